From an optimization exercise on the open Yosys and OpenROAD flow, aimed at small area, a short achievable clock period and few clock cycles per item; shortcuts taken in it are not production practice. Where RTL was checked, it was by simulation tests only, not by an equivalence proof against the original. Runs are listed by start time; runs that overlapped did not see each other's results, and the first one shown may already differ from the original design. Not every run is shown, and edits may drop behaviour that the tests do not exercise. The RTL of runs 3 to 5 was laid out without a check of its function.

==> config.mk <==
export PLATFORM = sky130hd
export DESIGN_NAME = thread_id_deque_with_keyed_removal
export DESIGN_NICKNAME = thread_id_deque_with_keyed_removal
export VERILOG_FILES = /design/flow/design.v
export SDC_FILE = /design/flow/constraint.sdc
export NUM_CORES = 4
export LEC_CHECK = 0
export CAP_MARGIN = 20
export CORE_MARGIN = 2
export CORE_UTILIZATION = 40
export SLEW_MARGIN = 20
==> constraint.sdc <==
create_clock -name core_clock -period 5.0 [get_ports {clk}]
set_input_delay 1.0000 -clock core_clock [delete_from_list [all_inputs] [get_ports {clk}]]
set_output_delay 1.0000 -clock core_clock [all_outputs]
set_load 0.01 [all_outputs]
==> design.v <==
`default_nettype none
package tidq_pkg;
    localparam int DEPTH_DEF    = 16;
    localparam int ID_WIDTH_DEF = 16;
    localparam int CMD_W  = 3;
    localparam int STAT_W = 2;
    localparam int POS_W  = 4;
    localparam logic [CMD_W-1:0] CMD_PUSH_FRONT = 3'd0;
    localparam logic [CMD_W-1:0] CMD_PUSH_BACK  = 3'd1;
    localparam logic [CMD_W-1:0] CMD_POP_FRONT  = 3'd2;
    localparam logic [CMD_W-1:0] CMD_POP_BACK   = 3'd3;
    localparam logic [CMD_W-1:0] CMD_REMOVE     = 3'd4;
    localparam logic [CMD_W-1:0] CMD_FIND       = 3'd5;
    localparam logic [STAT_W-1:0] ST_OK    = 2'd0;
    localparam logic [STAT_W-1:0] ST_EMPTY = 2'd1;
    localparam logic [STAT_W-1:0] ST_FULL  = 2'd2;
    typedef enum logic [1:0] {
        S_IDLE,
        S_EXEC,
        S_SCAN,
        S_RESP
    } state_t;
    typedef enum logic [1:0] {
        CELL_HOLD,
        CELL_SHIFT_LEFT,
        CELL_SHIFT_RIGHT,
        CELL_WRITE
    } cell_op_t;
    typedef struct packed {
        cell_op_t op;
        logic     wr;
    } cell_ctl_t;
endpackage
`default_nettype wire
`default_nettype none
import tidq_pkg::*;
module tidq_cell #(
    parameter int IDX   = 0,
    parameter int ID_W  = 16,
    parameter int SEL_W = 4
) (
    input  wire logic              clk,
    input  wire tidq_pkg::cell_ctl_t ctl,
    input  wire logic [SEL_W-1:0]  sel,
    input  wire logic [ID_W-1:0]   wdata,
    input  wire logic [ID_W-1:0]   left_in,
    input  wire logic [ID_W-1:0]   right_in,
    output logic      [ID_W-1:0]   slot,
    output logic      [ID_W-1:0]   tap
);
    localparam logic [SEL_W-1:0] MY_IDX = SEL_W'(IDX);
    logic [ID_W-1:0] slot_reg;
    logic [ID_W-1:0] slot_next;
    logic            below_sel;
    logic            at_sel;
    assign below_sel = MY_IDX < sel;
    assign at_sel    = MY_IDX == sel;
    always_comb
    begin
        slot_next = slot_reg;
        case (ctl.op)
            CELL_SHIFT_LEFT:
            begin
                if (below_sel)
                begin
                    slot_next = right_in;
                end
                else if (at_sel && ctl.wr)
                begin
                    slot_next = wdata;
                end
            end
            CELL_SHIFT_RIGHT:
            begin
                slot_next = (IDX == 0) ? wdata : left_in;
            end
            CELL_WRITE:
            begin
                if (at_sel)
                begin
                    slot_next = wdata;
                end
            end
            default:
            begin
                slot_next = slot_reg;
            end
        endcase
    end
    always_ff @(posedge clk)
    begin
        slot_reg <= slot_next;
    end
    assign slot = slot_reg;
    assign tap  = at_sel ? slot_reg : '0;
endmodule
`default_nettype wire
`default_nettype none
import tidq_pkg::*;
module tidq_ctrl #(
    parameter int DEPTH    = tidq_pkg::DEPTH_DEF,
    parameter int ID_WIDTH = tidq_pkg::ID_WIDTH_DEF,
    localparam int SW      = $clog2(DEPTH),
    localparam int CW      = $clog2(DEPTH + 1)
) (
    input  wire logic                        clk,
    input  wire logic                        rst_n,
    input  wire logic                        cmd_valid,
    output logic                             cmd_ready,
    input  wire logic [tidq_pkg::CMD_W-1:0]  cmd,
    input  wire logic [ID_WIDTH-1:0]         thread_id,
    output logic                             rsp_valid,
    input  wire logic                        rsp_ready,
    output logic      [tidq_pkg::STAT_W-1:0] status,
    output logic      [ID_WIDTH-1:0]         result_id,
    output logic      [tidq_pkg::POS_W-1:0]  position,
    output logic      [CW-1:0]               entry_count,
    input  wire logic [ID_WIDTH-1:0]         head,
    input  wire logic [ID_WIDTH-1:0]         tail_tap,
    output tidq_pkg::cell_ctl_t              cell_ctl,
    output logic      [SW-1:0]               cell_sel,
    output logic      [ID_WIDTH-1:0]         cell_wdata
);
    localparam logic [CW-1:0] FULL_CNT = CW'(DEPTH);
    localparam logic [CW-1:0] ONE_CNT  = CW'(1);
    tidq_pkg::state_t            state_reg;
    tidq_pkg::state_t            state_next;
    logic [CMD_W-1:0]    cmd_reg, cmd_next;
    logic [ID_WIDTH-1:0] key_reg, key_next;
    logic [CW-1:0]       count_reg, count_next;
    logic [CW-1:0]       left_reg, left_next;
    logic [POS_W-1:0]    step_reg, step_next;
    logic                found_reg, found_next;
    logic [STAT_W-1:0]   res_stat_reg, res_stat_next;
    logic [ID_WIDTH-1:0] res_id_reg, res_id_next;
    logic [POS_W-1:0]    res_pos_reg, res_pos_next;
    logic                rsp_valid_reg, rsp_valid_next;
    logic [STAT_W-1:0]   status_reg, status_next;
    logic [ID_WIDTH-1:0] result_id_reg, result_id_next;
    logic [POS_W-1:0]    position_reg, position_next;
    logic [CW-1:0]       entry_count_reg, entry_count_next;
    logic                full;
    logic                empty;
    logic                hit;
    logic                out_free;
    logic [SW-1:0]       last_sel;
    assign full     = count_reg == FULL_CNT;
    assign empty    = count_reg == '0;
    assign hit      = !found_reg && (head == key_reg);
    assign out_free = !rsp_valid_reg || rsp_ready;
    assign last_sel = SW'(count_reg - ONE_CNT);
    always_comb
    begin
        state_next       = state_reg;
        cmd_next         = cmd_reg;
        key_next         = key_reg;
        count_next       = count_reg;
        left_next        = left_reg;
        step_next        = step_reg;
        found_next       = found_reg;
        res_stat_next    = res_stat_reg;
        res_id_next      = res_id_reg;
        res_pos_next     = res_pos_reg;
        rsp_valid_next   = rsp_valid_reg;
        status_next      = status_reg;
        result_id_next   = result_id_reg;
        position_next    = position_reg;
        entry_count_next = entry_count_reg;
        cell_ctl         = {CELL_HOLD, 1'b0};
        cell_sel         = last_sel;
        cell_wdata       = key_reg;
        if (rsp_valid_reg && rsp_ready)
        begin
            rsp_valid_next = 1'b0;
        end
        case (state_reg)
            S_IDLE:
            begin
                if (cmd_valid)
                begin
                    cmd_next   = cmd;
                    key_next   = thread_id;
                    state_next = S_EXEC;
                end
            end
            S_EXEC:
            begin
                res_stat_next = ST_OK;
                res_id_next   = '0;
                res_pos_next  = '0;
                state_next    = S_RESP;
                case (cmd_reg)
                    CMD_PUSH_FRONT:
                    begin
                        if (full)
                        begin
                            res_stat_next = ST_FULL;
                        end
                        else
                        begin
                            cell_ctl   = {CELL_SHIFT_RIGHT, 1'b1};
                            count_next = count_reg + ONE_CNT;
                        end
                    end
                    CMD_PUSH_BACK:
                    begin
                        if (full)
                        begin
                            res_stat_next = ST_FULL;
                        end
                        else
                        begin
                            cell_ctl   = {CELL_WRITE, 1'b1};
                            cell_sel   = SW'(count_reg);
                            count_next = count_reg + ONE_CNT;
                        end
                    end
                    CMD_POP_FRONT:
                    begin
                        if (empty)
                        begin
                            res_stat_next = ST_EMPTY;
                        end
                        else
                        begin
                            res_id_next = head;
                            cell_ctl    = {CELL_SHIFT_LEFT, 1'b0};
                            count_next  = count_reg - ONE_CNT;
                        end
                    end
                    CMD_POP_BACK:
                    begin
                        if (empty)
                        begin
                            res_stat_next = ST_EMPTY;
                        end
                        else
                        begin
                            res_id_next = tail_tap;
                            count_next  = count_reg - ONE_CNT;
                        end
                    end
                    CMD_REMOVE, CMD_FIND:
                    begin
                        res_stat_next = ST_EMPTY;
                        if (!empty)
                        begin
                            left_next  = count_reg;
                            step_next  = '0;
                            found_next = 1'b0;
                            state_next = S_SCAN;
                        end
                    end
                    default:
                    begin
                        res_stat_next = ST_OK;
                    end
                endcase
            end
            S_SCAN:
            begin
                if (hit)
                begin
                    found_next    = 1'b1;
                    res_stat_next = ST_OK;
                    res_id_next   = head;
                    res_pos_next  = step_reg;
                end
                if (hit && (cmd_reg == CMD_REMOVE))
                begin
                    cell_ctl   = {CELL_SHIFT_LEFT, 1'b0};
                    count_next = count_reg - ONE_CNT;
                end
                else
                begin
                    cell_ctl   = {CELL_SHIFT_LEFT, 1'b1};
                    cell_wdata = head;
                end
                step_next = step_reg + POS_W'(1);
                left_next = left_reg - ONE_CNT;
                if (left_reg == ONE_CNT)
                begin
                    state_next = S_RESP;
                end
            end
            S_RESP:
            begin
                if (out_free)
                begin
                    rsp_valid_next   = 1'b1;
                    status_next      = res_stat_reg;
                    result_id_next   = res_id_reg;
                    position_next    = res_pos_reg;
                    entry_count_next = count_reg;
                    state_next       = S_IDLE;
                end
            end
            default:
            begin
                state_next = S_IDLE;
            end
        endcase
    end
    always_ff @(posedge clk or negedge rst_n)
    begin
        if (!rst_n)
        begin
            state_reg     <= S_IDLE;
            count_reg     <= '0;
            left_reg      <= '0;
            found_reg     <= 1'b0;
            rsp_valid_reg <= 1'b0;
        end
        else
        begin
            state_reg     <= state_next;
            count_reg     <= count_next;
            left_reg      <= left_next;
            found_reg     <= found_next;
            rsp_valid_reg <= rsp_valid_next;
        end
    end
    always_ff @(posedge clk)
    begin
        cmd_reg         <= cmd_next;
        key_reg         <= key_next;
        step_reg        <= step_next;
        res_stat_reg    <= res_stat_next;
        res_id_reg      <= res_id_next;
        res_pos_reg     <= res_pos_next;
        status_reg      <= status_next;
        result_id_reg   <= result_id_next;
        position_reg    <= position_next;
        entry_count_reg <= entry_count_next;
    end
    assign cmd_ready   = state_reg == S_IDLE;
    assign rsp_valid   = rsp_valid_reg;
    assign status      = status_reg;
    assign result_id   = result_id_reg;
    assign position    = position_reg;
    assign entry_count = entry_count_reg;
endmodule
`default_nettype wire
`default_nettype none
import tidq_pkg::*;
module thread_id_deque_with_keyed_removal #(
    parameter int DEPTH    = tidq_pkg::DEPTH_DEF,
    parameter int ID_WIDTH = tidq_pkg::ID_WIDTH_DEF,
    localparam int CW      = $clog2(DEPTH + 1)
) (
    input  wire logic                        clk,
    input  wire logic                        rst_n,
    input  wire logic                        cmd_valid,
    output logic                             cmd_ready,
    input  wire logic [tidq_pkg::CMD_W-1:0]  cmd,
    input  wire logic [ID_WIDTH-1:0]         thread_id,
    output logic                             rsp_valid,
    input  wire logic                        rsp_ready,
    output logic      [tidq_pkg::STAT_W-1:0] status,
    output logic      [ID_WIDTH-1:0]         result_id,
    output logic      [tidq_pkg::POS_W-1:0]  position,
    output logic      [CW-1:0]               entry_count
);
    localparam int SW = $clog2(DEPTH);
    tidq_pkg::cell_ctl_t cell_ctl;
    logic [SW-1:0]       cell_sel;
    logic [ID_WIDTH-1:0] cell_wdata;
    logic [ID_WIDTH-1:0] slots [DEPTH];
    logic [ID_WIDTH-1:0] taps  [DEPTH];
    logic [ID_WIDTH-1:0] tail_tap;
    tidq_ctrl #(
        .DEPTH    (DEPTH),
        .ID_WIDTH (ID_WIDTH)
    ) u_ctrl (
        .clk         (clk),
        .rst_n       (rst_n),
        .cmd_valid   (cmd_valid),
        .cmd_ready   (cmd_ready),
        .cmd         (cmd),
        .thread_id   (thread_id),
        .rsp_valid   (rsp_valid),
        .rsp_ready   (rsp_ready),
        .status      (status),
        .result_id   (result_id),
        .position    (position),
        .entry_count (entry_count),
        .head        (slots[0]),
        .tail_tap    (tail_tap),
        .cell_ctl    (cell_ctl),
        .cell_sel    (cell_sel),
        .cell_wdata  (cell_wdata)
    );
    for (genvar i = 0; i < DEPTH; i++)
    begin : g_cell
        logic [ID_WIDTH-1:0] left_in;
        logic [ID_WIDTH-1:0] right_in;
        if (i == 0)
        begin : g_first
            assign left_in = cell_wdata;
        end
        else
        begin : g_mid_l
            assign left_in = slots[i-1];
        end
        if (i == DEPTH - 1)
        begin : g_last
            assign right_in = slots[i];
        end
        else
        begin : g_mid_r
            assign right_in = slots[i+1];
        end
        tidq_cell #(
            .IDX   (i),
            .ID_W  (ID_WIDTH),
            .SEL_W (SW)
        ) u_cell (
            .clk      (clk),
            .ctl      (cell_ctl),
            .sel      (cell_sel),
            .wdata    (cell_wdata),
            .left_in  (left_in),
            .right_in (right_in),
            .slot     (slots[i]),
            .tap      (taps[i])
        );
    end
    always_comb
    begin
        tail_tap = '0;
        for (int k = 0; k < DEPTH; k++)
        begin
            tail_tap = tail_tap | taps[k];
        end
    end
endmodule
`default_nettype wire
==> run.sh <==
#!/bin/bash
# synth_recipe.tcl (not shown) runs the flow's synth.tcl, then flattens the netlist and writes it again
# the make line also repeats each setting of config.mk as NAME=value (left out here)
make -C /OpenROAD-flow-scripts/flow DESIGN_CONFIG=/design/flow/config.mk WORK_HOME=/design/flow/orfs CLKGATE_MAP_FILE= SYNTH_SCRIPT=/design/flow/synth_recipe.tcl finish
==> results of run 1 <==
## final cells by class
cell class,count,area [µm²],area share
timing repair buffer,155,1300,0.0564
clock inverter,17,216,0.00937
tap,672,841,0.0364
inverter,49,184,0.00796
clock buffer,56,1110,0.0482
multi-input combinational,1378,9240,0.400
sequential,342,10200,0.442
## per-layer routing
metal,vias up,global-route usage
li1,7852,-
met2,1279,0.471
met3,264,0.0606
met1,9156,0.380
met4,4,0.189
met5,-,0
## worst max path at each step
stage,depth (start not counted),endpoint,startpoint
after floorplan,14,g_cell[15].u_cell.slot_reg[0],u_ctrl.count_reg[0]
after global placement,10,g_cell[11].u_cell.slot_reg[11],u_ctrl.state_reg[0]
after detailed placement,10,g_cell[11].u_cell.slot_reg[3],u_ctrl.state_reg[0]
after CTS,10,g_cell[11].u_cell.slot_reg[11],u_ctrl.state_reg[0]
after global routing,12,g_cell[1].u_cell.slot_reg[5],u_ctrl.state_reg[0]
final,10,g_cell[11].u_cell.slot_reg[2],u_ctrl.state_reg[0]
## through the flow
| step | area [µm²] | setup slack [ns] | hold slack, ns | utilization | cells |
|---|---|---|---|---|---|
| final | 23100 | 0.663 | 0.411 | 0.460 | 2669 |
| after global routing | 23100 | 0.367 | 0.414 | 0.460 | 2669 |
| after CTS | 23100 | 0.743 | 0.398 | 0.460 | 2669 |
| after detailed placement | 21800 | 0.762 | 0.405 | 0.434 | 2596 |
| after global placement | 21800 | 0.912 | 0.403 | 0.434 | 2596 |
| after floorplan | 20300 | 0.174 | 0.400 | - | 1952 |
## placed cells by master (no fill, tap or decap), types with 12 or more instances in the layout
cell type	instances
dfrtp_1	12
xor2_1	20
a221o_1	20
ha_1	16
nand4_1	36
a32o_1	15
clkdlybuf4s50_1	51
mux2i_1	49
nor3b_1	50
a22oi_1	140
nor2_1	69
nand3_1	59
clkbuf_16	42
o221ai_1	18
and2_1	32
nor3_1	18
o211ai_1	72
nor4_1	32
clkbuf_1	13
a21oi_1	110
a222oi_1	28
o21ai_0	222
a31oi_1	38
nand2_1	93
edfxtp_1	328
and3_1	21
a32oi_1	18
and3b_1	12
buf_4	103
a221oi_1	28
inv_1	46
## kinds of logic (layout without fill, tap and decap cells)
| kind of cell | after synthesis | count (layout) | share of synthesized area |
|---|---|---|---|
| AOI/OAI and AO/OA | 796 | 796 | 0.266 |
| muxes | 53 | 53 | 0.0264 |
| buffers and inverters | 232 | 277 | 0.0494 |
| and+or+nand+nor | 483 | 483 | 0.133 |
| adders and majority gates | 17 | 17 | 0.0105 |
| xor gates and xnor gates | 29 | 29 | 0.0125 |
| DFF | 342 | 342 | 0.502 |
==> results.yml, run 1 <==
floorplanning:
  io_pins: 52
  die_y_um: 229
  die_area_um2: 52600
  core_area_um2: 50200
  num_rows: 82
  initial_core_util: 0.405
  die-width_um: 229
timing:
  finalHoldViolCount: 0
  finalSetupViolations: 0
  rsz0062_at_grt: "no"
  fmax_ghz: 0.231
  period_share: 0.867
  skew_ns: 0.0288
  slew_violations: 0
  slew_headroom: 0.224
  fin_tns_setup_ns: 0
  worstMarginPinSlew_ns: 1.15
  period_minus_slack_ns: 4.34
clock_network:
  cts_tree: "done"
  hold_buffers: 0
  cts_sinks: 342
  htree_levels: 2
  cts_resized: 0
  clock_latency_ns: 0.59
  path_clk_slew_ns: 0.05
  cts_buffers: 41
  clockBufferDepth: 3
  post_cts.repair.setup_buffers: 0
  ctsRootBufferMaster: "clkbuf_16"
synth:
  synth.top_cells.by_area: "edfxtp_1 48%, o21ai_0 5.5%, a22oi_1 5.2%, a21oi_1 2.9%, o211ai_1 2.7%"
  yosysSeqAreaShare: 0.502
  synth_top_area_frac: 0.485
  ys_top_cells_by_count: "328 x edfxtp_1, 222 x o21ai_0, 140 x a22oi_1"
  syn_inst: 1952
  async_flop_share: 0.0409
  synth_top_cell_by_area: "edfxtp_1"
  ys.warnings.count: 20
  synth_cell_types: 90
  synthFlopType: "edfxtp_1"
  synth_edf_count: 328
  post_synth.cell_area_avg_um2: 10.4
  syn-cell-area_um2: 20300
  synth_seq_cells: 342
  synth_most_common_cell: "edfxtp_1"
worst_setup_path:
  crit_family: "buffers and inverters"
  ff2ff_path_depth: 10
  critPathRequiredTime_ns: 5.37
  cpPeakStageDelay_ns: 0.70
  rrSetupSlack_ns: 0.66
  path_cells: "inv_1, ha_1, clkinv_1, nor2_1, a31oi_1, ha_4, inv_2, buf_4, nand2_1, o211ai_1"
  start_kind: "register"
  reg2reg_to: "g_cell[11].u_cell.slot_reg[2]"
  path_class: "reg2reg"
  cp_num_buf_inv: 4
  crit_fanout: 31
  crit_slowest_cell: "nand2_1"
  critPathArrivalTime_ns: 4.71
  cp-end-kind: "register"
  regToRegStartpoint: "u_ctrl.state_reg[0]"
global_route:
  grt_max_degree: 225
  grt_antenna_before_repair: 2
  globalRouteOverflowTotal: 0
  grt_pass1_wl_um: 118000
  grt_usage: 0.300
  grt_pass1_vias: 17600
job:
  drv_cap: 0
route:
  wl_um: 80600
  first_iter_violations: 2643
  vias: 18600
  wl_met1_um: 30100
  met3_length_um: 8420
  dr_wl_met2_um: 36700
  antenna_left: 0
  drt-vias-per-instance: 6.95
  drt-wirelength-per-cell_um: 30.2
  first_pass_iters: 10
  drc: 0
  top_layer: "met5"
placement:
  dp_hpwl_um: 55900
  place.gp.congestion: 1.00
  io_buffers: 51
final_layout:
  fill_cells: 4595
  largest_reg_flops: 256
  diodes: 0
  drive_above_1_share: 0.114
  layout.nets: 2007
  syn_to_final_growth_pct: 13.7
hold_path:
  hold_path_end: "u_ctrl.result_id_reg[11]"
  min_from: "u_ctrl.res_id_reg[11]"
  worstHoldPathType: "reg2reg"
  min_path_cells: 0
status:
  status: "no timing/DRC/antenna violations"
Testbench counts, summed over its fixed seeds: cycles 25,603, items 4,800.
Power of run 1 is not shown: the default activity estimate is doubtful for this run.
==> run 2, diff against run 1 <==
==> design.v (replaced) <==
`default_nettype none
package tidq_pkg;
    localparam int DEPTH_DEF    = 16;
    localparam int ID_WIDTH_DEF = 16;
    localparam int CMD_W  = 3;
    localparam int STAT_W = 2;
    localparam int POS_W  = 4;
    localparam logic [CMD_W-1:0] CMD_PUSH_FRONT = 3'd0;
    localparam logic [CMD_W-1:0] CMD_PUSH_BACK  = 3'd1;
    localparam logic [CMD_W-1:0] CMD_POP_FRONT  = 3'd2;
    localparam logic [CMD_W-1:0] CMD_POP_BACK   = 3'd3;
    localparam logic [CMD_W-1:0] CMD_REMOVE     = 3'd4;
    localparam logic [CMD_W-1:0] CMD_FIND       = 3'd5;
    localparam logic [STAT_W-1:0] ST_OK    = 2'd0;
    localparam logic [STAT_W-1:0] ST_EMPTY = 2'd1;
    localparam logic [STAT_W-1:0] ST_FULL  = 2'd2;
    typedef enum logic [1:0] {
        S_IDLE,
        S_EXEC,
        S_SCAN,
        S_RESP
    } state_t;
    typedef enum logic [1:0] {
        CELL_HOLD,
        CELL_SHIFT_LEFT,
        CELL_SHIFT_RIGHT,
        CELL_WRITE
    } cell_op_t;
    typedef struct packed {
        cell_op_t op;
        logic     wr;
    } cell_ctl_t;
endpackage
`default_nettype wire
`default_nettype none
module thread_id_deque_with_keyed_removal (
    input  wire logic        clk,
    input  wire logic        rst_n,
    input  wire logic        cmd_valid,
    output logic             cmd_ready,
    input  wire logic [2:0]  cmd,
    input  wire logic [15:0] thread_id,
    output logic             rsp_valid,
    input  wire logic        rsp_ready,
    output logic      [1:0]  status,
    output logic      [15:0] result_id,
    output logic      [3:0]  position,
    output logic      [4:0]  entry_count
);
    localparam int N = 16;
    localparam int W = 16;
    logic          c_v;
    logic [2:0]    c_cmd;
    logic [W-1:0]  c_key;
    logic          rdy_reg;
    logic [W-1:0]  slot [N];
    logic [4:0]    count;
    logic          o_v, s_v;
    logic [26:0]   o_word, s_word;
    logic          fire;
    logic          accept;
    logic [N-1:0]  vld;
    logic [N-1:0]  m;
    logic [N-1:0]  lm;
    logic          full, empty, found;
    logic [N-1:0]  tail_oh;
    logic [W-1:0]  tail_val;
    logic [3:0]    pos;
    logic          is_pf, is_pb, is_of, is_ob, is_rm, is_fd;
    logic [1:0]    x_stat;
    logic [W-1:0]  x_id;
    logic [3:0]    x_pos;
    logic [4:0]    x_cnt;
    logic [26:0]   x_word;
    assign fire   = c_v && !s_v;
    assign accept = cmd_valid && rdy_reg;
    assign is_pf = c_cmd == 3'd0;
    assign is_pb = c_cmd == 3'd1;
    assign is_of = c_cmd == 3'd2;
    assign is_ob = c_cmd == 3'd3;
    assign is_rm = c_cmd == 3'd4;
    assign is_fd = c_cmd == 3'd5;
    assign full  = count[4];
    assign empty = count == 5'd0;
    always_comb
    begin
        for (int i = 0; i < N; i++)
        begin
            vld[i] = count > 5'(i);
            m[i]   = vld[i] && (slot[i] == c_key);
        end
        lm[0] = m[0];
        for (int i = 1; i < N; i++)
            lm[i] = lm[i-1] | m[i];
        for (int i = 0; i < N - 1; i++)
            tail_oh[i] = vld[i] && !vld[i+1];
        tail_oh[N-1] = vld[N-1];
    end
    assign found = lm[N-1];
    assign pos[3] = !lm[7];
    assign pos[2] = (!lm[3] && lm[7]) || !lm[11];
    assign pos[1] = (!lm[1] && lm[3]) || (!lm[5] && lm[7]) || (!lm[9] && lm[11]) || !lm[13];
    assign pos[0] = (!lm[0] && lm[1]) || (!lm[2] && lm[3]) || (!lm[4] && lm[5]) || (!lm[6] && lm[7])
                 || (!lm[8] && lm[9]) || (!lm[10] && lm[11]) || (!lm[12] && lm[13]) || !lm[14];
    always_comb
    begin
        tail_val = '0;
        for (int i = 0; i < N; i++)
            tail_val = tail_val | ({W{tail_oh[i]}} & slot[i]);
    end
    always_comb
    begin
        x_stat = 2'd0;
        x_id   = '0;
        x_pos  = '0;
        x_cnt  = count;
        if (is_pf || is_pb)
        begin
            if (full) x_stat = 2'd2;
            else      x_cnt  = count + 5'd1;
        end
        else if (is_of || is_ob)
        begin
            if (empty) x_stat = 2'd1;
            else
            begin
                x_id  = is_of ? slot[0] : tail_val;
                x_cnt = count - 5'd1;
            end
        end
        else if (is_rm || is_fd)
        begin
            if (!found) x_stat = 2'd1;
            else
            begin
                x_id  = c_key;
                x_pos = pos;
                if (is_rm) x_cnt = count - 5'd1;
            end
        end
        x_word = {x_stat, x_id, x_pos, x_cnt};
    end
    always_ff @(posedge clk)
    begin
        if (fire)
        begin
            for (int i = 0; i < N; i++)
            begin
                if (is_pf && !full)
                    slot[i] <= (i == 0) ? c_key : slot[i == 0 ? 0 : i-1];
                else if (is_pb && !vld[i])
                    slot[i] <= c_key;
                else if (is_of || (is_rm && lm[i]))
                    slot[i] <= (i == N - 1) ? c_key : slot[i == N - 1 ? i : i+1];
            end
        end
    end
    always_ff @(posedge clk or negedge rst_n)
    begin
        if (!rst_n)
        begin
            c_v     <= 1'b0;
            rdy_reg <= 1'b1;
            o_v     <= 1'b0;
            s_v     <= 1'b0;
            count   <= '0;
        end
        else
        begin
            logic c_v_n, s_v_n, o_v_n;
            c_v_n = accept || (c_v && !fire);
            o_v_n = o_v;
            s_v_n = s_v;
            if (o_v && rsp_ready)
            begin
                o_v_n = s_v;
                s_v_n = 1'b0;
            end
            if (fire)
            begin
                if (o_v_n) s_v_n = 1'b1;
                else       o_v_n = 1'b1;
            end
            c_v     <= c_v_n;
            o_v     <= o_v_n;
            s_v     <= s_v_n;
            rdy_reg <= !c_v_n || !s_v_n;
            if (fire)
                count <= x_cnt;
        end
    end
    always_ff @(posedge clk)
    begin
        if (accept)
        begin
            c_cmd <= cmd;
            c_key <= thread_id;
        end
        if (!o_v || rsp_ready)
            o_word <= s_v ? s_word : x_word;
        if (fire && o_v && !rsp_ready)
            s_word <= x_word;
    end
    assign cmd_ready   = rdy_reg;
    assign rsp_valid   = o_v;
    assign status      = o_word[26:25];
    assign result_id   = o_word[24:9];
    assign position    = o_word[8:5];
    assign entry_count = o_word[4:0];
endmodule
`default_nettype wire
==> run 2 against run 1 <==
Maximum frequency decreased by 1.9%. Critical path depth decreased by 1. Hold slack improved by 0.12 ns. Worst setup slack got worse by 0.082 ns. Clock-buffer cell count decreased by 6. Via count decreased by 1.2%. Final cell count increased by 5.2%. Sequential cell count decreased by 4. First-iteration DRC count increased by 7.0%. Non-clock buffer count decreased by 15. Synthesized cell count increased by 6.6%. Routed wire length increased by 15%.
==> results.yml, run 2 <==
hold_path:
  worstHoldPathType: "reg2reg"
timing:
  worstMarginPinSlew_ns: 1.11
  slew_headroom: 0.258
  rsz0062_at_grt: "no"
  period_minus_slack_ns: 4.42
  finalSetupViolations: 0
  finalHoldViolCount: 0
  slew_violations: 0
  fin_tns_setup_ns: 0
  skew_ns: 0.0320
  fmax_ghz: 0.226
  period_share: 0.884
route:
  dr_wl_met2_um: 38800
  wl_met1_um: 36600
  vias: 18300
  wl_um: 92600
  first_pass_iters: 10
  drt-wirelength-per-cell_um: 33.0
  drc: 0
  antenna_left: 0
  met3_length_um: 11500
  first_iter_violations: 2829
  top_layer: "met4"
  drt-vias-per-instance: 6.53
clock_network:
  path_clk_slew_ns: 0.06
  post_cts.repair.setup_buffers: 0
  clock_latency_ns: 0.60
  cts_tree: "done"
  clockBufferDepth: 3
  htree_levels: 2
  cts_sinks: 338
  cts_buffers: 41
  hold_buffers: 0
  cts_resized: 0
  ctsRootBufferMaster: "clkbuf_16"
global_route:
  grt_pass1_wl_um: 131000
  grt_max_degree: 130
  grt_usage: 0.324
  grt_antenna_before_repair: 1
  globalRouteOverflowTotal: 0
  grt_pass1_vias: 17300
floorplanning:
  io_pins: 52
  num_rows: 85
  die_area_um2: 55900
  core_area_um2: 53600
  initial_core_util: 0.403
  die-width_um: 237
  die_y_um: 237
synth:
  syn-cell-area_um2: 21600
  synth_seq_cells: 338
  synthFlopType: "edfxtp_1"
  post_synth.cell_area_avg_um2: 10.4
  synth_cell_types: 73
  syn_inst: 2081
  ys.warnings.count: 2
  ys_top_cells_by_count: "329 x edfxtp_1, 313 x nand2_1, 258 x o21ai_0"
  async_flop_share: 0.0266
  yosysSeqAreaShare: 0.467
  synth.top_cells.by_area: "edfxtp_1 46%, mux2i_1 11%, xor2_1 7.4%, o21ai_0 6.0%, nand2_1 5.4%"
  synth_top_area_frac: 0.457
  synth_most_common_cell: "edfxtp_1"
  synth_top_cell_by_area: "edfxtp_1"
  synth_edf_count: 329
worst_setup_path:
  start_kind: "register"
  cp-end-kind: "register"
  critPathRequiredTime_ns: 5.27
  path_class: "reg2reg"
  path_cells: "buf_4, xor2_1, nand4bb_1, or4_1, and4b_1, nand2_1, o21ai_0, a31oi_1, buf_4"
  critPathArrivalTime_ns: 4.69
  cpPeakStageDelay_ns: 0.79
  cp_common_cell: "buf_4"
  crit_slowest_cell: "edfxtp_1"
  crit_fanout: 25
status:
  status: "no timing/DRC/antenna violations"
final_layout:
  largest_reg_flops: 256
  drive_above_1_share: 0.114
  layout_commonest_cell: "edfxtp_1"
  syn_to_final_growth_pct: 12.5
  layout.nets: 2107
  final_core_util: 0.454
  stdcell_area_um2: 24300
  largestRegisters: "slot: 256 flops, o_word: 27 flops, s_word: 27 flops"
  final_cell_mix: "329 x edfxtp_1, 313 x nand2_1, 258 x o21ai_0"
placement:
  placed_cell_area_um2: 23000
  place.gp.congestion: 1.08
  dp_hpwl_um: 65400
  io_buffers: 51
job:
  drv_cap: 0
## run 2: changes by cell type in the layout (fill, tap and decap cells not counted), sizes merged, moves of 69 or more
cell | before | now
xor2 | 20 | 183
xnor2 | 9 | 78
mux2i | 49 | 229
o211ai | 73 | 3
nand2 | 93 | 313
a21oi | 121 | 39
a22oi | 140 | 49
## run 2: layer usage
metal / vias up / global-route usage
met4: 0 / 0.166
met3: 351 / 0.0993
met2: 1310 / 0.469
met1: 8949 / 0.438
met5: - / 0
li1: 7714 / -
## run 2: worst max-delay path: cells and delay by family, from the launching register on
kind	cells	cell delay (ns)
simple gates	4	1.65
buf+inv	2	0.89
flops	1	0.79
compound gates	2	0.58
xor+xnor	1	0.17
## run 2: final timing paths
check	from	end	slack, ns	cells after the start
setup / recovery	c_key[9]	slot[7][10]	0.58	9
hold / removal	c_v	c_v	0.53	1
setup reg to reg	c_key[9]	slot[7][10]	0.58	9
hold reg to reg	c_v	c_v	0.53	1
max in group asynchronous	rst_n	rdy_reg	3.91	1
min in group asynchronous	rst_n	s_v	0.73	1
## run 2: stage by stage
stage | setup slack, ns | std cells | hold slack, ns
2_1_floorplan | 1.44 | 2081 | 0.496
4_1_cts | 0.755 | 2806 | 0.527
3_3_place_gp | 0.779 | 2732 | 0.511
6_report | 0.581 | 2807 | 0.528
3_5_place_dp | 0.789 | 2732 | 0.515
5_1_grt | 0.626 | 2806 | 0.534
## run 2: cells by family (layout without fill, tap and decap cells)
kind of cell	Yosys count	after routing	synth area share
DFF	338	338	0.467
muxes	281	281	0.133
buffers and inverters	194	223	0.0409
AOI/OAI and AO/OA	477	477	0.137
and+or+nand+nor	525	525	0.113
adders and majority gates	5	5	0.00289
xor gates and xnor gates	261	261	0.106
other	0	1	0
## run 2: cell type report
cell class / instances / area [µm²]
tap: 696 / 871
inverter: 9 / 33.8
fill: 5096 / 29300
antenna: 1 / 2.50
sequential: 338 / 10100
multi-input combinational: 1549 / 10800
clock buffer: 50 / 1060
clock inverter: 24 / 259
timing repair buffer: 140 / 1240
Testbench counts for the RTL of run 2, summed over its fixed seeds: cycles 4,816, items 4,800.
Power of run 2 is not shown: the default activity estimate is doubtful for this run.
==> run 3, diff against run 2 <==
--- a/design.v
+++ b/design.v
@@ -49,21 +49,25 @@
 );
     localparam int N = 16;
     localparam int W = 16;
-    logic          c_v;
-    logic [2:0]    c_cmd;
-    logic [W-1:0]  c_key;
+    logic          a_v;
+    logic [2:0]    a_cmd;
+    logic [W-1:0]  a_key;
     logic          rdy_reg;
-    logic [W-1:0]  slot [N];
+    logic          x_v;
+    logic [2:0]    x_cmd;
+    logic [W-1:0]  x_key;
+    logic [N-1:0]  e;           
+    logic [W-1:0]  st [N];
     logic [4:0]    count;
     logic          o_v, s_v;
     logic [26:0]   o_word, s_word;
-    logic          fire;
-    logic          accept;
-    logic [N-1:0]  vld;
-    logic [N-1:0]  m;
+    logic          fire, adv, accept;
+    logic [N-1:0]  vld, cnt_oh, tail_oh;
     logic [N-1:0]  lm;
+    logic [N-1:0]  sl, sr, sk;
+    logic [N-1:0]  eq_in, e_next;
+    logic          eq_w;
     logic          full, empty, found;
-    logic [N-1:0]  tail_oh;
     logic [W-1:0]  tail_val;
     logic [3:0]    pos;
     logic          is_pf, is_pb, is_of, is_ob, is_rm, is_fd;
@@ -72,29 +76,27 @@
     logic [3:0]    x_pos;
     logic [4:0]    x_cnt;
     logic [26:0]   x_word;
-    assign fire   = c_v && !s_v;
+    assign fire   = x_v && !s_v;
+    assign adv    = a_v && (!x_v || !s_v);
     assign accept = cmd_valid && rdy_reg;
-    assign is_pf = c_cmd == 3'd0;
-    assign is_pb = c_cmd == 3'd1;
-    assign is_of = c_cmd == 3'd2;
-    assign is_ob = c_cmd == 3'd3;
-    assign is_rm = c_cmd == 3'd4;
-    assign is_fd = c_cmd == 3'd5;
+    assign is_pf = x_cmd == 3'd0;
+    assign is_pb = x_cmd == 3'd1;
+    assign is_of = x_cmd == 3'd2;
+    assign is_ob = x_cmd == 3'd3;
+    assign is_rm = x_cmd == 3'd4;
+    assign is_fd = x_cmd == 3'd5;
     assign full  = count[4];
     assign empty = count == 5'd0;
     always_comb
     begin
         for (int i = 0; i < N; i++)
         begin
-            vld[i] = count > 5'(i);
-            m[i]   = vld[i] && (slot[i] == c_key);
-        end
-        lm[0] = m[0];
-        for (int i = 1; i < N; i++)
-            lm[i] = lm[i-1] | m[i];
-        for (int i = 0; i < N - 1; i++)
-            tail_oh[i] = vld[i] && !vld[i+1];
-        tail_oh[N-1] = vld[N-1];
+            vld[i]    = count > 5'(i);
+            cnt_oh[i] = count == 5'(i);
+            tail_oh[i] = count == 5'(i + 1);
+        end
+        for (int i = 0; i < N; i++)
+            lm[i] = |(e & N'((32'd2 << i) - 32'd1));
     end
     assign found = lm[N-1];
     assign pos[3] = !lm[7];
@@ -106,7 +108,35 @@
     begin
         tail_val = '0;
         for (int i = 0; i < N; i++)
-            tail_val = tail_val | ({W{tail_oh[i]}} & slot[i]);
+            tail_val = tail_val | ({W{tail_oh[i]}} & (st[i] ^ {W{i[0]}}));
+    end
+    always_comb
+    begin
+        for (int i = 0; i < N; i++)
+        begin
+            sl[i] = fire && (is_of || (is_rm && lm[i]));
+            sr[i] = fire && is_pf && !full && (i != 0);
+            sk[i] = fire && ((is_pf && !full && (i == 0)) || (is_pb && cnt_oh[i]));
+        end
+    end
+    for (genvar i = 0; i < N; i++)
+    begin : g_eq
+        assign eq_in[i] = vld[i] && ((st[i] ^ {W{i % 2 == 1}}) == a_key);
+    end
+    assign eq_w = x_key == a_key;
+    always_comb
+    begin
+        for (int i = 0; i < N; i++)
+        begin
+            if (sk[i])
+                e_next[i] = eq_w;
+            else if (sr[i])
+                e_next[i] = eq_in[(i + N - 1) % N];
+            else if (sl[i])
+                e_next[i] = (i == N - 1) ? 1'b0 : eq_in[(i + 1) % N];
+            else
+                e_next[i] = eq_in[i] && !(fire && is_ob && tail_oh[i]);
+        end
     end
     always_comb
     begin
@@ -124,7 +154,7 @@
             if (empty) x_stat = 2'd1;
             else
             begin
-                x_id  = is_of ? slot[0] : tail_val;
+                x_id  = is_of ? st[0] : tail_val;
                 x_cnt = count - 5'd1;
             end
         end
@@ -133,33 +163,45 @@
             if (!found) x_stat = 2'd1;
             else
             begin
-                x_id  = c_key;
+                x_id  = x_key;
                 x_pos = pos;
                 if (is_rm) x_cnt = count - 5'd1;
             end
         end
         x_word = {x_stat, x_id, x_pos, x_cnt};
     end
-    always_ff @(posedge clk)
-    begin
-        if (fire)
-        begin
-            for (int i = 0; i < N; i++)
-            begin
-                if (is_pf && !full)
-                    slot[i] <= (i == 0) ? c_key : slot[i == 0 ? 0 : i-1];
-                else if (is_pb && !vld[i])
-                    slot[i] <= c_key;
-                else if (is_of || (is_rm && lm[i]))
-                    slot[i] <= (i == N - 1) ? c_key : slot[i == N - 1 ? i : i+1];
-            end
+    for (genvar i = 0; i < N; i++)
+    begin : g_slot
+        logic [W-1:0] r_in, l_in, k_in;
+        if (i == N - 1)
+        begin : g_last
+            assign r_in = '0;
+        end
+        else
+        begin : g_mid_r
+            assign r_in = st[i+1];
+        end
+        if (i == 0)
+        begin : g_first
+            assign l_in = '0;
+        end
+        else
+        begin : g_mid_l
+            assign l_in = st[i-1];
+        end
+        assign k_in = (i % 2 == 0) ? ~x_key : x_key;
+        always_ff @(posedge clk)
+        begin
+            if (sl[i] || sr[i] || sk[i])
+                st[i] <= ~(({W{sl[i]}} & r_in) | ({W{sr[i]}} & l_in) | ({W{sk[i]}} & k_in));
         end
     end
     always_ff @(posedge clk or negedge rst_n)
     begin
         if (!rst_n)
         begin
-            c_v     <= 1'b0;
+            a_v     <= 1'b0;
+            x_v     <= 1'b0;
             rdy_reg <= 1'b1;
             o_v     <= 1'b0;
             s_v     <= 1'b0;
@@ -167,8 +209,9 @@
         end
         else
         begin
-            logic c_v_n, s_v_n, o_v_n;
-            c_v_n = accept || (c_v && !fire);
+            logic a_v_n, x_v_n, s_v_n, o_v_n;
+            a_v_n = accept || (a_v && !adv);
+            x_v_n = adv || (x_v && !fire);
             o_v_n = o_v;
             s_v_n = s_v;
             if (o_v && rsp_ready)
@@ -181,10 +224,11 @@
                 if (o_v_n) s_v_n = 1'b1;
                 else       o_v_n = 1'b1;
             end
-            c_v     <= c_v_n;
+            a_v     <= a_v_n;
+            x_v     <= x_v_n;
             o_v     <= o_v_n;
             s_v     <= s_v_n;
-            rdy_reg <= !c_v_n || !s_v_n;
+            rdy_reg <= !a_v_n || !x_v_n || !s_v_n;
             if (fire)
                 count <= x_cnt;
         end
@@ -193,8 +237,14 @@
     begin
         if (accept)
         begin
-            c_cmd <= cmd;
-            c_key <= thread_id;
+            a_cmd <= cmd;
+            a_key <= thread_id;
+        end
+        if (adv)
+        begin
+            x_cmd <= a_cmd;
+            x_key <= a_key;
+            e     <= e_next;
         end
         if (!o_v || rsp_ready)
             o_word <= s_v ? s_word : x_word;
--- a/config.mk
+++ b/config.mk
@@ -5,7 +5,9 @@
 export SDC_FILE = /design/flow/constraint.sdc
 export NUM_CORES = 4
 export LEC_CHECK = 0
+export ABC_CLOCK_PERIOD_IN_PS = 2000
 export CAP_MARGIN = 20
 export CORE_MARGIN = 2
-export CORE_UTILIZATION = 40
+export CORE_UTILIZATION = 60
+export SETUP_SLACK_MARGIN = 2.8
 export SLEW_MARGIN = 20
==> run 3 against run 2 <==
The flow now stops in global routing. Synthesized area up 1.5%. Synthesized cell count down 5.4%.
==> results.yml, run 3 <==
clock_network:
  ctsRootBufferMaster: "clkbuf_16"
  cts_sinks: 374
  clockBufferDepth: 3
  htree_levels: 2
  hold_buffers: 0
  cts_buffers: 40
placement:
  place.gp.congestion: 1.13
  dp_hpwl_um: 76000
  pre_cts_ws_ns: 1.23
  io_buffers: 51
synth:
  syn-cell-area_um2: 21900
  synthFlopType: "edfxtp_1"
  synth_most_common_cell: "edfxtp_1"
  ys_top_cells_by_count: "364 x edfxtp_1, 199 x nor2_1, 144 x xor2_1"
  synth_seq_cells: 374
  synth_top_area_frac: 0.498
  yosysSeqAreaShare: 0.510
  async_flop_share: 0.0267
  syn_inst: 1969
  synth_edf_count: 364
  post_synth.cell_area_avg_um2: 11.1
  synth.top_cells.by_area: "edfxtp_1 50%, xor2_1 5.7%, xnor2_1 5.2%, a221oi_1 4.6%, a222oi_1 4.4%"
  ys.warnings.count: 2
  synth_top_cell_by_area: "edfxtp_1"
  synth_cell_types: 79
status:
  error_line: "[ERROR GRT-0232] Routing congestion too high. Check the congestion heatmap in the GUI."
  status: "did not finish"
  lastStage: "global routing"
global_route:
  globalRouteOverflowTotal: 15
  grt_usage: 0.805
  grt_max_degree: 38
floorplanning:
  die_y_um: 195
  io_pins: 52
  initial_core_util: 0.604
  num_rows: 70
  die-width_um: 195
==> run 3: cell count changes after synthesis, moves of 34 or more <==
cell,change
nand2_1,-235
o21ai_0,-208
mux2i_1,-201
nor2_1,+162
a221oi_1,+98
a222oi_1,+64
o22ai_1,+55
xnor2_1,+53
xor2_1,-39
edfxtp_1,+35
buf_2,+34
==> run 3: metrics by stage <==
step           cell area, µm²  instances
2_1_floorplan           22400       1969
3_3_place_gp            22900       2351
3_5_place_dp            22900       2351
4_1_cts                 30100       2808
==> run 3: logic make-up after synthesis <==
kind of cell / synth area share
AND/OR/NAND/NOR: 0.111
XOR/XNOR: 0.110
multiplexers: 0.0335
AO/OA/AOI/OAI: 0.191
adder cells (fa/ha/maj): 0.00285
buffers and inverters: 0.0428
flip-flops: 0.510
==> run 3: timing repair <==
action                                  CTS
setup buffers                           334
pin swaps                               177
gates resized for setup                 658
endpoints found under the setup margin  641
gates cloned                             51
==> run 3: worst max-delay path by stage <==
stage | cells after the start | slack (ns) | from | end
after global placement | 8 | 1.27 | count[1] | o_word[10]
after CTS | 9 | 2.23 | count[1] | o_word[17]
after detailed placement | 8 | 1.23 | count[1] | o_word[10]
after floorplan | 9 | 2.32 | count[0] | st[14][0]
==> run 3: per-layer routing <==
metal | overflow | track usage
met1 | 1 | 0.848
met2 | 6 | 0.915
met3 | 0 | 0.684
met4 | 8 | 0.753
met5 | 0 | 0.416
==> run 4, diff against run 3 <==
--- a/config.mk
+++ b/config.mk
@@ -5,9 +5,8 @@
 export SDC_FILE = /design/flow/constraint.sdc
 export NUM_CORES = 4
 export LEC_CHECK = 0
-export ABC_CLOCK_PERIOD_IN_PS = 2000
 export CAP_MARGIN = 20
 export CORE_MARGIN = 2
-export CORE_UTILIZATION = 60
-export SETUP_SLACK_MARGIN = 2.8
+export CORE_UTILIZATION = 40
+export SETUP_SLACK_MARGIN = 2.5
 export SLEW_MARGIN = 20
==> run 4 against run 3 <==
Synthesized cell count stayed put. Synthesized area stayed put. Now clean on timing, DRC and antenna.
==> results.yml, run 4 <==
timing:
  finalHoldViolCount: 0
  skew_ns: 0.0436
  period_share: 0.566
  slew_violations: 0
  finalSetupViolations: 0
  fin_tns_setup_ns: 0
  worstMarginPinSlew_ns: 0.824
  period_minus_slack_ns: 2.83
  fmax_ghz: 0.353
  rsz0062_at_grt: "yes"
  whs_ns: 0.509
  slew_headroom: 0.449
worst_setup_path:
  crit_fanout: 19
  critPathArrivalTime_ns: 3.17
  path_cells: "buf_4, or3_1, or2_4, o22ai_1, or4_4, o221ai_4, nand2_2, mux2_4"
  critPathRequiredTime_ns: 5.34
  startpoint: "count[2]"
  start_kind: "register"
  cp_num_buf_inv: 1
  regToRegStartpoint: "count[2]"
  crit_slowest_cell: "or4_4"
  ff2ff_path_depth: 8
  cp-end-kind: "register"
  cpPeakStageDelay_ns: 0.56
  path_depth: 8
  crit_family: "simple AND/OR/NAND/NOR gates"
  path_class: "reg2reg"
route:
  first_iter_violations: 4363
  drt-wirelength-per-cell_um: 43.8
  first_pass_iters: 14
  drt-vias-per-instance: 7.51
  vias: 21700
  wl_um: 126000
  antenna_left: 0
  drc: 0
synth:
  synth_cell_types: 79
  synth_seq_cells: 374
  synthFlopType: "edfxtp_1"
  synth_most_common_cell: "edfxtp_1"
  syn-cell-area_um2: 21900
  async_flop_share: 0.0267
  synth_top_area_frac: 0.498
  yosysSeqAreaShare: 0.510
  synth_top_cell_by_area: "edfxtp_1"
  ys_top_cells_by_count: "364 x edfxtp_1, 199 x nor2_1, 144 x xor2_1"
  syn_inst: 1969
  ys.warnings.count: 2
  synth.top_cells.by_area: "edfxtp_1 50%, xor2_1 5.7%, xnor2_1 5.2%, a221oi_1 4.6%, a222oi_1 4.4%"
  post_synth.cell_area_avg_um2: 11.1
  synth_edf_count: 364
hold_path:
  min_from: "a_cmd[0]"
  worstHoldPathType: "reg2reg"
  min_path_cells: 0
final_layout:
  layout_commonest_cell: "edfxtp_1"
  largestRegisters: "st: 256 flops, o_word: 27 flops, s_word: 27 flops"
  syn_to_final_growth_pct: 29.6
  final_cell_mix: "364 x edfxtp_1, 195 x buf_4, 180 x nor2_1"
  largest_reg_flops: 256
  final_core_util: 0.526
  layout.nets: 2183
  drive_above_1_share: 0.297
global_route:
  grt_busiest_layer: "met2"
  globalRouteMet2Util: 0.609
  grt_antenna_before_repair: 4
  grt_usage: 0.428
  grt_pass1_vias: 19300
  use_met3: 0.155
  grt_pass1_wl_um: 166000
  grt_max_degree: 73
  grtUsageMet1: 0.548
  globalRouteOverflowTotal: 0
floorplanning:
  initial_core_util: 0.406
  die_area_um2: 56700
  core_area_um2: 54000
  io_pins: 52
  die_y_um: 238
  die-width_um: 238
  num_rows: 85
clock_network:
  path_clk_slew_ns: 0.06
  ctsRootBufferMaster: "clkbuf_16"
  clock_latency_ns: 0.62
  cts_tree: "done"
  cts_buffers: 43
  hold_buffers: 0
  clockBufferDepth: 3
  htree_levels: 2
  cts_sinks: 374
placement:
  io_buffers: 51
  dp_hpwl_um: 85500
  place.gp.congestion: 1.10
status:
  status: "no timing/DRC/antenna violations"
job:
  drv_cap: 0
==> run 4: cell counts after synthesis <==
No cell type changed its count.
==> run 4: worst paths after layout <==
check                              to  slack (ns)
hold / removal               x_cmd[0]        0.51
setup / recovery           o_word[17]        2.17
setup reg to reg           o_word[17]        2.17
max in group asynchronous    count[4]        3.86
hold reg to reg              x_cmd[0]        0.51
min in group asynchronous         x_v        0.75
==> run 4: repair_timing <==
action,4_1_cts,5_1_grt
endpoints found under the hold margin,0,0
pin swaps,53,99
cloned,11,8
resized for setup,250,216
endpoints found under the setup margin,614,401
setup buffers,81,108
==> run 4: logic make-up (layout without fill, tap and decap cells) <==
group / after synthesis / in the layout / share of synthesized area
fa+ha+maj: 5 / 5 / 0.00285
buf+inv: 214 / 422 / 0.0428
other cells: 0 / 4 / 0
simple gates: 491 / 502 / 0.111
compound gates: 548 / 550 / 0.191
mux: 62 / 62 / 0.0335
xor+xnor: 275 / 275 / 0.110
flops: 374 / 374 / 0.510
==> run 4: area by class of cell <==
class	instances	area [µm²]
fillers	4675	25600
multi-input cells	1394	11600
flip-flops and latches	374	11200
repair buffers	329	3260
clock buffers	54	1160
well taps	696	871
clock inverters	26	240
inverters	13	56.3
diodes	4	10.0
==> run 4: through the flow <==
stage          area, µm²  instances  setup slack [ns]
4_1_cts            26500       2770              2.26
5_1_grt            28400       2886              2.19
2_1_floorplan      22000       1969              2.32
3_3_place_gp       23200       2597              1.34
6_report           28400       2890              2.17
3_5_place_dp       23200       2598              1.26
==> run 4: routing by layer <==
metal	part of all wire	vias to the layer above
met5	0.00090	-
met4	0.085	6
met3	0.15	569
met2	0.40	2317
met1	0.36	10600
li1	-	8191
Power of run 4 is not shown: the default activity estimate is doubtful for this run.
==> run 5, diff against run 4 <==
--- a/design.v
+++ b/design.v
@@ -49,9 +49,6 @@
 );
     localparam int N = 16;
     localparam int W = 16;
-    logic          a_v;
-    logic [2:0]    a_cmd;
-    logic [W-1:0]  a_key;
     logic          rdy_reg;
     logic          x_v;
     logic [2:0]    x_cmd;
@@ -61,7 +58,7 @@
     logic [4:0]    count;
     logic          o_v, s_v;
     logic [26:0]   o_word, s_word;
-    logic          fire, adv, accept;
+    logic          fire, accept;
     logic [N-1:0]  vld, cnt_oh, tail_oh;
     logic [N-1:0]  lm;
     logic [N-1:0]  sl, sr, sk;
@@ -77,7 +74,6 @@
     logic [4:0]    x_cnt;
     logic [26:0]   x_word;
     assign fire   = x_v && !s_v;
-    assign adv    = a_v && (!x_v || !s_v);
     assign accept = cmd_valid && rdy_reg;
     assign is_pf = x_cmd == 3'd0;
     assign is_pb = x_cmd == 3'd1;
@@ -121,9 +117,9 @@
     end
     for (genvar i = 0; i < N; i++)
     begin : g_eq
-        assign eq_in[i] = vld[i] && ((st[i] ^ {W{i % 2 == 1}}) == a_key);
-    end
-    assign eq_w = x_key == a_key;
+        assign eq_in[i] = vld[i] && ((st[i] ^ {W{i % 2 == 1}}) == thread_id);
+    end
+    assign eq_w = x_key == thread_id;
     always_comb
     begin
         for (int i = 0; i < N; i++)
@@ -200,7 +196,6 @@
     begin
         if (!rst_n)
         begin
-            a_v     <= 1'b0;
             x_v     <= 1'b0;
             rdy_reg <= 1'b1;
             o_v     <= 1'b0;
@@ -209,9 +204,8 @@
         end
         else
         begin
-            logic a_v_n, x_v_n, s_v_n, o_v_n;
-            a_v_n = accept || (a_v && !adv);
-            x_v_n = adv || (x_v && !fire);
+            logic x_v_n, s_v_n, o_v_n;
+            x_v_n = accept || (x_v && !fire);
             o_v_n = o_v;
             s_v_n = s_v;
             if (o_v && rsp_ready)
@@ -224,11 +218,10 @@
                 if (o_v_n) s_v_n = 1'b1;
                 else       o_v_n = 1'b1;
             end
-            a_v     <= a_v_n;
             x_v     <= x_v_n;
             o_v     <= o_v_n;
             s_v     <= s_v_n;
-            rdy_reg <= !a_v_n || !x_v_n || !s_v_n;
+            rdy_reg <= !x_v_n || !s_v_n;
             if (fire)
                 count <= x_cnt;
         end
@@ -237,13 +230,8 @@
     begin
         if (accept)
         begin
-            a_cmd <= cmd;
-            a_key <= thread_id;
-        end
-        if (adv)
-        begin
-            x_cmd <= a_cmd;
-            x_key <= a_key;
+            x_cmd <= cmd;
+            x_key <= thread_id;
             e     <= e_next;
         end
         if (!o_v || rsp_ready)
--- a/config.mk
+++ b/config.mk
@@ -8,5 +8,5 @@
 export CAP_MARGIN = 20
 export CORE_MARGIN = 2
 export CORE_UTILIZATION = 40
-export SETUP_SLACK_MARGIN = 2.5
+export SETUP_SLACK_MARGIN = 2.8
 export SLEW_MARGIN = 20
==> run 5 against run 4 <==
Clock skew shrank 0.011 ns. Register-to-register slack lost 0.16 ns. Global-route usage grew 4.1 points. Critical path type unchanged. Maximum frequency shrank 5.3%. Critical endpoint is now o_word[23]. Non-clock buffer count grew 187. Die area shrank 2.9%. Synthesized cell count shrank 1.7%. Worst setup slack lost 0.16 ns. Largest cell class unchanged. Synthesized area shrank 2.9%. Hold slack gained 0.025 ns. Clock-buffer cell count shrank 2. First-iteration DRC count grew 16%.
==> results.yml, run 5 <==
worst_setup_path:
  crit_fanout: 7
  reg2reg_to: "o_word[23]"
  cp-end-kind: "register"
  path_class: "reg2reg"
  critPathRequiredTime_ns: 5.34
  start_kind: "register"
  cp_common_cell: "buf_6"
  rrSetupSlack_ns: 2.01
  ff2ff_path_depth: 10
  crit_path_end: "o_word[23]"
  cpPeakStageDelay_ns: 0.59
  path_cells: "or3b_4, buf_6, buf_6, buf_6, buf_4, nor3_1, nor4_1, a31oi_1, a21o_1, mux2_2"
  critPathArrivalTime_ns: 3.33
  startpoint: "count[2]"
  regToRegStartpoint: "count[2]"
  crit_slowest_cell: "nor4_1"
floorplanning:
  die_area_um2: 55100
  die-width_um: 235
  die_y_um: 235
  num_rows: 84
  initial_core_util: 0.405
  io_pins: 52
  core_area_um2: 52600
route:
  first_pass_iters: 13
  drt-wirelength-per-cell_um: 46.1
  drt-vias-per-instance: 7.76
  first_iter_violations: 5071
  wl_um: 140000
  vias: 23600
  drc: 0
  antenna_left: 0
synth:
  synth.top_cells.by_area: "edfxtp_1 49%, xnor2_1 5.8%, xor2_1 5.6%, a222oi_1 5.3%, a221oi_1 4.7%"
  synth_top_area_frac: 0.486
  ys_top_cells_by_count: "345 x edfxtp_1, 190 x nor2_1, 146 x clkbuf_1"
  synth_edf_count: 345
  ys.warnings.count: 2
  synth_cell_types: 80
  synth_top_cell_by_area: "edfxtp_1"
  syn_inst: 1935
  syn-cell-area_um2: 21300
  synth_seq_cells: 354
  yosysSeqAreaShare: 0.497
  async_flop_share: 0.0254
  synthFlopType: "edfxtp_1"
  post_synth.cell_area_avg_um2: 11.0
  synth_most_common_cell: "edfxtp_1"
final_layout:
  final_cell_mix: "345 x edfxtp_1, 238 x buf_4, 134 x xor2_1"
  multi_input_area_um2: 13300
  layout_commonest_cell: "edfxtp_1"
  drive_above_1_share: 0.451
  syn_to_final_growth_pct: 50.6
  largestRegisters: "st: 256 flops, o_word: 27 flops, s_word: 27 flops"
  largest_reg_flops: 256
  fill_cells: 4119
  layout.nets: 2344
  seq_area_um2: 10600
clock_network:
  path_clk_slew_ns: 0.06
  clockBufferDepth: 3
  cts_sinks: 354
  cts_tree: "done"
  hold_buffers: 0
  clock_latency_ns: 0.60
  cts_buffers: 41
  ctsRootBufferMaster: "clkbuf_16"
  htree_levels: 2
timing:
  worstMarginPinSlew_ns: 0.950
  rsz0062_at_grt: "yes"
  skew_ns: 0.0327
  setup_ws_ns: 2.01
  slew_violations: 0
  fmax_ghz: 0.334
  finalHoldViolCount: 0
  finalSetupViolations: 0
  period_minus_slack_ns: 2.99
  fin_tns_setup_ns: 0
  slew_headroom: 0.367
  period_share: 0.598
global_route:
  grt_usage: 0.469
  grt_pass1_wl_um: 179000
  grt_antenna_before_repair: 5
  grt_pass1_vias: 21100
  globalRouteOverflowTotal: 0
  grt_max_degree: 44
placement:
  place.gp.congestion: 1.09
  dp_hpwl_um: 86400
  io_buffers: 51
  pre_cts_ws_ns: 0.868
hold_path:
  worstHoldPathType: "reg2reg"
status:
  status: "no timing/DRC/antenna violations"
job:
  drv_cap: 0
-- run 5: changes by cell type after synthesis, moves of 12 or more --
cell | before | now
clkbuf_1 | 93 | 146
buf_2 | 75 | 36
nor3_1 | 17 | 37
o22ai_1 | 57 | 37
edfxtp_1 | 364 | 345
a222oi_1 | 96 | 113
buf_1 | 26 | 14
nor4_1 | 44 | 56
o21ai_0 | 50 | 38
-- run 5: timing repair --
| item | 4_1_cts | 5_1_grt |
|---|---|---|
| gates cloned | 46 | 16 |
| gates resized for setup | 680 | 333 |
| pin swaps | 134 | 125 |
| endpoints found under the setup margin | 652 | 588 |
| setup buffers | 221 | 111 |
-- run 5: per-stage QoR --
stage / cell area [µm²] / hold slack (ns) / cells / utilization
after floorplan: 22500 / 0.498 / 1935 / -
after global placement: 23100 / 0.513 / 2566 / 0.439
after detailed placement: 23100 / 0.515 / 2567 / 0.440
after CTS: 29300 / 0.528 / 2905 / 0.558
after global routing: 32100 / 0.552 / 3034 / 0.610
final: 32100 / 0.533 / 3037 / 0.610
-- run 5: cell type report --
| class | count | share of cell area |
|---|---|---|
| Multi-Input combinational cell | 1393 | 0.414 |
| Sequential cell | 354 | 0.331 |
| Timing Repair Buffer | 516 | 0.186 |
| Clock buffer | 52 | 0.0336 |
| Tap cell | 688 | 0.0268 |
| Clock inverter | 19 | 0.00644 |
| Inverter | 10 | 0.00168 |
| Antenna cell | 5 | 0.000390 |
-- run 5: per-layer routing --
metal | GRT usage | routed length (µm) | part of all wire
met5 | 0 | 103 | 0.00074
met4 | 0.341 | 14300 | 0.10
met3 | 0.183 | 24000 | 0.17
met2 | 0.647 | 54700 | 0.39
met1 | 0.594 | 47000 | 0.34
-- run 5: critical path: cells and delay by family (launching register included) --
kind / cells / cell delay, ns
mux: 1 / 0.26
flops: 1 / 0.57
buf+inv: 4 / 0.40
compound gates: 2 / 0.54
simple gates: 3 / 0.98
-- run 5: worst min path at each step --
stage / from / endpoint / slack (ns) / cells after the start
global placement: s_word[4] / o_word[4] / 0.51 / 2
global route: s_word[5] / o_word[5] / 0.55 / 2
detailed placement: s_word[5] / o_word[5] / 0.51 / 2
CTS: s_word[5] / o_word[5] / 0.53 / 2
finish: s_word[5] / o_word[5] / 0.53 / 2
floorplan: s_word[3] / o_word[3] / 0.50 / 2
-- run 5: cells by family after synthesis --
group / after synthesis / synth area share
AOI/OAI and AO/OA: 518 / 0.193
xor gates and xnor gates: 276 / 0.114
adders and majority gates: 5 / 0.00294
buffers and inverters: 210 / 0.0400
DFF: 354 / 0.497
muxes: 54 / 0.0306
and+or+nand+nor: 518 / 0.123
Power of run 5 is not shown: the default activity estimate is doubtful for this run.
==> run 6, diff against run 5 <==
--- a/design.v
+++ b/design.v
@@ -54,42 +54,39 @@
     logic [2:0]    x_cmd;
     logic [W-1:0]  x_key;
     logic [N-1:0]  e;           
+    logic          f_pf, f_pfnf, f_pb, f_of, f_ob, f_rm, f_fd;
     logic [W-1:0]  st [N];
     logic [4:0]    count;
+    logic [N-1:0]  vld;
     logic          o_v, s_v;
     logic [26:0]   o_word, s_word;
     logic          fire, accept;
-    logic [N-1:0]  vld, cnt_oh, tail_oh;
+    logic          x_v_n, s_v_n, o_v_n, go_n;
+    logic [2:0]    cmd_n;
+    logic [N-1:0]  pb_oh, tail_oh;
     logic [N-1:0]  lm;
-    logic [N-1:0]  sl, sr, sk;
-    logic [N-1:0]  eq_in, e_next;
+    logic [N-1:0]  sl, sr, sk, sh;
+    logic [N-1:0]  eq_raw, e_next;
     logic          eq_w;
-    logic          full, empty, found;
+    logic          full, empty, found, inc, dec;
     logic [W-1:0]  tail_val;
     logic [3:0]    pos;
-    logic          is_pf, is_pb, is_of, is_ob, is_rm, is_fd;
+    logic [N-1:0]  vld_next;
+    logic [4:0]    cnt_next;
     logic [1:0]    x_stat;
     logic [W-1:0]  x_id;
     logic [3:0]    x_pos;
-    logic [4:0]    x_cnt;
     logic [26:0]   x_word;
     assign fire   = x_v && !s_v;
     assign accept = cmd_valid && rdy_reg;
-    assign is_pf = x_cmd == 3'd0;
-    assign is_pb = x_cmd == 3'd1;
-    assign is_of = x_cmd == 3'd2;
-    assign is_ob = x_cmd == 3'd3;
-    assign is_rm = x_cmd == 3'd4;
-    assign is_fd = x_cmd == 3'd5;
-    assign full  = count[4];
-    assign empty = count == 5'd0;
-    always_comb
-    begin
-        for (int i = 0; i < N; i++)
-        begin
-            vld[i]    = count > 5'(i);
-            cnt_oh[i] = count == 5'(i);
-            tail_oh[i] = count == 5'(i + 1);
+    assign full  = vld[N-1];
+    assign empty = !vld[0];
+    always_comb
+    begin
+        for (int i = 0; i < N; i++)
+        begin
+            pb_oh[i]   = (i == 0) ? !vld[0] : (vld[(i + N - 1) % N] && !vld[i]);
+            tail_oh[i] = (i == N - 1) ? vld[i] : (vld[i] && !vld[(i + 1) % N]);
         end
         for (int i = 0; i < N; i++)
             lm[i] = |(e & N'((32'd2 << i) - 32'd1));
@@ -110,61 +107,58 @@
     begin
         for (int i = 0; i < N; i++)
         begin
-            sl[i] = fire && (is_of || (is_rm && lm[i]));
-            sr[i] = fire && is_pf && !full && (i != 0);
-            sk[i] = fire && ((is_pf && !full && (i == 0)) || (is_pb && cnt_oh[i]));
+            sl[i] = f_of || (f_rm && lm[i]);
+            sr[i] = f_pfnf && (i != 0);
+            sk[i] = (f_pfnf && (i == 0)) || (f_pb && pb_oh[i]);
+            sh[i] = !(sl[i] || sr[i] || sk[i]);
         end
     end
     for (genvar i = 0; i < N; i++)
     begin : g_eq
-        assign eq_in[i] = vld[i] && ((st[i] ^ {W{i % 2 == 1}}) == thread_id);
+        assign eq_raw[i] = (st[i] ^ {W{i % 2 == 1}}) == thread_id;
     end
     assign eq_w = x_key == thread_id;
     always_comb
     begin
         for (int i = 0; i < N; i++)
         begin
-            if (sk[i])
-                e_next[i] = eq_w;
-            else if (sr[i])
-                e_next[i] = eq_in[(i + N - 1) % N];
-            else if (sl[i])
-                e_next[i] = (i == N - 1) ? 1'b0 : eq_in[(i + 1) % N];
+            logic k0, kl, kr;
+            k0 = sh[i] && vld[i] && !(f_ob && tail_oh[i]);
+            kr = sr[i] && vld[(i + N - 1) % N];
+            kl = sl[i] && (i != N - 1) && vld[(i + 1) % N];
+            e_next[i] = (sk[i] && eq_w)
+                     || (kr && eq_raw[(i + N - 1) % N])
+                     || (kl && eq_raw[(i + 1) % N])
+                     || (k0 && eq_raw[i]);
+        end
+    end
+    assign inc = f_pfnf || (f_pb && !full);
+    assign dec = ((f_of || f_ob) && !empty) || (f_rm && found);
+    always_comb
+    begin
+        logic [4:0] cnt_up, cnt_dn;
+        cnt_up = count + 5'd1;
+        cnt_dn = count - 5'd1;
+        for (int i = 0; i < N; i++)
+        begin
+            if (inc)
+                vld_next[i] = (i == 0) ? 1'b1 : vld[(i + N - 1) % N];
+            else if (dec)
+                vld_next[i] = (i == N - 1) ? 1'b0 : vld[(i + 1) % N];
             else
-                e_next[i] = eq_in[i] && !(fire && is_ob && tail_oh[i]);
-        end
-    end
-    always_comb
-    begin
-        x_stat = 2'd0;
-        x_id   = '0;
-        x_pos  = '0;
-        x_cnt  = count;
-        if (is_pf || is_pb)
-        begin
-            if (full) x_stat = 2'd2;
-            else      x_cnt  = count + 5'd1;
-        end
-        else if (is_of || is_ob)
-        begin
-            if (empty) x_stat = 2'd1;
-            else
-            begin
-                x_id  = is_of ? st[0] : tail_val;
-                x_cnt = count - 5'd1;
-            end
-        end
-        else if (is_rm || is_fd)
-        begin
-            if (!found) x_stat = 2'd1;
-            else
-            begin
-                x_id  = x_key;
-                x_pos = pos;
-                if (is_rm) x_cnt = count - 5'd1;
-            end
-        end
-        x_word = {x_stat, x_id, x_pos, x_cnt};
+                vld_next[i] = vld[i];
+        end
+        cnt_next = inc ? cnt_up : dec ? cnt_dn : count;
+    end
+    always_comb
+    begin
+        x_stat[1] = (f_pf || f_pb) && full;
+        x_stat[0] = ((f_of || f_ob) && empty) || ((f_rm || f_fd) && !found);
+        x_id      = ({W{f_of && !empty}} & st[0])
+                  | ({W{f_ob && !empty}} & tail_val)
+                  | ({W{(f_rm || f_fd) && found}} & x_key);
+        x_pos     = {4{(f_rm || f_fd) && found}} & pos;
+        x_word    = {x_stat, x_id, x_pos, cnt_next};
     end
     for (genvar i = 0; i < N; i++)
     begin : g_slot
@@ -188,9 +182,27 @@
         assign k_in = (i % 2 == 0) ? ~x_key : x_key;
         always_ff @(posedge clk)
         begin
-            if (sl[i] || sr[i] || sk[i])
+            if (!sh[i])
                 st[i] <= ~(({W{sl[i]}} & r_in) | ({W{sr[i]}} & l_in) | ({W{sk[i]}} & k_in));
         end
+    end
+    always_comb
+    begin
+        x_v_n = accept || (x_v && !fire);
+        o_v_n = o_v;
+        s_v_n = s_v;
+        if (o_v && rsp_ready)
+        begin
+            o_v_n = s_v;
+            s_v_n = 1'b0;
+        end
+        if (fire)
+        begin
+            if (o_v_n) s_v_n = 1'b1;
+            else       o_v_n = 1'b1;
+        end
+        go_n  = x_v_n && !s_v_n;
+        cmd_n = accept ? cmd : x_cmd;
     end
     always_ff @(posedge clk or negedge rst_n)
     begin
@@ -201,29 +213,33 @@
             o_v     <= 1'b0;
             s_v     <= 1'b0;
             count   <= '0;
+            vld     <= '0;
+            f_pf    <= 1'b0;
+            f_pfnf  <= 1'b0;
+            f_pb    <= 1'b0;
+            f_of    <= 1'b0;
+            f_ob    <= 1'b0;
+            f_rm    <= 1'b0;
+            f_fd    <= 1'b0;
         end
         else
         begin
-            logic x_v_n, s_v_n, o_v_n;
-            x_v_n = accept || (x_v && !fire);
-            o_v_n = o_v;
-            s_v_n = s_v;
-            if (o_v && rsp_ready)
-            begin
-                o_v_n = s_v;
-                s_v_n = 1'b0;
-            end
-            if (fire)
-            begin
-                if (o_v_n) s_v_n = 1'b1;
-                else       o_v_n = 1'b1;
-            end
             x_v     <= x_v_n;
             o_v     <= o_v_n;
             s_v     <= s_v_n;
             rdy_reg <= !x_v_n || !s_v_n;
             if (fire)
-                count <= x_cnt;
+            begin
+                count <= cnt_next;
+                vld   <= vld_next;
+            end
+            f_pf    <= go_n && (cmd_n == 3'd0);
+            f_pfnf  <= go_n && (cmd_n == 3'd0) && !(fire ? vld_next[N-1] : vld[N-1]);
+            f_pb    <= go_n && (cmd_n == 3'd1);
+            f_of    <= go_n && (cmd_n == 3'd2);
+            f_ob    <= go_n && (cmd_n == 3'd3);
+            f_rm    <= go_n && (cmd_n == 3'd4);
+            f_fd    <= go_n && (cmd_n == 3'd5);
         end
     end
     always_ff @(posedge clk)
--- a/config.mk
+++ b/config.mk
@@ -8,5 +8,6 @@
 export CAP_MARGIN = 20
 export CORE_MARGIN = 2
 export CORE_UTILIZATION = 40
-export SETUP_SLACK_MARGIN = 2.8
+export SETUP_SLACK_MARGIN = 2.5
 export SLEW_MARGIN = 20
+export TNS_END_PERCENT = 5
==> run 6 against run 5 <==
Still clean. Sequential cell count rose by 23. Core utilization fell by 14 points. Cell area fell by 21%. Critical path depth fell by 4. Synthesized cell count rose by 1.7%. Synthesized area rose by 2.0%.
==> results.yml, run 6 <==
synth:
  synth.top_cells.by_area: "edfxtp_1 47%, xnor2_1 5.9%, xor2_1 5.3%, a222oi_1 5.2%, a221oi_1 4.6%"
  synth_edf_count: 342
  synth_top_area_frac: 0.473
  async_flop_share: 0.0849
  synth_top_cell_by_area: "edfxtp_1"
  ys.warnings.count: 2
  ys_top_cells_by_count: "342 x edfxtp_1, 200 x nor2_1, 146 x xnor2_1"
  post_synth.cell_area_avg_um2: 11.0
  synth_most_common_cell: "edfxtp_1"
  yosysSeqAreaShare: 0.512
  synth_cell_types: 75
  syn_inst: 1967
  synthFlopType: "edfxtp_1"
  synth_seq_cells: 377
  syn-cell-area_um2: 21700
route:
  wl_um: 91800
  antenna_left: 0
  first_iter_violations: 3561
  drc: 0
  drt-vias-per-instance: 7.06
  drt-wirelength-per-cell_um: 33.9
  vias: 19100
  first_pass_iters: 10
final_layout:
  final_cell_mix: "342 x edfxtp_1, 195 x nor2_1, 144 x xnor2_1"
  drive_above_1_share: 0.141
  largestRegisters: "st: 256 flops, o_word: 27 flops, s_word: 27 flops"
  fin_cells: 2706
  layout_commonest_cell: "edfxtp_1"
  final_core_util: 0.469
  syn_to_final_growth_pct: 16.2
  layout.nets: 2003
  diodes: 0
  largest_reg_flops: 256
timing:
  period_minus_slack_ns: 2.74
  finalSetupViolations: 0
  slew_headroom: 0.331
  fin_tns_setup_ns: 0
  finalHoldViolCount: 0
  slew_violations: 0
  worstMarginPinSlew_ns: 1.00
  skew_ns: 0.0140
  period_share: 0.547
  fmax_ghz: 0.365
  rsz0062_at_grt: "yes"
placement:
  place.gp.congestion: 0.986
  dp_hpwl_um: 65800
  dp_cells: 2598
  io_buffers: 51
clock_network:
  htree_levels: 2
  cts_tree: "done"
  cts_buffers: 44
  ctsRootBufferMaster: "clkbuf_16"
  cts_sinks: 377
  hold_buffers: 0
  clock_latency_ns: 0.59
  clockBufferDepth: 3
  path_clk_slew_ns: 0.06
floorplanning:
  core_area_um2: 53800
  die_area_um2: 56200
  num_rows: 85
  die_y_um: 237
  initial_core_util: 0.404
  io_pins: 52
  die-width_um: 237
global_route:
  grt_antenna_before_repair: 2
  grt_pass1_wl_um: 133000
  grt_pass1_vias: 18400
  grt_usage: 0.320
  grt_max_degree: 106
  globalRouteOverflowTotal: 0
worst_setup_path:
  critPathRequiredTime_ns: 5.30
  critPathArrivalTime_ns: 3.04
  crit_fanout: 11
  cp-end-kind: "register"
  start_kind: "register"
  path_class: "reg2reg"
status:
  status: "no timing/DRC/antenna violations"
job:
  drv_cap: 0
hold_path:
  worstHoldPathType: "reg2reg"
[run 6: per-layer routing]
metal / track usage / up-vias / share of wire
met5: 0 / - / 0.0016
met4: 0.122 / 6 / 0.048
met3: 0.0666 / 245 / 0.11
met2: 0.492 / 1419 / 0.44
met1: 0.445 / 9584 / 0.39
li1: - / 7839 / -
[run 6: path summary, 6_finish.rpt]
kind	slack, ns	endpoint	start	cells past startpoint
setup / recovery	2.26	o_word[18]	vld[4]	6
hold / removal	0.47	x_cmd[2]	x_cmd[2]	2
setup reg to reg	2.26	o_word[18]	vld[4]	6
hold reg to reg	0.47	x_cmd[2]	x_cmd[2]	2
max in group asynchronous	3.95	f_pfnf	rst_n	1
min in group asynchronous	0.49	f_ob	rst_n	1
[run 6: through the flow]
stage	cell area (µm²)	worst slack (ns)	hold WS [ns]
detailed placement	22900	1.16	0.460
finish	25300	2.26	0.470
CTS	25000	2.32	0.475
global route	25300	2.25	0.501
floorplan	21700	2.43	0.440
global placement	22900	1.22	0.457
[run 6: final cells by class]
cell class / count / area [µm²]
Sequential cell: 377 / 11100
Timing Repair Buffer: 155 / 1370
Inverter: 33 / 128
Tap cell: 696 / 871
Clock inverter: 24 / 367
Clock buffer: 54 / 1200
Fill cell: 4918 / 28600
Multi-Input combinational cell: 1367 / 10200
[run 6: cell families (layout without fill, tap and decap cells)]
family	Yosys count	count (layout)	share of synthesized area
flops	377	377	0.512
xor+xnor	277	277	0.112
fa+ha+maj	2	2	0.00115
compound gates	562	562	0.211
buf+inv	224	266	0.0413
mux	22	22	0.0104
simple gates	503	504	0.112
[run 6: repair_timing]
action / in CTS / in global routing
endpoints found under the hold margin: 0 / 0
setup endpoints to repair: 478 / 254
setup buffers: 15 / 13
pin swaps: 13 / 5
resized for setup: 127 / 44
gates cloned: 2 / 0
[run 6: critical path: stages (launching register included)]
cell       delay, ns
dfrtp_1         0.57
nand2b_2        0.35
buf_4           0.26
o2bb2ai_1       0.13
or4_1           0.58
o31ai_2         0.38
a31oi_1         0.15
Testbench counts for the RTL of run 6, summed over its fixed seeds: cycles 4,816, items 4,800.
Power of run 6 is not shown: the default activity estimate is doubtful for this run.
==> run 7, diff against run 6 <==
--- a/config.mk
+++ b/config.mk
@@ -7,7 +7,7 @@
 export LEC_CHECK = 0
 export CAP_MARGIN = 20
 export CORE_MARGIN = 2
-export CORE_UTILIZATION = 40
-export SETUP_SLACK_MARGIN = 2.5
+export CORE_UTILIZATION = 45
+export SETUP_SLACK_MARGIN = 2.8
 export SLEW_MARGIN = 20
-export TNS_END_PERCENT = 5
+export TNS_END_PERCENT = 20
==> run 7 against run 6 <==
Non-clock buffer count increased by 131. Via count rose by 4.8%. Worst setup slack gained 0.28 ns. Global-route usage grew 5.3 points. Synthesized area unchanged. Sequential share of layout area fell by 3.7 points. Cell area rose by 9.3%. Hold slack better by 0.013 ns. Critical path depth fell by 1. Synthesized cell count unchanged. Clock skew grew 0.0050 ns. Clock-buffer cell count increased by 2. Critical endpoint is now e[6]. Largest cell class is now multi-input gates.
==> results.yml, run 7 <==
status:
  status: "no timing/DRC/antenna violations"
final_layout:
  drive_above_1_share: 0.259
  largestRegisters: "st: 256 flops, o_word: 27 flops, s_word: 27 flops"
  layout.nets: 2135
  stdcell_area_um2: 27600
  largest_reg_flops: 256
  final_cell_mix: "342 x edfxtp_1, 195 x nor2_1, 168 x buf_4"
  diodes: 0
  layout_commonest_cell: "edfxtp_1"
  syn_to_final_growth_pct: 27.1
timing:
  skew_ns: 0.0190
  slew_violations: 0
  finalHoldViolCount: 0
  period_minus_slack_ns: 2.46
  period_share: 0.491
  slew_headroom: 0.311
  fmax_ghz: 0.407
  rsz0062_at_grt: "yes"
  finalSetupViolations: 0
  worstMarginPinSlew_ns: 1.03
  fin_tns_setup_ns: 0
  whs_ns: 0.483
placement:
  place.gp.congestion: 1.02
  dp_hpwl_um: 65500
  placed_cell_area_um2: 22900
  io_buffers: 51
synth:
  synth_top_area_frac: 0.473
  synth_comb_area_leader: "compound AO/OA/AOI/OAI gates"
  ys.warnings.count: 2
  syn-cell-area_um2: 21700
  syn_inst: 1967
  synth_fa_ha_area_frac: 0.00115
  synth_top_cell_by_area: "edfxtp_1"
  synth_most_common_cell: "edfxtp_1"
  synth_compound_area_frac: 0.211
  synth_xor_area_frac: 0.112
  yosys.area_share.simple: 0.112
  synth.top_cells.by_area: "edfxtp_1 47%, xnor2_1 5.9%, xor2_1 5.3%, a222oi_1 5.2%, a221oi_1 4.6%"
  yosysSeqAreaShare: 0.512
  synth_seq_cells: 377
  synth_edf_count: 342
  post_synth.cell_area_avg_um2: 11.0
  synth_mux_area_frac: 0.0104
  async_flop_share: 0.0849
  ys_top_cells_by_count: "342 x edfxtp_1, 200 x nor2_1, 146 x xnor2_1"
  synthFlopType: "edfxtp_1"
  synth_cell_types: 75
worst_setup_path:
  cp-end-kind: "register"
  crit_fanout: 3
  critPathArrivalTime_ns: 2.81
  ff2ff_path_depth: 5
  critPathRequiredTime_ns: 5.35
  start_kind: "register"
  path_class: "reg2reg"
clock_network:
  cts_tree: "done"
  ctsRootBufferMaster: "clkbuf_16"
  clock_latency_ns: 0.60
  cts_buffers: 45
  cts_sinks: 377
  hold_buffers: 0
  htree_levels: 2
  path_clk_slew_ns: 0.06
  clockBufferDepth: 3
floorplanning:
  num_rows: 80
  core_area_um2: 47700
  io_pins: 52
  initial_core_util: 0.455
  die_y_um: 224
  die-width_um: 224
  die_area_um2: 50100
job:
  drv_cap: 0
route:
  first_pass_iters: 13
  drt-wirelength-per-cell_um: 35.1
  first_iter_violations: 3747
  drt-vias-per-instance: 7.26
  wl_um: 96800
  vias: 20000
  antenna_left: 0
  drc: 0
hold_path:
  min_path_cells: 2
  worstHoldPathType: "reg2reg"
global_route:
  grt_max_degree: 105
  grt_antenna_before_repair: 2
  grt_usage: 0.374
  globalRouteOverflowTotal: 0
  grt_pass1_wl_um: 136000
  grt_pass1_vias: 18900
==> run 7: worst paths after layout <==
kind	startpoint	to	slack, ns
setup / recovery	e[3]	e[6]	2.54
hold / removal	x_cmd[2]	x_cmd[2]	0.48
setup reg to reg	e[3]	e[6]	2.54
hold reg to reg	x_cmd[2]	x_cmd[2]	0.48
max in group asynchronous	rst_n	vld[14]	3.90
min in group asynchronous	rst_n	s_v	0.49
==> run 7: metrics by stage <==
step | cells | setup WS (ns) | utilization
2_1_floorplan | 1967 | 2.62 | -
4_1_cts | 2719 | 2.61 | 0.562
5_1_grt | 2756 | 2.51 | 0.578
6_report | 2756 | 2.54 | 0.578
3_3_place_gp | 2523 | 1.19 | 0.481
3_5_place_dp | 2523 | 1.13 | 0.481
==> run 7: critical path, stage by stage, from the launching register on <==
cell and delay, ns:
edfxtp_1 0.41, or4_4 0.60, or4_4 0.52, a21o_4 0.24, nor3b_1 0.14, a2111o_1 0.29
==> run 7: cells by family after synthesis <==
| logic type | count (synthesis) |
|---|---|
| adders and majority gates | 2 |
| muxes | 22 |
| xor gates and xnor gates | 277 |
| AOI/OAI and AO/OA | 562 |
| and+or+nand+nor | 503 |
| DFF | 377 |
| buffers and inverters | 224 |
==> run 7: final cells by class <==
class                      count  area, µm²
sequential                   377      11200
clock buffer                  56       1190
timing repair buffer         286       2870
fill                        3921      20100
tap                          615        769
clock inverter                22        175
multi-input combinational   1367      11300
inverter                      33        139
==> run 7: what timing repair did <==
item	CTS	global route
gates cloned	7	4
setup endpoints to repair	635	495
pin swaps	90	28
gates resized for setup	408	89
setup buffers	111	33
==> run 7: per-layer routing <==
layer,track usage,share of wire,vias to the layer above
met5,0,0.00028,-
met4,0.177,0.061,4
met3,0.0968,0.13,320
met2,0.562,0.43,1686
met1,0.505,0.38,9890
li1,-,-,8108
Power of run 7 is not shown: the default activity estimate is doubtful for this run.
==> run 8, diff against run 7 <==
--- a/design.v
+++ b/design.v
@@ -49,7 +49,6 @@
 );
     localparam int N = 16;
     localparam int W = 16;
-    logic          rdy_reg;
     logic          x_v;
     logic [2:0]    x_cmd;
     logic [W-1:0]  x_key;
@@ -58,10 +57,11 @@
     logic [W-1:0]  st [N];
     logic [4:0]    count;
     logic [N-1:0]  vld;
-    logic          o_v, s_v;
-    logic [26:0]   o_word, s_word;
-    logic          fire, accept;
-    logic          x_v_n, s_v_n, o_v_n, go_n;
+    logic          o_v;
+    logic [26:0]   o_word;
+    logic          ofree, fire, accept;
+    logic          x_v_n;
+    logic          g_pf, g_pfnf, g_pb, g_of, g_ob, g_rm, g_fd;
     logic [2:0]    cmd_n;
     logic [N-1:0]  pb_oh, tail_oh;
     logic [N-1:0]  lm;
@@ -77,8 +77,17 @@
     logic [W-1:0]  x_id;
     logic [3:0]    x_pos;
     logic [26:0]   x_word;
-    assign fire   = x_v && !s_v;
-    assign accept = cmd_valid && rdy_reg;
+    assign ofree     = !o_v || rsp_ready;
+    assign fire      = x_v && ofree;
+    assign cmd_ready = !x_v || ofree;
+    assign accept    = cmd_valid && cmd_ready;
+    assign g_pf   = f_pf && ofree;
+    assign g_pfnf = f_pfnf && ofree;
+    assign g_pb   = f_pb && ofree;
+    assign g_of   = f_of && ofree;
+    assign g_ob   = f_ob && ofree;
+    assign g_rm   = f_rm && ofree;
+    assign g_fd   = f_fd && ofree;
     assign full  = vld[N-1];
     assign empty = !vld[0];
     always_comb
@@ -107,9 +116,9 @@
     begin
         for (int i = 0; i < N; i++)
         begin
-            sl[i] = f_of || (f_rm && lm[i]);
-            sr[i] = f_pfnf && (i != 0);
-            sk[i] = (f_pfnf && (i == 0)) || (f_pb && pb_oh[i]);
+            sl[i] = g_of || (g_rm && lm[i]);
+            sr[i] = g_pfnf && (i != 0);
+            sk[i] = (g_pfnf && (i == 0)) || (g_pb && pb_oh[i]);
             sh[i] = !(sl[i] || sr[i] || sk[i]);
         end
     end
@@ -123,7 +132,7 @@
         for (int i = 0; i < N; i++)
         begin
             logic k0, kl, kr;
-            k0 = sh[i] && vld[i] && !(f_ob && tail_oh[i]);
+            k0 = sh[i] && vld[i] && !(g_ob && tail_oh[i]);
             kr = sr[i] && vld[(i + N - 1) % N];
             kl = sl[i] && (i != N - 1) && vld[(i + 1) % N];
             e_next[i] = (sk[i] && eq_w)
@@ -132,8 +141,8 @@
                      || (k0 && eq_raw[i]);
         end
     end
-    assign inc = f_pfnf || (f_pb && !full);
-    assign dec = ((f_of || f_ob) && !empty) || (f_rm && found);
+    assign inc = g_pfnf || (g_pb && !full);
+    assign dec = ((g_of || g_ob) && !empty) || (g_rm && found);
     always_comb
     begin
         logic [4:0] cnt_up, cnt_dn;
@@ -152,12 +161,12 @@
     end
     always_comb
     begin
-        x_stat[1] = (f_pf || f_pb) && full;
-        x_stat[0] = ((f_of || f_ob) && empty) || ((f_rm || f_fd) && !found);
-        x_id      = ({W{f_of && !empty}} & st[0])
-                  | ({W{f_ob && !empty}} & tail_val)
-                  | ({W{(f_rm || f_fd) && found}} & x_key);
-        x_pos     = {4{(f_rm || f_fd) && found}} & pos;
+        x_stat[1] = (g_pf || g_pb) && full;
+        x_stat[0] = ((g_of || g_ob) && empty) || ((g_rm || g_fd) && !found);
+        x_id      = ({W{g_of && !empty}} & st[0])
+                  | ({W{g_ob && !empty}} & tail_val)
+                  | ({W{(g_rm || g_fd) && found}} & x_key);
+        x_pos     = {4{(g_rm || g_fd) && found}} & pos;
         x_word    = {x_stat, x_id, x_pos, cnt_next};
     end
     for (genvar i = 0; i < N; i++)
@@ -189,19 +198,6 @@
     always_comb
     begin
         x_v_n = accept || (x_v && !fire);
-        o_v_n = o_v;
-        s_v_n = s_v;
-        if (o_v && rsp_ready)
-        begin
-            o_v_n = s_v;
-            s_v_n = 1'b0;
-        end
-        if (fire)
-        begin
-            if (o_v_n) s_v_n = 1'b1;
-            else       o_v_n = 1'b1;
-        end
-        go_n  = x_v_n && !s_v_n;
         cmd_n = accept ? cmd : x_cmd;
     end
     always_ff @(posedge clk or negedge rst_n)
@@ -209,9 +205,7 @@
         if (!rst_n)
         begin
             x_v     <= 1'b0;
-            rdy_reg <= 1'b1;
             o_v     <= 1'b0;
-            s_v     <= 1'b0;
             count   <= '0;
             vld     <= '0;
             f_pf    <= 1'b0;
@@ -225,21 +219,19 @@
         else
         begin
             x_v     <= x_v_n;
-            o_v     <= o_v_n;
-            s_v     <= s_v_n;
-            rdy_reg <= !x_v_n || !s_v_n;
+            o_v     <= fire || (o_v && !rsp_ready);
             if (fire)
             begin
                 count <= cnt_next;
                 vld   <= vld_next;
             end
-            f_pf    <= go_n && (cmd_n == 3'd0);
-            f_pfnf  <= go_n && (cmd_n == 3'd0) && !(fire ? vld_next[N-1] : vld[N-1]);
-            f_pb    <= go_n && (cmd_n == 3'd1);
-            f_of    <= go_n && (cmd_n == 3'd2);
-            f_ob    <= go_n && (cmd_n == 3'd3);
-            f_rm    <= go_n && (cmd_n == 3'd4);
-            f_fd    <= go_n && (cmd_n == 3'd5);
+            f_pf    <= x_v_n && (cmd_n == 3'd0);
+            f_pfnf  <= x_v_n && (cmd_n == 3'd0) && !(fire ? vld_next[N-1] : vld[N-1]);
+            f_pb    <= x_v_n && (cmd_n == 3'd1);
+            f_of    <= x_v_n && (cmd_n == 3'd2);
+            f_ob    <= x_v_n && (cmd_n == 3'd3);
+            f_rm    <= x_v_n && (cmd_n == 3'd4);
+            f_fd    <= x_v_n && (cmd_n == 3'd5);
         end
     end
     always_ff @(posedge clk)
@@ -250,12 +242,9 @@
             x_key <= thread_id;
             e     <= e_next;
         end
-        if (!o_v || rsp_ready)
-            o_word <= s_v ? s_word : x_word;
-        if (fire && o_v && !rsp_ready)
-            s_word <= x_word;
-    end
-    assign cmd_ready   = rdy_reg;
+        if (fire)
+            o_word <= x_word;
+    end
     assign rsp_valid   = o_v;
     assign status      = o_word[26:25];
     assign result_id   = o_word[24:9];
==> run 8 against run 7 <==
Die area fell by 6.7%. Synthesized area fell by 6.8%. Hold slack improved by 0.020 ns. Non-clock buffer count fell by 12. Worst setup slack got worse by 0.023 ns. Clock skew rose by 0.0067 ns. Highest routed layer unchanged.
==> results.yml, run 8 <==
synth:
  synth_top_cell_by_area: "edfxtp_1"
  ys.warnings.count: 2
  post_synth.cell_area_avg_um2: 10.7
  async_flop_share: 0.0862
  ys_top_cells_by_count: "315 x edfxtp_1, 194 x nor2_1, 153 x xnor2_1"
  synth_top_area_frac: 0.467
  synth.top_cells.by_area: "edfxtp_1 47%, xnor2_1 6.6%, a221oi_1 5.7%, a222oi_1 5.5%, xor2_1 5.5%"
  synth_mux_area_frac: 0.00649
  synthFlopType: "edfxtp_1"
  synth_cell_types: 64
  synth_fa_ha_area_frac: 0.00124
  synth_edf_count: 315
  synth_comb_area_leader: "compound AO/OA/AOI/OAI gates"
  synth_compound_area_frac: 0.204
  yosys.area_share.simple: 0.118
  synth_most_common_cell: "edfxtp_1"
  syn-cell-area_um2: 20200
  syn_inst: 1885
  synth_xor_area_frac: 0.121
  synth_seq_cells: 348
  yosysSeqAreaShare: 0.507
placement:
  dp_hpwl_um: 61700
  place.gp.congestion: 1.01
  io_buffers: 51
final_layout:
  layout.nets: 2044
  syn_to_final_growth_pct: 27.4
  drive_above_1_share: 0.239
  final_cell_mix: "315 x edfxtp_1, 185 x nor2_1, 165 x buf_4"
  largestRegisters: "st: 256 flops, o_word: 27 flops"
  largest_reg_flops: 256
  layout_commonest_cell: "edfxtp_1"
clock_network:
  htree_levels: 2
  cts_tree: "done"
  cts_sinks: 348
  path_clk_slew_ns: 0.06
  clock_latency_ns: 0.59
  clockBufferDepth: 3
  ctsRootBufferMaster: "clkbuf_16"
  hold_buffers: 0
  cts_buffers: 41
worst_setup_path:
  startpoint: "rsp_ready"
  crit_fanout: 2
  crit_slowest_cell: "buf_6"
  regToRegStartpoint: "e[0]"
  rrSetupSlack_ns: 2.55
  cp_common_cell: "buf_6"
  path_class: "in2out"
  critPathRequiredTime_ns: 4.00
  crit_family: "buffers and inverters"
  ff2ff_path_depth: 9
  cpPeakStageDelay_ns: 0.12
  start_kind: "primary input"
  cp-end-kind: "primary output"
  crit_path_end: "cmd_ready"
  reg2reg_to: "e[6]"
  critPathArrivalTime_ns: 1.48
  path_cells: "buf_6, nor2b_4, buf_6, nand2_8, buf_6"
  path_depth: 5
  cp_num_buf_inv: 3
floorplanning:
  num_rows: 77
  core_area_um2: 44300
  die_area_um2: 46700
  initial_core_util: 0.457
  io_pins: 52
  die_y_um: 216
  die-width_um: 216
hold_path:
  worstHoldPathType: "reg2reg"
route:
  drt-vias-per-instance: 7.26
  vias: 19200
  drt-wirelength-per-cell_um: 35.0
  antenna_left: 0
  first_iter_violations: 4163
  wl_um: 92600
  first_pass_iters: 13
  drc: 0
global_route:
  grt_pass1_wl_um: 130000
  grt_antenna_before_repair: 2
  globalRouteOverflowTotal: 0
  grt_usage: 0.380
  grt_max_degree: 63
  grt_pass1_vias: 18000
job:
  drv_cap: 0
timing:
  skew_ns: 0.0257
  slew_headroom: 0.409
  finalSetupViolations: 0
  period_minus_slack_ns: 2.48
  fin_tns_setup_ns: 0
  finalHoldViolCount: 0
  fmax_ghz: 0.403
  rsz0062_at_grt: "yes"
  period_share: 0.496
  slew_violations: 0
  worstMarginPinSlew_ns: 0.887
status:
  status: "no timing/DRC/antenna violations"
## run 8: cell types whose count changed after synthesis, sizes merged, moves of 11 or more
| cell | previous run | this run |
|---|---|---|
| o21ai | 21 | 89 |
| edfxtp | 342 | 315 |
| a22oi | 51 | 26 |
| nand2 | 88 | 113 |
| o2bb2ai | 25 | 0 |
| a21oi | 69 | 48 |
| nand4 | 30 | 50 |
| a221oi | 114 | 132 |
| a2bb2oi | 21 | 3 |
| inv | 31 | 15 |
| nor3 | 30 | 18 |
| o31ai | 16 | 5 |
## run 8: routing by layer
metal	vias to the layer above	wire length [µm]	global-route usage
met5	-	9	0
met4	2	6760	0.213
met3	354	12900	0.0954
met2	1768	39200	0.554
met1	9347	33600	0.517
li1	7711	-	-
## run 8: how the worst min path moves through the flow
stage | from | to | slack, ns | cells after the start
2_1_floorplan | x_v | o_v | 0.46 | 1
3_3_place_gp | x_v | o_v | 0.47 | 1
3_5_place_dp | x_v | o_v | 0.48 | 1
4_1_cts | x_cmd[2] | x_cmd[2] | 0.51 | 2
5_1_grt | x_cmd[2] | x_cmd[2] | 0.54 | 2
6_report | x_cmd[2] | x_cmd[2] | 0.50 | 2
## run 8: layout make-up
type                            instances  area (µm²)
Multi-Input combinational cell       1338       10600
Antenna cell                            1        2.50
Clock inverter                         24         233
Timing Repair Buffer                  274        2770
Sequential cell                       348       10300
Clock buffer                           49        1100
Tap cell                              592         741
Fill cell                            3668       18500
Inverter                               16        65.1
## run 8: repair_timing
action | 4_1_cts | 5_1_grt
cloned | 10 | 5
setup buffers | 80 | 70
gates resized for setup | 331 | 111
setup endpoints to repair | 668 | 514
pin swaps | 57 | 31
## run 8: per-stage QoR
step / instance area [µm²] / hold slack (ns) / setup slack, ns / util / std cells
2_1_floorplan: 20700 / 0.457 / 2.03 / - / 1885
3_3_place_gp: 21500 / 0.470 / 0.919 / 0.485 / 2403
3_5_place_dp: 21500 / 0.484 / 0.873 / 0.485 / 2403
4_1_cts: 24600 / 0.509 / 2.52 / 0.556 / 2566
5_1_grt: 25800 / 0.543 / 2.49 / 0.582 / 2641
6_report: 25800 / 0.503 / 2.52 / 0.582 / 2642
## run 8: kinds of logic (layout without fill, tap and decap cells)
logic type      count (synthesis)  after routing
buf+inv                       207            363
simple gates                  505            512
fa+ha+maj                       2              2
compound gates                530            531
xor+xnor                      280            280
other cells                     0              1
flops                         348            348
mux                            13             13
## run 8: worst register-to-register path: cells and delay by family, from the launching register on
kind | cells | cell delay [ns]
and+or+nand+nor | 2 | 0.66
buffers and inverters | 4 | 0.64
AOI/OAI and AO/OA | 3 | 0.45
DFF | 1 | 0.43
Testbench counts for the RTL of run 8, summed over its fixed seeds: cycles 4,816, items 4,800.
Power of run 8 is not shown: the default activity estimate is doubtful for this run.
==> run 9, diff against run 8 <==
--- a/design.v
+++ b/design.v
@@ -58,7 +58,7 @@
     logic [4:0]    count;
     logic [N-1:0]  vld;
     logic          o_v;
-    logic [26:0]   o_word;
+    logic [21:0]   o_word;
     logic          ofree, fire, accept;
     logic          x_v_n;
     logic          g_pf, g_pfnf, g_pb, g_of, g_ob, g_rm, g_fd;
@@ -76,7 +76,7 @@
     logic [1:0]    x_stat;
     logic [W-1:0]  x_id;
     logic [3:0]    x_pos;
-    logic [26:0]   x_word;
+    logic [21:0]   x_word;
     assign ofree     = !o_v || rsp_ready;
     assign fire      = x_v && ofree;
     assign cmd_ready = !x_v || ofree;
@@ -167,7 +167,7 @@
                   | ({W{g_ob && !empty}} & tail_val)
                   | ({W{(g_rm || g_fd) && found}} & x_key);
         x_pos     = {4{(g_rm || g_fd) && found}} & pos;
-        x_word    = {x_stat, x_id, x_pos, cnt_next};
+        x_word    = {x_stat, x_id, x_pos};
     end
     for (genvar i = 0; i < N; i++)
     begin : g_slot
@@ -246,9 +246,9 @@
             o_word <= x_word;
     end
     assign rsp_valid   = o_v;
-    assign status      = o_word[26:25];
-    assign result_id   = o_word[24:9];
-    assign position    = o_word[8:5];
-    assign entry_count = o_word[4:0];
+    assign status      = o_word[21:20];
+    assign result_id   = o_word[19:4];
+    assign position    = o_word[3:0];
+    assign entry_count = count;
 endmodule
 `default_nettype wire
==> run 9 against run 8 <==
Still clean on timing, DRC and antenna. Via count is 0.92% lower. Hold slack got worse by 0.045 ns. Register-to-register slack lost 0.06 ns. Core utilization down 3.0 points. Final cell count shrank 4.9%. Largest cell class unchanged. Highest routed layer is now met4.
==> results.yml, run 9 <==
synth:
  synth_seq_cells: 343
  ys_top_cells_by_count: "310 x edfxtp_1, 181 x nor2_1, 174 x xor2_1"
  synth_top_cell_by_area: "edfxtp_1"
  synth_edf_count: 310
  post_synth.cell_area_avg_um2: 11.3
  async_flop_share: 0.0875
  synth_most_common_cell: "edfxtp_1"
  syn-cell-area_um2: 20500
  synthFlopType: "edfxtp_1"
  ys.warnings.count: 2
  synth_top_area_frac: 0.454
  synth.top_cells.by_area: "edfxtp_1 45%, xor2_1 7.4%, a221oi_1 5.6%, a222oi_1 5.5%, xnor2_1 4.4%"
  yosysSeqAreaShare: 0.493
  syn_inst: 1820
  synth_cell_types: 81
floorplanning:
  die_y_um: 218
  die-width_um: 218
  die_area_um2: 47300
  io_pins: 52
  initial_core_util: 0.454
  num_rows: 78
  core_area_um2: 45200
timing:
  fin_tns_setup_ns: 0
  finalHoldViolCount: 0
  worstMarginPinSlew_ns: 1.03
  skew_ns: 0.0161
  fmax_ghz: 0.399
  period_minus_slack_ns: 2.51
  finalSetupViolations: 0
  slew_violations: 0
  rsz0062_at_grt: "yes"
  period_share: 0.502
  slew_headroom: 0.310
placement:
  dp_hpwl_um: 65200
  place.gp.congestion: 0.999
  io_buffers: 51
  placed_cell_area_um2: 21700
job:
  drv_cap: 0
worst_setup_path:
  crit_slowest_cell: "a221o_2"
  cpPeakStageDelay_ns: 0.53
  path_class: "reg2reg"
  critPathRequiredTime_ns: 5.30
  critPathArrivalTime_ns: 2.80
  crit_fanout: 8
  cp-end-kind: "register"
  path_cells: "nor4_4, buf_4, nand4_4, or3_4, nor2b_4, a221o_2"
  ff2ff_path_depth: 6
  start_kind: "register"
final_layout:
  largest_reg_flops: 256
  largestRegisters: "st: 256 flops, o_word: 22 flops"
  syn_to_final_growth_pct: 21.4
  diodes: 0
  layout_commonest_cell: "edfxtp_1"
  drive_above_1_share: 0.234
  layout.nets: 1911
  final_cell_mix: "310 x edfxtp_1, 177 x nor2_1, 168 x xor2_1"
  stdcell_area_um2: 24900
global_route:
  use_met3: 0.109
  grt_pass1_vias: 17900
  grt_busiest_layer: "met2"
  globalRouteMet2Util: 0.597
  grt_usage: 0.401
  globalRouteOverflowTotal: 0
  grtUsageMet1: 0.535
  grt_antenna_before_repair: 1
  grt_pass1_wl_um: 136000
  grt_max_degree: 59
hold_path:
  min_path_cells: 1
  worstHoldPathType: "reg2reg"
route:
  first_pass_iters: 8
  antenna_left: 0
  wl_um: 96900
  drc: 0
  first_iter_violations: 3907
  vias: 19000
  drt-wirelength-per-cell_um: 38.6
  drt-vias-per-instance: 7.56
status:
  status: "no timing/DRC/antenna violations"
clock_network:
  htree_levels: 2
  clockBufferDepth: 3
  ctsRootBufferMaster: "clkbuf_16"
  path_clk_slew_ns: 0.06
  hold_buffers: 0
  cts_tree: "done"
  clock_latency_ns: 0.58
  cts_sinks: 343
  cts_buffers: 41
run 9: repair_timing:
item,4_1_cts,5_1_grt
cloned,10,6
setup endpoints to repair,653,470
resized for setup,277,77
pin swaps,45,30
setup buffers,48,18
run 9: worst max-delay path, delay by kind of cell, from the launching register on:
kind | cells | cell delay [ns]
and+or+nand+nor | 4 | 1.02
AOI/OAI and AO/OA | 1 | 0.53
DFF | 1 | 0.47
buffers and inverters | 1 | 0.19
run 9: through the flow:
step | hold slack, ns | instances | utilization | setup WS (ns)
2_1_floorplan | 0.446 | 1820 | - | 2.29
3_3_place_gp | 0.452 | 2359 | 0.480 | 0.915
3_5_place_dp | 0.462 | 2359 | 0.480 | 0.930
4_1_cts | 0.470 | 2489 | 0.538 | 2.51
5_1_grt | 0.479 | 2513 | 0.552 | 2.44
6_report | 0.458 | 2513 | 0.552 | 2.49
run 9: cell families after synthesis:
group,synth area share
adder cells (fa/ha/maj),0.00280
AND/OR/NAND/NOR,0.109
multiplexers,0.0173
AO/OA/AOI/OAI,0.210
buffers and inverters,0.0498
XOR/XNOR,0.118
flip-flops,0.493
run 9: area by class of cell:
class	count	area, µm²
Inverter	20	82.6
Multi-Input combinational cell	1270	10600
Sequential cell	343	10100
Clock buffer	49	1060
Clock inverter	23	320
Timing Repair Buffer	208	1960
Fill cell	3848	20300
Tap cell	600	751
run 9: routing by layer:
layer | vias up | wire (µm)
met5 | - | 0
met4 | 0 | 5900
met3 | 297 | 13800
met2 | 1753 | 41800
met1 | 9492 | 35400
li1 | 7464 | -
run 9: path summary, 6_finish.rpt:
kind | endpoint | from | slack (ns)
worst max-delay path | o_word[5] | e[1] | 2.49
worst min-delay path | count[4] | count[4] | 0.46
max in group asynchronous | vld[14] | rst_n | 3.85
worst max register to register | o_word[5] | e[1] | 2.49
min in group asynchronous | o_v | rst_n | 0.82
worst min register to register | count[4] | count[4] | 0.46
Testbench counts for the RTL of run 9, summed over its fixed seeds: cycles 4,816, items 4,800.
Power of run 9 is not shown: the default activity estimate is doubtful for this run.
==> run 10, diff against run 9 <==
==> flow/run.sh (new file) <==
#!/bin/bash
# The standard layout (standard.sh, unchanged synthesis and steps),
# with the port buffers that ORFS's buffer_ports inserts made plain buf_4
# cells instead of its default choice of a delay buffer.
set -euo pipefail
export BUFFER_PORTS_ARGS="-buffer_cell sky130_fd_sc_hd__buf_4"
bash standard.sh > standard.log 2>&1
==> standard.sh (new file) <==
#!/bin/bash
# synth_recipe.tcl (not shown) runs the flow's synth.tcl, then flattens the netlist and writes it again
# the make line also repeats each setting of config.mk as NAME=value (left out here)
make -C /OpenROAD-flow-scripts/flow DESIGN_CONFIG=/design/flow/config.mk WORK_HOME=/design/flow/orfs CLKGATE_MAP_FILE= SYNTH_SCRIPT=/design/flow/synth_recipe.tcl "${@:-finish}"
removed: run.sh
==> run 10 against run 9 <==
Synthesized area stayed put. First-iteration DRC count up 16%. Sequential share of layout area increased by 1.5 points. Sequential cell count unchanged. Critical path type unchanged. Largest cell class unchanged. Highest routed layer unchanged.
==> results.yml, run 10 <==
floorplanning:
  die_y_um: 218
  io_pins: 52
  num_rows: 78
  die-width_um: 218
  initial_core_util: 0.454
  core_area_um2: 45200
  die_area_um2: 47300
clock_network:
  cts_sinks: 343
  clock_latency_ns: 0.58
  ctsRootBufferMaster: "clkbuf_16"
  htree_levels: 2
  clockBufferDepth: 3
  cts_tree: "done"
  cts_buffers: 40
  path_clk_slew_ns: 0.06
synth:
  synth.top_cells.by_area: "edfxtp_1 45%, xor2_1 7.4%, a221oi_1 5.6%, a222oi_1 5.5%, xnor2_1 4.4%"
  syn_inst: 1820
  synthFlopType: "edfxtp_1"
  ys.warnings.count: 2
  synth_cell_types: 81
  ys_top_cells_by_count: "310 x edfxtp_1, 181 x nor2_1, 174 x xor2_1"
  synth_top_cell_by_area: "edfxtp_1"
  synth_seq_cells: 343
  synth_top_area_frac: 0.454
  post_synth.cell_area_avg_um2: 11.3
  synth_edf_count: 310
  synth_most_common_cell: "edfxtp_1"
  yosysSeqAreaShare: 0.493
  syn-cell-area_um2: 20500
  async_flop_share: 0.0875
final_layout:
  final_cell_mix: "310 x edfxtp_1, 178 x nor2_1, 168 x xor2_1"
  layout.nets: 1850
  drive_above_1_share: 0.212
  layout_commonest_cell: "edfxtp_1"
  largestRegisters: "st: 256 flops, o_word: 22 flops"
  largest_reg_flops: 256
  syn_to_final_growth_pct: 17.0
  diodes: 0
  stdcell_area_um2: 24000
global_route:
  grt_antenna_before_repair: 0
  grt_pass1_wl_um: 130000
  grt_pass1_vias: 17300
  grt_max_degree: 88
  grt_usage: 0.378
  globalRouteOverflowTotal: 0
worst_setup_path:
  crit_fanout: 17
  reg2reg_to: "o_word[17]"
  crit_slowest_cell: "dfrtp_1"
  critPathArrivalTime_ns: 2.89
  path_class: "reg2reg"
  critPathRequiredTime_ns: 5.32
  ff2ff_path_depth: 6
  startpoint: "vld[10]"
  regToRegStartpoint: "vld[10]"
  path_cells: "nor2b_1, buf_4, o2bb2ai_1, a221oi_1, a31oi_1, a221o_1"
  cp-end-kind: "register"
  rrSetupSlack_ns: 2.43
  cpPeakStageDelay_ns: 0.54
  start_kind: "register"
  crit_path_end: "o_word[17]"
timing:
  fin_tns_setup_ns: 0
  skew_ns: 0.0192
  slew_violations: 0
  rsz0062_at_grt: "yes"
  period_minus_slack_ns: 2.57
  finalSetupViolations: 0
  period_share: 0.513
  fmax_ghz: 0.390
  slew_headroom: 0.244
  finalHoldViolCount: 0
  worstMarginPinSlew_ns: 1.13
hold_path:
  worstHoldPathType: "in2async"
route:
  antenna_left: 0
  wl_um: 92300
  first_iter_violations: 4515
  drt-vias-per-instance: 7.61
  vias: 18600
  drt-wirelength-per-cell_um: 37.7
  first_pass_iters: 14
  drc: 0
placement:
  place.gp.congestion: 1.10
  placed_cell_area_um2: 21300
  dp_hpwl_um: 62100
  io_buffers: 51
job:
  drv_cap: 0
status:
  status: "no timing/DRC/antenna violations"
## run 10: cell families (layout without fill, tap and decap cells)
family | Yosys count | count (layout) | share of synthesized area
buf+inv | 218 | 240 | 0.0498
fa+ha+maj | 4 | 4 | 0.00280
mux | 32 | 32 | 0.0173
xor+xnor | 276 | 276 | 0.118
flops | 343 | 343 | 0.493
simple gates | 437 | 443 | 0.109
compound gates | 510 | 513 | 0.210
## run 10: area by class of cell
class                           instances  area (µm²)
Timing Repair Buffer                  150        1390
Fill cell                            3852       21200
Tap cell                              600         751
Inverter                               20        82.6
Clock inverter                         16         175
Clock buffer                           54        1090
Multi-Input combinational cell       1268       10400
Sequential cell                       343       10100
## run 10: critical path: cells and delay by family, from the launching register on
kind / cells / cell delay [ns]
AOI/OAI and AO/OA: 4 / 1.29
DFF: 1 / 0.54
and+or+nand+nor: 1 / 0.21
buffers and inverters: 1 / 0.26
## run 10: worst min-delay path by stage
stage,start,endpoint,cells past startpoint,slack (ns)
final,rst_n,f_pb,1,0.35
after CTS,rst_n,f_pb,1,0.36
after global placement,count[4],count[4],1,0.46
after floorplan,x_cmd[2],x_cmd[2],2,0.45
after global routing,rst_n,f_pb,1,0.38
after detailed placement,count[4],count[4],1,0.46
## run 10: through the flow
| stage | setup slack [ns] | std cells | util | hold slack (ns) |
|---|---|---|---|---|
| final | 2.43 | 2451 | 0.531 | 0.350 |
| after global routing | 2.43 | 2451 | 0.531 | 0.379 |
| after CTS | 2.51 | 2423 | 0.515 | 0.359 |
| after detailed placement | 1.13 | 2317 | 0.470 | 0.456 |
| after global placement | 1.27 | 2317 | 0.470 | 0.455 |
| after floorplan | 2.29 | 1820 | - | 0.446 |
## run 10: repair_timing
action                     4_1_cts  5_1_grt
pin swaps                       23       42
setup buffers                   28       24
setup endpoints to repair      570      502
hold buffers                     0        0
resized for setup              109       94
cloned                           8        4
## run 10: per-layer routing
layer / routed length, µm / vias to the layer above / global-route usage / part of all wire
met5: 0 / - / 0 / 0
met4: 5920 / 0 / 0.196 / 0.064
met3: 14100 / 334 / 0.110 / 0.15
met2: 38500 / 1861 / 0.546 / 0.42
met1: 33800 / 9115 / 0.514 / 0.37
li1: - / 7333 / - / -
Power of run 10 is not shown: the default activity estimate is doubtful for this run.
==> run 11, diff against run 10 <==
==> flow/run.sh (replaced) <==
#!/bin/bash
set -euo pipefail
export BUFFER_PORTS_ARGS="-buffer_cell sky130_fd_sc_hd__buf_4"
export REMOVE_ABC_BUFFERS=1
bash standard.sh > standard.log 2>&1
==> run 11 against run 10 <==
Via count down 1.3%. Core utilization about the same. Synthesized cell count stayed put. Final cell count is 0.78% higher. Sequential share of layout area about the same. First-iteration DRC count is 6.1% lower. Synthesized area unchanged. Clock skew barely moved. Non-clock buffer count rose by 19.
==> results.yml, run 11 <==
floorplanning:
  die_area_um2: 47300
  io_pins: 52
  die_y_um: 218
  initial_core_util: 0.454
  die-width_um: 218
  core_area_um2: 45200
  num_rows: 78
final_layout:
  drive_above_1_share: 0.212
  fin_cells: 2470
  largestRegisters: "st: 256 flops, o_word: 22 flops"
  fill_cells: 3873
  syn_to_final_growth_pct: 17.0
  largest_reg_flops: 256
  layout_commonest_cell: "edfxtp_1"
  layout.nets: 1871
  final_cell_mix: "310 x edfxtp_1, 179 x nor2_1, 170 x xor2_1"
synth:
  synth_mux_area_frac: 0.0173
  synth_compound_area_frac: 0.210
  synth_xor_area_frac: 0.118
  yosys.area_share.simple: 0.109
  synth_cell_types: 81
  ys.warnings.count: 2
  syn-cell-area_um2: 20500
  synth_top_cell_by_area: "edfxtp_1"
  synth_seq_cells: 343
  async_flop_share: 0.0875
  synth_top_area_frac: 0.454
  yosysSeqAreaShare: 0.493
  synth_fa_ha_area_frac: 0.00280
  post_synth.cell_area_avg_um2: 11.3
  synth_edf_count: 310
  synthFlopType: "edfxtp_1"
  syn_inst: 1820
  synth_comb_area_leader: "compound AO/OA/AOI/OAI gates"
  ys_top_cells_by_count: "310 x edfxtp_1, 181 x nor2_1, 174 x xor2_1"
  synth.top_cells.by_area: "edfxtp_1 45%, xor2_1 7.4%, a221oi_1 5.6%, a222oi_1 5.5%, xnor2_1 4.4%"
  synth_most_common_cell: "edfxtp_1"
timing:
  slew_violations: 0
  slew_headroom: 0.330
  finalHoldViolCount: 0
  fmax_ghz: 0.392
  finalSetupViolations: 0
  skew_ns: 0.0190
  period_share: 0.510
  rsz0062_at_grt: "yes"
  worstMarginPinSlew_ns: 0.998
  period_minus_slack_ns: 2.55
worst_setup_path:
  rrSetupSlack_ns: 2.45
  path_cells: "buf_4, nor2b_2, buf_4, o2bb2ai_1, nor4_2, a31oi_1, a221o_2"
  reg2reg_to: "o_word[6]"
  crit_path_end: "o_word[6]"
  cp-end-kind: "register"
  regToRegStartpoint: "vld[13]"
  crit_family: "compound AO/OA/AOI/OAI gates"
  cpPeakStageDelay_ns: 0.49
  ff2ff_path_depth: 7
  path_depth: 7
  startpoint: "vld[13]"
  cp_num_buf_inv: 2
  cp_common_cell: "buf_4"
  critPathArrivalTime_ns: 2.86
  crit_slowest_cell: "nor4_2"
  crit_fanout: 15
  critPathRequiredTime_ns: 5.31
  start_kind: "register"
  path_class: "reg2reg"
route:
  vias: 18400
  antenna_left: 0
  first_pass_iters: 11
  drc: 0
  drt-vias-per-instance: 7.45
  drt-wirelength-per-cell_um: 35.0
  wl_um: 86500
  first_iter_violations: 4241
clock_network:
  cts_buffers: 39
  path_clk_slew_ns: 0.06
  cts_tree: "done"
  clock_latency_ns: 0.57
  cts_sinks: 343
  hold_buffers: 0
  clockBufferDepth: 3
  htree_levels: 2
  ctsRootBufferMaster: "clkbuf_16"
placement:
  place.gp.congestion: 1.02
  dp_hpwl_um: 58900
  io_buffers: 51
  dp_cells: 2323
global_route:
  grt_usage: 0.348
  grt_max_degree: 82
  globalRouteOverflowTotal: 0
  grt_antenna_before_repair: 3
  grt_pass1_wl_um: 120000
  grt_pass1_vias: 16900
job:
  drv_cap: 0
status:
  status: "no timing/DRC/antenna violations"
hold_path:
  worstHoldPathType: "in2async"
[run 11: cell count changes in the layout (fill, tap and decap cells not counted), sizes merged]
cell | before | now
buf | 150 | 168
bufinv | 4 | 0
inv | 18 | 21
o21ai | 26 | 28
and2 | 13 | 14
and4 | 3 | 4
clkbuf | 54 | 53
clkinvlp | 3 | 2
diode | 0 | 1
or2 | 6 | 5
[run 11: cell families (layout without fill, tap and decap cells)]
family,after synthesis,count (layout)
compound gates,510,515
simple gates,437,444
flops,343,343
xor+xnor,276,276
buf+inv,218,255
mux,32,32
fa+ha+maj,4,4
other cells,0,1
[run 11: how the worst min path moves through the flow]
stage	from	endpoint	slack, ns	cells after the start
after global routing	rst_n	vld[8]	0.38	1
after detailed placement	x_cmd[2]	x_cmd[2]	0.46	2
after CTS	rst_n	vld[8]	0.35	1
final	rst_n	vld[8]	0.36	1
after global placement	x_cmd[2]	x_cmd[2]	0.46	2
after floorplan	x_cmd[2]	x_cmd[2]	0.45	2
[run 11: per-layer routing]
metal | GRT usage | wire [µm]
met1 | 0.490 | 32200
met2 | 0.518 | 37200
met3 | 0.0778 | 12600
met4 | 0.141 | 4560
met5 | 0 | 13
[run 11: area by class of cell]
class / count / area [µm²] / share of cell area
Antenna cell: 1 / 2.50 / 0.000104
Clock buffer: 52 / 1040 / 0.0435
Clock inverter: 14 / 77.6 / 0.00323
Inverter: 20 / 82.6 / 0.00344
Multi-Input combinational cell: 1271 / 10400 / 0.432
Sequential cell: 343 / 10100 / 0.422
Tap cell: 600 / 751 / 0.0313
Timing Repair Buffer: 169 / 1560 / 0.0648
[run 11: through the flow]
step	setup WS (ns)	TNS (ns)	hold WS [ns]	utilization	cell area [µm²]
2_1_floorplan	-1.85	-478.57	0.446	-	19600
3_3_place_gp	1.05	0	0.456	0.467	21100
3_5_place_dp	0.973	0	0.463	0.467	21100
4_1_cts	2.54	0	0.353	0.511	23100
5_1_grt	2.43	0	0.385	0.531	24000
6_report	2.45	0	0.357	0.531	24000
[run 11: what timing repair did]
action	in CTS	in global routing
setup buffers	36	30
setup endpoints to repair	593	485
pin swaps	15	24
gates cloned	7	7
resized for setup	107	110
Power of run 11 is not shown: the default activity estimate is doubtful for this run.
==> run 12, diff against run 11 <==
--- a/config.mk
+++ b/config.mk
@@ -8,6 +8,8 @@
 export CAP_MARGIN = 20
 export CORE_MARGIN = 2
 export CORE_UTILIZATION = 45
+export CTS_CLUSTER_DIAMETER = 70
+export CTS_CLUSTER_SIZE = 25
 export SETUP_SLACK_MARGIN = 2.8
 export SLEW_MARGIN = 20
 export TNS_END_PERCENT = 20
==> run 12 against run 11 <==
Sequential cell count did not move. Synthesized cell count did not move. Final cell count fell by 1.3%. Synthesized area did not move. Critical endpoint is now e[10]. Die area did not move. Still clean. First-iteration DRC count fell by 9.2%. Critical path depth fell by 1. Routed wire length fell by 1.5%. Clock skew rose by 0.0092 ns. Core utilization fell by 0.72 points.
==> results.yml, run 12 <==
clock_network:
  htree_levels: 1
  path_clk_slew_ns: 0.09
  ctsRootBufferMaster: "clkbuf_16"
  cts_sinks: 343
  clock_latency_ns: 0.61
  cts_tree: "done"
  cts_buffers: 27
  clockBufferDepth: 3
placement:
  dp_hpwl_um: 58900
  io_buffers: 51
  place.gp.congestion: 1.02
synth:
  syn-cell-area_um2: 20500
  synth.top_cells.by_area: "edfxtp_1 45%, xor2_1 7.4%, a221oi_1 5.6%, a222oi_1 5.5%, xnor2_1 4.4%"
  synth_top_cell_by_area: "edfxtp_1"
  ys_top_cells_by_count: "310 x edfxtp_1, 181 x nor2_1, 174 x xor2_1"
  synth_edf_count: 310
  synth_most_common_cell: "edfxtp_1"
  synth_cell_types: 81
  synth_top_area_frac: 0.454
  synth_seq_cells: 343
  syn_inst: 1820
  post_synth.cell_area_avg_um2: 11.3
  async_flop_share: 0.0875
  ys.warnings.count: 2
  synthFlopType: "edfxtp_1"
  yosysSeqAreaShare: 0.493
worst_setup_path:
  cp_num_buf_inv: 1
  crit_family: "simple AND/OR/NAND/NOR gates"
  regToRegStartpoint: "vld[12]"
  critPathRequiredTime_ns: 5.41
  startpoint: "thread_id[15]"
  path_depth: 6
  cp-end-kind: "register"
  start_kind: "primary input"
  ff2ff_path_depth: 6
  path_class: "in2reg"
  critPathArrivalTime_ns: 2.96
  crit_fanout: 18
  path_cells: "buf_6, xnor2_1, nand4_1, nor4_1, nand2_1, o221ai_1"
  cpPeakStageDelay_ns: 0.73
  crit_slowest_cell: "nor4_1"
final_layout:
  seq_area_um2: 10100
  largest_reg_flops: 256
  syn_to_final_growth_pct: 15.4
  largestRegisters: "st: 256 flops, o_word: 22 flops"
  fill_cells: 3891
  multi_input_area_um2: 10400
  drive_above_1_share: 0.211
  layout.nets: 1842
  final_cell_mix: "310 x edfxtp_1, 179 x nor2_1, 173 x xor2_1"
  layout_commonest_cell: "edfxtp_1"
floorplanning:
  initial_core_util: 0.454
  die_area_um2: 47300
  num_rows: 78
  die-width_um: 218
  io_pins: 52
  die_y_um: 218
  core_area_um2: 45200
timing:
  period_share: 0.510
  rsz0062_at_grt: "yes"
  worstMarginPinSlew_ns: 0.976
  skew_ns: 0.0282
  finalHoldViolCount: 0
  slew_violations: 0
  fmax_ghz: 0.392
  finalSetupViolations: 0
  slew_headroom: 0.345
  fin_tns_setup_ns: 0
  period_minus_slack_ns: 2.55
global_route:
  use_met3: 0.0587
  grt_usage: 0.345
  grtUsageMet1: 0.498
  grt_antenna_before_repair: 2
  grt_busiest_layer: "met2"
  grt_pass1_vias: 16800
  globalRouteMet2Util: 0.516
  grt_max_degree: 82
  grt_pass1_wl_um: 120000
  globalRouteOverflowTotal: 0
route:
  antenna_left: 0
  vias: 18200
  drt-vias-per-instance: 7.45
  drc: 0
  wl_um: 85300
  first_pass_iters: 9
  first_iter_violations: 3852
  drt-wirelength-per-cell_um: 35.0
hold_path:
  worstHoldPathType: "in2async"
job:
  drv_cap: 0
status:
  status: "no timing/DRC/antenna violations"
-- run 12: final cells by class --
class                   count  area share
repair buffers            154      0.0585
diodes                      1    0.000106
inverters                  20     0.00349
multi-input cells        1269       0.438
well taps                 600      0.0317
flip-flops and latches    343       0.428
clock inverters            21      0.0116
clock buffers              29      0.0288
-- run 12: routing by layer --
metal,vias to the layer above,share of wire
li1,7318,-
met1,8935,0.38
met2,1683,0.44
met3,230,0.14
met4,0,0.047
met5,-,0
-- run 12: cell families (layout without fill, tap and decap cells) --
| kind of cell | Yosys count | after routing | synth area share |
|---|---|---|---|
| AOI/OAI and AO/OA | 510 | 515 | 0.210 |
| and+or+nand+nor | 437 | 442 | 0.109 |
| DFF | 343 | 343 | 0.493 |
| xor gates and xnor gates | 276 | 276 | 0.118 |
| buffers and inverters | 218 | 224 | 0.0498 |
| muxes | 32 | 32 | 0.0173 |
| adders and majority gates | 4 | 4 | 0.00280 |
| other | 0 | 1 | 0 |
-- run 12: path summary, 6_finish.rpt --
check                            endpoint  slack (ns)
worst min-delay path               vld[8]        0.33
worst min register to register   x_cmd[2]        0.48
min in group core_clock          x_cmd[2]        0.48
max in group asynchronous             o_v        4.35
worst max-delay path                e[10]        2.45
worst max register to register  o_word[6]        2.46
-- run 12: worst reg2reg max path: cells and delay by family (launching register included) --
family / cells / cell delay [ns]
compound gates: 3 / 0.83
simple gates: 2 / 0.68
flops: 1 / 0.53
buf+inv: 1 / 0.25
-- run 12: metrics by stage --
step                      setup slack (ns)  instance area [µm²]  hold WS (ns)  utilization  instances
after global placement                1.05                21100         0.456        0.467       2323
after CTS                             2.54                22900         0.324        0.507       2412
after floorplan                      -1.85                19600         0.446            -       1622
after global routing                  2.45                23700         0.352        0.524       2436
after detailed placement             0.973                21100         0.463        0.467       2323
final                                 2.45                23700         0.326        0.524       2437
-- run 12: repair_timing --
action,in CTS,in global routing
gates resized for setup,115,105
hold buffers,0,0
endpoints found under the setup margin,593,405
hold endpoints to repair,0,0
pin swaps,16,34
setup buffers,30,19
gates cloned,9,5
Power of run 12 is not shown: the default activity estimate is doubtful for this run.
==> run 13, diff against run 12 <==
==> run.sh (new file) <==
#!/bin/bash
# synth_recipe.tcl (not shown) runs the flow's synth.tcl, then flattens the netlist and writes it again
# the make line also repeats each setting of config.mk as NAME=value (left out here)
make -C /OpenROAD-flow-scripts/flow DESIGN_CONFIG=/design/flow/config.mk WORK_HOME=/design/flow/orfs CLKGATE_MAP_FILE= SYNTH_SCRIPT=/design/flow/synth_recipe.tcl finish
removed: flow/run.sh
removed: standard.sh
==> run 13 against run 12 <==
Still clean. Sequential share of layout area down 1.3 points. Register-to-register slack about the same. Synthesized cell count unchanged. Clock skew shrank 0.0085 ns. Die area did not move. Maximum frequency decreased by 0.16%. Routed wire length increased by 11%. Core utilization is 1.7 points higher.
==> results.yml, run 13 <==
status:
  status: "no timing/DRC/antenna violations"
hold_path:
  worstHoldPathType: "reg2reg"
  hold_path_end: "count[4]"
  min_from: "count[4]"
  min_path_cells: 1
clock_network:
  htree_levels: 1
  path_clk_slew_ns: 0.08
  ctsRootBufferMaster: "clkbuf_16"
  cts_buffers: 30
  clock_latency_ns: 0.62
  cts_sinks: 343
  clockBufferDepth: 3
  hold_buffers: 0
  cts_tree: "done"
timing:
  finalHoldViolCount: 0
  slew_headroom: 0.338
  period_minus_slack_ns: 2.55
  whs_ns: 0.458
  setup_ws_ns: 2.45
  slew_violations: 0
  skew_ns: 0.0197
  worstMarginPinSlew_ns: 0.994
  rsz0062_at_grt: "yes"
  finalSetupViolations: 0
  fmax_ghz: 0.392
  period_share: 0.511
  fin_tns_setup_ns: 0
worst_setup_path:
  crit_slowest_cell: "dfrtp_2"
  ff2ff_path_depth: 6
  cpPeakStageDelay_ns: 0.64
  start_kind: "register"
  cp_num_buf_inv: 1
  crit_family: "compound AO/OA/AOI/OAI gates"
  regToRegStartpoint: "vld[13]"
  reg2reg_to: "o_word[6]"
  cp-end-kind: "register"
  rrSetupSlack_ns: 2.45
  path_cells: "nor2b_1, buf_6, o2bb2ai_1, nor4_1, a31oi_1, a221o_2"
  crit_fanout: 16
  critPathArrivalTime_ns: 2.90
  path_class: "reg2reg"
  critPathRequiredTime_ns: 5.34
final_layout:
  largest_reg_flops: 256
  layout_commonest_cell: "edfxtp_1"
  drive_above_1_share: 0.230
  largestRegisters: "st: 256 flops, o_word: 22 flops"
  layout.nets: 1897
  final_cell_mix: "310 x edfxtp_1, 176 x nor2_1, 170 x xor2_1"
  syn_to_final_growth_pct: 19.0
  fill_cells: 3915
  stdcell_area_um2: 24400
route:
  first_pass_iters: 7
  vias: 18500
  wl_um: 94700
  antenna_left: 0
  drt-wirelength-per-cell_um: 38.0
  first_iter_violations: 3504
  drc: 0
  drt-vias-per-instance: 7.41
floorplanning:
  io_pins: 52
  die_y_um: 218
  die-width_um: 218
  core_area_um2: 45200
  die_area_um2: 47300
  num_rows: 78
  initial_core_util: 0.454
placement:
  place.gp.congestion: 0.999
  dp_hpwl_um: 65200
  placed_cell_area_um2: 21700
  pre_cts_ws_ns: 0.930
  io_buffers: 51
synth:
  syn_inst: 1820
  synth_seq_cells: 343
  post_synth.cell_area_avg_um2: 11.3
  synth.top_cells.by_area: "edfxtp_1 45%, xor2_1 7.4%, a221oi_1 5.6%, a222oi_1 5.5%, xnor2_1 4.4%"
  ys_top_cells_by_count: "310 x edfxtp_1, 181 x nor2_1, 174 x xor2_1"
  yosysSeqAreaShare: 0.493
  syn-cell-area_um2: 20500
  synth_top_cell_by_area: "edfxtp_1"
  synthFlopType: "edfxtp_1"
  async_flop_share: 0.0875
  synth_cell_types: 81
  synth_most_common_cell: "edfxtp_1"
  synth_edf_count: 310
  synth_top_area_frac: 0.454
  ys.warnings.count: 2
global_route:
  grt_pass1_vias: 17800
  globalRouteOverflowTotal: 0
  grt_usage: 0.392
  grt_pass1_wl_um: 134000
  grt_antenna_before_repair: 0
  grt_max_degree: 117
job:
  drv_cap: 0
==> run 13: cell counts after synthesis <==
Identical to the previous run, type by type.
==> run 13: cell type report <==
| type | instances | area, µm² | area share |
|---|---|---|---|
| Clock inverter | 25 | 319 | 0.0131 |
| Multi-Input combinational cell | 1267 | 10500 | 0.428 |
| Tap cell | 600 | 751 | 0.0307 |
| Antenna cell | 2 | 5.00 | 0.000205 |
| Clock buffer | 31 | 776 | 0.0317 |
| Inverter | 20 | 82.6 | 0.00338 |
| Timing Repair Buffer | 208 | 1900 | 0.0778 |
| Sequential cell | 343 | 10100 | 0.415 |
==> run 13: worst max path at each step <==
stage / slack [ns] / depth (start not counted) / from / endpoint
final: 2.45 / 6 / vld[13] / o_word[6]
after detailed placement: 0.93 / 7 / thread_id[3] / e[4]
after global placement: 0.91 / 7 / thread_id[3] / e[4]
after floorplan: 2.29 / 11 / rsp_ready / count[4]
after global routing: 2.42 / 6 / e[1] / o_word[6]
after CTS: 2.48 / 1 / o_word[7] / result_id[3]
==> run 13: repair_timing <==
item / CTS / global route
pin swaps: 42 / 14
setup buffers: 52 / 16
gates cloned: 7 / 4
gates resized for setup: 267 / 74
setup endpoints to repair: 653 / 559
==> run 13: layer usage <==
metal | global-route usage | wire [µm] | vias to the layer above
li1 | - | - | 7429
met1 | 0.520 | 34800 | 9169
met2 | 0.587 | 41000 | 1607
met3 | 0.110 | 13000 | 295
met4 | 0.197 | 5940 | 0
met5 | 0 | 0 | -
==> run 13: kinds of logic (layout without fill, tap and decap cells) <==
logic type | count (synthesis) | in the layout | share of synthesized area
other | 0 | 2 | 0
adder cells (fa/ha/maj) | 4 | 4 | 0.00280
flip-flops | 343 | 343 | 0.493
multiplexers | 32 | 32 | 0.0173
XOR/XNOR | 276 | 276 | 0.118
AND/OR/NAND/NOR | 437 | 442 | 0.109
AO/OA/AOI/OAI | 510 | 513 | 0.210
buffers and inverters | 218 | 284 | 0.0498
==> run 13: stage by stage <==
stage	cells	utilization
final	2496	0.541
after floorplan	1820	-
after global routing	2494	0.541
after detailed placement	2359	0.480
after CTS	2474	0.531
after global placement	2359	0.480
Power of run 13 is not shown: the default activity estimate is doubtful for this run.
==> run 14, diff against run 13 <==
--- a/design.v
+++ b/design.v
@@ -110,7 +110,7 @@
     begin
         tail_val = '0;
         for (int i = 0; i < N; i++)
-            tail_val = tail_val | ({W{tail_oh[i]}} & (st[i] ^ {W{i[0]}}));
+            tail_val = tail_val | ({W{tail_oh[i]}} & st[i]);
     end
     always_comb
     begin
@@ -124,7 +124,7 @@
     end
     for (genvar i = 0; i < N; i++)
     begin : g_eq
-        assign eq_raw[i] = (st[i] ^ {W{i % 2 == 1}}) == thread_id;
+        assign eq_raw[i] = st[i] == thread_id;
     end
     assign eq_w = x_key == thread_id;
     always_comb
@@ -188,11 +188,10 @@
         begin : g_mid_l
             assign l_in = st[i-1];
         end
-        assign k_in = (i % 2 == 0) ? ~x_key : x_key;
+        assign k_in = x_key;
         always_ff @(posedge clk)
         begin
-            if (!sh[i])
-                st[i] <= ~(({W{sl[i]}} & r_in) | ({W{sr[i]}} & l_in) | ({W{sk[i]}} & k_in));
+            st[i] <= ({W{sh[i]}} & st[i]) | ({W{sl[i]}} & r_in) | ({W{sr[i]}} & l_in) | ({W{sk[i]}} & k_in);
         end
     end
     always_comb
==> flow/run.sh (new file) <==
#!/bin/bash
set -euo pipefail
export BUFFER_PORTS_ARGS="-buffer_cell sky130_fd_sc_hd__buf_4"
export REMOVE_ABC_BUFFERS=1
bash standard.sh > standard.log 2>&1
==> standard.sh (new file) <==
#!/bin/bash
# synth_recipe.tcl (not shown) runs the flow's synth.tcl, then flattens the netlist and writes it again
# the make line also repeats each setting of config.mk as NAME=value (left out here)
make -C /OpenROAD-flow-scripts/flow DESIGN_CONFIG=/design/flow/config.mk WORK_HOME=/design/flow/orfs CLKGATE_MAP_FILE= SYNTH_SCRIPT=/design/flow/synth_recipe.tcl "${@:-finish}"
--- a/config.mk
+++ b/config.mk
@@ -10,6 +10,6 @@
 export CORE_UTILIZATION = 45
 export CTS_CLUSTER_DIAMETER = 70
 export CTS_CLUSTER_SIZE = 25
-export SETUP_SLACK_MARGIN = 2.8
+export SETUP_SLACK_MARGIN = 2.6
 export SLEW_MARGIN = 20
 export TNS_END_PERCENT = 20
removed: run.sh
==> run 14 against run 13 <==
Non-clock buffer count fell by 74. Clock-buffer cell count fell by 2. Routed wire length fell by 0.81%. Via count rose by 9.2%. Critical path depth fell by 1. Still clean on timing, DRC and antenna. Sequential share of layout area fell by 7.1 points. Cell area fell by 10%. Highest routed layer is now met5.
==> results.yml, run 14 <==
global_route:
  globalRouteOverflowTotal: 0
  grt_antenna_before_repair: 4
  grt_pass1_vias: 18800
  grt_usage: 0.413
  grt_max_degree: 87
  grt_pass1_wl_um: 135000
timing:
  slew_headroom: 0.227
  skew_ns: 0.0203
  slew_violations: 0
  fmax_ghz: 0.391
  setup_ws_ns: 2.44
  finalHoldViolCount: 0
  fin_tns_setup_ns: 0
  rsz0062_at_grt: "yes"
  finalSetupViolations: 0
  period_minus_slack_ns: 2.56
  worstMarginPinSlew_ns: 1.16
  whs_ns: 0.303
  period_share: 0.512
final_layout:
  fin_cells: 2757
  layout_commonest_cell: "nand2_1"
  syn_to_final_growth_pct: 13.3
  layout.nets: 2215
  largest_reg_flops: 256
  fill_cells: 3934
  drive_above_1_share: 0.131
  largestRegisters: "st: 256 flops, o_word: 22 flops"
  final_cell_mix: "534 x nand2_1, 259 x dfxtp_1, 210 x xnor2_1"
clock_network:
  clock_latency_ns: 0.62
  cts_sinks: 343
  cts_buffers: 28
  cts_tree: "done"
  clockBufferDepth: 3
  hold_buffers: 0
  ctsRootBufferMaster: "clkbuf_16"
  path_clk_slew_ns: 0.10
  htree_levels: 1
route:
  vias: 20200
  first_iter_violations: 4608
  wl_um: 94000
  drt-vias-per-instance: 7.33
  first_pass_iters: 12
  drc: 0
  drt-wirelength-per-cell_um: 34.1
  antenna_left: 0
floorplanning:
  initial_core_util: 0.453
  io_pins: 52
  die-width_um: 212
  die_y_um: 212
  die_area_um2: 44800
  num_rows: 76
  core_area_um2: 42800
placement:
  dp_hpwl_um: 63000
  place.gp.congestion: 1.06
  io_buffers: 51
  pre_cts_ws_ns: 1.41
  dp_cells: 2667
worst_setup_path:
  regToRegStartpoint: "vld[3]"
  crit_family: "simple AND/OR/NAND/NOR gates"
  path_cells: "nor2b_1, buf_4, and3_1, a222oi_1, nand2_1"
  crit_fanout: 16
  crit_slowest_cell: "and3_1"
  critPathRequiredTime_ns: 5.56
  cp_num_buf_inv: 1
  start_kind: "register"
  startpoint: "vld[3]"
  path_class: "reg2reg"
  critPathArrivalTime_ns: 3.11
  cp-end-kind: "register"
  cpPeakStageDelay_ns: 0.83
synth:
  synthFlopType: "dfxtp_1"
  synth_top_cell_by_area: "dfxtp_1"
  synth_top_area_frac: 0.267
  synth_seq_cells: 343
  ys_top_cells_by_count: "538 x nand2_1, 259 x dfxtp_1, 210 x xnor2_1"
  synth_cell_types: 66
  synth_edf_count: 54
  syn_inst: 2240
  synth_most_common_cell: "nand2_1"
  syn-cell-area_um2: 19400
  synth.top_cells.by_area: "dfxtp_1 27%, a222oi_1 11%, nand2_1 10%, xnor2_1 9.5%, edfxtp_1 8.4%"
  post_synth.cell_area_avg_um2: 8.66
  ys.warnings.count: 2
  yosysSeqAreaShare: 0.390
  async_flop_share: 0.0875
hold_path:
  worstHoldPathType: "in2async"
status:
  status: "no timing/DRC/antenna violations"
job:
  drv_cap: 0
[run 14: through the flow]
| stage | instance area, µm² | util |
|---|---|---|
| final | 22000 | 0.514 |
| after global routing | 22000 | 0.514 |
| after CTS | 21700 | 0.507 |
| after floorplan | 18500 | - |
| after detailed placement | 20000 | 0.468 |
| after global placement | 20000 | 0.467 |
[run 14: cells by family after synthesis]
group | after synthesis | share of synthesized area
compound gates | 556 | 0.243
xor+xnor | 277 | 0.125
fa+ha+maj | 4 | 0.00297
buf+inv | 252 | 0.0508
flops | 343 | 0.390
mux | 14 | 0.00729
simple gates | 794 | 0.181
[run 14: worst paths after layout]
path | slack, ns | cells after the start | endpoint
hold reg to reg | 0.47 | 1 | count[4]
hold / removal | 0.30 | 1 | vld[5]
setup / recovery | 2.44 | 5 | st[4][10]
max in group asynchronous | 4.39 | 1 | vld[8]
setup reg to reg | 2.44 | 5 | st[4][10]
min in group core_clock | 0.47 | 1 | count[4]
[run 14: what timing repair did]
item,CTS,global route
endpoints found under the setup margin,306,254
gates resized for setup,96,39
gates cloned,3,2
hold endpoints to repair,0,0
pin swaps,9,3
setup buffers,22,10
[run 14: metal layers]
layer / track usage / up-vias / wire [µm]
li1: - / 8321 / -
met1: 0.554 / 9693 / 35400
met2: 0.582 / 1795 / 37400
met3: 0.118 / 385 / 13900
met4: 0.254 / 6 / 7140
met5: 0 / - / 37
[run 14: final cells by class]
type | count | area (µm²) | area share
Timing Repair inverter | 1 | 5.00 | 0.000228
Clock buffer | 29 | 726 | 0.0330
Multi-Input combinational cell | 1648 | 11400 | 0.519
Tap cell | 546 | 683 | 0.0311
Sequential cell | 343 | 7570 | 0.344
Inverter | 32 | 124 | 0.00564
Timing Repair Buffer | 134 | 1190 | 0.0540
Antenna cell | 1 | 2.50 | 0.000114
Clock inverter | 23 | 270 | 0.0123
Testbench counts for the RTL of run 14, summed over its fixed seeds: cycles 4,816, items 4,800.
Power of run 14 is not shown: the default activity estimate is doubtful for this run.
==> run 15, diff against run 14 <==
--- a/config.mk
+++ b/config.mk
@@ -7,7 +7,7 @@
 export LEC_CHECK = 0
 export CAP_MARGIN = 20
 export CORE_MARGIN = 2
-export CORE_UTILIZATION = 45
+export CORE_UTILIZATION = 50
 export CTS_CLUSTER_DIAMETER = 70
 export CTS_CLUSTER_SIZE = 25
 export SETUP_SLACK_MARGIN = 2.6
==> run 15 against run 14 <==
Still clean. Synthesized cell count is the same. Die area shrank 9.8%. Global-route usage is 1.9 points higher. Clock-buffer cell count shrank 2. Cell area is 0.97% lower. Via count is 0.38% lower.
==> results.yml, run 15 <==
synth:
  synth_top_cell_by_area: "dfxtp_1"
  ys_top_cells_by_count: "538 x nand2_1, 259 x dfxtp_1, 210 x xnor2_1"
  async_flop_share: 0.0875
  synth_cell_types: 66
  synth_seq_cells: 343
  synth.top_cells.by_area: "dfxtp_1 27%, a222oi_1 11%, nand2_1 10%, xnor2_1 9.5%, edfxtp_1 8.4%"
  syn-cell-area_um2: 19400
  syn_inst: 2240
  synthFlopType: "dfxtp_1"
  ys.warnings.count: 2
  yosysSeqAreaShare: 0.390
  synth_edf_count: 54
  post_synth.cell_area_avg_um2: 8.66
  synth_most_common_cell: "nand2_1"
  synth_top_area_frac: 0.267
clock_network:
  cts_tree: "done"
  htree_levels: 1
  cts_sinks: 343
  clockBufferDepth: 3
  cts_buffers: 26
  ctsRootBufferMaster: "clkbuf_16"
  path_clk_slew_ns: 0.10
  clock_latency_ns: 0.60
timing:
  finalSetupViolations: 0
  rsz0062_at_grt: "yes"
  fmax_ghz: 0.385
  skew_ns: 0.0190
  period_share: 0.520
  period_minus_slack_ns: 2.60
  slew_headroom: 0.371
  slew_violations: 0
  worstMarginPinSlew_ns: 0.944
  finalHoldViolCount: 0
route:
  antenna_left: 0
  first_iter_violations: 4719
  first_pass_iters: 14
  vias: 20100
  drt-vias-per-instance: 7.39
  drt-wirelength-per-cell_um: 33.4
  wl_um: 91000
  drc: 0
final_layout:
  syn_to_final_growth_pct: 12.2
  largest_reg_flops: 256
  fin_cells: 2722
  drive_above_1_share: 0.128
  layout_commonest_cell: "nand2_1"
  final_cell_mix: "533 x nand2_1, 259 x dfxtp_1, 210 x xnor2_1"
  layout.nets: 2208
  largestRegisters: "st: 256 flops, o_word: 22 flops"
placement:
  dp_hpwl_um: 60900
  dp_cells: 2645
  place.gp.congestion: 1.01
  io_buffers: 51
global_route:
  grt_usage: 0.432
  grt_pass1_wl_um: 130000
  grt_pass1_vias: 18200
  globalRouteOverflowTotal: 0
  grt_antenna_before_repair: 0
  grt_max_degree: 93
worst_setup_path:
  cp_num_buf_inv: 1
  critPathArrivalTime_ns: 2.94
  crit_family: "compound AO/OA/AOI/OAI gates"
  cp-end-kind: "register"
  path_class: "reg2reg"
  start_kind: "register"
  crit_slowest_cell: "dfrtp_2"
  startpoint: "vld[9]"
  crit_fanout: 18
  cpPeakStageDelay_ns: 0.51
  critPathRequiredTime_ns: 5.34
  regToRegStartpoint: "vld[9]"
  path_cells: "nor2b_1, buf_4, a22o_1, a221oi_2, a31oi_1, a221o_1"
floorplanning:
  die-width_um: 201
  io_pins: 52
  die_area_um2: 40400
  core_area_um2: 38500
  num_rows: 72
  die_y_um: 201
  initial_core_util: 0.504
job:
  drv_cap: 0
status:
  status: "no timing/DRC/antenna violations"
hold_path:
  worstHoldPathType: "in2async"
[run 15: cell types whose count changed in the layout (fill, tap and decap cells not counted), sizes merged, moves of 2 or more]
cell	delta
bufinv	+2
diode	+2
clkbuf	-2
clkinvlp	-3
buf	-2
clkinv	-3
[run 15: timing repair]
item	4_1_cts	5_1_grt
endpoints found under the setup margin	294	260
gates resized for setup	89	38
setup buffers	17	7
endpoints found under the hold margin	0	0
cloned	0	2
pin swaps	9	15
hold buffers	0	0
[run 15: cells by family (layout without fill, tap and decap cells)]
logic type | after synthesis | after routing | synth area share
AOI/OAI and AO/OA | 556 | 557 | 0.243
xor gates and xnor gates | 277 | 277 | 0.125
adders and majority gates | 4 | 4 | 0.00297
buffers and inverters | 252 | 211 | 0.0508
DFF | 343 | 343 | 0.390
muxes | 14 | 14 | 0.00729
other | 0 | 3 | 0
and+or+nand+nor | 794 | 795 | 0.181
[run 15: area by class of cell]
class	instances	area, µm²
Clock inverter	21	330
Antenna cell	3	7.51
Tap cell	518	648
Timing Repair Buffer	131	1080
Multi-Input combinational cell	1647	11300
Sequential cell	343	7570
Inverter	32	120
Fill cell	3511	16700
Clock buffer	27	676
[run 15: final timing paths]
kind | to | slack, ns | depth (start not counted)
worst max register to register | o_word[4] | 2.40 | 6
min in group core_clock | count[4] | 0.48 | 1
worst max-delay path | o_word[4] | 2.40 | 6
worst min-delay path | count[4] | 0.31 | 1
worst min register to register | count[4] | 0.48 | 1
max in group asynchronous | vld[0] | 4.35 | 1
[run 15: per-layer routing]
layer  GRT usage  share of wire
met5           0              0
met3       0.133           0.16
met1       0.585           0.36
met2       0.598           0.40
met4       0.267          0.078
[run 15: metrics by stage]
stage               utilization  hold WS [ns]  TNS [ns]  worst slack (ns)  area [µm²]
detailed placement        0.520         0.476         0              1.20       20000
global placement          0.520         0.465         0              1.29       20000
CTS                       0.560         0.323         0              2.47       21500
floorplan                     -         0.446   -420.47             -2.74       18500
global route              0.566         0.336         0              2.41       21800
finish                    0.566         0.314         0              2.40       21800
[run 15: worst register-to-register path: cells and delay by family (launching register included)]
| kind | cells | cell delay [ns] |
|---|---|---|
| AO/OA/AOI/OAI | 4 | 1.42 |
| buffers and inverters | 1 | 0.24 |
| flip-flops | 1 | 0.51 |
| AND/OR/NAND/NOR | 1 | 0.17 |
Power of run 15 is not shown: the default activity estimate is doubtful for this run.
==> run 16, diff against run 15 <==
==> run.sh (new file) <==
#!/bin/bash
# synth_recipe.tcl (not shown) runs the flow's synth.tcl, then flattens the netlist and writes it again
# the make line also repeats each setting of config.mk as NAME=value (left out here)
make -C /OpenROAD-flow-scripts/flow DESIGN_CONFIG=/design/flow/config.mk WORK_HOME=/design/flow/orfs CLKGATE_MAP_FILE= SYNTH_SCRIPT=/design/flow/synth_recipe.tcl finish
--- a/config.mk
+++ b/config.mk
@@ -7,7 +7,7 @@
 export LEC_CHECK = 0
 export CAP_MARGIN = 20
 export CORE_MARGIN = 2
-export CORE_UTILIZATION = 50
+export CORE_UTILIZATION = 45
 export CTS_CLUSTER_DIAMETER = 70
 export CTS_CLUSTER_SIZE = 25
 export SETUP_SLACK_MARGIN = 2.6
removed: flow/run.sh
removed: standard.sh
==> run 16 against run 15 <==
Maximum frequency down 1.5%. Register-to-register slack worse by 0.04 ns. Routed wire length down 0.44%. Non-clock buffer count up 32. Cell area up 2.8%. Core utilization down 4.3 points. Die area up 11%.
==> results.yml, run 16 <==
status:
  status: "no timing/DRC/antenna violations"
synth:
  synth_top_cell_by_area: "dfxtp_1"
  synth_xor_area_frac: 0.125
  syn_inst: 2240
  ys.warnings.count: 2
  yosys.area_share.simple: 0.181
  async_flop_share: 0.0875
  synth_top_area_frac: 0.267
  synth_edf_count: 54
  synth_seq_cells: 343
  ys_top_cells_by_count: "538 x nand2_1, 259 x dfxtp_1, 210 x xnor2_1"
  synth_comb_area_leader: "compound AO/OA/AOI/OAI gates"
  synth_compound_area_frac: 0.243
  synth_most_common_cell: "nand2_1"
  synth_fa_ha_area_frac: 0.00297
  post_synth.cell_area_avg_um2: 8.66
  yosysSeqAreaShare: 0.390
  synth_cell_types: 66
  synthFlopType: "dfxtp_1"
  synth.top_cells.by_area: "dfxtp_1 27%, a222oi_1 11%, nand2_1 10%, xnor2_1 9.5%, edfxtp_1 8.4%"
  synth_mux_area_frac: 0.00729
  syn-cell-area_um2: 19400
placement:
  io_buffers: 51
  dp_hpwl_um: 62700
  place.gp.congestion: 1.05
hold_path:
  worstHoldPathType: "reg2reg"
  min_path_cells: 1
timing:
  fin_tns_setup_ns: 0
  rsz0062_at_grt: "yes"
  finalHoldViolCount: 0
  skew_ns: 0.0302
  slew_violations: 0
  slew_headroom: 0.273
  finalSetupViolations: 0
  fmax_ghz: 0.379
  worstMarginPinSlew_ns: 1.09
  period_share: 0.527
  period_minus_slack_ns: 2.64
  whs_ns: 0.483
worst_setup_path:
  crit_slowest_cell: "a221oi_1"
  path_cells: "nor2b_1, buf_4, a22o_1, a221oi_1, a31oi_1, a221o_1"
  cpPeakStageDelay_ns: 0.61
  critPathArrivalTime_ns: 2.97
  ff2ff_path_depth: 6
  start_kind: "register"
  cp-end-kind: "register"
  critPathRequiredTime_ns: 5.33
  path_class: "reg2reg"
  path_depth: 6
  crit_fanout: 18
  crit_family: "compound AO/OA/AOI/OAI gates"
  cp_num_buf_inv: 1
global_route:
  grt_max_degree: 64
  globalRouteOverflowTotal: 0
  grt_usage: 0.392
  grt_antenna_before_repair: 2
  grt_pass1_wl_um: 129000
  grt_pass1_vias: 18400
route:
  drt-vias-per-instance: 7.17
  drt-wirelength-per-cell_um: 32.5
  wl_um: 90600
  first_pass_iters: 17
  first_iter_violations: 4387
  vias: 20000
  antenna_left: 0
  drc: 0
final_layout:
  largestRegisters: "st: 256 flops, o_word: 22 flops"
  drive_above_1_share: 0.126
  layout.nets: 2246
  syn_to_final_growth_pct: 15.4
  final_cell_mix: "529 x nand2_1, 259 x dfxtp_1, 208 x a222oi_1"
  layout_commonest_cell: "nand2_1"
  fill_cells: 3977
  largest_reg_flops: 256
  diodes: 0
clock_network:
  clock_latency_ns: 0.62
  cts_buffers: 30
  path_clk_slew_ns: 0.08
  ctsRootBufferMaster: "clkbuf_16"
  hold_buffers: 0
  htree_levels: 1
  clockBufferDepth: 3
  cts_sinks: 343
  cts_tree: "done"
floorplanning:
  initial_core_util: 0.453
  core_area_um2: 42800
  io_pins: 52
  die_y_um: 212
  die-width_um: 212
  num_rows: 76
  die_area_um2: 44800
job:
  drv_cap: 0
## run 16: metal layers
| layer | GRT usage | vias to the layer above | wire (µm) |
|---|---|---|---|
| met5 | 0 | - | 0 |
| met4 | 0.182 | 0 | 5190 |
| met3 | 0.103 | 284 | 12400 |
| met2 | 0.569 | 1673 | 37500 |
| met1 | 0.543 | 9658 | 35500 |
| li1 | - | 8377 | - |
## run 16: kinds of logic (layout without fill, tap and decap cells)
| kind of cell | after synthesis | after routing |
|---|---|---|
| DFF | 343 | 343 |
| adders and majority gates | 4 | 4 |
| and+or+nand+nor | 794 | 797 |
| muxes | 14 | 14 |
| xor gates and xnor gates | 277 | 277 |
| buffers and inverters | 252 | 251 |
| AOI/OAI and AO/OA | 556 | 557 |
## run 16: through the flow
stage	util	cell area [µm²]	worst slack, ns	std cells
finish	0.523	22400	2.36	2789
global route	0.523	22400	2.42	2789
CTS	0.517	22100	2.45	2773
detailed placement	0.478	20400	1.08	2690
global placement	0.478	20400	1.11	2690
floorplan	-	19800	2.42	2240
## run 16: repair_timing
item,in CTS,in global routing
setup endpoints to repair,373,360
pin swaps,19,32
setup buffers,24,13
gates resized for setup,152,35
gates cloned,3,3
## run 16: worst reg2reg max path, stage by stage (launching register included)
cell and delay, ns:
dfrtp_1 0.51, nor2b_1 0.19, buf_4 0.23, a22o_1 0.30, a221oi_1 0.61, a31oi_1 0.16
a221o_1 0.36
## run 16: path summary, 6_finish.rpt
path / startpoint / endpoint / slack, ns
worst max-delay path: vld[8] / o_word[13] / 2.36
worst min-delay path: count[4] / count[4] / 0.48
worst max register to register: vld[8] / o_word[13] / 2.36
worst min register to register: count[4] / count[4] / 0.48
max in group asynchronous: rst_n / f_pb / 3.88
min in group asynchronous: rst_n / vld[1] / 0.78
## run 16: area by class of cell
class	instances	area, µm²	share of cell area
multi-input combinational	1649	11400	0.511
sequential	343	7570	0.338
timing repair buffer	163	1490	0.0664
clock buffer	35	801	0.0358
tap	546	683	0.0305
clock inverter	21	293	0.0131
inverter	32	124	0.00553
Power of run 16 is not shown: the default activity estimate is doubtful for this run.
==> run 17, diff against run 16 <==
==> flow/run.sh (new file) <==
#!/bin/bash
set -euo pipefail
export BUFFER_PORTS_ARGS="-buffer_cell sky130_fd_sc_hd__buf_4"
export REMOVE_ABC_BUFFERS=1
bash standard.sh > standard.log 2>&1
==> standard.sh (new file) <==
#!/bin/bash
# synth_recipe.tcl (not shown) runs the flow's synth.tcl, then flattens the netlist and writes it again
# the make line also repeats each setting of config.mk as NAME=value (left out here)
make -C /OpenROAD-flow-scripts/flow DESIGN_CONFIG=/design/flow/config.mk WORK_HOME=/design/flow/orfs CLKGATE_MAP_FILE= SYNTH_SCRIPT=/design/flow/synth_recipe.tcl "${@:-finish}"
--- a/config.mk
+++ b/config.mk
@@ -10,6 +10,6 @@
 export CORE_UTILIZATION = 45
 export CTS_CLUSTER_DIAMETER = 70
 export CTS_CLUSTER_SIZE = 25
-export SETUP_SLACK_MARGIN = 2.6
+export SETUP_SLACK_MARGIN = 2.4
 export SLEW_MARGIN = 20
 export TNS_END_PERCENT = 20
removed: run.sh
==> run 17 against run 16 <==
Via count is 0.18% higher. Critical path depth increased by 2. First-iteration DRC count grew 4.1%. Clock-buffer cell count decreased by 6. Non-clock buffer count down 44. Critical path type unchanged. Critical endpoint is now o_word[10].
==> results.yml, run 17 <==
status:
  status: "no timing/DRC/antenna violations"
synth:
  synth_most_common_cell: "nand2_1"
  synth_cell_types: 66
  synth_top_cell_by_area: "dfxtp_1"
  yosysSeqAreaShare: 0.390
  ys_top_cells_by_count: "538 x nand2_1, 259 x dfxtp_1, 210 x xnor2_1"
  async_flop_share: 0.0875
  synth_seq_cells: 343
  post_synth.cell_area_avg_um2: 8.66
  synth_top_area_frac: 0.267
  synth.top_cells.by_area: "dfxtp_1 27%, a222oi_1 11%, nand2_1 10%, xnor2_1 9.5%, edfxtp_1 8.4%"
  ys.warnings.count: 2
  syn_inst: 2240
  syn-cell-area_um2: 19400
  synthFlopType: "dfxtp_1"
  synth_edf_count: 54
worst_setup_path:
  critPathRequiredTime_ns: 5.36
  critPathArrivalTime_ns: 3.23
  crit_family: "compound AO/OA/AOI/OAI gates"
  crit_fanout: 23
  path_class: "reg2reg"
  cp-end-kind: "register"
  crit_slowest_cell: "a22oi_1"
  cp_num_buf_inv: 2
  cpPeakStageDelay_ns: 0.59
  path_cells: "buf_4, nor2b_1, buf_4, a22oi_1, nand4_1, nor2_1, nor2_1, a221o_1"
  start_kind: "register"
global_route:
  grt_pass1_wl_um: 133000
  grt_pass1_vias: 18600
  grt_max_degree: 87
  globalRouteOverflowTotal: 0
  grt_usage: 0.405
  grt_antenna_before_repair: 2
clock_network:
  hold_buffers: 0
  cts_tree: "done"
  ctsRootBufferMaster: "clkbuf_16"
  clock_latency_ns: 0.61
  cts_buffers: 28
  htree_levels: 1
  clockBufferDepth: 3
  path_clk_slew_ns: 0.09
  cts_sinks: 343
floorplanning:
  num_rows: 76
  io_pins: 52
  die-width_um: 212
  initial_core_util: 0.453
  die_y_um: 212
  core_area_um2: 42800
  die_area_um2: 44800
final_layout:
  drive_above_1_share: 0.0999
  largestRegisters: "st: 256 flops, o_word: 22 flops"
  syn_to_final_growth_pct: 10.1
  layout.nets: 2197
  largest_reg_flops: 256
  final_cell_mix: "536 x nand2_1, 259 x dfxtp_1, 210 x xnor2_1"
  diodes: 0
  layout_commonest_cell: "nand2_1"
timing:
  slew_headroom: 0.226
  worstMarginPinSlew_ns: 1.16
  finalSetupViolations: 0
  rsz0062_at_grt: "yes"
  period_share: 0.574
  finalHoldViolCount: 0
  slew_violations: 0
  whs_ns: 0.308
  fmax_ghz: 0.348
  period_minus_slack_ns: 2.87
  skew_ns: 0.0222
placement:
  place.gp.congestion: 1.06
  dp_hpwl_um: 63000
  io_buffers: 51
route:
  drc: 0
  vias: 20000
  wl_um: 92600
  first_pass_iters: 13
  drt-wirelength-per-cell_um: 33.8
  drt-vias-per-instance: 7.31
  antenna_left: 0
  first_iter_violations: 4565
job:
  drv_cap: 0
hold_path:
  worstHoldPathType: "in2async"
## run 17: path summary, 6_finish.rpt
| check | start | to | slack, ns | cells after the start |
|---|---|---|---|---|
| hold / removal | rst_n | vld[5] | 0.31 | 1 |
| min in group core_clock | count[4] | count[4] | 0.47 | 1 |
| hold reg to reg | count[4] | count[4] | 0.47 | 1 |
| max in group asynchronous | rst_n | vld[6] | 4.40 | 1 |
| setup reg to reg | vld[15] | o_word[10] | 2.13 | 8 |
| setup / recovery | vld[15] | o_word[10] | 2.13 | 8 |
## run 17: cell type report
class / count / area [µm²]
fillers: 4000 / 21400
repair buffers: 119 / 937
well taps: 546 / 683
clock buffers: 29 / 726
inverters: 32 / 120
clock inverters: 23 / 270
multi-input cells: 1646 / 11100
flip-flops and latches: 343 / 7560
## run 17: metrics by stage
step,worst slack (ns),cells,instance area (µm²),setup TNS (ns),utilization
after floorplan,-2.74,2020,18500,-420.47,-
after global placement,1.48,2665,20000,0,0.467
after detailed placement,1.41,2667,20000,0,0.468
after CTS,2.17,2736,21300,0,0.497
after global routing,2.15,2738,21300,0,0.499
final,2.13,2738,21300,0,0.499
## run 17: cell families after synthesis
logic type / synth area share
and+or+nand+nor: 0.181
AOI/OAI and AO/OA: 0.243
DFF: 0.390
xor gates and xnor gates: 0.125
buffers and inverters: 0.0508
muxes: 0.00729
adders and majority gates: 0.00297
## run 17: routing by layer
layer  routed length [µm]  track usage  vias up  part of all wire
met5                   31            0        -           0.00033
met1                34500        0.543     9571              0.37
met4                 7250        0.256        4             0.078
li1                     -            -     8278                 -
met2                36700        0.570     1800              0.40
met3                14000        0.118      375              0.15
## run 17: worst register-to-register path: cells and delay by family (launching register included)
kind / cells / cell delay, ns
and+or+nand+nor: 4 / 0.78
AOI/OAI and AO/OA: 2 / 0.89
DFF: 1 / 0.33
buffers and inverters: 2 / 0.63
## run 17: repair_timing
item | in CTS | in global routing
gates resized for setup | 27 | 13
pin swaps | 4 | 0
setup buffers | 17 | 0
cloned | 0 | 1
endpoints found under the setup margin | 177 | 208
Power of run 17 is not shown: the default activity estimate is doubtful for this run.
==> run 18, diff against run 17 <==
--- a/config.mk
+++ b/config.mk
@@ -10,6 +10,6 @@
 export CORE_UTILIZATION = 45
 export CTS_CLUSTER_DIAMETER = 70
 export CTS_CLUSTER_SIZE = 25
-export SETUP_SLACK_MARGIN = 2.4
+export SETUP_SLACK_MARGIN = 2.6
 export SLEW_MARGIN = 20
-export TNS_END_PERCENT = 20
+export TNS_END_PERCENT = 10
==> run 18 against run 17 <==
Worst setup slack improved by 0.22 ns. Synthesized cell count stayed put. First-iteration DRC count down 9.3%. Critical endpoint is now o_word[16]. Synthesized area did not move. Largest cell class unchanged.
==> results.yml, run 18 <==
worst_setup_path:
  cpPeakStageDelay_ns: 0.49
  path_cells: "nor2b_1, buf_4, a22oi_1, nand4_1, nor2_1, nor2_1, a221o_1"
  critPathArrivalTime_ns: 3.01
  cp_common_cell: "nor2_1"
  start_kind: "register"
  critPathRequiredTime_ns: 5.36
  cp_num_buf_inv: 1
  crit_family: "simple AND/OR/NAND/NOR gates"
  path_class: "reg2reg"
  cp-end-kind: "register"
  crit_fanout: 18
  crit_slowest_cell: "dfrtp_1"
route:
  first_iter_violations: 4142
  vias: 20200
  antenna_left: 0
  drt-wirelength-per-cell_um: 33.9
  drt-vias-per-instance: 7.33
  wl_um: 93200
  first_pass_iters: 14
  drc: 0
timing:
  slew_headroom: 0.209
  period_share: 0.530
  period_minus_slack_ns: 2.65
  worstMarginPinSlew_ns: 1.17
  fin_tns_setup_ns: 0
  fmax_ghz: 0.377
  rsz0062_at_grt: "yes"
  finalSetupViolations: 0
  slew_violations: 0
  whs_ns: 0.308
  setup_ws_ns: 2.35
  finalHoldViolCount: 0
  skew_ns: 0.0181
synth:
  synthFlopType: "dfxtp_1"
  synth_edf_count: 54
  synth.top_cells.by_area: "dfxtp_1 27%, a222oi_1 11%, nand2_1 10%, xnor2_1 9.5%, edfxtp_1 8.4%"
  post_synth.cell_area_avg_um2: 8.66
  synth_top_area_frac: 0.267
  yosysSeqAreaShare: 0.390
  syn-cell-area_um2: 19400
  synth_cell_types: 66
  synth_top_cell_by_area: "dfxtp_1"
  ys.warnings.count: 2
  synth_most_common_cell: "nand2_1"
  ys_top_cells_by_count: "538 x nand2_1, 259 x dfxtp_1, 210 x xnor2_1"
  syn_inst: 2240
  synth_seq_cells: 343
  async_flop_share: 0.0875
final_layout:
  layout.nets: 2207
  syn_to_final_growth_pct: 12.5
  fill_cells: 3961
  largestRegisters: "st: 256 flops, o_word: 22 flops"
  layout_commonest_cell: "nand2_1"
  stdcell_area_um2: 21800
  largest_reg_flops: 256
  final_cell_mix: "534 x nand2_1, 259 x dfxtp_1, 210 x xnor2_1"
  drive_above_1_share: 0.123
clock_network:
  ctsRootBufferMaster: "clkbuf_16"
  clock_latency_ns: 0.61
  cts_tree: "done"
  cts_sinks: 343
  path_clk_slew_ns: 0.09
  htree_levels: 1
  hold_buffers: 0
  cts_buffers: 28
  clockBufferDepth: 3
placement:
  dp_hpwl_um: 63000
  place.gp.congestion: 1.06
  io_buffers: 51
  pre_cts_ws_ns: 1.41
  placed_cell_area_um2: 20000
floorplanning:
  die_area_um2: 44800
  initial_core_util: 0.453
  die-width_um: 212
  die_y_um: 212
  core_area_um2: 42800
  io_pins: 52
  num_rows: 76
global_route:
  grt_usage: 0.408
  globalRouteOverflowTotal: 0
  grt_pass1_wl_um: 134000
  grt_pass1_vias: 18700
  grt_max_degree: 87
  grt_antenna_before_repair: 3
job:
  drv_cap: 0
status:
  status: "no timing/DRC/antenna violations"
hold_path:
  worstHoldPathType: "in2async"
==> run 18: cell count changes in the layout (fill, tap and decap cells not counted), moves of 5 or more <==
cell / previous run / this run
a221oi_1: 26 / 20
a221oi_2: 2 / 8
a22oi_1: 87 / 79
a22oi_2: 0 / 8
buf_4: 113 / 102
buf_6: 3 / 15
dfrtp_1: 30 / 25
dfrtp_2: 0 / 5
nor4_1: 26 / 19
==> run 18: area by class of cell <==
class,instances,area (µm²),area share
Clock buffer,29,726,0.0333
Tap cell,546,683,0.0313
Antenna cell,1,2.50,0.000115
Multi-Input combinational cell,1648,11300,0.519
Timing Repair Buffer,127,1110,0.0511
Clock inverter,23,270,0.0124
Sequential cell,343,7560,0.347
Inverter,32,120,0.00551
==> run 18: kinds of logic after synthesis <==
| group | synth area share |
|---|---|
| multiplexers | 0.00729 |
| AO/OA/AOI/OAI | 0.243 |
| adder cells (fa/ha/maj) | 0.00297 |
| XOR/XNOR | 0.125 |
| buffers and inverters | 0.0508 |
| AND/OR/NAND/NOR | 0.181 |
| flip-flops | 0.390 |
==> run 18: timing repair <==
| action | CTS | global route |
|---|---|---|
| endpoints found under the hold margin | 0 | 0 |
| cloned | 2 | 1 |
| pin swaps | 9 | 8 |
| resized for setup | 73 | 43 |
| setup endpoints to repair | 306 | 268 |
| setup buffers | 20 | 6 |
==> run 18: path summary, 6_finish.rpt <==
check / from / to / slack [ns] / cells past startpoint
max: vld[14] / o_word[16] / 2.35 / 7
min: rst_n / f_of / 0.31 / 1
max reg2reg: vld[14] / o_word[16] / 2.35 / 7
min reg2reg: count[4] / count[4] / 0.47 / 1
max in group asynchronous: rst_n / vld[10] / 4.39 / 1
min in group core_clock: count[4] / count[4] / 0.47 / 1
==> run 18: metrics by stage <==
step	util	std cells
finish	0.510	2749
global route	0.510	2748
CTS	0.503	2741
detailed placement	0.468	2667
global placement	0.467	2665
floorplan	-	2020
==> run 18: routing by layer <==
| layer | track usage | wire length (µm) |
|---|---|---|
| met4 | 0.246 | 6770 |
| met2 | 0.580 | 37600 |
| met1 | 0.548 | 35200 |
| met3 | 0.115 | 13600 |
| met5 | 0 | 106 |
Power of run 18 is not shown: the default activity estimate is doubtful for this run.

-- port drivers added, routing unchanged --
How much do the figures lean on ideal ports? The routed layouts below were timed once more, with nothing changed but the port constraints. Step 1, drivers: a clkbuf_16 drives clk and a buf_2 each remaining input, both assumed. Step 2 adds t to the input delays and takes it off the output delays; t is the mean of the earliest and latest rising clock arrival at the registers after step 1. Input paths then give back, and output paths get back, about the clock's delay inside the block. Three values: no drivers, after step 1, after step 2; two values: the first two.
| run | shift t [ns] | setup slack, ns | worst slew at a driven data input, ns | pins driven straight from the clock port |
|---|---|---|---|---|
| run 1 | 0.629 | 0.663 / 0.663 / 0.663 | 0.05 | 1 |
| run 2 | 0.648 | 0.581 / 0.581 / 0.581 | 0.04 | 1 |
| run 4 | 0.657 | 2.168 / 2.168 / 2.046 | 0.06 | 1 |
| run 5 | 0.641 | 2.008 / 2.008 / 1.857 | 0.04 | 1 |
| run 6 | 0.641 | 2.263 / 2.263 / 1.690 | 0.14 | 1 |
| run 7 | 0.654 | 2.543 / 2.543 / 2.007 | 0.06 | 1 |
| run 8 | 0.633 | 2.520 / 2.487 / 2.005 | 0.06 | 1 |
| run 9 | 0.626 | 2.492 / 2.492 / 1.943 | 0.07 | 1 |
| run 10 | 0.631 | 2.434 / 2.434 / 1.898 | 0.07 | 1 |
| run 11 | 0.623 | 2.448 / 2.448 / 1.884 | 0.05 | 1 |
| run 12 | 0.653 | 2.451 / 2.462 / 1.822 | 0.04 | 1 |
| run 13 | 0.671 | 2.447 / 2.447 / 1.851 | 0.06 | 1 |
| run 14 | 0.660 | 2.442 / 2.431 / 1.836 | 0.05 | 1 |
| run 15 | 0.643 | 2.402 / 2.402 / 1.787 | 0.08 | 1 |
| run 16 | 0.667 | 2.363 / 2.363 / 1.900 | 0.06 | 1 |
| run 17 | 0.661 | 2.130 / 2.130 / 1.519 | 0.04 | 1 |
| run 18 | 0.661 | 2.351 / 2.351 / 1.822 | 0.05 | 1 |
After both steps setup and hold are still met in every run listed. For run 12, which loses most, drivers alone change the setup slack by +0.011 ns; drivers and shift together by -0.629 ns.
